Context: an optimization exercise on an open-source flow, tuned for a short achievable clock period and few clock cycles. The choices shown serve that exercise and are no tape-out recipe. In this exercise RTL edits were held to simulation tests only and were not proved equivalent to the original. Runs are listed by start time; runs that overlapped did not see each other's results, and the first one shown may already differ from the original design. Some runs may be left out. An edit can pass the tests and still lose a function that they never use.

$ cat design/flow/design.v
package lc3b_pkg;
typedef union packed {
    struct packed {
        logic [3:0] opcode;
        logic [2:0] dr;
        logic [2:0] sr1;
        logic       imm;           
        logic [4:0] tail;          
    } opr;
    struct packed {
        logic [3:0] opcode;
        logic [2:0] dr;            
        logic [2:0] base;
        logic [5:0] offset6;
    } mem;
} lc3b_instr_t;
function automatic logic [2:0] lc3b_nzp(input logic [16-1:0] value);
    logic [2:0] cc;
    if (value[16-1])
        cc = 3'b100;
    else if (value == '0)
        cc = 3'b010;
    else
        cc = 3'b001;
    lc3b_nzp = cc;
endfunction
endpackage
`timescale 1ns/10ps
module lc3b_core
(
    input  logic                        clk,
    input  logic                        rst,
    input  logic                        instr_valid,
    input  logic [16-1:0]     instr,
    output logic                        instr_ready,
    output logic                        wb_valid,
    output logic [2:0]                  wb_dr,
    output logic [16-1:0]     wb_data,
    output logic [2:0]                  wb_cc
);
logic        ready_q;
logic [15:0] pc;
logic        q_v;
logic        q_hold;
logic [15:0] q_w;
logic [15:0] q_npc;
logic        e_v;
logic        e_wr;
logic        e_setcc;
logic [2:0]  e_dr;
logic        e_add, e_and, e_not, e_shf, e_lea, e_mem;
logic        e_ldi, e_str, e_sti, e_st;
logic        e_shl, e_sra;
logic [3:0]  e_amt;
logic [15:0] e_a, e_b, e_sd;
logic        e_fa_m, e_fa_w, e_fb_m, e_fb_w, e_fs_m, e_fs_w;
logic [15:0] e_lea_val;
logic [7:0]  e_off;
logic        m_v;
logic        m_wr;
logic        m_setcc;
logic [2:0]  m_dr;
logic        m_ldi, m_sti, m_st;
logic [15:0] m_res;
logic [7:0]  m_addr;
logic [15:0] m_sd;
logic        w_v;
logic        w_wr;
logic        w_setcc;
logic [2:0]  w_dr;
logic [15:0] w_res;
logic [15:0] rf [8];
logic [15:0] dmem [256];
function automatic logic reads_reg(input logic [15:0] w, input logic [2:0] r);
    logic [3:0] op;
    op = w[15:12];
    case (op)
        4'b0001, 4'b0101: reads_reg = (w[8:6] == r) || (!w[5] && w[2:0] == r);
        4'b1001, 4'b1101, 4'b0110, 4'b1010: reads_reg = (w[8:6] == r);
        4'b0111, 4'b1011: reads_reg = (w[8:6] == r) || (w[11:9] == r);
        default: reads_reg = 1'b0;
    endcase
endfunction
logic acc;
logic need_gap;
assign instr_ready = ready_q;
assign acc = instr_valid && ready_q;
assign need_gap = q_v && (q_w[15:12] == 4'b1010) && reads_reg(instr, q_w[11:9]);
always_ff @(posedge clk)
begin
    if (rst)
    begin
        ready_q <= 1'b1;
        pc <= 16'h3000;
        q_v <= 1'b0;
        q_hold <= 1'b0;
    end
    else if (q_hold)
    begin
        ready_q <= 1'b1;
        q_hold <= 1'b0;
    end
    else
    begin
        ready_q <= !(acc && need_gap);
        q_hold <= acc && need_gap;
        q_v <= acc;
        if (acc)
            pc <= pc + 16'd2;
    end
end
always_ff @(posedge clk)
begin
    if (acc && !q_hold)
    begin
        q_w <= instr;
        q_npc <= pc + 16'd2;
    end
end
logic        d_v;
logic [3:0]  d_op;
logic [2:0]  d_dr, d_s1, d_s2;
logic        d_add, d_and, d_not, d_shf, d_lea, d_ldr, d_ldi, d_str, d_sti;
logic        d_use_b;
logic [15:0] d_ra, d_rb, d_rs;
assign d_v = q_v && !q_hold;
assign d_op = q_w[15:12];
assign d_dr = q_w[11:9];
assign d_s1 = q_w[8:6];
assign d_s2 = q_w[2:0];
assign d_add = (d_op == 4'b0001);
assign d_and = (d_op == 4'b0101);
assign d_not = (d_op == 4'b1001);
assign d_shf = (d_op == 4'b1101);
assign d_lea = (d_op == 4'b1110);
assign d_ldr = (d_op == 4'b0110);
assign d_ldi = (d_op == 4'b1010);
assign d_str = (d_op == 4'b0111);
assign d_sti = (d_op == 4'b1011);
assign d_use_b = (d_add || d_and) && !q_w[5];
function automatic logic [15:0] rf_read(input logic [2:0] r, input logic [15:0] rf0,
    input logic [15:0] rf1, input logic [15:0] rf2, input logic [15:0] rf3,
    input logic [15:0] rf4, input logic [15:0] rf5, input logic [15:0] rf6,
    input logic [15:0] rf7, input logic wv, input logic [2:0] wr, input logic [15:0] wd);
    logic [15:0] v;
    case (r)
        3'd0: v = rf0;
        3'd1: v = rf1;
        3'd2: v = rf2;
        3'd3: v = rf3;
        3'd4: v = rf4;
        3'd5: v = rf5;
        3'd6: v = rf6;
        default: v = rf7;
    endcase
    rf_read = (wv && wr == r) ? wd : v;
endfunction
logic w_wen;
assign w_wen = w_v && w_wr;
assign d_ra = rf_read(d_s1, rf[0], rf[1], rf[2], rf[3], rf[4], rf[5], rf[6], rf[7], w_wen, w_dr, w_res);
assign d_rb = rf_read(d_s2, rf[0], rf[1], rf[2], rf[3], rf[4], rf[5], rf[6], rf[7], w_wen, w_dr, w_res);
assign d_rs = rf_read(d_dr, rf[0], rf[1], rf[2], rf[3], rf[4], rf[5], rf[6], rf[7], w_wen, w_dr, w_res);
logic e_fwd_ok, m_fwd_ok;
assign e_fwd_ok = e_v && e_wr;          
assign m_fwd_ok = m_v && m_wr;          
always_ff @(posedge clk)
begin
    if (rst)
        e_v <= 1'b0;
    else
        e_v <= d_v;
end
always_ff @(posedge clk)
begin
    e_wr <= !(d_str || d_sti);
    e_setcc <= !d_lea;
    e_dr <= d_dr;
    e_add <= d_add;
    e_and <= d_and;
    e_not <= d_not;
    e_shf <= d_shf;
    e_lea <= d_lea;
    e_mem <= d_ldr || d_ldi || d_str || d_sti;
    e_ldi <= d_ldi;
    e_str <= d_str;
    e_sti <= d_sti;
    e_st <= d_str || d_sti;
    e_shl <= !q_w[4];
    e_sra <= q_w[5];
    e_amt <= q_w[3:0];
    e_a <= d_ra;
    e_b <= d_use_b ? d_rb : {{11{q_w[4]}}, q_w[4:0]};
    e_sd <= d_rs;
    e_fa_m <= e_fwd_ok && e_dr == d_s1;
    e_fa_w <= m_fwd_ok && m_dr == d_s1 && !(e_fwd_ok && e_dr == d_s1);
    e_fb_m <= d_use_b && e_fwd_ok && e_dr == d_s2;
    e_fb_w <= d_use_b && m_fwd_ok && m_dr == d_s2 && !(e_fwd_ok && e_dr == d_s2);
    e_fs_m <= e_fwd_ok && e_dr == d_dr;
    e_fs_w <= m_fwd_ok && m_dr == d_dr && !(e_fwd_ok && e_dr == d_dr);
    e_lea_val <= q_npc + {{6{q_w[8]}}, q_w[8:0], 1'b0};
    e_off <= {{2{q_w[5]}}, q_w[5:0]};
end
logic [15:0] a, b, sd;
logic [15:0] shf_out;
logic [15:0] alu_out;
logic [7:0]  e_addr;
logic [15:0] e_rd;
logic [7:0]  m_waddr;
logic        m_we;
assign a  = e_fa_m ? m_res : (e_fa_w ? w_res : e_a);
assign b  = e_fb_m ? m_res : (e_fb_w ? w_res : e_b);
assign sd = e_fs_m ? m_res : (e_fs_w ? w_res : e_sd);
always_comb
begin
    if (e_shl)
        shf_out = a << e_amt;
    else if (!e_sra)
        shf_out = a >> e_amt;
    else
        shf_out = $signed(a) >>> e_amt;
end
always_comb
begin
    alu_out = e_lea_val;
    if (e_add) alu_out = a + b;
    if (e_and) alu_out = a & b;
    if (e_not) alu_out = ~a;
    if (e_shf) alu_out = shf_out;
end
assign e_addr = a[8:1] + e_off;
assign e_rd = (m_we && m_waddr == e_addr) ? m_sd : dmem[e_addr];
always_ff @(posedge clk)
begin
    if (rst)
        m_v <= 1'b0;
    else
        m_v <= e_v;
end
always_ff @(posedge clk)
begin
    m_wr <= e_wr;
    m_setcc <= e_setcc;
    m_dr <= e_dr;
    m_ldi <= e_ldi;
    m_sti <= e_sti;
    m_st <= e_st;
    m_res <= e_mem ? e_rd : alu_out;
    m_addr <= e_addr;
    m_sd <= sd;
end
assign m_we = m_v && m_st;
assign m_waddr = m_sti ? m_res[8:1] : m_addr;
always_ff @(posedge clk)
begin
    if (m_we)
        dmem[m_waddr] <= m_sd;
end
always_ff @(posedge clk)
begin
    if (rst)
        w_v <= 1'b0;
    else
        w_v <= m_v;
end
always_ff @(posedge clk)
begin
    w_wr <= m_wr;
    w_setcc <= m_setcc;
    w_dr <= m_dr;
    w_res <= m_ldi ? dmem[m_res[8:1]] : m_res;
end
always_ff @(posedge clk)
begin
    if (rst)
    begin
        for (int i = 0; i < 8; i++)
            rf[i] <= '0;
    end
    else if (w_wen)
        rf[w_dr] <= w_res;
end
always_ff @(posedge clk)
begin
    if (rst)
    begin
        wb_valid <= 1'b0;
        wb_cc <= 3'b010;
    end
    else
    begin
        wb_valid <= w_wen;
        if (w_wen && w_setcc)
            wb_cc <= lc3b_pkg::lc3b_nzp(w_res);
    end
end
always_ff @(posedge clk)
begin
    if (w_wen)
    begin
        wb_dr <= w_dr;
        wb_data <= w_res;
    end
end
endmodule
$ cat design/flow/run.sh
#!/bin/bash
# synth_recipe.tcl (not shown) runs the flow's synth.tcl, then flattens the netlist and writes it again
# the make line also repeats each setting of config.mk as NAME=value (left out here)
make -C /OpenROAD-flow-scripts/flow DESIGN_CONFIG=/design/flow/config.mk WORK_HOME=/design/flow/orfs CLKGATE_MAP_FILE= SYNTH_SCRIPT=/design/flow/synth_recipe.tcl finish
$ cat design/flow/config.mk
export PLATFORM = sky130hd
export DESIGN_NAME = lc3b_core
export DESIGN_NICKNAME = lc3b_core
export VERILOG_FILES = /design/flow/design.v
export SDC_FILE = /design/flow/constraint.sdc
export NUM_CORES = 4
export LEC_CHECK = 0
export ABC_CLOCK_PERIOD_IN_PS = 2500
export CAP_MARGIN = 20
export CORE_MARGIN = 2
export CORE_UTILIZATION = 40
export SETUP_SLACK_MARGIN = 5
export SLEW_MARGIN = 20
export SYNTH_MEMORY_MAX_BITS = 8192
export TNS_END_PERCENT = 20
$ cat design/flow/constraint.sdc
create_clock -name core_clock -period 8.0 [get_ports {clk}]
set_input_delay 1.6000 -clock core_clock [delete_from_list [all_inputs] [get_ports {clk}]]
set_output_delay 1.6000 -clock core_clock [all_outputs]
set_load 0.01 [all_outputs]
==> results of run 1 <==
layout by cell type, fill, tap and decap left out, drive strengths merged, types with 27 or more instances in the layout:
master / instances
dfxtp: 183
xnor2: 43
and2: 139
bufbuf: 41
inv: 72
clkdlybuf4s50: 36
clkbuf: 599
nor2b: 133
clkinv: 198
ha: 38
o21ai: 196
o22ai: 31
o32ai: 30
xor2: 53
bufinv: 53
a31oi: 44
nor3: 37
mux2: 66
nand3: 98
nand2: 375
mux4: 2355
o311a: 27
a211oi: 194
nor2: 436
a22oi: 121
buf: 952
edfxtp: 4274
mux2i: 699
a311oi: 48
a21oi: 144
worst max-delay path by stage:
| stage | startpoint | to | depth (start not counted) |
|---|---|---|---|
| floorplan | m_res[1]$_DFF_P_ | m_res[9]$_DFF_P_ | 20 |
| global route | e_fa_w$_DFF_P_ | m_res[2]$_DFF_P_ | 16 |
| global placement | e_fa_w$_DFF_P_ | m_res[2]$_DFF_P_ | 15 |
| finish | e_fa_w$_DFF_P_ | m_res[2]$_DFF_P_ | 16 |
| CTS | e_fa_w$_DFF_P_ | m_res[12]$_DFF_P_ | 17 |
| detailed placement | e_fa_w$_DFF_P_ | m_res[2]$_DFF_P_ | 15 |
worst max-delay path: stages, from the launching register on:
cell	delay, ns
dfxtp_4	0.39
mux2i_4	0.24
mux2_4	0.21
inv_6	0.04
ha_4	0.16
fa_4	0.54
a21o_1	0.20
a21oi_4	0.24
xnor2_4	0.17
buf_12	0.16
buf_16	0.41
nand3_2	0.41
o311a_4	0.30
o32ai_4	0.64
buf_6	0.20
nor2_1	0.04
o221ai_1	0.21
state kept, by name (all words and copies together), names as in the netlist, 5 cells and up:
register	cells
rf	128
e_sd	16
q_npc	15
pc	15
e_lea_val	15
q_w	16
wb_data	16
m_addr	8
m_sd	16
e_off	5
m_res	16
e_b	16
e_a	16
dmem	4096
w_res	16
stage by stage:
step	instance area, um2	std cells	setup slack [ns]	hold slack, ns
after floorplan	213000	10954	4.19	0.310
after CTS	248000	18745	3.20	0.320
after global routing	251000	18935	3.17	0.334
after global placement	222000	17520	1.10	0.314
final	252000	18947	3.18	0.312
after detailed placement	222000	17522	1.51	0.314
routing by layer:
layer | wire (um) | up-vias
li1 | - | 48107
met1 | 270000 | 67975
met2 | 342000 | 8374
met3 | 87000 | 1728
met4 | 40200 | 24
met5 | 1010 | -
cells by family after synthesis:
| group | Yosys count |
|---|---|
| flops | 4457 |
| mux | 3120 |
| simple gates | 1313 |
| fa+ha+maj | 41 |
| compound gates | 968 |
| xor+xnor | 97 |
| buf+inv | 958 |
area by class of cell:
cell class / count / area share, %
Antenna cell: 15 / 0.0149
Clock buffer: 574 / 4.87
Clock inverter: 276 / 1.17
Inverter: 61 / 0.117
Multi-Input combinational cell: 5540 / 31.8
Sequential cell: 4457 / 52.5
Tap cell: 6968 / 3.47
Timing Repair Buffer: 1054 / 6.01
Timing Repair inverter: 2 / 0.0109
repair_timing:
item / CTS / global route
resized for setup: 804 / 311
endpoints found under the setup margin: 4236 / 3548
setup buffers: 257 / 157
cloned: 116 / 25
pin swaps: 188 / 123
==> qor.csv, run 1 <==
metric,value,unit
outcome,finished clean,
"Hold Vio Cnt, Final",0,
CP Capture Type,flop,
"Top FF cell, synth",edfxtp_1,
#FFs+latches synth,4457,
Max Freq,208,MHz
synth warn,1,
# Max-Cap Violations,0,
"Hold-fix buffers, CTS",0,
Sequential Area,0.132,mm2
Skew-Pair Late Insertion Delay,1.12,ns
Clock Root Buffer,clkbuf_16,
average size of a mapped cell,19.3,um2
met2 usage,42.1,%
top-count cell post-synth,edfxtp_1,
WHS Path Cells,0,
DRC errors left,0,
H-Tree Depth,5,
largest net degree at the start of global routing,197,
DIE AREA,0.533,mm2
r2r endpoint,m_res[2]$_DFF_P_,
number of buffers added on ports,42,
post-synth cell types,75,
# IOs,43,
# fillers,42662,
largest family of logic cells by synthesized area,multiplexers,
Tmin final,4.82,ns
Die X,730,um
Post-Synthesis Cells,10954,
r2r setup slk,3.18,ns
XOR/XNOR Fraction of Synth Area,0.409,%
layout cell share with drive strength beyond 1,41.2,%
vias in the first global route,125958,
clock transition at the registers of the reported paths,0.06,ns
Post-Syn Area,0.211,mm2
simple-gate share of the synthesized area,2.87,%
CTS buffer count,463,
CP Data Arrival Time,5.84,ns
CTS max path bufs,4,
WL per Instance,39.1,um
Worst R2R Start,e_fa_w$_DFF_P_,
DRT antenna net count,0,
Hold Crit Class,flop to flop,
post-synth top area share,60.8,%
global-route wire length before repair,1010,mm
Commonest cells post-synth,"edfxtp_1 (4,274), mux4_2 (2,355), mux2i_1 (698)",
Nets,11639,
Synth-to-Final Area Change,19.2,%
Final Skew,0.0869,ns
core area,0.525,mm2
Row Count,266,
adder-cell share of the synthesized area,0.254,%
Critical Path Fanout Max,57,
mux contribution to synthesized area,28.8,%
Min-Delay Endpoint,w_setcc$_DFF_P_,
number of vias per cell,6.66,
Async SR Flop Fraction,0,%
Critical Path Source Type,flop,
Max Transition Viols Final,0,
Slew HR,15.6,%
global-route met1 utilization,35.7,%
DPL Wire Length,410,mm
clock sinks,4457,
DRT iter0 DRCs,18402,
register area share after synthesis,62.6,%
Most Crowded Layer GR,met2,
# setup viols final,0,
largest cells by area after synthesis,"edfxtp_1 (61%), mux4_2 (25%), mux2i_1 (3.3%)",
syn nets,11014,
CP required,9.03,ns
final core utilization,47.9,%
M3 GR Usage,7.28,%
CTS tree,built,
worst min-delay path startpoint,m_setcc$_DFF_P_,
worst setup path category,flop to flop,
Post-Route WL,740,mm
grt ovf,0,
RSZ-0062 raised after global routing,true,
First-pass DRT Iterations,8,
compound-gate portion of the synthesized area,3.14,%
Synth area leader,edfxtp_1,
Die Height,730,um
Final period util,60.2,%
Multi-input gate area,0.0800,mm2
GRT Total Usage,27.1,%
Starting Density,40.2,%
RD Place Congestion,0.921,
via count,126208,
Post-synth EDFFs,4274,
Worst R2R Path Depth,16,
Worst Tran Pin Value,1.25,ns
initial antenna violation count,34,
Fin Setup TNS,0,ns
Testbench counts, summed over its fixed seeds: cycles 25,722.
Power of run 1 is not shown: the default activity estimate is doubtful for this run.
==> run 2, diff against run 1 <==
--- a/design/flow/design.v
+++ b/design/flow/design.v
@@ -57,4 +57,8 @@
 logic [15:0] e_lea_val;
 logic [7:0]  e_off;
+logic [7:0]  e_a_lo;
+logic        e_fa_m2, e_fa_w2;
+logic [7:0]  m_res_lo;
+logic [7:0]  w_res_lo;
 logic        m_v;
 logic        m_wr;
@@ -63,5 +67,6 @@
 logic        m_ldi, m_sti, m_st;
 logic [15:0] m_res;
-logic [7:0]  m_addr;
+logic [7:0]  m_ea;
+logic [7:0]  m_off;
 logic [15:0] m_sd;
 logic        w_v;
@@ -123,4 +128,5 @@
 logic        d_add, d_and, d_not, d_shf, d_lea, d_ldr, d_ldi, d_str, d_sti;
 logic        d_use_b;
+logic        d_mem;
 logic [15:0] d_ra, d_rb, d_rs;
 assign d_v = q_v && !q_hold;
@@ -138,4 +144,5 @@
 assign d_str = (d_op == 4'b0111);
 assign d_sti = (d_op == 4'b1011);
+assign d_mem = d_ldr || d_ldi || d_str || d_sti;
 assign d_use_b = (d_add || d_and) && !q_w[5];
 function automatic logic [15:0] rf_read(input logic [2:0] r, input logic [15:0] rf0,
@@ -181,5 +188,5 @@
     e_shf <= d_shf;
     e_lea <= d_lea;
-    e_mem <= d_ldr || d_ldi || d_str || d_sti;
+    e_mem <= d_mem;
     e_ldi <= d_ldi;
     e_str <= d_str;
@@ -198,4 +205,7 @@
     e_fs_m <= e_fwd_ok && e_dr == d_dr;
     e_fs_w <= m_fwd_ok && m_dr == d_dr && !(e_fwd_ok && e_dr == d_dr);
+    e_a_lo <= d_mem ? d_ra[8:1] : 8'd0;
+    e_fa_m2 <= d_mem && e_fwd_ok && e_dr == d_s1;
+    e_fa_w2 <= d_mem && m_fwd_ok && m_dr == d_s1 && !(e_fwd_ok && e_dr == d_s1);
     e_lea_val <= q_npc + {{6{q_w[8]}}, q_w[8:0], 1'b0};
     e_off <= {{2{q_w[5]}}, q_w[5:0]};
@@ -204,5 +214,4 @@
 logic [15:0] shf_out;
 logic [15:0] alu_out;
-logic [7:0]  e_addr;
 logic [15:0] e_rd;
 logic [7:0]  m_waddr;
@@ -228,6 +237,48 @@
     if (e_shf) alu_out = shf_out;
 end
-assign e_addr = a[8:1] + e_off;
-assign e_rd = (m_we && m_waddr == e_addr) ? m_sd : dmem[e_addr];
+logic [7:0]  ea, eb, eh, eg, ep;
+logic [1:0]  z0;
+logic [3:0]  zz [1:7];
+logic [15:0] lo_sel;
+logic [31:0] hi_sel;
+logic [255:0] e_wl;
+assign ea = e_fa_m2 ? m_res_lo : (e_fa_w2 ? w_res_lo : e_a_lo);
+assign eb = e_off;
+assign eh = ea ^ eb;
+assign eg = ea & eb;
+assign ep = ea | eb;
+assign z0[0] = !eh[0];
+assign z0[1] = eh[0];
+always_comb
+begin
+    for (int i = 1; i < 8; i++)
+    begin
+        zz[i][0] = !(eh[i] ^ ep[i-1]);
+        zz[i][2] = eh[i] ^ ep[i-1];
+        zz[i][1] = !(eh[i] ^ eg[i-1]);
+        zz[i][3] = eh[i] ^ eg[i-1];
+    end
+    for (int k = 0; k < 16; k++)
+        lo_sel[k] = z0[k & 1] && zz[1][(k >> 0) & 3] && zz[2][(k >> 1) & 3] && zz[3][(k >> 2) & 3];
+    for (int k = 0; k < 32; k++)
+        hi_sel[k] = zz[4][(k >> 0) & 3] && zz[5][(k >> 1) & 3] && zz[6][(k >> 2) & 3] && zz[7][(k >> 3) & 3];
+    for (int k = 0; k < 256; k++)
+        e_wl[k] = lo_sel[k & 15] && hi_sel[k >> 3];
+end
+logic [15:0] e_mrd;
+always_comb
+begin
+    e_mrd = '0;
+    for (int k = 0; k < 256; k++)
+        e_mrd = e_mrd | ({16{e_wl[k]}} & dmem[k]);
+end
+logic [7:0] hit_bit;
+logic       e_hit;
+assign hit_bit[0] = !(eh[0] ^ m_waddr[0]);
+always_comb
+    for (int i = 1; i < 8; i++)
+        hit_bit[i] = !(eh[i] ^ m_waddr[i] ^ (m_waddr[i-1] ? eg[i-1] : ep[i-1]));
+assign e_hit = m_we && (&hit_bit);
+assign e_rd = e_hit ? m_sd : e_mrd;
 always_ff @(posedge clk)
 begin
@@ -246,13 +297,38 @@
     m_st <= e_st;
     m_res <= e_mem ? e_rd : alu_out;
-    m_addr <= e_addr;
+    m_res_lo <= !e_wr ? 8'd0 : (e_mem ? e_rd[8:1] : alu_out[8:1]);
+    m_ea <= ea;
+    m_off <= e_off;
     m_sd <= sd;
 end
 assign m_we = m_v && m_st;
-assign m_waddr = m_sti ? m_res[8:1] : m_addr;
+assign m_waddr = m_sti ? m_res[8:1] : m_ea + m_off;
+function automatic logic [255:0] decode8(input logic [7:0] x);
+    logic [15:0] l;
+    logic [15:0] h;
+    for (int k = 0; k < 16; k++)
+    begin
+        l[k] = (x[3:0] == 4'(k));
+        h[k] = (x[7:4] == 4'(k));
+    end
+    for (int k = 0; k < 256; k++)
+        decode8[k] = l[k & 15] && h[k >> 4];
+endfunction
+logic [255:0] m_wsel;
+logic [255:0] m_rsel;
+logic [15:0]  m_mrd;
+assign m_wsel = decode8(m_waddr);
+assign m_rsel = decode8(m_res[8:1]);
+always_comb
+begin
+    m_mrd = '0;
+    for (int k = 0; k < 256; k++)
+        m_mrd = m_mrd | ({16{m_rsel[k]}} & dmem[k]);
+end
 always_ff @(posedge clk)
 begin
-    if (m_we)
-        dmem[m_waddr] <= m_sd;
+    for (int k = 0; k < 256; k++)
+        if (m_we && m_wsel[k])
+            dmem[k] <= m_sd;
 end
 always_ff @(posedge clk)
@@ -268,5 +344,6 @@
     w_setcc <= m_setcc;
     w_dr <= m_dr;
-    w_res <= m_ldi ? dmem[m_res[8:1]] : m_res;
+    w_res <= m_ldi ? m_mrd : m_res;
+    w_res_lo <= !m_wr ? 8'd0 : (m_ldi ? m_mrd[8:1] : m_res[8:1]);
 end
 always_ff @(posedge clk)
==> qor.csv, run 2 <==
metric,value,unit
Async SR Flop Fraction,0,%
CTS buffer count,525,
XOR/XNOR Fraction of Synth Area,0.640,%
vias in the first global route,259842,
"Hold-fix buffers, CTS",0,
adder-cell share of the synthesized area,0.367,%
Post-synth EDFFs,4274,
"Top FF cell, synth",edfxtp_1,
Commonest cells post-synth,"edfxtp_1 (4,274), a22oi_1 (2,184), nor2_1 (856)",
# IOs,43,
#FFs+latches synth,4489,
synth warn,3,
GRT Total Usage,110,%
outcome,aborted with a tool error,
Post-Synthesis Cells,14475,
mux contribution to synthesized area,1.32,%
clock sinks,4489,
global-route wire length before repair,3560,mm
H-Tree Depth,6,
Post-Syn Area,0.197,mm2
number of buffers added on ports,42,
Failed at,global routing,
DPL Wire Length,1740,mm
register area share after synthesis,67.3,%
post-synth top area share,65.1,%
simple-gate share of the synthesized area,8.87,%
largest family of logic cells by synthesized area,compound AO/OA/AOI/OAI gates,
Clock Root Buffer,clkbuf_16,
Die X,706,um
post-synth cell types,105,
syn nets,14550,
compound-gate portion of the synthesized area,19.0,%
top-count cell post-synth,edfxtp_1,
largest cells by area after synthesis,"edfxtp_1 (65%), a22oi_1 (8.3%), a222oi_1 (2.2%)",
grt ovf,56359,
Row Count,257,
CTS max path bufs,4,
Die Height,706,um
largest net degree at the start of global routing,256,
Starting Density,40.2,%
RD Place Congestion,1.62,
Synth area leader,edfxtp_1,
Err,[ERROR GRT-0116] Global routing finished with congestion. Check the congestion regions in the DRC Viewer.,
average size of a mapped cell,13.6,um2
run 2: changes by cell type after synthesis, moves of 407 or more:
| cell | previous run | this run |
|---|---|---|
| nand4_1 | 7 | 414 |
| nand2_1 | 375 | 804 |
| mux2i_1 | 698 | 126 |
| nand3_1 | 98 | 525 |
| nor2_1 | 436 | 856 |
| a22oi_1 | 121 | 2184 |
| a222oi_1 | 0 | 442 |
| mux4_2 | 2355 | 44 |
run 2: stage by stage:
| stage | util (%) | setup WS, ns | cell area [um2] | cells |
|---|---|---|---|---|
| 2_1_floorplan | - | 3.75 | 197000 | 14475 |
| 4_1_cts | 54.3 | 3.32 | 267000 | 24021 |
| 3_3_place_gp | 45.1 | 0.0371 | 221000 | 21522 |
| 3_5_place_dp | 45.4 | 1.54 | 222000 | 21587 |
run 2: kinds of logic after synthesis:
kind of cell    after synthesis
xor+xnor                    128
simple gates               3551
compound gates             4866
buf+inv                    1186
fa+ha+maj                    56
mux                         199
flops                      4489
run 2: worst max-delay path by stage:
stage                                        end  slack [ns]  cells past startpoint                   start
after floorplan             dmem[0][6]$_DFFE_PP_        3.75                      0         m_sd[6]$_DFF_P_
after global placement    m_res_lo[0]$_SDFF_PN0_        0.04                     15        e_off[3]$_DFF_P_
after detailed placement  m_res_lo[2]$_SDFF_PN0_        1.54                     15  m_res_lo[5]$_SDFF_PN0_
after CTS                 m_res_lo[7]$_SDFF_PN0_        3.32                     16         e_fa_w2$_DFF_P_
run 2: timing repair:
| action | in CTS |
|---|---|
| pin swaps | 679 |
| endpoints found under the hold margin | 0 |
| setup buffers | 1433 |
| resized for setup | 2151 |
| gates cloned | 53 |
| setup endpoints to repair | 4239 |
run 2: routing by layer:
layer	track usage, %	GRT overflow
met1	105	11022
met2	124	28763
met3	103	8047
met4	103	7673
met5	94.6	854
Testbench counts for the RTL of run 2, summed over its fixed seeds: cycles 25,722.
==> run 3, diff against run 2 <==
==> design/flow/design.v: back to that of run 1 <==
--- a/design/flow/config.mk
+++ b/design/flow/config.mk
@@ -9,5 +9,6 @@
 export CAP_MARGIN = 20
 export CORE_MARGIN = 2
-export CORE_UTILIZATION = 40
+export CORE_UTILIZATION = 60
+export PLACE_DENSITY = 0.72
 export SETUP_SLACK_MARGIN = 5
 export SLEW_MARGIN = 20
==> qor.csv, run 3 <==
metric,value,unit
Nets,11574,
DIE AREA,0.356,mm2
top-count cell post-synth,edfxtp_1,
vias in the first global route,126326,
Multi-input gate area,0.0792,mm2
# fillers,20701,
# IOs,43,
clock transition at the registers of the reported paths,0.06,ns
syn nets,11014,
#FFs+latches synth,4457,
Final period util,61.0,%
Largest Register,dmem,
CP Data Arrival Time,5.74,ns
final cell count without fillers,16522,
DRC errors left,0,
DRT iter0 DRCs,21434,
Synth area leader,edfxtp_1,
placed insts,15172,
GRT Total Usage,39.2,%
biggest regs,"dmem: 4096 flops, rf: 128 flops",
H-Tree Depth,5,
Max Transition Viols Final,0,
"Hold-fix buffers, CTS",0,
"Hold Vio Cnt, Final",0,
layout cell share with drive strength beyond 1,40.5,%
clock sinks,4457,
Starting Density,60.3,%
Post-synth EDFFs,4274,
RD Place Congestion,0.954,
initial antenna violation count,24,
Die X,597,um
Final Skew,0.0685,ns
CP Capture Type,flop,
Fin Setup TNS,0,ns
largest cells by area after synthesis,"edfxtp_1 (61%), mux4_2 (25%), mux2i_1 (3.3%)",
number of buffers added on ports,42,
Commonest cells post-synth,"edfxtp_1 (4,274), mux4_2 (2,355), mux2i_1 (698)",
global-route wire length before repair,972,mm
post-synth top area share,60.8,%
"commonest non-fill, non-tap cell in the layout",edfxtp_1,
most frequent cells in the layout,"edfxtp_1 (4,274), mux4_2 (2,355), mux2i_1 (625), buf_4 (489), clkbuf_16 (484)",
CTS buffer count,454,
grt ovf,0,
DRT antenna net count,0,
Max Freq,205,MHz
WL per Instance,42.5,um
"Top FF cell, synth",edfxtp_1,
Critical Path Fanout Max,8,
worst hold slack,0.328,ns
largest net degree at the start of global routing,211,
Post-Syn Area,0.211,mm2
Critical Path Source Type,flop,
Skew-Pair Late Insertion Delay,1.06,ns
DPL Wire Length,391,mm
average size of a mapped cell,19.3,um2
RSZ-0062 raised after global routing,true,
CTS max path bufs,4,
worst setup path category,flop to flop,
Row Count,217,
Clock Root Buffer,clkbuf_16,
max reg flops,4096,
Async SR Flop Fraction,0,%
Die Height,597,um
# Max-Cap Violations,0,
# setup viols final,0,
Synth-to-Final Area Change,16.8,%
CTS tree,built,
Post-Route WL,702,mm
synth warn,1,
number of vias per cell,7.72,
Hold Crit Class,flop to flop,
core area,0.350,mm2
via count,127614,
post-synth cell types,75,
Slew HR,20.8,%
First-pass DRT Iterations,9,
CP required,8.86,ns
Worst Tran Pin Value,1.19,ns
Tmin final,4.88,ns
Post-Synthesis Cells,10954,
register area share after synthesis,62.6,%
outcome,finished clean,
Sequential Area,0.132,mm2
[run 3: changes by cell type after synthesis, moves of 407 or more]
cell	previous run	this run
mux4_2	44	2355
a22oi_1	2184	121
mux2i_1	126	698
a222oi_1	442	0
nand2_1	804	375
nand3_1	525	98
nor2_1	856	436
nand4_1	414	7
[run 3: through the flow]
step	util [%]	area, um2	setup WS (ns)
5_1_grt	70.5	246000	3.15
2_1_floorplan	-	213000	4.19
3_5_place_dp	62.7	219000	1.43
6_report	70.5	246000	3.12
3_3_place_gp	62.7	219000	1.11
4_1_cts	69.5	243000	3.31
[run 3: path summary, 6_finish.rpt]
path,startpoint,end,slack [ns],cells after the start
hold reg to reg,e_sti$_DFF_P_,m_sti$_DFF_P_,0.33,0
setup / recovery,e_fa_w$_DFF_P_,m_res[5]$_DFF_P_,3.12,16
hold / removal,e_sti$_DFF_P_,m_sti$_DFF_P_,0.33,0
setup reg to reg,e_fa_w$_DFF_P_,m_res[5]$_DFF_P_,3.12,16
[run 3: what timing repair did]
| action | in CTS | in global routing |
|---|---|---|
| gates resized for setup | 740 | 265 |
| gates cloned | 101 | 22 |
| setup buffers | 192 | 164 |
| pin swaps | 129 | 122 |
| endpoints found under the setup margin | 4302 | 3639 |
[run 3: layout make-up]
type / count / area share (%)
Antenna cell: 16 / 0.0162
Clock buffer: 565 / 4.90
Clock inverter: 284 / 1.17
Inverter: 61 / 0.118
Multi-Input combinational cell: 5539 / 32.1
Sequential cell: 4457 / 53.6
Tap cell: 4599 / 2.34
Timing Repair Buffer: 998 / 5.70
Timing Repair inverter: 3 / 0.0117
[run 3: layer usage]
| metal | wire, um | global-route usage, % | up-vias |
|---|---|---|---|
| li1 | - | - | 48019 |
| met1 | 231000 | 51.7 | 66757 |
| met2 | 319000 | 58.5 | 10624 |
| met3 | 99000 | 11.8 | 2191 |
| met4 | 52700 | 23.5 | 23 |
| met5 | 516 | 0.203 | - |
[run 3: worst max-delay path, cell delays in order (launching register included)]
cell      delay, ns
dfxtp_4        0.40
mux2_4         0.34
mux2i_4        0.17
inv_2          0.08
fa_4           0.85
buf_12         0.20
buf_16         0.25
buf_12         0.14
buf_16         0.15
mux4_2         0.32
mux2i_1        0.29
nand2_1        0.12
a311oi_2       0.79
o32ai_1        0.17
buf_4          0.22
nor2_1         0.11
o21ai_0        0.08
[run 3: cells by family (layout without fill, tap and decap cells)]
family	count (synthesis)	count (layout)	share of synthesized area (%)
AO/OA/AOI/OAI	968	968	3.14
multiplexers	3120	3120	28.8
buffers and inverters	958	1911	1.95
adder cells (fa/ha/maj)	41	41	0.254
XOR/XNOR	97	97	0.409
flip-flops	4457	4457	62.6
other	0	16	0
AND/OR/NAND/NOR	1313	1313	2.87
Testbench counts for the RTL of run 3, summed over its fixed seeds: cycles 25,722.
Power of run 3 is not shown: the default activity estimate is doubtful for this run.
==> run 4, diff against run 3 <==
==> design/flow/design.v (replaced) <==
package lc3b_pkg;
typedef union packed {
    struct packed {
        logic [3:0] opcode;
        logic [2:0] dr;
        logic [2:0] sr1;
        logic       imm;           
        logic [4:0] tail;          
    } opr;
    struct packed {
        logic [3:0] opcode;
        logic [2:0] dr;            
        logic [2:0] base;
        logic [5:0] offset6;
    } mem;
} lc3b_instr_t;
function automatic logic [2:0] lc3b_nzp(input logic [16-1:0] value);
    logic [2:0] cc;
    if (value[16-1])
        cc = 3'b100;
    else if (value == '0)
        cc = 3'b010;
    else
        cc = 3'b001;
    lc3b_nzp = cc;
endfunction
endpackage
`timescale 1ns/10ps
module lc3b_core
(
    input  logic                        clk,
    input  logic                        rst,
    input  logic                        instr_valid,
    input  logic [16-1:0]     instr,
    output logic                        instr_ready,
    output logic                        wb_valid,
    output logic [2:0]                  wb_dr,
    output logic [16-1:0]     wb_data,
    output logic [2:0]                  wb_cc
);
localparam int NB = 8;
function automatic logic [4:0] bank_key(input int b);
    bank_key = 5'((b * 9) % 32);
endfunction
logic        ready_q;
logic [15:0] pc;
logic        q_v;
logic [1:0]  q_gap;             
logic [15:0] q_w;
logic [15:0] q_npc;
logic        q_wr;
logic        q_late;
logic [1:0]  q_sp;              
logic        a_v, a_wr, a_late, a_setcc;
logic [1:0]  a_sp;
logic [2:0]  a_dr;
logic        a_add, a_and, a_not, a_shf, a_lea, a_ldr, a_ldi, a_str, a_sti;
logic        a_shl, a_sra;
logic [3:0]  a_amt;
logic [7:0]  a_off;
logic [15:0] a_lea_val;
logic [15:0] a_x, a_y, a_s;
logic        a_x_f1, a_x_f2, a_x_f3, a_y_f1, a_y_f2, a_y_f3, a_s_f1, a_s_f2, a_s_f3;
logic        a_x_r1, a_x_r2, a_y_r1, a_y_r2, a_s_r1, a_s_r2, a_s_m1;
logic        r_v, r_wr, r_late, r_setcc;
logic [1:0]  r_sp;
logic [2:0]  r_dr;
logic        r_add, r_and, r_not, r_shf, r_rd, r_ldi, r_str, r_sti;
logic        r_shl, r_sra;
logic [3:0]  r_amt;
logic [15:0] r_res;
logic [15:0] r_x, r_y, r_s;
logic        r_x_r1, r_x_r2, r_y_r1, r_y_r2, r_s_r1, r_s_r2, r_s_m1;
logic [7:0]  r_addr;
logic [4:0]  r_alo [NB];
logic [2:0]  r_ahi;
logic        m_v, m_wr, m_setcc, m_ldi, m_sti, m_st;
logic [2:0]  m_dr;
logic [15:0] m_res;
logic [15:0] m_s;
logic        m_s_m1;
logic [7:0]  m_addr;
logic [4:0]  m_plo [NB];
logic [2:0]  m_phi;
logic        w_v, w_wr, w_setcc;
logic [2:0]  w_dr;
logic [15:0] w_res;
logic [15:0] rf [8];
logic [255:0][15:0] dmem;
logic [3:0] i_op;
logic [2:0] i_dr, i_s1, i_s2;
logic       i_use2, i_alu, i_mem, i_st;
logic       i_m1_1, i_m2_1, i_m1_2, i_m2_2;
logic [1:0] i_ga1, i_ga2, i_gl1, i_gl2, i_ga, i_gl;
logic [1:0] i_gap;
logic       i_late;
logic [1:0] i_sp;
logic       acc;
logic [1:0] gap_next;
assign i_op = instr[15:12];
assign i_dr = instr[11:9];
assign i_s1 = instr[8:6];
assign i_s2 = instr[2:0];
assign i_alu = (i_op == 4'b0001) || (i_op == 4'b0101)
            || (i_op == 4'b1001) || (i_op == 4'b1101);
assign i_use2 = ((i_op == 4'b0001) || (i_op == 4'b0101)) && !instr[5];
assign i_mem = (i_op == 4'b0110) || (i_op == 4'b1010)
            || (i_op == 4'b0111) || (i_op == 4'b1011);
assign i_st = (i_op == 4'b0111) || (i_op == 4'b1011);
assign i_m1_1 = q_v && q_wr && q_w[11:9] == i_s1;
assign i_m2_1 = a_v && a_wr && a_dr == i_s1;
assign i_m1_2 = q_v && q_wr && q_w[11:9] == i_s2;
assign i_m2_2 = a_v && a_wr && a_dr == i_s2;
assign i_ga1 = i_m1_1 ? q_sp : ((i_m2_1 && a_sp == 2'd2) ? 2'd1 : 2'd0);
assign i_ga2 = !i_use2 ? 2'd0 : (i_m1_2 ? q_sp : ((i_m2_2 && a_sp == 2'd2) ? 2'd1 : 2'd0));
assign i_gl1 = (i_m1_1 && q_sp == 2'd2) ? 2'd1 : 2'd0;
assign i_gl2 = (i_use2 && i_m1_2 && q_sp == 2'd2) ? 2'd1 : 2'd0;
assign i_ga = (i_ga1 > i_ga2) ? i_ga1 : i_ga2;
assign i_gl = i_gl1 | i_gl2;
always_comb
begin
    i_late = 1'b0;
    i_gap = 2'd0;
    if (i_mem)
        i_gap = i_ga1;                       
    else if (i_alu && i_ga != 2'd0)
    begin
        i_late = 1'b1;
        i_gap = i_gl;
    end
    case (i_op)
        4'b0110: i_sp = 2'd1;
        4'b1010: i_sp = 2'd2;
        default:      i_sp = i_late ? 2'd1 : 2'd0;
    endcase
end
assign instr_ready = ready_q;
assign acc = instr_valid && q_gap == 2'd0;
assign gap_next = (q_gap != 2'd0) ? q_gap - 2'd1 : (acc ? i_gap : 2'd0);
always_ff @(posedge clk)
begin
    if (rst)
    begin
        ready_q <= 1'b1;
        pc <= 16'h3000;
        q_v <= 1'b0;
        q_gap <= 2'd0;
    end
    else
    begin
        ready_q <= (gap_next == 2'd0);
        q_gap <= gap_next;
        if (q_gap == 2'd0)
        begin
            q_v <= acc;
            if (acc)
                pc <= pc + 16'd2;
        end
    end
end
always_ff @(posedge clk)
begin
    if (acc)
    begin
        q_w <= instr;
        q_npc <= pc + 16'd2;
        q_wr <= !i_st;
        q_late <= i_late;
        q_sp <= i_sp;
    end
end
logic        d_v;
logic [3:0]  d_op;
logic [2:0]  d_dr, d_s1, d_s2;
logic        d_use2;
logic [15:0] d_rx, d_ry, d_rs;
logic        w_wen;
assign d_v = q_v && q_gap == 2'd0;
assign d_op = q_w[15:12];
assign d_dr = q_w[11:9];
assign d_s1 = q_w[8:6];
assign d_s2 = q_w[2:0];
assign d_use2 = ((d_op == 4'b0001) || (d_op == 4'b0101)) && !q_w[5];
assign w_wen = w_v && w_wr;
function automatic logic [15:0] rf_read(input logic [2:0] r, input logic [15:0] rf0,
    input logic [15:0] rf1, input logic [15:0] rf2, input logic [15:0] rf3,
    input logic [15:0] rf4, input logic [15:0] rf5, input logic [15:0] rf6,
    input logic [15:0] rf7, input logic wv, input logic [2:0] wr, input logic [15:0] wd);
    logic [15:0] v;
    case (r)
        3'd0: v = rf0;
        3'd1: v = rf1;
        3'd2: v = rf2;
        3'd3: v = rf3;
        3'd4: v = rf4;
        3'd5: v = rf5;
        3'd6: v = rf6;
        default: v = rf7;
    endcase
    rf_read = (wv && wr == r) ? wd : v;
endfunction
assign d_rx = rf_read(d_s1, rf[0], rf[1], rf[2], rf[3], rf[4], rf[5], rf[6], rf[7], w_wen, w_dr, w_res);
assign d_ry = rf_read(d_s2, rf[0], rf[1], rf[2], rf[3], rf[4], rf[5], rf[6], rf[7], w_wen, w_dr, w_res);
assign d_rs = rf_read(d_dr, rf[0], rf[1], rf[2], rf[3], rf[4], rf[5], rf[6], rf[7], w_wen, w_dr, w_res);
logic d_k1x, d_k2x, d_k3x, d_k1y, d_k2y, d_k3y, d_k1s, d_k2s, d_k3s;
assign d_k1x = a_v && a_wr && a_dr == d_s1;
assign d_k2x = !d_k1x && r_v && r_wr && r_dr == d_s1;
assign d_k3x = !d_k1x && !d_k2x && m_v && m_wr && m_dr == d_s1;
assign d_k1y = a_v && a_wr && a_dr == d_s2;
assign d_k2y = !d_k1y && r_v && r_wr && r_dr == d_s2;
assign d_k3y = !d_k1y && !d_k2y && m_v && m_wr && m_dr == d_s2;
assign d_k1s = a_v && a_wr && a_dr == d_dr;
assign d_k2s = !d_k1s && r_v && r_wr && r_dr == d_dr;
assign d_k3s = !d_k1s && !d_k2s && m_v && m_wr && m_dr == d_dr;
always_ff @(posedge clk)
begin
    if (rst)
        a_v <= 1'b0;
    else
        a_v <= d_v;
end
always_ff @(posedge clk)
begin
    a_wr <= q_wr;
    a_late <= q_late;
    a_sp <= q_sp;
    a_setcc <= (d_op != 4'b1110);
    a_dr <= d_dr;
    a_add <= (d_op == 4'b0001);
    a_and <= (d_op == 4'b0101);
    a_not <= (d_op == 4'b1001);
    a_shf <= (d_op == 4'b1101);
    a_lea <= (d_op == 4'b1110);
    a_ldr <= (d_op == 4'b0110);
    a_ldi <= (d_op == 4'b1010);
    a_str <= (d_op == 4'b0111);
    a_sti <= (d_op == 4'b1011);
    a_shl <= !q_w[4];
    a_sra <= q_w[5];
    a_amt <= q_w[3:0];
    a_off <= {{2{q_w[5]}}, q_w[5:0]};
    a_lea_val <= q_npc + {{6{q_w[8]}}, q_w[8:0], 1'b0};
    a_x <= d_rx;
    a_y <= d_use2 ? d_ry : {{11{q_w[4]}}, q_w[4:0]};
    a_s <= d_rs;
    a_x_f1 <= d_k1x && a_sp == 2'd0;
    a_x_f2 <= d_k2x && r_sp != 2'd2;
    a_x_f3 <= d_k3x;
    a_y_f1 <= d_use2 && d_k1y && a_sp == 2'd0;
    a_y_f2 <= d_use2 && d_k2y && r_sp != 2'd2;
    a_y_f3 <= d_use2 && d_k3y;
    a_s_f1 <= d_k1s && a_sp == 2'd0;
    a_s_f2 <= d_k2s && r_sp != 2'd2;
    a_s_f3 <= d_k3s;
    a_x_r1 <= d_k1x && a_sp != 2'd2;
    a_x_r2 <= d_k2x;
    a_y_r1 <= d_use2 && d_k1y && a_sp != 2'd2;
    a_y_r2 <= d_use2 && d_k2y;
    a_s_r1 <= d_k1s && a_sp != 2'd2;
    a_s_r2 <= d_k2s;
    a_s_m1 <= d_k1s;
end
function automatic logic [15:0] alu(input logic add, input logic and_, input logic not_,
    input logic shl, input logic sra, input logic [3:0] amt,
    input logic [15:0] x, input logic [15:0] y);
    logic [15:0] v;
    if (add)
        v = x + y;
    else if (and_)
        v = x & y;
    else if (not_)
        v = ~x;
    else if (shl)
        v = x << amt;
    else if (!sra)
        v = x >> amt;
    else
        v = $signed(x) >>> amt;
    alu = v;
endfunction
logic [15:0] ax, ay, as_;
logic [15:0] a_alu;
logic [7:0]  a_wa;
assign ax  = a_x_f1 ? r_res : (a_x_f2 ? m_res : (a_x_f3 ? w_res : a_x));
assign ay  = a_y_f1 ? r_res : (a_y_f2 ? m_res : (a_y_f3 ? w_res : a_y));
assign as_ = a_s_f1 ? r_res : (a_s_f2 ? m_res : (a_s_f3 ? w_res : a_s));
assign a_alu = alu(a_add, a_and, a_not, a_shl, a_sra, a_amt, ax, ay);
assign a_wa = ax[8:1] + a_off;
always_ff @(posedge clk)
begin
    if (rst)
        r_v <= 1'b0;
    else
        r_v <= a_v;
end
always_ff @(posedge clk)
begin
    r_wr <= a_wr;
    r_late <= a_late;
    r_sp <= a_sp;
    r_setcc <= a_setcc;
    r_dr <= a_dr;
    r_add <= a_add;
    r_and <= a_and;
    r_not <= a_not;
    r_shf <= a_shf;
    r_rd <= a_ldr || a_ldi || a_sti;
    r_ldi <= a_ldi;
    r_str <= a_str;
    r_sti <= a_sti;
    r_shl <= a_shl;
    r_sra <= a_sra;
    r_amt <= a_amt;
    r_res <= a_lea ? a_lea_val : a_alu;
    r_x <= ax;
    r_y <= ay;
    r_s <= as_;
    r_x_r1 <= a_x_r1;
    r_x_r2 <= a_x_r2;
    r_y_r1 <= a_y_r1;
    r_y_r2 <= a_y_r2;
    r_s_r1 <= a_s_r1;
    r_s_r2 <= a_s_r2;
    r_s_m1 <= a_s_m1;
    r_addr <= a_wa;
    for (int b = 0; b < NB; b++)
        r_alo[b] <= a_wa[4:0] ^ bank_key(b);
    r_ahi <= a_wa[7:5];
end
function automatic logic [15:0] mem_read(input logic [255:0][15:0] mem,
    input logic [NB*5-1:0] lo, input logic [2:0] hi);
    logic [15:0] bank_out [NB];
    logic [31:0][15:0] words;
    for (int b = 0; b < NB; b++)
    begin
        for (int j = 0; j < 32; j++)
            words[j] = mem[b * 32 + int'(5'(j) ^ bank_key(b))];
        bank_out[b] = words[lo[b*5 +: 5]];
    end
    mem_read = bank_out[hi];
endfunction
logic [15:0] rx, ry, rs;
logic [15:0] r_alu;
logic [15:0] r_mrd;
logic [15:0] r_rdata;
logic [15:0] r_out;
logic [NB*5-1:0] r_alo_v;
logic [15:0] ms;
logic [7:0]  m_waddr;
logic        m_we;
assign rx = r_x_r1 ? m_res : (r_x_r2 ? w_res : r_x);
assign ry = r_y_r1 ? m_res : (r_y_r2 ? w_res : r_y);
assign rs = r_s_r1 ? m_res : (r_s_r2 ? w_res : r_s);
assign r_alu = alu(r_add, r_and, r_not, r_shl, r_sra, r_amt, rx, ry);
always_comb
    for (int b = 0; b < NB; b++)
        r_alo_v[b*5 +: 5] = r_alo[b];
assign r_mrd = mem_read(dmem, r_alo_v, r_ahi);
assign r_rdata = (m_we && m_waddr == r_addr) ? ms : r_mrd;
assign r_out = r_late ? r_alu : (r_rd ? r_rdata : r_res);
always_ff @(posedge clk)
begin
    if (rst)
        m_v <= 1'b0;
    else
        m_v <= r_v;
end
always_ff @(posedge clk)
begin
    m_wr <= r_wr;
    m_setcc <= r_setcc;
    m_dr <= r_dr;
    m_ldi <= r_ldi;
    m_sti <= r_sti;
    m_st <= r_str || r_sti;
    m_res <= r_out;
    m_s <= rs;
    m_s_m1 <= r_s_m1;
    m_addr <= r_addr;
    for (int b = 0; b < NB; b++)
        m_plo[b] <= r_rdata[5:1] ^ bank_key(b);
    m_phi <= r_rdata[8:6];
end
logic [NB*5-1:0] m_plo_v;
logic [15:0] m_mrd;
assign ms = m_s_m1 ? w_res : m_s;
assign m_we = m_v && m_st;
assign m_waddr = m_sti ? m_res[8:1] : m_addr;
always_comb
    for (int b = 0; b < NB; b++)
        m_plo_v[b*5 +: 5] = m_plo[b];
assign m_mrd = mem_read(dmem, m_plo_v, m_phi);
always_ff @(posedge clk)
begin
    for (int k = 0; k < 256; k++)
        if (m_we && m_waddr == 8'(k))
            dmem[k] <= ms;
end
always_ff @(posedge clk)
begin
    if (rst)
        w_v <= 1'b0;
    else
        w_v <= m_v;
end
always_ff @(posedge clk)
begin
    w_wr <= m_wr;
    w_setcc <= m_setcc;
    w_dr <= m_dr;
    w_res <= m_ldi ? m_mrd : m_res;
end
always_ff @(posedge clk)
begin
    if (rst)
    begin
        for (int i = 0; i < 8; i++)
            rf[i] <= '0;
    end
    else if (w_wen)
        rf[w_dr] <= w_res;
end
always_ff @(posedge clk)
begin
    if (rst)
    begin
        wb_valid <= 1'b0;
        wb_cc <= 3'b010;
    end
    else
    begin
        wb_valid <= w_wen;
        if (w_wen && w_setcc)
            wb_cc <= lc3b_pkg::lc3b_nzp(w_res);
    end
end
always_ff @(posedge clk)
begin
    if (w_wen)
    begin
        wb_dr <= w_dr;
        wb_data <= w_res;
    end
end
endmodule
--- a/design/flow/config.mk
+++ b/design/flow/config.mk
@@ -9,6 +9,5 @@
 export CAP_MARGIN = 20
 export CORE_MARGIN = 2
-export CORE_UTILIZATION = 60
-export PLACE_DENSITY = 0.72
+export CORE_UTILIZATION = 40
 export SETUP_SLACK_MARGIN = 5
 export SLEW_MARGIN = 20
==> qor.csv, run 4 <==
metric,value,unit
largest cells by area after synthesis,"edfxtp_1 (59%), mux4_2 (26%), dfxtp_1 (2.9%)",
Worst R2R Start,m_plo[7][3]$_DFF_P_,
Critical Path Source Type,flop,
synth warn,5,
#FFs+latches synth,4595,
# Max-Cap Violations,0,
RD Place Congestion,0.971,
WHS Path Cells,0,
Final Skew,0.126,ns
CP required,8.90,ns
Min-Delay Endpoint,r_str$_DFF_P_,
CTS max path bufs,4,
register area share after synthesis,61.7,%
Die X,743,um
Die Height,743,um
Nets,12366,
# fillers,44349,
Final period util,50.1,%
DIE AREA,0.552,mm2
via count,135439,
max reg flops,4096,
worst min-delay path startpoint,a_str$_DFF_P_,
biggest regs,"dmem: 4096 flops, rf: 128 flops",
Critical Path Fanout Max,24,
most frequent cells in the layout,"edfxtp_1 (4,278), mux4_2 (2,514), buf_4 (589), clkbuf_16 (509), nand2_1 (408)",
number of vias per cell,6.79,
"Top FF cell, synth",edfxtp_1,
post-synth cell types,87,
layout cell share with drive strength beyond 1,41.7,%
"Hold Vio Cnt, Final",0,
CP Data Arrival Time,4.91,ns
WL per Instance,41.5,um
r2r setup slk,4.00,ns
top-count cell post-synth,edfxtp_1,
outcome,finished clean,
Worst path slowest cell,dfxtp_4,
clock transition at the registers of the reported paths,0.07,ns
Max Freq,250,MHz
average size of a mapped cell,18.8,um2
Worst R2R Path Depth,8,
core area,0.545,mm2
CTS tree,built,
"Hold-fix buffers, CTS",0,
H-Tree Depth,5,
# setup viols final,0,
CTS buffer count,482,
worst setup path category,flop to flop,
simple-gate share of the synthesized area,3.39,%
initial antenna violation count,66,
Largest Register,dmem,
Async SR Flop Fraction,0,%
Max Transition Viols Final,0,
Post-Route WL,828,mm
Row Count,271,
Synth area leader,edfxtp_1,
Synth-to-Final Area Change,19.3,%
vias in the first global route,132093,
CP Capture Type,flop,
Worst Tran Pin Value,1.32,ns
DRT iter0 DRCs,23439,
Post-Synthesis Cells,11602,
Tmin final,4.00,ns
DPL Wire Length,487,mm
XOR/XNOR Fraction of Synth Area,0.465,%
compound-gate portion of the synthesized area,3.27,%
Fin Setup TNS,0,ns
DRC errors left,0,
Clock Root Buffer,clkbuf_16,
number of buffers added on ports,42,
Post-synth EDFFs,4278,
global-route wire length before repair,1120,mm
First-pass DRT Iterations,8,
r2r endpoint,w_res[4]$_DFF_P_,
Commonest cells post-synth,"edfxtp_1 (4,278), mux4_2 (2,514), nor2_1 (519)",
post-synth top area share,58.8,%
Slew HR,11.7,%
# IOs,43,
largest net degree at the start of global routing,181,
clock sinks,4595,
grt ovf,0,
GRT Total Usage,29.3,%
mux contribution to synthesized area,28.6,%
largest family of logic cells by synthesized area,multiplexers,
critical-path cell list,buf_4 > mux4_2 > mux2i_4 > o22ai_1 > nor4_4 > nand2_2 > nand2_4 > o21ai_2,
Hold Crit Class,flop to flop,
Skew-Pair Late Insertion Delay,1.11,ns
"commonest non-fill, non-tap cell in the layout",edfxtp_1,
Worst path max stage delay,0.89,ns
Post-Syn Area,0.219,mm2
adder-cell share of the synthesized area,0.363,%
DRT antenna net count,0,
Starting Density,40.1,%
RSZ-0062 raised after global routing,true,
syn nets,11682,
## run 4: changes by cell type in the layout (fill, tap and decap cells not counted), sizes merged, moves of 51 or more
cell / previous run / this run
mux2i: 699 / 461
mux4: 2355 / 2526
a211oi: 194 / 43
buf: 901 / 1039
dfxtp: 183 / 317
o22ai: 31 / 138
nor2b: 133 / 42
o21ai: 196 / 287
nand2: 375 / 459
nor2: 436 / 519
a21oi: 144 / 220
a22oi: 121 / 53
clkbuf: 589 / 640
## run 4: worst max-delay path by stage
stage,slack (ns),cells past startpoint,startpoint,end
global placement,2.19,9,m_plo[7][1]$_DFF_P_,w_res[14]$_DFF_P_
global route,4.11,10,r_alo[5][1]$_DFF_P_,m_res[1]$_DFF_P_
finish,4.00,8,m_plo[7][3]$_DFF_P_,w_res[4]$_DFF_P_
detailed placement,2.20,9,m_plo[7][1]$_DFF_P_,w_res[14]$_DFF_P_
floorplan,4.30,12,instr[2],ready_q$_SDFF_PP1_
CTS,4.22,10,r_alo[6][0]$_DFF_P_,m_res[15]$_DFF_P_
## run 4: layer usage
metal	wire length [um]	GRT usage (%)	vias to the layer above
met2	368000	43.8	10239
met4	54600	15.8	40
met3	115000	9.76	2049
li1	-	-	50855
met5	371	0.0874	-
met1	290000	37.9	72256
## run 4: cell families after synthesis
kind of cell | Yosys count
flip-flops | 4595
XOR/XNOR | 116
multiplexers | 3082
AO/OA/AOI/OAI | 1105
buffers and inverters | 1054
AND/OR/NAND/NOR | 1589
adder cells (fa/ha/maj) | 61
## run 4: area by class of cell
type                       count  area (um2)  area share, %
sequential                  4595      135000           51.8
multi-input combinational   5955       85000           32.6
timing repair buffer        1132       15400           5.91
clock buffer                 602       12900           4.95
tap                         7234        9050           3.47
clock inverter               294        2780           1.07
inverter                     120         519          0.199
antenna                       26        65.1         0.0250
## run 4: through the flow
| step | hold WS, ns | std cells | util, % | cell area (um2) | setup slack, ns |
|---|---|---|---|---|---|
| finish | 0.323 | 19958 | 47.9 | 261000 | 4.00 |
| global route | 0.331 | 19942 | 47.9 | 261000 | 4.11 |
| CTS | 0.326 | 19661 | 47.0 | 256000 | 4.22 |
| detailed placement | 0.312 | 18374 | 42.2 | 230000 | 2.20 |
| global placement | 0.313 | 18369 | 42.2 | 230000 | 2.19 |
| floorplan | 0.310 | 11602 | - | 219000 | 4.30 |
## run 4: what timing repair did
action	in CTS	in global routing
pin swaps	142	167
endpoints found under the setup margin	5044	4121
cloned	90	20
setup buffers	301	249
gates resized for setup	911	346
## run 4: critical path: cells and delay by family (launching register included)
family                 cells  cell delay, ns
buffers and inverters      1            0.58
AOI/OAI and AO/OA          2            0.37
and+or+nand+nor            3            1.02
muxes                      2            0.83
DFF                        1            0.89
Testbench counts for the RTL of run 4, summed over its fixed seeds: cycles 28,349.
Power of run 4 is not shown: the default activity estimate is doubtful for this run.
==> run 5, diff against run 4 <==
--- a/design/flow/design.v
+++ b/design/flow/design.v
@@ -40,6 +40,11 @@
 );
 localparam int NB = 8;
-function automatic logic [4:0] bank_key(input int b);
-    bank_key = 5'((b * 9) % 32);
+localparam int NS = 4;
+localparam int NC = NB * NS;
+function automatic logic [4:0] lo_key(input int b, input int s);
+    lo_key = 5'(b * NS + s);
+endfunction
+function automatic logic [2:0] hi_key(input int s);
+    hi_key = 3'(s);
 endfunction
 logic        ready_q;
@@ -73,6 +78,6 @@
 logic        r_x_r1, r_x_r2, r_y_r1, r_y_r2, r_s_r1, r_s_r2, r_s_m1;
 logic [7:0]  r_addr;
-logic [4:0]  r_alo [NB];
-logic [2:0]  r_ahi;
+logic [NC*5-1:0] r_alo;
+logic [NS*3-1:0] r_ahi;
 logic        m_v, m_wr, m_setcc, m_ldi, m_sti, m_st;
 logic [2:0]  m_dr;
@@ -81,6 +86,6 @@
 logic        m_s_m1;
 logic [7:0]  m_addr;
-logic [4:0]  m_plo [NB];
-logic [2:0]  m_phi;
+logic [NC*5-1:0] m_plo;
+logic [NS*3-1:0] m_phi;
 logic        w_v, w_wr, w_setcc;
 logic [2:0]  w_dr;
@@ -325,18 +330,28 @@
     r_addr <= a_wa;
     for (int b = 0; b < NB; b++)
-        r_alo[b] <= a_wa[4:0] ^ bank_key(b);
-    r_ahi <= a_wa[7:5];
+        for (int t = 0; t < NS; t++)
+            r_alo[(b*NS+t)*5 +: 5] <= a_wa[4:0] ^ lo_key(b, t);
+    for (int t = 0; t < NS; t++)
+        r_ahi[t*3 +: 3] <= a_wa[7:5] ^ hi_key(t);
 end
 function automatic logic [15:0] mem_read(input logic [255:0][15:0] mem,
-    input logic [NB*5-1:0] lo, input logic [2:0] hi);
-    logic [15:0] bank_out [NB];
-    logic [31:0][15:0] words;
-    for (int b = 0; b < NB; b++)
+    input logic [NC*5-1:0] lo, input logic [NS*3-1:0] hi);
+    logic [NB-1:0][3:0] bank_out;
+    logic [NB-1:0][3:0] banks;
+    logic [31:0][3:0] words;
+    logic [15:0] v;
+    for (int t = 0; t < NS; t++)
     begin
-        for (int j = 0; j < 32; j++)
-            words[j] = mem[b * 32 + int'(5'(j) ^ bank_key(b))];
-        bank_out[b] = words[lo[b*5 +: 5]];
+        for (int b = 0; b < NB; b++)
+        begin
+            for (int j = 0; j < 32; j++)
+                words[j] = mem[b * 32 + int'(5'(j) ^ lo_key(b, t))][t*4 +: 4];
+            bank_out[b] = words[lo[(b*NS+t)*5 +: 5]];
+        end
+        for (int h = 0; h < NB; h++)
+            banks[h] = bank_out[int'(3'(h) ^ hi_key(t))];
+        v[t*4 +: 4] = banks[hi[t*3 +: 3]];
     end
-    mem_read = bank_out[hi];
+    mem_read = v;
 endfunction
 logic [15:0] rx, ry, rs;
@@ -345,5 +360,4 @@
 logic [15:0] r_rdata;
 logic [15:0] r_out;
-logic [NB*5-1:0] r_alo_v;
 logic [15:0] ms;
 logic [7:0]  m_waddr;
@@ -353,8 +367,5 @@
 assign rs = r_s_r1 ? m_res : (r_s_r2 ? w_res : r_s);
 assign r_alu = alu(r_add, r_and, r_not, r_shl, r_sra, r_amt, rx, ry);
-always_comb
-    for (int b = 0; b < NB; b++)
-        r_alo_v[b*5 +: 5] = r_alo[b];
-assign r_mrd = mem_read(dmem, r_alo_v, r_ahi);
+assign r_mrd = mem_read(dmem, r_alo, r_ahi);
 assign r_rdata = (m_we && m_waddr == r_addr) ? ms : r_mrd;
 assign r_out = r_late ? r_alu : (r_rd ? r_rdata : r_res);
@@ -379,16 +390,14 @@
     m_addr <= r_addr;
     for (int b = 0; b < NB; b++)
-        m_plo[b] <= r_rdata[5:1] ^ bank_key(b);
-    m_phi <= r_rdata[8:6];
+        for (int t = 0; t < NS; t++)
+            m_plo[(b*NS+t)*5 +: 5] <= r_rdata[5:1] ^ lo_key(b, t);
+    for (int t = 0; t < NS; t++)
+        m_phi[t*3 +: 3] <= r_rdata[8:6] ^ hi_key(t);
 end
-logic [NB*5-1:0] m_plo_v;
 logic [15:0] m_mrd;
 assign ms = m_s_m1 ? w_res : m_s;
 assign m_we = m_v && m_st;
 assign m_waddr = m_sti ? m_res[8:1] : m_addr;
-always_comb
-    for (int b = 0; b < NB; b++)
-        m_plo_v[b*5 +: 5] = m_plo[b];
-assign m_mrd = mem_read(dmem, m_plo_v, m_phi);
+assign m_mrd = mem_read(dmem, m_plo, m_phi);
 always_ff @(posedge clk)
 begin
--- a/design/flow/config.mk
+++ b/design/flow/config.mk
@@ -13,3 +13,3 @@
 export SLEW_MARGIN = 20
 export SYNTH_MEMORY_MAX_BITS = 8192
-export TNS_END_PERCENT = 20
+export TNS_END_PERCENT = 100
==> qor.csv, run 5 <==
metric,value,unit
DRT antenna net count,0,
top-count cell post-synth,edfxtp_1,
DRT iter0 DRCs,24779,
"Top FF cell, synth",edfxtp_1,
Critical Path Source Type,flop,
DRC errors left,0,
largest family of logic cells by synthesized area,multiplexers,
clock transition at the registers of the reported paths,0.06,ns
CTS max path bufs,4,
"Hold Vio Cnt, Final",0,
Clock Root Buffer,clkbuf_16,
#FFs+latches synth,4599,
# IOs,43,
number of buffers added on ports,42,
layout cell share with drive strength beyond 1,41.5,%
syn nets,12097,
Max Used Layer,met5,
Worst R2R Path Depth,10,
r2r endpoint,m_res[9]$_DFF_P_,
Nets,12977,
core area,0.544,mm2
GRT Total Usage,30.0,%
Post-Synthesis Cells,12017,
synth warn,1,
average size of a mapped cell,18.1,um2
CP Capture Type,flop,
# Max-Cap Violations,0,
mux contribution to synthesized area,26.5,%
via count,140137,
Largest Register,dmem,
worst min-delay path startpoint,a_setcc$_DFF_P_,
H-Tree Depth,5,
DIE AREA,0.551,mm2
grt ovf,0,
Post-Route WL,851,mm
CTS tree,built,
biggest regs,"dmem: 4096 flops, rf: 128 flops",
Synth-to-Final Area Change,20.7,%
Async SR Flop Fraction,0,%
# setup viols final,0,
Post-Syn Area,0.218,mm2
CP endpoint,m_res[9]$_DFF_P_,
initial antenna violation count,61,
XOR/XNOR Fraction of Synth Area,0.482,%
worst setup path category,flop to flop,
number of vias per cell,6.81,
"Hold-fix buffers, CTS",0,
r2r setup slk,3.93,ns
simple-gate share of the synthesized area,3.76,%
Critical path origin,r_ahi[6]$_DFF_P_,
Slew HR,18.5,%
CP required,9.03,ns
Row Count,271,
largest net degree at the start of global routing,228,
Die Height,742,um
CP Data Arrival Time,5.10,ns
register area share after synthesis,61.9,%
outcome,finished clean,
Post-synth EDFFs,4278,
DPL Wire Length,499,mm
Max Transition Viols Final,0,
"commonest non-fill, non-tap cell in the layout",edfxtp_1,
RSZ-0062 raised after global routing,true,
post-synth top area share,58.9,%
Final period util,50.9,%
adder-cell share of the synthesized area,0.364,%
largest cells by area after synthesis,"edfxtp_1 (59%), mux4_2 (24%), dfxtp_1 (2.9%)",
Met3 Wirelength,124,mm
Fin Setup TNS,0,ns
max reg flops,4096,
RD Place Congestion,0.962,
Tmin final,4.07,ns
First-pass DRT Iterations,7,
Final Skew,0.0917,ns
most frequent cells in the layout,"edfxtp_1 (4,278), mux4_2 (2,350), buf_4 (766), clkbuf_16 (505), nand2_1 (461)",
Synth area leader,edfxtp_1,
CTS buffer count,479,
vias in the first global route,136176,
WL per Instance,41.4,um
Skew-Pair Late Insertion Delay,1.12,ns
DRT met1 WL,293,mm
met2 routed WL,372,mm
Worst Tran Pin Value,1.22,ns
Hold Crit Class,flop to flop,
Die X,742,um
Worst R2R Start,r_ahi[6]$_DFF_P_,
Commonest cells post-synth,"edfxtp_1 (4,278), mux4_2 (2,350), nor2_1 (570)",
global-route wire length before repair,1140,mm
Critical Path Fanout Max,17,
Max Freq,246,MHz
Starting Density,40.1,%
post-synth cell types,82,
compound-gate portion of the synthesized area,4.88,%
clock sinks,4599,
-- run 5: cells by family after synthesis --
group,after synthesis
flip-flops,4599
multiplexers,2815
AND/OR/NAND/NOR,1769
AO/OA/AOI/OAI,1565
buffers and inverters,1088
XOR/XNOR,120
adder cells (fa/ha/maj),61
-- run 5: timing repair --
item,4_1_cts,5_1_grt
cloned,108,22
pin swaps,256,170
endpoints found under the setup margin,5950,1514
gates resized for setup,1252,309
setup buffers,463,229
-- run 5: critical path, cell delays in order, from the launching register on --
cell,delay (ns)
dfxtp_4,0.49
inv_2,0.23
buf_4,0.64
nand2_1,0.59
o22ai_1,0.37
nor4_4,0.12
nor4_4,0.42
buf_6,0.23
o211ai_1,0.46
nand2_1,0.25
and3_1,0.16
-- run 5: final cells by class --
cell class,count,area (um2)
fill,44285,281000
sequential,4599,135000
multi-input combinational,6333,84400
timing repair buffer,1368,17800
clock buffer,595,12700
tap,7234,9050
clock inverter,298,3440
inverter,114,489
antenna,25,62.6
timing repair inverter,2,12.5
-- run 5: worst min path at each step --
stage	cells after the start	slack (ns)	endpoint
2_1_floorplan	0	0.31	r_x_r1$_DFF_P_
3_3_place_gp	0	0.32	r_s_r1$_DFF_P_
3_5_place_dp	0	0.31	m_setcc$_DFF_P_
4_1_cts	0	0.32	r_setcc$_DFF_P_
5_1_grt	0	0.33	m_ldi$_DFF_P_
6_report	0	0.32	r_setcc$_DFF_P_
-- run 5: per-stage QoR --
stage / worst slack [ns] / area (um2) / cells / hold slack [ns] / util, %
finish: 3.93 / 263000 / 20568 / 0.321 / 48.4
global route: 4.16 / 263000 / 20549 / 0.332 / 48.4
CTS: 4.32 / 259000 / 20291 / 0.323 / 47.6
detailed placement: 2.79 / 230000 / 18827 / 0.312 / 42.2
global placement: 1.56 / 229000 / 18821 / 0.316 / 42.2
floorplan: 4.52 / 219000 / 12017 / 0.310 / -
-- run 5: routing by layer --
layer / up-vias / global-route usage, %
met4: 28 / 17.5
met1: 73840 / 39.0
met2: 11163 / 44.2
met5: - / 0.0524
met3: 2340 / 9.95
li1: 52766 / -
Testbench counts for the RTL of run 5, summed over its fixed seeds: cycles 28,349.
Power of run 5 is not shown: the default activity estimate is doubtful for this run.
==> run 6, diff against run 5 <==
--- a/design/flow/design.v
+++ b/design/flow/design.v
@@ -39,12 +39,21 @@
     output logic [2:0]                  wb_cc
 );
-localparam int NB = 8;
-localparam int NS = 4;
-localparam int NC = NB * NS;
-function automatic logic [4:0] lo_key(input int b, input int s);
-    lo_key = 5'(b * NS + s);
+function automatic logic [255:0] decode8(input logic [7:0] x);
+    logic [15:0] l;
+    logic [15:0] h;
+    for (int k = 0; k < 16; k++)
+    begin
+        l[k] = (x[3:0] == 4'(k));
+        h[k] = (x[7:4] == 4'(k));
+    end
+    for (int k = 0; k < 256; k++)
+        decode8[k] = l[k & 15] && h[k >> 4];
 endfunction
-function automatic logic [2:0] hi_key(input int s);
-    hi_key = 3'(s);
+function automatic logic [15:0] mem_read(input logic [255:0][15:0] mem, input logic [255:0] wl);
+    logic [15:0] v;
+    v = '0;
+    for (int k = 0; k < 256; k++)
+        v = v | ({16{wl[k]}} & mem[k]);
+    mem_read = v;
 endfunction
 logic        ready_q;
@@ -78,6 +87,5 @@
 logic        r_x_r1, r_x_r2, r_y_r1, r_y_r2, r_s_r1, r_s_r2, r_s_m1;
 logic [7:0]  r_addr;
-logic [NC*5-1:0] r_alo;
-logic [NS*3-1:0] r_ahi;
+logic [255:0] r_wl;
 logic        m_v, m_wr, m_setcc, m_ldi, m_sti, m_st;
 logic [2:0]  m_dr;
@@ -86,6 +94,5 @@
 logic        m_s_m1;
 logic [7:0]  m_addr;
-logic [NC*5-1:0] m_plo;
-logic [NS*3-1:0] m_phi;
+logic [255:0] m_wl;
 logic        w_v, w_wr, w_setcc;
 logic [2:0]  w_dr;
@@ -329,30 +336,6 @@
     r_s_m1 <= a_s_m1;
     r_addr <= a_wa;
-    for (int b = 0; b < NB; b++)
-        for (int t = 0; t < NS; t++)
-            r_alo[(b*NS+t)*5 +: 5] <= a_wa[4:0] ^ lo_key(b, t);
-    for (int t = 0; t < NS; t++)
-        r_ahi[t*3 +: 3] <= a_wa[7:5] ^ hi_key(t);
+    r_wl <= (a_ldr || a_ldi || a_str || a_sti) ? decode8(a_wa) : '0;
 end
-function automatic logic [15:0] mem_read(input logic [255:0][15:0] mem,
-    input logic [NC*5-1:0] lo, input logic [NS*3-1:0] hi);
-    logic [NB-1:0][3:0] bank_out;
-    logic [NB-1:0][3:0] banks;
-    logic [31:0][3:0] words;
-    logic [15:0] v;
-    for (int t = 0; t < NS; t++)
-    begin
-        for (int b = 0; b < NB; b++)
-        begin
-            for (int j = 0; j < 32; j++)
-                words[j] = mem[b * 32 + int'(5'(j) ^ lo_key(b, t))][t*4 +: 4];
-            bank_out[b] = words[lo[(b*NS+t)*5 +: 5]];
-        end
-        for (int h = 0; h < NB; h++)
-            banks[h] = bank_out[int'(3'(h) ^ hi_key(t))];
-        v[t*4 +: 4] = banks[hi[t*3 +: 3]];
-    end
-    mem_read = v;
-endfunction
 logic [15:0] rx, ry, rs;
 logic [15:0] r_alu;
@@ -367,5 +350,5 @@
 assign rs = r_s_r1 ? m_res : (r_s_r2 ? w_res : r_s);
 assign r_alu = alu(r_add, r_and, r_not, r_shl, r_sra, r_amt, rx, ry);
-assign r_mrd = mem_read(dmem, r_alo, r_ahi);
+assign r_mrd = mem_read(dmem, r_wl);
 assign r_rdata = (m_we && m_waddr == r_addr) ? ms : r_mrd;
 assign r_out = r_late ? r_alu : (r_rd ? r_rdata : r_res);
@@ -389,9 +372,5 @@
     m_s_m1 <= r_s_m1;
     m_addr <= r_addr;
-    for (int b = 0; b < NB; b++)
-        for (int t = 0; t < NS; t++)
-            m_plo[(b*NS+t)*5 +: 5] <= r_rdata[5:1] ^ lo_key(b, t);
-    for (int t = 0; t < NS; t++)
-        m_phi[t*3 +: 3] <= r_rdata[8:6] ^ hi_key(t);
+    m_wl <= r_ldi ? decode8(r_rdata[8:1]) : '0;
 end
 logic [15:0] m_mrd;
@@ -399,5 +378,5 @@
 assign m_we = m_v && m_st;
 assign m_waddr = m_sti ? m_res[8:1] : m_addr;
-assign m_mrd = mem_read(dmem, m_plo, m_phi);
+assign m_mrd = mem_read(dmem, m_wl);
 always_ff @(posedge clk)
 begin
==> qor.csv, run 6 <==
metric,value,unit
outcome,aborted with a tool error,
Failed at,global routing,
Err,[ERROR GRT-0116] Global routing finished with congestion. Check the congestion regions in the DRC Viewer.,
Commonest cells post-synth,"edfxtp_1 (4,278), a22oi_1 (1,449), a221oi_1 (1,352)",
grt ovf,70108,
largest net degree at the start of global routing,196,
number of buffers added on ports,42,
CTS buffer count,578,
placed inst area,0.232,mm2
Post-synth EDFFs,4278,
# IOs,43,
Die Height,729,um
register area share after synthesis,68.8,%
CTS max path bufs,4,
Clock Root Buffer,clkbuf_16,
Async SR Flop Fraction,0,%
post-synth top area share,61.1,%
H-Tree Depth,6,
Die X,729,um
"Top FF cell, synth",edfxtp_1,
synth warn,1,
syn nets,14948,
Row Count,266,
top-count cell post-synth,edfxtp_1,
Synth area leader,edfxtp_1,
DPL Wire Length,1920,mm
largest cells by area after synthesis,"edfxtp_1 (61%), dfxtp_1 (7.7%), a221oi_1 (5.6%)",
clock sinks,5089,
Starting Density,40.1,%
average size of a mapped cell,14.2,um2
vias in the first global route,273032,
"Hold-fix buffers, CTS",0,
post-synth cell types,88,
Post-Synthesis Cells,14868,
#FFs+latches synth,5089,
GRT Total Usage,113,%
RD Place Congestion,1.66,
Post-Syn Area,0.210,mm2
global-route wire length before repair,3870,mm
run 6: cell types whose count changed after synthesis, sizes merged, moves of 301 or more:
cell / before / now
nand4: 33 / 637
clkbuf: 517 / 1345
mux4: 2350 / 59
dfxtp: 321 / 811
a221oi: 102 / 1352
a22oi: 269 / 1449
a22o: 80 / 1330
nor3: 89 / 390
buf: 457 / 82
run 6: per-stage QoR:
stage	instances	hold slack (ns)	setup WS (ns)
floorplan	14868	0.310	4.21
global placement	22066	0.316	0.426
detailed placement	22102	0.312	1.18
CTS	24134	0.326	3.95
run 6: logic make-up after synthesis:
kind of cell | count (synthesis) | synth area share (%)
DFF | 5089 | 68.8
buffers and inverters | 1509 | 2.74
AOI/OAI and AO/OA | 4911 | 18.7
adders and majority gates | 61 | 0.377
xor gates and xnor gates | 123 | 0.512
muxes | 280 | 1.73
and+or+nand+nor | 2895 | 7.17
run 6: repair_timing:
item	in CTS
setup endpoints to repair	6181
gates resized for setup	3604
gates cloned	71
setup buffers	904
pin swaps	561
run 6: metal layers:
| metal | GRT usage [%] | overflow |
|---|---|---|
| met3 | 106 | 10335 |
| met5 | 97.7 | 1088 |
| met4 | 107 | 8686 |
| met2 | 128 | 33981 |
| met1 | 109 | 16018 |
run 6: worst min-delay path by stage:
stage                     from               to  slack, ns  cells past startpoint
3_5_place_dp   r_setcc$_DFF_P_  m_setcc$_DFF_P_       0.31                      0
4_1_cts        r_setcc$_DFF_P_  m_setcc$_DFF_P_       0.33                      0
3_3_place_gp    a_x_r1$_DFF_P_   r_x_r1$_DFF_P_       0.32                      0
2_1_floorplan   r_s_m1$_DFF_P_   m_s_m1$_DFF_P_       0.31                      0
Testbench counts for the RTL of run 6, summed over its fixed seeds: cycles 28,349.
==> run 7, diff against run 6 <==
--- a/design/flow/design.v
+++ b/design/flow/design.v
@@ -50,4 +50,30 @@
         decode8[k] = l[k & 15] && h[k >> 4];
 endfunction
+function automatic logic [255:0] decode8_sum(input logic [7:0] x, input logic [7:0] y);
+    logic [7:0] h, g, p;
+    logic [3:0] z [8];
+    logic [15:0] lo;
+    logic [31:0] hi;
+    h = x ^ y;
+    g = x & y;
+    p = x | y;
+    z[0][0] = !h[0];
+    z[0][1] = !h[0];
+    z[0][2] = h[0];
+    z[0][3] = h[0];
+    for (int i = 1; i < 8; i++)
+    begin
+        z[i][0] = !(h[i] ^ p[i-1]);
+        z[i][2] = h[i] ^ p[i-1];
+        z[i][1] = !(h[i] ^ g[i-1]);
+        z[i][3] = h[i] ^ g[i-1];
+    end
+    for (int k = 0; k < 16; k++)
+        lo[k] = z[0][(k << 1) & 3] && z[1][k & 3] && z[2][(k >> 1) & 3] && z[3][(k >> 2) & 3];
+    for (int k = 0; k < 32; k++)
+        hi[k] = z[4][k & 3] && z[5][(k >> 1) & 3] && z[6][(k >> 2) & 3] && z[7][(k >> 3) & 3];
+    for (int k = 0; k < 256; k++)
+        decode8_sum[k] = lo[k & 15] && hi[k >> 3];
+endfunction
 function automatic logic [15:0] mem_read(input logic [255:0][15:0] mem, input logic [255:0] wl);
     logic [15:0] v;
@@ -86,5 +112,6 @@
 logic [15:0] r_x, r_y, r_s;
 logic        r_x_r1, r_x_r2, r_y_r1, r_y_r2, r_s_r1, r_s_r2, r_s_m1;
-logic [7:0]  r_addr;
+logic [7:0]  r_base;
+logic [7:0]  r_off;
 logic [255:0] r_wl;
 logic        m_v, m_wr, m_setcc, m_ldi, m_sti, m_st;
@@ -293,10 +320,8 @@
 logic [15:0] ax, ay, as_;
 logic [15:0] a_alu;
-logic [7:0]  a_wa;
 assign ax  = a_x_f1 ? r_res : (a_x_f2 ? m_res : (a_x_f3 ? w_res : a_x));
 assign ay  = a_y_f1 ? r_res : (a_y_f2 ? m_res : (a_y_f3 ? w_res : a_y));
 assign as_ = a_s_f1 ? r_res : (a_s_f2 ? m_res : (a_s_f3 ? w_res : a_s));
 assign a_alu = alu(a_add, a_and, a_not, a_shl, a_sra, a_amt, ax, ay);
-assign a_wa = ax[8:1] + a_off;
 always_ff @(posedge clk)
 begin
@@ -335,10 +360,12 @@
     r_s_r2 <= a_s_r2;
     r_s_m1 <= a_s_m1;
-    r_addr <= a_wa;
-    r_wl <= (a_ldr || a_ldi || a_str || a_sti) ? decode8(a_wa) : '0;
+    r_base <= ax[8:1];
+    r_off <= a_off;
+    r_wl <= (a_ldr || a_ldi || a_str || a_sti) ? decode8_sum(ax[8:1], a_off) : '0;
 end
 logic [15:0] rx, ry, rs;
 logic [15:0] r_alu;
 logic [15:0] r_mrd;
+logic [7:0]  r_addr;
 logic [15:0] r_rdata;
 logic [15:0] r_out;
@@ -351,5 +378,10 @@
 assign r_alu = alu(r_add, r_and, r_not, r_shl, r_sra, r_amt, rx, ry);
 assign r_mrd = mem_read(dmem, r_wl);
-assign r_rdata = (m_we && m_waddr == r_addr) ? ms : r_mrd;
+assign r_addr = r_base + r_off;
+logic [255:0] m_wdec;
+logic         r_hit;
+assign m_wdec = decode8(m_waddr);
+assign r_hit = m_we && |(r_wl & m_wdec);
+assign r_rdata = r_hit ? ms : r_mrd;
 assign r_out = r_late ? r_alu : (r_rd ? r_rdata : r_res);
 always_ff @(posedge clk)
@@ -382,5 +414,5 @@
 begin
     for (int k = 0; k < 256; k++)
-        if (m_we && m_waddr == 8'(k))
+        if (m_we && m_wdec[k])
             dmem[k] <= ms;
 end
==> qor.csv, run 7 <==
metric,value,unit
register area share after synthesis,68.1,%
CTS max path bufs,4,
Async SR Flop Fraction,0,%
largest net degree at the start of global routing,256,
H-Tree Depth,6,
top-count cell post-synth,edfxtp_1,
vias in the first global route,265966,
post-synth top area share,60.5,%
# IOs,43,
GRT Total Usage,112,%
Starting Density,40.2,%
Failed at,global routing,
Die Height,733,um
largest cells by area after synthesis,"edfxtp_1 (60%), dfxtp_1 (7.6%), a22oi_1 (5.9%)",
DPL Wire Length,1910,mm
Clock Root Buffer,clkbuf_16,
synth warn,2,
average size of a mapped cell,13.9,um2
RD Place Congestion,1.59,
post-synth cell types,95,
clock sinks,5082,
Row Count,267,
#FFs+latches synth,5082,
"Top FF cell, synth",edfxtp_1,
Die X,733,um
grt ovf,66776,
"Hold-fix buffers, CTS",0,
outcome,aborted with a tool error,
syn nets,15320,
Post-Synthesis Cells,15226,
number of buffers added on ports,42,
global-route wire length before repair,3880,mm
Synth area leader,edfxtp_1,
Err,[ERROR GRT-0116] Global routing finished with congestion. Check the congestion regions in the DRC Viewer.,
Commonest cells post-synth,"edfxtp_1 (4,278), a22oi_1 (1,659), clkbuf_1 (1,292)",
Post-Syn Area,0.212,mm2
Post-synth EDFFs,4278,
CTS buffer count,573,
run 7: changes by cell type after synthesis, sizes merged, moves of 51 or more:
cell	before	now
nor3	390	141
nor2	671	1085
a221oi	1352	1276
a22oi	1449	1661
clkbuf	1345	1293
nor3b	63	12
run 7: logic make-up after synthesis:
kind of cell | after synthesis | synth area share [%]
DFF | 5082 | 68.1
AOI/OAI and AO/OA | 5057 | 19.0
and+or+nand+nor | 3053 | 7.07
buffers and inverters | 1489 | 2.70
muxes | 329 | 2.13
xor gates and xnor gates | 141 | 0.581
adders and majority gates | 75 | 0.456
run 7: what timing repair did:
action | CTS
resized for setup | 2417
setup endpoints to repair | 7331
pin swaps | 376
cloned | 32
setup buffers | 779
run 7: worst min path at each step:
stage / endpoint / slack [ns]
floorplan: m_s_m1$_DFF_P_ / 0.31
global placement: r_y_r2$_DFF_P_ / 0.31
detailed placement: m_s_m1$_DFF_P_ / 0.31
CTS: m_sti$_DFF_P_ / 0.29
run 7: routing by layer:
| metal | GRT usage, % | GRT overflow |
|---|---|---|
| met4 | 106 | 8502 |
| met2 | 128 | 34044 |
| met1 | 107 | 14229 |
| met3 | 104 | 9040 |
| met5 | 96.5 | 961 |
run 7: metrics by stage:
| stage | std cells | utilization, % | hold WS [ns] | cell area [um2] | setup slack (ns) |
|---|---|---|---|---|---|
| 3_3_place_gp | 22481 | 44.0 | 0.314 | 233000 | 2.19 |
| 2_1_floorplan | 15226 | - | 0.310 | 213000 | 4.09 |
| 3_5_place_dp | 22520 | 44.2 | 0.313 | 234000 | 2.44 |
| 4_1_cts | 24377 | 51.4 | 0.291 | 272000 | 3.97 |
Testbench counts for the RTL of run 7, summed over its fixed seeds: cycles 28,349.
==> run 8, diff against run 7 <==
--- a/design/flow/design.v
+++ b/design/flow/design.v
@@ -39,4 +39,5 @@
     output logic [2:0]                  wb_cc
 );
+localparam int NB = 8;
 function automatic logic [255:0] decode8(input logic [7:0] x);
     logic [15:0] l;
@@ -50,36 +51,19 @@
         decode8[k] = l[k & 15] && h[k >> 4];
 endfunction
-function automatic logic [255:0] decode8_sum(input logic [7:0] x, input logic [7:0] y);
-    logic [7:0] h, g, p;
-    logic [3:0] z [8];
-    logic [15:0] lo;
-    logic [31:0] hi;
-    h = x ^ y;
-    g = x & y;
-    p = x | y;
-    z[0][0] = !h[0];
-    z[0][1] = !h[0];
-    z[0][2] = h[0];
-    z[0][3] = h[0];
-    for (int i = 1; i < 8; i++)
+function automatic logic [15:0] mem_read(input logic [255:0][15:0] mem,
+    input logic [NB*5-1:0] lo, input logic [2:0] hi);
+    logic [NB-1:0][15:0] bank_out;
+    logic [31:0][15:0] words;
+    for (int b = 0; b < NB; b++)
     begin
-        z[i][0] = !(h[i] ^ p[i-1]);
-        z[i][2] = h[i] ^ p[i-1];
-        z[i][1] = !(h[i] ^ g[i-1]);
-        z[i][3] = h[i] ^ g[i-1];
+        for (int j = 0; j < 32; j++)
+            words[j] = mem[b * 32 + j];
+        bank_out[b] = words[lo[b*5 +: 5]];
     end
-    for (int k = 0; k < 16; k++)
-        lo[k] = z[0][(k << 1) & 3] && z[1][k & 3] && z[2][(k >> 1) & 3] && z[3][(k >> 2) & 3];
-    for (int k = 0; k < 32; k++)
-        hi[k] = z[4][k & 3] && z[5][(k >> 1) & 3] && z[6][(k >> 2) & 3] && z[7][(k >> 3) & 3];
-    for (int k = 0; k < 256; k++)
-        decode8_sum[k] = lo[k & 15] && hi[k >> 3];
+    mem_read = bank_out[hi];
 endfunction
-function automatic logic [15:0] mem_read(input logic [255:0][15:0] mem, input logic [255:0] wl);
-    logic [15:0] v;
-    v = '0;
-    for (int k = 0; k < 256; k++)
-        v = v | ({16{wl[k]}} & mem[k]);
-    mem_read = v;
+function automatic logic [NB*5-1:0] bank_lo(input logic en, input logic [7:0] a);
+    for (int b = 0; b < NB; b++)
+        bank_lo[b*5 +: 5] = (en && a[7:5] == 3'(b)) ? a[4:0] : 5'd0;
 endfunction
 logic        ready_q;
@@ -91,6 +75,7 @@
 logic        q_wr;
 logic        q_late;
+logic        q_late2;
 logic [1:0]  q_sp;              
-logic        a_v, a_wr, a_late, a_setcc;
+logic        a_v, a_wr, a_late, a_late2, a_setcc;
 logic [1:0]  a_sp;
 logic [2:0]  a_dr;
@@ -102,6 +87,6 @@
 logic [15:0] a_x, a_y, a_s;
 logic        a_x_f1, a_x_f2, a_x_f3, a_y_f1, a_y_f2, a_y_f3, a_s_f1, a_s_f2, a_s_f3;
-logic        a_x_r1, a_x_r2, a_y_r1, a_y_r2, a_s_r1, a_s_r2, a_s_m1;
-logic        r_v, r_wr, r_late, r_setcc;
+logic        a_x_r1, a_x_r2, a_y_r1, a_y_r2, a_s_r1, a_s_r2, a_s_m1, a_x_m1, a_y_m1;
+logic        r_v, r_wr, r_late, r_late2, r_setcc;
 logic [1:0]  r_sp;
 logic [2:0]  r_dr;
@@ -111,8 +96,9 @@
 logic [15:0] r_res;
 logic [15:0] r_x, r_y, r_s;
-logic        r_x_r1, r_x_r2, r_y_r1, r_y_r2, r_s_r1, r_s_r2, r_s_m1;
-logic [7:0]  r_base;
+logic        r_x_r1, r_x_r2, r_y_r1, r_y_r2, r_s_r1, r_s_r2, r_s_m1, r_x_m1, r_y_m1;
 logic [7:0]  r_off;
-logic [255:0] r_wl;
+logic [NB*5-1:0] r_alo;
+logic [2:0]  r_ahi;
+logic [7:0]  r_raddr;
 logic        m_v, m_wr, m_setcc, m_ldi, m_sti, m_st;
 logic [2:0]  m_dr;
@@ -120,6 +106,11 @@
 logic [15:0] m_s;
 logic        m_s_m1;
+logic        m_late2, m_x_m1, m_y_m1;
+logic        m_add, m_and, m_not, m_shl, m_sra;
+logic [3:0]  m_amt;
+logic [15:0] m_x, m_y;
 logic [7:0]  m_addr;
-logic [255:0] m_wl;
+logic [NB*5-1:0] m_plo;
+logic [2:0]  m_phi;
 logic        w_v, w_wr, w_setcc;
 logic [2:0]  w_dr;
@@ -132,6 +123,8 @@
 logic       i_m1_1, i_m2_1, i_m1_2, i_m2_2;
 logic [1:0] i_ga1, i_ga2, i_gl1, i_gl2, i_ga, i_gl;
+logic       i_str;
 logic [1:0] i_gap;
 logic       i_late;
+logic       i_late2;
 logic [1:0] i_sp;
 logic       acc;
@@ -147,4 +140,5 @@
             || (i_op == 4'b0111) || (i_op == 4'b1011);
 assign i_st = (i_op == 4'b0111) || (i_op == 4'b1011);
+assign i_str = (i_op == 4'b0111);
 assign i_m1_1 = q_v && q_wr && q_w[11:9] == i_s1;
 assign i_m2_1 = a_v && a_wr && a_dr == i_s1;
@@ -160,16 +154,21 @@
 begin
     i_late = 1'b0;
+    i_late2 = 1'b0;
     i_gap = 2'd0;
-    if (i_mem)
-        i_gap = i_ga1;                       
+    if (i_str)
+        i_gap = i_gl1;
+    else if (i_mem)
+        i_gap = i_ga1;
     else if (i_alu && i_ga != 2'd0)
     begin
-        i_late = 1'b1;
-        i_gap = i_gl;
+        if (i_gl == 2'd0)
+            i_late = 1'b1;
+        else
+            i_late2 = 1'b1;
     end
     case (i_op)
         4'b0110: i_sp = 2'd1;
         4'b1010: i_sp = 2'd2;
-        default:      i_sp = i_late ? 2'd1 : 2'd0;
+        default:      i_sp = i_late2 ? 2'd2 : (i_late ? 2'd1 : 2'd0);
     endcase
 end
@@ -206,4 +205,5 @@
         q_wr <= !i_st;
         q_late <= i_late;
+        q_late2 <= i_late2;
         q_sp <= i_sp;
     end
@@ -263,4 +263,5 @@
     a_wr <= q_wr;
     a_late <= q_late;
+    a_late2 <= q_late2;
     a_sp <= q_sp;
     a_setcc <= (d_op != 4'b1110);
@@ -299,4 +300,6 @@
     a_s_r2 <= d_k2s;
     a_s_m1 <= d_k1s;
+    a_x_m1 <= d_k1x;
+    a_y_m1 <= d_use2 && d_k1y;
 end
 function automatic logic [15:0] alu(input logic add, input logic and_, input logic not_,
@@ -320,7 +323,9 @@
 logic [15:0] ax, ay, as_;
 logic [15:0] a_alu;
+logic [7:0]  a_wa;
 assign ax  = a_x_f1 ? r_res : (a_x_f2 ? m_res : (a_x_f3 ? w_res : a_x));
 assign ay  = a_y_f1 ? r_res : (a_y_f2 ? m_res : (a_y_f3 ? w_res : a_y));
 assign as_ = a_s_f1 ? r_res : (a_s_f2 ? m_res : (a_s_f3 ? w_res : a_s));
+assign a_wa = ax[8:1] + a_off;
 assign a_alu = alu(a_add, a_and, a_not, a_shl, a_sra, a_amt, ax, ay);
 always_ff @(posedge clk)
@@ -335,4 +340,5 @@
     r_wr <= a_wr;
     r_late <= a_late;
+    r_late2 <= a_late2;
     r_sp <= a_sp;
     r_setcc <= a_setcc;
@@ -360,7 +366,10 @@
     r_s_r2 <= a_s_r2;
     r_s_m1 <= a_s_m1;
-    r_base <= ax[8:1];
+    r_x_m1 <= a_x_m1;
+    r_y_m1 <= a_y_m1;
     r_off <= a_off;
-    r_wl <= (a_ldr || a_ldi || a_str || a_sti) ? decode8_sum(ax[8:1], a_off) : '0;
+    r_alo <= bank_lo(a_ldr || a_ldi || a_sti, a_wa);
+    r_ahi <= a_wa[7:5];
+    r_raddr <= a_wa;
 end
 logic [15:0] rx, ry, rs;
@@ -377,10 +386,10 @@
 assign rs = r_s_r1 ? m_res : (r_s_r2 ? w_res : r_s);
 assign r_alu = alu(r_add, r_and, r_not, r_shl, r_sra, r_amt, rx, ry);
-assign r_mrd = mem_read(dmem, r_wl);
-assign r_addr = r_base + r_off;
+assign r_mrd = mem_read(dmem, r_alo, r_ahi);
+assign r_addr = rx[8:1] + r_off;           
 logic [255:0] m_wdec;
 logic         r_hit;
 assign m_wdec = decode8(m_waddr);
-assign r_hit = m_we && |(r_wl & m_wdec);
+assign r_hit = m_we && m_waddr == r_raddr;
 assign r_rdata = r_hit ? ms : r_mrd;
 assign r_out = r_late ? r_alu : (r_rd ? r_rdata : r_res);
@@ -403,12 +412,29 @@
     m_s <= rs;
     m_s_m1 <= r_s_m1;
+    m_late2 <= r_late2;
+    m_x_m1 <= r_x_m1;
+    m_y_m1 <= r_y_m1;
+    m_add <= r_add;
+    m_and <= r_and;
+    m_not <= r_not;
+    m_shl <= r_shl;
+    m_sra <= r_sra;
+    m_amt <= r_amt;
+    m_x <= rx;
+    m_y <= ry;
     m_addr <= r_addr;
-    m_wl <= r_ldi ? decode8(r_rdata[8:1]) : '0;
+    m_plo <= bank_lo(r_ldi, r_rdata[8:1]);
+    m_phi <= r_rdata[8:6];
 end
 logic [15:0] m_mrd;
 assign ms = m_s_m1 ? w_res : m_s;
+logic [15:0] mx, my;
+logic [15:0] m_alu;
+assign mx = m_x_m1 ? w_res : m_x;
+assign my = m_y_m1 ? w_res : m_y;
+assign m_alu = alu(m_add, m_and, m_not, m_shl, m_sra, m_amt, mx, my);
 assign m_we = m_v && m_st;
 assign m_waddr = m_sti ? m_res[8:1] : m_addr;
-assign m_mrd = mem_read(dmem, m_wl);
+assign m_mrd = mem_read(dmem, m_plo, m_phi);
 always_ff @(posedge clk)
 begin
@@ -429,5 +455,5 @@
     w_setcc <= m_setcc;
     w_dr <= m_dr;
-    w_res <= m_ldi ? m_mrd : m_res;
+    w_res <= m_ldi ? m_mrd : (m_late2 ? m_alu : m_res);
 end
 always_ff @(posedge clk)
==> qor.csv, run 8 <==
metric,value,unit
outcome,finished clean,
Worst R2R Start,r_alo[5]$_SDFF_PN0_,
Synth-to-Final Area Change,21.3,%
max reg flops,4096,
Worst Tran Pin Value,1.28,ns
via count,143251,
worst min-delay path startpoint,a_y_r1$_DFF_P_,
biggest regs,"dmem: 4096 flops, rf: 128 flops",
post-synth top area share,57.1,%
Hold Crit Class,flop to flop,
Largest Register,dmem,
Max Transition Viols Final,0,
CTS tree,built,
"Top FF cell, synth",edfxtp_1,
number of vias per cell,6.75,
vias in the first global route,140571,
H-Tree Depth,6,
GRT Total Usage,29.3,%
CP bufs+invs,1,
register area share after synthesis,61.0,%
layout cell share with drive strength beyond 1,42.7,%
critical-path cell list,buf_16 > mux4_2 > mux4_2 > o211ai_1 > o211ai_1 > or4_4 > o21ai_4 > or2_4 > nor2_2,
DRC errors left,0,
Worst path slowest cell,o211ai_1,
WHS Path Cells,0,
worst setup path category,flop to flop,
Worst R2R Path Depth,9,
Die X,754,um
CP top delay family,compound AO/OA/AOI/OAI gates,
CP Capture Type,flop,
number of buffers added on ports,42,
Critical Path Source Type,flop,
# setup viols final,0,
Slew HR,14.7,%
CTS max path bufs,4,
r2r endpoint,m_plo[0]$_SDFF_PN0_,
Max Freq,260,MHz
most frequent cells in the layout,"edfxtp_1 (4,279), mux4_2 (2,524), buf_4 (682), clkbuf_16 (551), nand2_1 (407)",
largest cells by area after synthesis,"edfxtp_1 (57%), mux4_2 (25%), dfxtp_1 (3.9%)",
DPL Wire Length,499,mm
Synth area leader,edfxtp_1,
CP required,8.98,ns
Post-Syn Area,0.225,mm2
r2r setup slk,4.16,ns
Clock Root Buffer,clkbuf_16,
Post-synth EDFFs,4279,
#FFs+latches synth,4712,
largest net degree at the start of global routing,163,
"Hold-fix buffers, CTS",0,
Die Height,754,um
Async SR Flop Fraction,0,%
CTS buffer count,531,
Post-Synthesis Cells,12384,
Starting Density,40.1,%
syn nets,12489,
top-count cell post-synth,edfxtp_1,
Commonest cells post-synth,"edfxtp_1 (4,279), mux4_2 (2,524), nor2_1 (685)",
clock sinks,4712,
# Max-Cap Violations,0,
DRT iter0 DRCs,23731,
post-synth cell types,95,
Skew-Pair Late Insertion Delay,1.12,ns
RSZ-0062 raised after global routing,true,
# IOs,43,
Final period util,48.0,%
initial antenna violation count,44,
DIE AREA,0.568,mm2
"commonest non-fill, non-tap cell in the layout",edfxtp_1,
grt ovf,0,
post-route cell area,0.273,mm2
synth warn,1,
Nets,13413,
global-route wire length before repair,1160,mm
Fin Setup TNS,0,ns
Final Skew,0.0940,ns
Worst path max stage delay,0.69,ns
DRT antenna net count,0,
Critical Path Fanout Max,7,
Min-Delay Endpoint,r_y_r1$_DFF_P_,
Row Count,275,
"Hold Vio Cnt, Final",0,
Tmin final,3.84,ns
RD Place Congestion,0.941,
WL per Instance,40.3,um
clock transition at the registers of the reported paths,0.06,ns
placed inst area,0.236,mm2
CP Data Arrival Time,4.82,ns
average size of a mapped cell,18.2,um2
Post-Route WL,856,mm
core area,0.561,mm2
First-pass DRT Iterations,9,
## run 8: per-layer routing
layer | vias to the layer above | global-route usage, % | wire (um)
li1 | 54091 | - | -
met1 | 75873 | 38.3 | 300000
met2 | 11083 | 44.3 | 383000
met3 | 2186 | 8.18 | 111000
met4 | 18 | 16.8 | 61200
met5 | - | 0 | 218
## run 8: worst max-delay path by stage
stage                          from  cells after the start                    to
4_1_cts        r_alo[30]$_SDFF_PN0_                      9      m_res[1]$_DFF_P_
6_report        r_alo[5]$_SDFF_PN0_                      9   m_plo[0]$_SDFF_PN0_
3_5_place_dp   r_alo[25]$_SDFF_PN0_                      9     m_res[10]$_DFF_P_
5_1_grt         r_alo[5]$_SDFF_PN0_                      9  m_plo[20]$_SDFF_PN0_
2_1_floorplan              instr[7]                      9     q_sp[0]$_DFFE_PP_
3_3_place_gp   r_alo[25]$_SDFF_PN0_                      9     m_res[10]$_DFF_P_
## run 8: layout make-up
class	instances	area [um2]
clock buffer	659	14200
antenna	23	57.6
fill	44920	288000
multi-input combinational	6553	89500
timing repair buffer	1370	18300
clock inverter	288	3260
timing repair inverter	4	20.0
inverter	136	586
sequential	4712	137000
tap	7479	9360
## run 8: logic make-up (layout without fill, tap and decap cells)
family	Yosys count	count (layout)	share of synthesized area [%]
DFF	4712	4712	61.0
muxes	3078	3080	27.8
adders and majority gates	86	86	0.498
and+or+nand+nor	1918	1922	4.01
xor gates and xnor gates	143	143	0.557
other	0	23	0
buffers and inverters	1125	2457	2.24
AOI/OAI and AO/OA	1322	1322	3.89
## run 8: repair_timing
item	in CTS	in global routing
pin swaps	350	166
setup endpoints to repair	6094	862
gates cloned	91	10
setup buffers	663	142
gates resized for setup	1288	344
## run 8: metrics by stage
| step | hold slack (ns) | cells | util [%] | setup WS [ns] |
|---|---|---|---|---|
| after global placement | 0.314 | 19340 | 42.1 | 2.09 |
| after detailed placement | 0.312 | 19344 | 42.1 | 2.47 |
| after CTS | 0.309 | 21045 | 48.1 | 4.19 |
| after global routing | 0.324 | 21205 | 48.7 | 4.21 |
| final | 0.312 | 21224 | 48.7 | 4.16 |
| after floorplan | 0.310 | 12384 | - | 4.59 |
Testbench counts for the RTL of run 8, summed over its fixed seeds: cycles 27,252.
Power of run 8 is not shown: the default activity estimate is doubtful for this run.
==> run 9, diff against run 8 <==
--- a/design/flow/design.v
+++ b/design/flow/design.v
@@ -80,6 +80,6 @@
 logic [1:0]  a_sp;
 logic [2:0]  a_dr;
-logic        a_add, a_and, a_not, a_shf, a_lea, a_ldr, a_ldi, a_str, a_sti;
-logic        a_shl, a_sra;
+logic        a_lea, a_ldr, a_ldi, a_str, a_sti;
+logic [5:0]  a_op;
 logic [3:0]  a_amt;
 logic [7:0]  a_off;
@@ -87,14 +87,16 @@
 logic [15:0] a_x, a_y, a_s;
 logic        a_x_f1, a_x_f2, a_x_f3, a_y_f1, a_y_f2, a_y_f3, a_s_f1, a_s_f2, a_s_f3;
+logic        a_x_f0, a_y_f0, a_s_f0, a_x_r0, a_y_r0, a_s_r0, a_x_m0, a_y_m0, a_s_m0;
 logic        a_x_r1, a_x_r2, a_y_r1, a_y_r2, a_s_r1, a_s_r2, a_s_m1, a_x_m1, a_y_m1;
 logic        r_v, r_wr, r_late, r_late2, r_setcc;
 logic [1:0]  r_sp;
 logic [2:0]  r_dr;
-logic        r_add, r_and, r_not, r_shf, r_rd, r_ldi, r_str, r_sti;
-logic        r_shl, r_sra;
+logic        r_rd, r_ldi, r_str, r_sti;
+logic [5:0]  r_op;
 logic [3:0]  r_amt;
 logic [15:0] r_res;
 logic [15:0] r_x, r_y, r_s;
 logic        r_x_r1, r_x_r2, r_y_r1, r_y_r2, r_s_r1, r_s_r2, r_s_m1, r_x_m1, r_y_m1;
+logic        r_x_r0, r_y_r0, r_s_r0, r_x_m0, r_y_m0, r_s_m0;
 logic [7:0]  r_off;
 logic [NB*5-1:0] r_alo;
@@ -106,6 +108,6 @@
 logic [15:0] m_s;
 logic        m_s_m1;
-logic        m_late2, m_x_m1, m_y_m1;
-logic        m_add, m_and, m_not, m_shl, m_sra;
+logic        m_late2, m_x_m1, m_y_m1, m_x_m0, m_y_m0, m_s_m0;
+logic [5:0]  m_op;
 logic [3:0]  m_amt;
 logic [15:0] m_x, m_y;
@@ -117,4 +119,5 @@
 logic [15:0] w_res;
 logic [15:0] rf [8];
+logic [7:0]  rf_zero;           
 logic [255:0][15:0] dmem;
 logic [3:0] i_op;
@@ -239,7 +242,11 @@
     rf_read = (wv && wr == r) ? wd : v;
 endfunction
-assign d_rx = rf_read(d_s1, rf[0], rf[1], rf[2], rf[3], rf[4], rf[5], rf[6], rf[7], w_wen, w_dr, w_res);
-assign d_ry = rf_read(d_s2, rf[0], rf[1], rf[2], rf[3], rf[4], rf[5], rf[6], rf[7], w_wen, w_dr, w_res);
-assign d_rs = rf_read(d_dr, rf[0], rf[1], rf[2], rf[3], rf[4], rf[5], rf[6], rf[7], w_wen, w_dr, w_res);
+logic [15:0] rfm [8];
+always_comb
+    for (int i = 0; i < 8; i++)
+        rfm[i] = rf_zero[i] ? 16'd0 : rf[i];
+assign d_rx = rf_read(d_s1, rfm[0], rfm[1], rfm[2], rfm[3], rfm[4], rfm[5], rfm[6], rfm[7], w_wen, w_dr, w_res);
+assign d_ry = rf_read(d_s2, rfm[0], rfm[1], rfm[2], rfm[3], rfm[4], rfm[5], rfm[6], rfm[7], w_wen, w_dr, w_res);
+assign d_rs = rf_read(d_dr, rfm[0], rfm[1], rfm[2], rfm[3], rfm[4], rfm[5], rfm[6], rfm[7], w_wen, w_dr, w_res);
 logic d_k1x, d_k2x, d_k3x, d_k1y, d_k2y, d_k3y, d_k1s, d_k2s, d_k3s;
 assign d_k1x = a_v && a_wr && a_dr == d_s1;
@@ -252,4 +259,21 @@
 assign d_k2s = !d_k1s && r_v && r_wr && r_dr == d_dr;
 assign d_k3s = !d_k1s && !d_k2s && m_v && m_wr && m_dr == d_dr;
+logic d_x_f1, d_x_f2, d_x_f3, d_y_f1, d_y_f2, d_y_f3, d_s_f1, d_s_f2, d_s_f3;
+logic d_x_r1, d_x_r2, d_y_r1, d_y_r2, d_s_r1, d_s_r2;
+assign d_x_f1 = d_k1x && a_sp == 2'd0;
+assign d_x_f2 = d_k2x && r_sp != 2'd2;
+assign d_x_f3 = d_k3x;
+assign d_y_f1 = d_use2 && d_k1y && a_sp == 2'd0;
+assign d_y_f2 = d_use2 && d_k2y && r_sp != 2'd2;
+assign d_y_f3 = d_use2 && d_k3y;
+assign d_s_f1 = d_k1s && a_sp == 2'd0;
+assign d_s_f2 = d_k2s && r_sp != 2'd2;
+assign d_s_f3 = d_k3s;
+assign d_x_r1 = d_k1x && a_sp != 2'd2;
+assign d_x_r2 = d_k2x;
+assign d_y_r1 = d_use2 && d_k1y && a_sp != 2'd2;
+assign d_y_r2 = d_use2 && d_k2y;
+assign d_s_r1 = d_k1s && a_sp != 2'd2;
+assign d_s_r2 = d_k2s;
 always_ff @(posedge clk)
 begin
@@ -267,8 +291,10 @@
     a_setcc <= (d_op != 4'b1110);
     a_dr <= d_dr;
-    a_add <= (d_op == 4'b0001);
-    a_and <= (d_op == 4'b0101);
-    a_not <= (d_op == 4'b1001);
-    a_shf <= (d_op == 4'b1101);
+    a_op[0] <= (d_op == 4'b0001);
+    a_op[1] <= (d_op == 4'b0101);
+    a_op[2] <= (d_op == 4'b1001);
+    a_op[3] <= (d_op == 4'b1101) && !q_w[4];
+    a_op[4] <= (d_op == 4'b1101) && q_w[4] && !q_w[5];
+    a_op[5] <= (d_op == 4'b1101) && q_w[4] && q_w[5];
     a_lea <= (d_op == 4'b1110);
     a_ldr <= (d_op == 4'b0110);
@@ -276,6 +302,4 @@
     a_str <= (d_op == 4'b0111);
     a_sti <= (d_op == 4'b1011);
-    a_shl <= !q_w[4];
-    a_sra <= q_w[5];
     a_amt <= q_w[3:0];
     a_off <= {{2{q_w[5]}}, q_w[5:0]};
@@ -284,49 +308,53 @@
     a_y <= d_use2 ? d_ry : {{11{q_w[4]}}, q_w[4:0]};
     a_s <= d_rs;
-    a_x_f1 <= d_k1x && a_sp == 2'd0;
-    a_x_f2 <= d_k2x && r_sp != 2'd2;
-    a_x_f3 <= d_k3x;
-    a_y_f1 <= d_use2 && d_k1y && a_sp == 2'd0;
-    a_y_f2 <= d_use2 && d_k2y && r_sp != 2'd2;
-    a_y_f3 <= d_use2 && d_k3y;
-    a_s_f1 <= d_k1s && a_sp == 2'd0;
-    a_s_f2 <= d_k2s && r_sp != 2'd2;
-    a_s_f3 <= d_k3s;
-    a_x_r1 <= d_k1x && a_sp != 2'd2;
-    a_x_r2 <= d_k2x;
-    a_y_r1 <= d_use2 && d_k1y && a_sp != 2'd2;
-    a_y_r2 <= d_use2 && d_k2y;
-    a_s_r1 <= d_k1s && a_sp != 2'd2;
-    a_s_r2 <= d_k2s;
+    a_x_f1 <= d_x_f1;
+    a_x_f2 <= d_x_f2;
+    a_x_f3 <= d_x_f3;
+    a_x_f0 <= !(d_x_f1 || d_x_f2 || d_x_f3);
+    a_y_f1 <= d_y_f1;
+    a_y_f2 <= d_y_f2;
+    a_y_f3 <= d_y_f3;
+    a_y_f0 <= !(d_y_f1 || d_y_f2 || d_y_f3);
+    a_s_f1 <= d_s_f1;
+    a_s_f2 <= d_s_f2;
+    a_s_f3 <= d_s_f3;
+    a_s_f0 <= !(d_s_f1 || d_s_f2 || d_s_f3);
+    a_x_r1 <= d_x_r1;
+    a_x_r2 <= d_x_r2;
+    a_x_r0 <= !(d_x_r1 || d_x_r2);
+    a_y_r1 <= d_y_r1;
+    a_y_r2 <= d_y_r2;
+    a_y_r0 <= !(d_y_r1 || d_y_r2);
+    a_s_r1 <= d_s_r1;
+    a_s_r2 <= d_s_r2;
+    a_s_r0 <= !(d_s_r1 || d_s_r2);
     a_s_m1 <= d_k1s;
+    a_s_m0 <= !d_k1s;
     a_x_m1 <= d_k1x;
+    a_x_m0 <= !d_k1x;
     a_y_m1 <= d_use2 && d_k1y;
+    a_y_m0 <= !(d_use2 && d_k1y);
 end
-function automatic logic [15:0] alu(input logic add, input logic and_, input logic not_,
-    input logic shl, input logic sra, input logic [3:0] amt,
+function automatic logic [15:0] alu(input logic [5:0] sel, input logic [3:0] amt,
     input logic [15:0] x, input logic [15:0] y);
-    logic [15:0] v;
-    if (add)
-        v = x + y;
-    else if (and_)
-        v = x & y;
-    else if (not_)
-        v = ~x;
-    else if (shl)
-        v = x << amt;
-    else if (!sra)
-        v = x >> amt;
-    else
-        v = $signed(x) >>> amt;
-    alu = v;
+    alu = ({16{sel[0]}} & (x + y))
+        | ({16{sel[1]}} & (x & y))
+        | ({16{sel[2]}} & ~x)
+        | ({16{sel[3]}} & (x << amt))
+        | ({16{sel[4]}} & (x >> amt))
+        | ({16{sel[5]}} & 16'($signed(x) >>> amt));
+endfunction
+function automatic logic [15:0] pick4(input logic [3:0] sel, input logic [15:0] v0,
+    input logic [15:0] v1, input logic [15:0] v2, input logic [15:0] v3);
+    pick4 = ({16{sel[0]}} & v0) | ({16{sel[1]}} & v1) | ({16{sel[2]}} & v2) | ({16{sel[3]}} & v3);
 endfunction
 logic [15:0] ax, ay, as_;
 logic [15:0] a_alu;
 logic [7:0]  a_wa;
-assign ax  = a_x_f1 ? r_res : (a_x_f2 ? m_res : (a_x_f3 ? w_res : a_x));
-assign ay  = a_y_f1 ? r_res : (a_y_f2 ? m_res : (a_y_f3 ? w_res : a_y));
-assign as_ = a_s_f1 ? r_res : (a_s_f2 ? m_res : (a_s_f3 ? w_res : a_s));
+assign ax  = pick4({a_x_f3, a_x_f2, a_x_f1, a_x_f0}, a_x, r_res, m_res, w_res);
+assign ay  = pick4({a_y_f3, a_y_f2, a_y_f1, a_y_f0}, a_y, r_res, m_res, w_res);
+assign as_ = pick4({a_s_f3, a_s_f2, a_s_f1, a_s_f0}, a_s, r_res, m_res, w_res);
 assign a_wa = ax[8:1] + a_off;
-assign a_alu = alu(a_add, a_and, a_not, a_shl, a_sra, a_amt, ax, ay);
+assign a_alu = alu(a_op, a_amt, ax, ay);
 always_ff @(posedge clk)
 begin
@@ -344,19 +372,20 @@
     r_setcc <= a_setcc;
     r_dr <= a_dr;
-    r_add <= a_add;
-    r_and <= a_and;
-    r_not <= a_not;
-    r_shf <= a_shf;
+    r_op <= a_op;
     r_rd <= a_ldr || a_ldi || a_sti;
     r_ldi <= a_ldi;
     r_str <= a_str;
     r_sti <= a_sti;
-    r_shl <= a_shl;
-    r_sra <= a_sra;
     r_amt <= a_amt;
-    r_res <= a_lea ? a_lea_val : a_alu;
+    r_res <= a_alu | ({16{a_lea}} & a_lea_val);
     r_x <= ax;
     r_y <= ay;
     r_s <= as_;
+    r_x_r0 <= a_x_r0;
+    r_y_r0 <= a_y_r0;
+    r_s_r0 <= a_s_r0;
+    r_x_m0 <= a_x_m0;
+    r_y_m0 <= a_y_m0;
+    r_s_m0 <= a_s_m0;
     r_x_r1 <= a_x_r1;
     r_x_r2 <= a_x_r2;
@@ -382,8 +411,8 @@
 logic [7:0]  m_waddr;
 logic        m_we;
-assign rx = r_x_r1 ? m_res : (r_x_r2 ? w_res : r_x);
-assign ry = r_y_r1 ? m_res : (r_y_r2 ? w_res : r_y);
-assign rs = r_s_r1 ? m_res : (r_s_r2 ? w_res : r_s);
-assign r_alu = alu(r_add, r_and, r_not, r_shl, r_sra, r_amt, rx, ry);
+assign rx = pick4({1'b0, r_x_r2, r_x_r1, r_x_r0}, r_x, m_res, w_res, 16'd0);
+assign ry = pick4({1'b0, r_y_r2, r_y_r1, r_y_r0}, r_y, m_res, w_res, 16'd0);
+assign rs = pick4({1'b0, r_s_r2, r_s_r1, r_s_r0}, r_s, m_res, w_res, 16'd0);
+assign r_alu = alu(r_op, r_amt, rx, ry);
 assign r_mrd = mem_read(dmem, r_alo, r_ahi);
 assign r_addr = rx[8:1] + r_off;           
@@ -413,11 +442,10 @@
     m_s_m1 <= r_s_m1;
     m_late2 <= r_late2;
+    m_x_m0 <= r_x_m0;
+    m_y_m0 <= r_y_m0;
+    m_s_m0 <= r_s_m0;
     m_x_m1 <= r_x_m1;
     m_y_m1 <= r_y_m1;
-    m_add <= r_add;
-    m_and <= r_and;
-    m_not <= r_not;
-    m_shl <= r_shl;
-    m_sra <= r_sra;
+    m_op <= r_op;
     m_amt <= r_amt;
     m_x <= rx;
@@ -428,10 +456,10 @@
 end
 logic [15:0] m_mrd;
-assign ms = m_s_m1 ? w_res : m_s;
+assign ms = pick4({2'b0, m_s_m1, m_s_m0}, m_s, w_res, 16'd0, 16'd0);
 logic [15:0] mx, my;
 logic [15:0] m_alu;
-assign mx = m_x_m1 ? w_res : m_x;
-assign my = m_y_m1 ? w_res : m_y;
-assign m_alu = alu(m_add, m_and, m_not, m_shl, m_sra, m_amt, mx, my);
+assign mx = pick4({2'b0, m_x_m1, m_x_m0}, m_x, w_res, 16'd0, 16'd0);
+assign my = pick4({2'b0, m_y_m1, m_y_m0}, m_y, w_res, 16'd0, 16'd0);
+assign m_alu = alu(m_op, m_amt, mx, my);
 assign m_we = m_v && m_st;
 assign m_waddr = m_sti ? m_res[8:1] : m_addr;
@@ -460,9 +488,11 @@
 begin
     if (rst)
-    begin
-        for (int i = 0; i < 8; i++)
-            rf[i] <= '0;
-    end
+        rf_zero <= 8'hff;
     else if (w_wen)
+        rf_zero[w_dr] <= 1'b0;
+end
+always_ff @(posedge clk)
+begin
+    if (w_wen)
         rf[w_dr] <= w_res;
 end
==> qor.csv, run 9 <==
metric,value,unit
Critical Path Source Type,flop,
First-pass DRT Iterations,13,
Skew-Pair Late Insertion Delay,1.10,ns
Final period util,47.3,%
DPL Wire Length,495,mm
Commonest cells post-synth,"edfxtp_1 (4,279), mux4_2 (2,481), nor2_1 (617)",
Synth-to-Final Area Change,21.4,%
Tmin final,3.79,ns
synth warn,2,
Final Skew,0.0617,ns
layout cell share with drive strength beyond 1,42.9,%
RSZ-0062 raised after global routing,true,
CTS tree,built,
# Max-Cap Violations,0,
Post-synth EDFFs,4279,
CP Data Arrival Time,4.72,ns
largest cells by area after synthesis,"edfxtp_1 (57%), mux4_2 (25%), dfxtp_1 (4.2%)",
WL per Instance,40.4,um
core area,0.557,mm2
worst setup path category,flop to flop,
"commonest non-fill, non-tap cell in the layout",edfxtp_1,
register area share after synthesis,61.6,%
Starting Density,40.2,%
Worst path slowest cell,dfxtp_4,
via count,140565,
Critical Path Fanout Max,23,
#FFs+latches synth,4743,
"Hold-fix buffers, CTS",0,
Die Height,752,um
Async SR Flop Fraction,0,%
number of buffers added on ports,42,
Largest Register,dmem,
Max Freq,264,MHz
clock sinks,4743,
Max Transition Viols Final,0,
CP Capture Type,flop,
Synth area leader,edfxtp_1,
CTS buffer count,532,
"Hold Vio Cnt, Final",0,
number of vias per cell,6.69,
Row Count,274,
DRC errors left,0,
largest net degree at the start of global routing,197,
RD Place Congestion,0.959,
GRT Total Usage,29.3,%
Post-Synthesis Cells,12064,
CTS max path bufs,4,
vias in the first global route,138633,
Clock Root Buffer,clkbuf_16,
Post-Syn Area,0.224,mm2
# IOs,43,
post-synth top area share,57.4,%
grt ovf,0,
critical-path cell list,clkinv_2 > nand3_1 > o22a_4 > o221ai_4 > o31ai_4 > o31a_1 > o41ai_1,
top-count cell post-synth,edfxtp_1,
# fillers,44990,
Die X,752,um
max reg flops,4096,
# setup viols final,0,
syn nets,12173,
Worst Tran Pin Value,1.22,ns
post-synth cell types,106,
average size of a mapped cell,18.5,um2
Hold Crit Class,flop to flop,
Nets,13192,
H-Tree Depth,6,
Fin Setup TNS,0,ns
"Top FF cell, synth",edfxtp_1,
Slew HR,18.9,%
most frequent cells in the layout,"edfxtp_1 (4,279), mux4_2 (2,486), buf_4 (754), clkbuf_16 (564), nand2_1 (405)",
initial antenna violation count,41,
DRT iter0 DRCs,22994,
DIE AREA,0.565,mm2
Post-Route WL,848,mm
Worst path max stage delay,0.85,ns
DRT antenna net count,0,
CP required,8.93,ns
clock transition at the registers of the reported paths,0.07,ns
biggest regs,"dmem: 4096 flops, rf: 128 flops",
global-route wire length before repair,1150,mm
outcome,finished clean,
run 9: changes by cell type after synthesis, moves of 55 or more:
cell,delta
mux2_2,-70
a22oi_1,+119
mux2i_1,-104
nor2_1,-68
o21ai_0,-69
and2_1,-115
a222oi_1,+63
a22o_1,+55
run 9: critical path, delay by kind of cell, from the launching register on:
kind	cells	cell delay, ns
buffers and inverters	1	0.82
flip-flops	1	0.85
AND/OR/NAND/NOR	1	0.73
AO/OA/AOI/OAI	5	1.20
run 9: metrics by stage:
stage / cell area, um2 / std cells / setup slack, ns / util (%) / hold slack (ns)
floorplan: 224000 / 12064 / 4.49 / - / 0.310
global placement: 235000 / 19049 / 2.26 / 42.1 / 0.311
detailed placement: 235000 / 19053 / 2.57 / 42.1 / 0.314
CTS: 268000 / 20720 / 4.46 / 48.0 / 0.322
global route: 271000 / 20984 / 4.38 / 48.7 / 0.330
finish: 272000 / 21006 / 4.21 / 48.7 / 0.318
run 9: routing by layer:
metal | vias up | wire length, um | GRT usage (%)
li1 | 53402 | - | -
met1 | 74678 | 299000 | 37.6
met2 | 10293 | 382000 | 44.7
met3 | 2170 | 109000 | 9.03
met4 | 22 | 57600 | 16.0
met5 | - | 287 | 0.0168
run 9: area by class of cell:
cell class | count | area [um2] | share of cell area (%)
diodes | 31 | 77.6 | 0.0286
clock buffers | 663 | 14100 | 5.19
clock inverters | 311 | 3490 | 1.29
inverters | 167 | 677 | 0.249
multi-input cells | 6219 | 87400 | 32.2
flip-flops and latches | 4743 | 138000 | 50.9
well taps | 7452 | 9320 | 3.43
repair buffers | 1416 | 18400 | 6.76
repair inverters | 4 | 25.0 | 0.00922
run 9: kinds of logic (layout without fill, tap and decap cells):
logic type | after synthesis | after routing | synth area share (%)
adders and majority gates | 90 | 90 | 0.524
and+or+nand+nor | 1735 | 1737 | 3.59
buffers and inverters | 1108 | 2561 | 2.34
muxes | 2901 | 2901 | 27.2
AOI/OAI and AO/OA | 1352 | 1356 | 4.23
xor gates and xnor gates | 135 | 135 | 0.529
DFF | 4743 | 4743 | 61.6
other | 0 | 31 | 0
run 9: repair_timing:
action,4_1_cts,5_1_grt
pin swaps,358,164
setup endpoints to repair,6674,1232
gates resized for setup,1283,308
setup buffers,619,223
cloned,74,25
run 9: path summary, 6_finish.rpt:
path / slack (ns) / to / startpoint / cells after the start
max: 4.21 / w_res[15]$_DFF_P_ / m_phi[2]$_DFF_P_ / 7
min: 0.32 / r_s_r1$_DFF_P_ / a_s_r1$_DFF_P_ / 0
max reg2reg: 4.21 / w_res[15]$_DFF_P_ / m_phi[2]$_DFF_P_ / 7
min reg2reg: 0.32 / r_s_r1$_DFF_P_ / a_s_r1$_DFF_P_ / 0
Testbench counts for the RTL of run 9, summed over its fixed seeds: cycles 27,252.
Power of run 9 is not shown: the default activity estimate is doubtful for this run.
==> run 10, diff against run 9 <==
==> design/flow/design.v: back to that of run 8 <==
--- a/design/flow/config.mk
+++ b/design/flow/config.mk
@@ -10,5 +10,6 @@
 export CORE_MARGIN = 2
 export CORE_UTILIZATION = 40
-export SETUP_SLACK_MARGIN = 5
+export PLACE_DENSITY = 0.75
+export SETUP_SLACK_MARGIN = 4.4
 export SLEW_MARGIN = 20
 export SYNTH_MEMORY_MAX_BITS = 8192
==> qor.csv, run 10 <==
metric,value,unit
CP required,8.96,ns
GRT Total Usage,26.5,%
Worst R2R Path Depth,8,
XOR/XNOR Fraction of Synth Area,0.557,%
Final period util,51.7,%
r2r setup slk,3.86,ns
DRC errors left,0,
DRT antenna net count,0,
Final Skew,0.151,ns
WHS Path Cells,0,
RD Place Congestion,1.01,
"commonest non-fill, non-tap cell in the layout",edfxtp_1,
clock sinks,4712,
Synth-to-Final Area Change,15.6,%
Die Height,754,um
Post-Synthesis Cells,12384,
Max Freq,242,MHz
top-count cell post-synth,edfxtp_1,
Synth area leader,edfxtp_1,
outcome,finished clean,
DRT iter0 DRCs,27393,
Post-Syn Area,0.225,mm2
Critical Path Fanout Max,22,
Die X,754,um
grt ovf,0,
core area,0.561,mm2
register area share after synthesis,61.0,%
syn nets,12489,
Worst Tran Pin Value,1.37,ns
simple-gate share of the synthesized area,4.01,%
Critical Path Source Type,flop,
initial antenna violation count,65,
Clock Root Buffer,clkbuf_16,
global-route wire length before repair,1070,mm
H-Tree Depth,5,
Starting Density,40.1,%
CTS max path bufs,4,
worst min-delay path startpoint,a_y_r1$_DFF_P_,
CTS tree,built,
First-pass DRT Iterations,8,
via count,141957,
average size of a mapped cell,18.2,um2
Tmin final,4.14,ns
Async SR Flop Fraction,0,%
Commonest cells post-synth,"edfxtp_1 (4,279), mux4_2 (2,524), nor2_1 (685)",
final core utilization,46.4,%
"Top FF cell, synth",edfxtp_1,
compound-gate portion of the synthesized area,3.89,%
Max Transition Viols Final,0,
Hold Crit Class,flop to flop,
number of vias per cell,6.85,
CP Data Arrival Time,5.10,ns
Worst R2R Start,r_alo[8]$_SDFF_PN0_,
largest family of logic cells by synthesized area,multiplexers,
# setup viols final,0,
RSZ-0062 raised after global routing,true,
largest net degree at the start of global routing,162,
DIE AREA,0.568,mm2
most frequent cells in the layout,"edfxtp_1 (4,279), mux4_2 (2,524), buf_4 (629), clkbuf_16 (490), nand2_1 (415)",
#FFs+latches synth,4712,
Skew-Pair Late Insertion Delay,1.16,ns
biggest regs,"dmem: 4096 flops, rf: 128 flops",
Nets,12918,
synth warn,1,
worst setup path category,flop to flop,
adder-cell share of the synthesized area,0.498,%
mux contribution to synthesized area,27.8,%
clock transition at the registers of the reported paths,0.07,ns
DPL Wire Length,465,mm
Post-Route WL,781,mm
number of buffers added on ports,42,
WL per Instance,37.7,um
# IOs,43,
largest cells by area after synthesis,"edfxtp_1 (57%), mux4_2 (25%), dfxtp_1 (3.9%)",
post-synth top area share,57.1,%
post-synth cell types,95,
r2r endpoint,m_plo[0]$_SDFF_PN0_,
Min-Delay Endpoint,r_y_r1$_DFF_P_,
CTS buffer count,474,
Slew HR,8.54,%
Row Count,275,
# Max-Cap Violations,0,
CP Capture Type,flop,
vias in the first global route,136397,
Post-synth EDFFs,4279,
Critical path origin,r_alo[8]$_SDFF_PN0_,
Largest Register,dmem,
layout cell share with drive strength beyond 1,38.1,%
Fin Setup TNS,0,ns
max reg flops,4096,
"Hold Vio Cnt, Final",0,
==> run 10: changes by cell type in the layout (fill, tap and decap cells not counted), sizes merged, moves of 34 or more <==
cell	delta
a22oi	-119
a222oi	-63
buf	-480
a22o	-58
o21ai	+65
inv	-45
clkbuf	-81
a31oi	+34
mux2i	+106
and2	+113
nand2b	-42
mux2	+70
nor2	+68
==> run 10: kinds of logic (layout without fill, tap and decap cells) <==
family | count (synthesis) | after routing
buf+inv | 1125 | 1958
other cells | 0 | 36
simple gates | 1918 | 1919
flops | 4712 | 4712
mux | 3078 | 3078
compound gates | 1322 | 1322
xor+xnor | 143 | 143
fa+ha+maj | 86 | 86
==> run 10: final cells by class <==
class / count / area, um2
multi-input combinational: 6548 / 86600
sequential: 4712 / 137000
timing repair inverter: 3 / 15.0
inverter: 136 / 551
clock buffer: 597 / 12600
tap: 7479 / 9360
antenna: 36 / 90.1
timing repair buffer: 938 / 10400
fill: 45209 / 300000
clock inverter: 284 / 3040
==> run 10: worst max-delay path, stage by stage, from the launching register on <==
cell and delay (ns):
dfxtp_4 0.65, buf_6 0.34, mux4_2 0.53, o211ai_1 0.75
o211ai_1 0.51, or4_4 0.64, o21ai_4 0.14, or2_4 0.24
nor2_4 0.11
==> run 10: worst max path at each step <==
stage | to | slack, ns | cells after the start
3_3_place_gp | m_plo[0]$_SDFF_PN0_ | 2.40 | 10
3_5_place_dp | m_plo[0]$_SDFF_PN0_ | 2.47 | 10
6_report | m_plo[0]$_SDFF_PN0_ | 3.86 | 8
5_1_grt | m_plo[0]$_SDFF_PN0_ | 4.03 | 9
4_1_cts | m_plo[5]$_SDFF_PN0_ | 4.22 | 12
2_1_floorplan | dmem[1006]$_DFFE_PP_ | 4.39 | 4
==> run 10: stage by stage <==
stage / worst slack [ns] / cell area (um2) / cells / hold WS [ns]
4_1_cts: 4.22 / 257000 / 20534 / 0.301
6_report: 3.86 / 260000 / 20733 / 0.307
3_5_place_dp: 2.47 / 236000 / 19442 / 0.314
2_1_floorplan: 4.39 / 225000 / 12384 / 0.310
3_3_place_gp: 2.40 / 236000 / 19438 / 0.313
5_1_grt: 4.03 / 260000 / 20707 / 0.303
==> run 10: what timing repair did <==
item                                    in CTS  in global routing
gates resized for setup                    565                297
pin swaps                                   64                 93
hold buffers                                 0                  0
gates cloned                                25                 12
hold endpoints to repair                     0                  0
setup buffers                              186                149
endpoints found under the setup margin    4318               1636
==> run 10: layer usage <==
metal / track usage [%] / share of wire [%] / up-vias
met1: 33.7 / 32 / 72771
met5: 0.623 / 0.11 / -
met3: 11.0 / 17 / 2615
met4: 15.1 / 7.0 / 50
li1: - / - / 53018
met2: 38.4 / 43 / 13503
Testbench counts for the RTL of run 10, summed over its fixed seeds: cycles 27,252.
Power of run 10 is not shown: the default activity estimate is doubtful for this run.
==> run 11, diff against run 10 <==
--- a/design/flow/design.v
+++ b/design/flow/design.v
@@ -52,14 +52,19 @@
 endfunction
 function automatic logic [15:0] mem_read(input logic [255:0][15:0] mem,
-    input logic [NB*5-1:0] lo, input logic [2:0] hi);
-    logic [NB-1:0][15:0] bank_out;
+    input logic [NB*5-1:0] lo, input logic [NB-1:0] sel);
     logic [31:0][15:0] words;
+    logic [15:0] v;
+    v = '0;
     for (int b = 0; b < NB; b++)
     begin
         for (int j = 0; j < 32; j++)
             words[j] = mem[b * 32 + j];
-        bank_out[b] = words[lo[b*5 +: 5]];
+        v = v | ({16{sel[b]}} & words[lo[b*5 +: 5]]);
     end
-    mem_read = bank_out[hi];
+    mem_read = v;
+endfunction
+function automatic logic [NB-1:0] bank_sel(input logic en, input logic [7:0] a);
+    for (int b = 0; b < NB; b++)
+        bank_sel[b] = en && a[7:5] == 3'(b);
 endfunction
 function automatic logic [NB*5-1:0] bank_lo(input logic en, input logic [7:0] a);
@@ -80,6 +85,6 @@
 logic [1:0]  a_sp;
 logic [2:0]  a_dr;
-logic        a_add, a_and, a_not, a_shf, a_lea, a_ldr, a_ldi, a_str, a_sti;
-logic        a_shl, a_sra;
+logic        a_lea, a_ldr, a_ldi, a_str, a_sti;
+logic [5:0]  a_op;
 logic [3:0]  a_amt;
 logic [7:0]  a_off;
@@ -87,17 +92,19 @@
 logic [15:0] a_x, a_y, a_s;
 logic        a_x_f1, a_x_f2, a_x_f3, a_y_f1, a_y_f2, a_y_f3, a_s_f1, a_s_f2, a_s_f3;
+logic        a_x_f0, a_y_f0, a_s_f0, a_x_r0, a_y_r0, a_s_r0, a_x_m0, a_y_m0, a_s_m0;
 logic        a_x_r1, a_x_r2, a_y_r1, a_y_r2, a_s_r1, a_s_r2, a_s_m1, a_x_m1, a_y_m1;
 logic        r_v, r_wr, r_late, r_late2, r_setcc;
 logic [1:0]  r_sp;
 logic [2:0]  r_dr;
-logic        r_add, r_and, r_not, r_shf, r_rd, r_ldi, r_str, r_sti;
-logic        r_shl, r_sra;
+logic        r_rd, r_ldi, r_str, r_sti;
+logic [5:0]  r_op;
 logic [3:0]  r_amt;
 logic [15:0] r_res;
 logic [15:0] r_x, r_y, r_s;
 logic        r_x_r1, r_x_r2, r_y_r1, r_y_r2, r_s_r1, r_s_r2, r_s_m1, r_x_m1, r_y_m1;
+logic        r_x_r0, r_y_r0, r_s_r0, r_x_m0, r_y_m0, r_s_m0;
 logic [7:0]  r_off;
 logic [NB*5-1:0] r_alo;
-logic [2:0]  r_ahi;
+logic [NB-1:0] r_bsel;
 logic [7:0]  r_raddr;
 logic        m_v, m_wr, m_setcc, m_ldi, m_sti, m_st;
@@ -106,15 +113,16 @@
 logic [15:0] m_s;
 logic        m_s_m1;
-logic        m_late2, m_x_m1, m_y_m1;
-logic        m_add, m_and, m_not, m_shl, m_sra;
+logic        m_late2, m_x_m1, m_y_m1, m_x_m0, m_y_m0, m_s_m0;
+logic [5:0]  m_op;
 logic [3:0]  m_amt;
 logic [15:0] m_x, m_y;
 logic [7:0]  m_addr;
 logic [NB*5-1:0] m_plo;
-logic [2:0]  m_phi;
+logic [NB-1:0] m_bsel;
 logic        w_v, w_wr, w_setcc;
 logic [2:0]  w_dr;
 logic [15:0] w_res;
 logic [15:0] rf [8];
+logic [7:0]  rf_zero;           
 logic [255:0][15:0] dmem;
 logic [3:0] i_op;
@@ -239,7 +247,11 @@
     rf_read = (wv && wr == r) ? wd : v;
 endfunction
-assign d_rx = rf_read(d_s1, rf[0], rf[1], rf[2], rf[3], rf[4], rf[5], rf[6], rf[7], w_wen, w_dr, w_res);
-assign d_ry = rf_read(d_s2, rf[0], rf[1], rf[2], rf[3], rf[4], rf[5], rf[6], rf[7], w_wen, w_dr, w_res);
-assign d_rs = rf_read(d_dr, rf[0], rf[1], rf[2], rf[3], rf[4], rf[5], rf[6], rf[7], w_wen, w_dr, w_res);
+logic [15:0] rfm [8];
+always_comb
+    for (int i = 0; i < 8; i++)
+        rfm[i] = rf_zero[i] ? 16'd0 : rf[i];
+assign d_rx = rf_read(d_s1, rfm[0], rfm[1], rfm[2], rfm[3], rfm[4], rfm[5], rfm[6], rfm[7], w_wen, w_dr, w_res);
+assign d_ry = rf_read(d_s2, rfm[0], rfm[1], rfm[2], rfm[3], rfm[4], rfm[5], rfm[6], rfm[7], w_wen, w_dr, w_res);
+assign d_rs = rf_read(d_dr, rfm[0], rfm[1], rfm[2], rfm[3], rfm[4], rfm[5], rfm[6], rfm[7], w_wen, w_dr, w_res);
 logic d_k1x, d_k2x, d_k3x, d_k1y, d_k2y, d_k3y, d_k1s, d_k2s, d_k3s;
 assign d_k1x = a_v && a_wr && a_dr == d_s1;
@@ -252,4 +264,21 @@
 assign d_k2s = !d_k1s && r_v && r_wr && r_dr == d_dr;
 assign d_k3s = !d_k1s && !d_k2s && m_v && m_wr && m_dr == d_dr;
+logic d_x_f1, d_x_f2, d_x_f3, d_y_f1, d_y_f2, d_y_f3, d_s_f1, d_s_f2, d_s_f3;
+logic d_x_r1, d_x_r2, d_y_r1, d_y_r2, d_s_r1, d_s_r2;
+assign d_x_f1 = d_k1x && a_sp == 2'd0;
+assign d_x_f2 = d_k2x && r_sp != 2'd2;
+assign d_x_f3 = d_k3x;
+assign d_y_f1 = d_use2 && d_k1y && a_sp == 2'd0;
+assign d_y_f2 = d_use2 && d_k2y && r_sp != 2'd2;
+assign d_y_f3 = d_use2 && d_k3y;
+assign d_s_f1 = d_k1s && a_sp == 2'd0;
+assign d_s_f2 = d_k2s && r_sp != 2'd2;
+assign d_s_f3 = d_k3s;
+assign d_x_r1 = d_k1x && a_sp != 2'd2;
+assign d_x_r2 = d_k2x;
+assign d_y_r1 = d_use2 && d_k1y && a_sp != 2'd2;
+assign d_y_r2 = d_use2 && d_k2y;
+assign d_s_r1 = d_k1s && a_sp != 2'd2;
+assign d_s_r2 = d_k2s;
 always_ff @(posedge clk)
 begin
@@ -267,8 +296,10 @@
     a_setcc <= (d_op != 4'b1110);
     a_dr <= d_dr;
-    a_add <= (d_op == 4'b0001);
-    a_and <= (d_op == 4'b0101);
-    a_not <= (d_op == 4'b1001);
-    a_shf <= (d_op == 4'b1101);
+    a_op[0] <= (d_op == 4'b0001);
+    a_op[1] <= (d_op == 4'b0101);
+    a_op[2] <= (d_op == 4'b1001);
+    a_op[3] <= (d_op == 4'b1101) && !q_w[4];
+    a_op[4] <= (d_op == 4'b1101) && q_w[4] && !q_w[5];
+    a_op[5] <= (d_op == 4'b1101) && q_w[4] && q_w[5];
     a_lea <= (d_op == 4'b1110);
     a_ldr <= (d_op == 4'b0110);
@@ -276,6 +307,4 @@
     a_str <= (d_op == 4'b0111);
     a_sti <= (d_op == 4'b1011);
-    a_shl <= !q_w[4];
-    a_sra <= q_w[5];
     a_amt <= q_w[3:0];
     a_off <= {{2{q_w[5]}}, q_w[5:0]};
@@ -284,49 +313,53 @@
     a_y <= d_use2 ? d_ry : {{11{q_w[4]}}, q_w[4:0]};
     a_s <= d_rs;
-    a_x_f1 <= d_k1x && a_sp == 2'd0;
-    a_x_f2 <= d_k2x && r_sp != 2'd2;
-    a_x_f3 <= d_k3x;
-    a_y_f1 <= d_use2 && d_k1y && a_sp == 2'd0;
-    a_y_f2 <= d_use2 && d_k2y && r_sp != 2'd2;
-    a_y_f3 <= d_use2 && d_k3y;
-    a_s_f1 <= d_k1s && a_sp == 2'd0;
-    a_s_f2 <= d_k2s && r_sp != 2'd2;
-    a_s_f3 <= d_k3s;
-    a_x_r1 <= d_k1x && a_sp != 2'd2;
-    a_x_r2 <= d_k2x;
-    a_y_r1 <= d_use2 && d_k1y && a_sp != 2'd2;
-    a_y_r2 <= d_use2 && d_k2y;
-    a_s_r1 <= d_k1s && a_sp != 2'd2;
-    a_s_r2 <= d_k2s;
+    a_x_f1 <= d_x_f1;
+    a_x_f2 <= d_x_f2;
+    a_x_f3 <= d_x_f3;
+    a_x_f0 <= !(d_x_f1 || d_x_f2 || d_x_f3);
+    a_y_f1 <= d_y_f1;
+    a_y_f2 <= d_y_f2;
+    a_y_f3 <= d_y_f3;
+    a_y_f0 <= !(d_y_f1 || d_y_f2 || d_y_f3);
+    a_s_f1 <= d_s_f1;
+    a_s_f2 <= d_s_f2;
+    a_s_f3 <= d_s_f3;
+    a_s_f0 <= !(d_s_f1 || d_s_f2 || d_s_f3);
+    a_x_r1 <= d_x_r1;
+    a_x_r2 <= d_x_r2;
+    a_x_r0 <= !(d_x_r1 || d_x_r2);
+    a_y_r1 <= d_y_r1;
+    a_y_r2 <= d_y_r2;
+    a_y_r0 <= !(d_y_r1 || d_y_r2);
+    a_s_r1 <= d_s_r1;
+    a_s_r2 <= d_s_r2;
+    a_s_r0 <= !(d_s_r1 || d_s_r2);
     a_s_m1 <= d_k1s;
+    a_s_m0 <= !d_k1s;
     a_x_m1 <= d_k1x;
+    a_x_m0 <= !d_k1x;
     a_y_m1 <= d_use2 && d_k1y;
+    a_y_m0 <= !(d_use2 && d_k1y);
 end
-function automatic logic [15:0] alu(input logic add, input logic and_, input logic not_,
-    input logic shl, input logic sra, input logic [3:0] amt,
+function automatic logic [15:0] alu(input logic [5:0] sel, input logic [3:0] amt,
     input logic [15:0] x, input logic [15:0] y);
-    logic [15:0] v;
-    if (add)
-        v = x + y;
-    else if (and_)
-        v = x & y;
-    else if (not_)
-        v = ~x;
-    else if (shl)
-        v = x << amt;
-    else if (!sra)
-        v = x >> amt;
-    else
-        v = $signed(x) >>> amt;
-    alu = v;
+    alu = ({16{sel[0]}} & (x + y))
+        | ({16{sel[1]}} & (x & y))
+        | ({16{sel[2]}} & ~x)
+        | ({16{sel[3]}} & (x << amt))
+        | ({16{sel[4]}} & (x >> amt))
+        | ({16{sel[5]}} & 16'($signed(x) >>> amt));
+endfunction
+function automatic logic [15:0] pick4(input logic [3:0] sel, input logic [15:0] v0,
+    input logic [15:0] v1, input logic [15:0] v2, input logic [15:0] v3);
+    pick4 = ({16{sel[0]}} & v0) | ({16{sel[1]}} & v1) | ({16{sel[2]}} & v2) | ({16{sel[3]}} & v3);
 endfunction
 logic [15:0] ax, ay, as_;
 logic [15:0] a_alu;
 logic [7:0]  a_wa;
-assign ax  = a_x_f1 ? r_res : (a_x_f2 ? m_res : (a_x_f3 ? w_res : a_x));
-assign ay  = a_y_f1 ? r_res : (a_y_f2 ? m_res : (a_y_f3 ? w_res : a_y));
-assign as_ = a_s_f1 ? r_res : (a_s_f2 ? m_res : (a_s_f3 ? w_res : a_s));
+assign ax  = pick4({a_x_f3, a_x_f2, a_x_f1, a_x_f0}, a_x, r_res, m_res, w_res);
+assign ay  = pick4({a_y_f3, a_y_f2, a_y_f1, a_y_f0}, a_y, r_res, m_res, w_res);
+assign as_ = pick4({a_s_f3, a_s_f2, a_s_f1, a_s_f0}, a_s, r_res, m_res, w_res);
 assign a_wa = ax[8:1] + a_off;
-assign a_alu = alu(a_add, a_and, a_not, a_shl, a_sra, a_amt, ax, ay);
+assign a_alu = alu(a_op, a_amt, ax, ay);
 always_ff @(posedge clk)
 begin
@@ -344,19 +377,20 @@
     r_setcc <= a_setcc;
     r_dr <= a_dr;
-    r_add <= a_add;
-    r_and <= a_and;
-    r_not <= a_not;
-    r_shf <= a_shf;
+    r_op <= a_op;
     r_rd <= a_ldr || a_ldi || a_sti;
     r_ldi <= a_ldi;
     r_str <= a_str;
     r_sti <= a_sti;
-    r_shl <= a_shl;
-    r_sra <= a_sra;
     r_amt <= a_amt;
-    r_res <= a_lea ? a_lea_val : a_alu;
+    r_res <= a_alu | ({16{a_lea}} & a_lea_val);
     r_x <= ax;
     r_y <= ay;
     r_s <= as_;
+    r_x_r0 <= a_x_r0;
+    r_y_r0 <= a_y_r0;
+    r_s_r0 <= a_s_r0;
+    r_x_m0 <= a_x_m0;
+    r_y_m0 <= a_y_m0;
+    r_s_m0 <= a_s_m0;
     r_x_r1 <= a_x_r1;
     r_x_r2 <= a_x_r2;
@@ -370,5 +404,5 @@
     r_off <= a_off;
     r_alo <= bank_lo(a_ldr || a_ldi || a_sti, a_wa);
-    r_ahi <= a_wa[7:5];
+    r_bsel <= bank_sel(a_ldr || a_ldi || a_sti, a_wa);
     r_raddr <= a_wa;
 end
@@ -382,9 +416,9 @@
 logic [7:0]  m_waddr;
 logic        m_we;
-assign rx = r_x_r1 ? m_res : (r_x_r2 ? w_res : r_x);
-assign ry = r_y_r1 ? m_res : (r_y_r2 ? w_res : r_y);
-assign rs = r_s_r1 ? m_res : (r_s_r2 ? w_res : r_s);
-assign r_alu = alu(r_add, r_and, r_not, r_shl, r_sra, r_amt, rx, ry);
-assign r_mrd = mem_read(dmem, r_alo, r_ahi);
+assign rx = pick4({1'b0, r_x_r2, r_x_r1, r_x_r0}, r_x, m_res, w_res, 16'd0);
+assign ry = pick4({1'b0, r_y_r2, r_y_r1, r_y_r0}, r_y, m_res, w_res, 16'd0);
+assign rs = pick4({1'b0, r_s_r2, r_s_r1, r_s_r0}, r_s, m_res, w_res, 16'd0);
+assign r_alu = alu(r_op & {6{r_late}}, r_amt, rx, ry);
+assign r_mrd = mem_read(dmem, r_alo, r_bsel);
 assign r_addr = rx[8:1] + r_off;           
 logic [255:0] m_wdec;
@@ -393,5 +427,5 @@
 assign r_hit = m_we && m_waddr == r_raddr;
 assign r_rdata = r_hit ? ms : r_mrd;
-assign r_out = r_late ? r_alu : (r_rd ? r_rdata : r_res);
+assign r_out = r_alu | pick4({1'b0, r_rd && r_hit, r_rd && !r_hit, !r_late && !r_rd}, r_res, r_mrd, ms, 16'd0);
 always_ff @(posedge clk)
 begin
@@ -413,11 +447,10 @@
     m_s_m1 <= r_s_m1;
     m_late2 <= r_late2;
+    m_x_m0 <= r_x_m0;
+    m_y_m0 <= r_y_m0;
+    m_s_m0 <= r_s_m0;
     m_x_m1 <= r_x_m1;
     m_y_m1 <= r_y_m1;
-    m_add <= r_add;
-    m_and <= r_and;
-    m_not <= r_not;
-    m_shl <= r_shl;
-    m_sra <= r_sra;
+    m_op <= r_op;
     m_amt <= r_amt;
     m_x <= rx;
@@ -425,16 +458,16 @@
     m_addr <= r_addr;
     m_plo <= bank_lo(r_ldi, r_rdata[8:1]);
-    m_phi <= r_rdata[8:6];
+    m_bsel <= bank_sel(r_ldi, r_rdata[8:1]);
 end
 logic [15:0] m_mrd;
-assign ms = m_s_m1 ? w_res : m_s;
+assign ms = pick4({2'b0, m_s_m1, m_s_m0}, m_s, w_res, 16'd0, 16'd0);
 logic [15:0] mx, my;
 logic [15:0] m_alu;
-assign mx = m_x_m1 ? w_res : m_x;
-assign my = m_y_m1 ? w_res : m_y;
-assign m_alu = alu(m_add, m_and, m_not, m_shl, m_sra, m_amt, mx, my);
+assign mx = pick4({2'b0, m_x_m1, m_x_m0}, m_x, w_res, 16'd0, 16'd0);
+assign my = pick4({2'b0, m_y_m1, m_y_m0}, m_y, w_res, 16'd0, 16'd0);
+assign m_alu = alu(m_op, m_amt, mx, my);
 assign m_we = m_v && m_st;
 assign m_waddr = m_sti ? m_res[8:1] : m_addr;
-assign m_mrd = mem_read(dmem, m_plo, m_phi);
+assign m_mrd = mem_read(dmem, m_plo, m_bsel);
 always_ff @(posedge clk)
 begin
@@ -460,9 +493,11 @@
 begin
     if (rst)
-    begin
-        for (int i = 0; i < 8; i++)
-            rf[i] <= '0;
-    end
+        rf_zero <= 8'hff;
     else if (w_wen)
+        rf_zero[w_dr] <= 1'b0;
+end
+always_ff @(posedge clk)
+begin
+    if (w_wen)
         rf[w_dr] <= w_res;
 end
--- a/design/flow/config.mk
+++ b/design/flow/config.mk
@@ -10,6 +10,5 @@
 export CORE_MARGIN = 2
 export CORE_UTILIZATION = 40
-export PLACE_DENSITY = 0.75
-export SETUP_SLACK_MARGIN = 4.4
+export SETUP_SLACK_MARGIN = 5
 export SLEW_MARGIN = 20
 export SYNTH_MEMORY_MAX_BITS = 8192
==> qor.csv, run 11 <==
metric,value,unit
global-route wire length before repair,1120,mm
most numerous cell on the critical path,nand4_1,
post-synth top area share,57.7,%
outcome,finished clean,
critical-path cell list,mux4_2 > mux2i_2 > o22ai_2 > nor4_4 > nand4_1 > o31ai_4 > nand4_1,
synth warn,2,
placed insts,19031,
core area,0.556,mm2
"commonest non-fill, non-tap cell in the layout",edfxtp_1,
# IOs,43,
DIE AREA,0.563,mm2
final cell count without fillers,20773,
Synth area leader,edfxtp_1,
RSZ-0062 raised after global routing,true,
Post-Synthesis Cells,11963,
CTS max path bufs,4,
number of buffers added on ports,42,
post-synth cell types,93,
First-pass DRT Iterations,10,
Clock Root Buffer,clkbuf_16,
largest net degree at the start of global routing,195,
GRT Total Usage,28.7,%
most frequent cells in the layout,"edfxtp_1 (4,279), mux4_2 (2,493), buf_4 (704), clkbuf_16 (559), nand2_1 (444)",
Worst path slowest cell,o31ai_4,
Final Skew,0.0686,ns
Critical Path Fanout Max,17,
Final period util,47.5,%
Worst Tran Pin Value,1.23,ns
Tmin final,3.80,ns
average size of a mapped cell,18.6,um2
Max Freq,263,MHz
Post-synth EDFFs,4279,
Worst path max stage delay,0.76,ns
layout cell share with drive strength beyond 1,42.6,%
top-count cell post-synth,edfxtp_1,
"Hold Vio Cnt, Final",0,
Starting Density,40.1,%
Post-Syn Area,0.223,mm2
final setup margin,4.20,ns
DRT antenna net count,0,
Synth-to-Final Area Change,20.1,%
initial antenna violation count,42,
Hold Crit Class,flop to flop,
register area share after synthesis,62.0,%
CTS tree,built,
Slew HR,17.8,%
# Max-Cap Violations,0,
clock sinks,4756,
grt ovf,0,
vias in the first global route,136798,
dpl ws,2.63,ns
Row Count,274,
biggest regs,"dmem: 4096 flops, rf: 128 flops",
CP Capture Type,flop,
#FFs+latches synth,4756,
CP Data Arrival Time,4.67,ns
CTS buffer count,530,
WL per Instance,39.9,um
via count,138408,
Die Height,750,um
DRT iter0 DRCs,22954,
worst hold slack,0.276,ns
Async SR Flop Fraction,0,%
Max Transition Viols Final,0,
Largest Register,dmem,
Skew-Pair Late Insertion Delay,1.13,ns
number of vias per cell,6.66,
"Top FF cell, synth",edfxtp_1,
Nets,12974,
syn nets,12071,
largest cells by area after synthesis,"edfxtp_1 (58%), mux4_2 (25%), dfxtp_1 (4.3%)",
Critical Path Source Type,flop,
Commonest cells post-synth,"edfxtp_1 (4,279), mux4_2 (2,492), nor2_1 (566)",
# setup viols final,0,
RD Place Congestion,0.961,
worst setup path category,flop to flop,
# fillers,45026,
max reg flops,4096,
Post-Route WL,828,mm
Die X,750,um
DPL Wire Length,484,mm
DRC errors left,0,
clock transition at the registers of the reported paths,0.06,ns
CP required,8.87,ns
H-Tree Depth,6,
Fin Setup TNS,0,ns
[run 11: worst paths after layout]
path	start	to	slack [ns]	depth (start not counted)
max reg2reg	r_alo[7]$_SDFF_PN0_	m_res[7]$_DFF_P_	4.20	7
min	a_x_r0$_DFF_P_	r_x_r0$_DFF_P_	0.28	0
max	r_alo[7]$_SDFF_PN0_	m_res[7]$_DFF_P_	4.20	7
min reg2reg	a_x_r0$_DFF_P_	r_x_r0$_DFF_P_	0.28	0
[run 11: metal layers]
| layer | global-route usage [%] | vias to the layer above | wire length [um] |
|---|---|---|---|
| met1 | 37.5 | 73856 | 298000 |
| met4 | 15.3 | 14 | 54400 |
| li1 | - | 52835 | - |
| met5 | 0.374 | - | 310 |
| met3 | 7.66 | 1943 | 99100 |
| met2 | 43.8 | 9760 | 377000 |
[run 11: final cells by class]
class	instances	area (um2)	area share [%]
timing repair buffer	1282	16500	6.19
inverter	150	638	0.239
timing repair inverter	5	87.6	0.0328
clock inverter	299	3230	1.21
multi-input combinational	6141	84900	31.8
sequential	4756	138000	51.7
antenna	22	55.1	0.0206
clock buffer	666	14200	5.32
tap	7452	9320	3.49
[run 11: critical path, delay by kind of cell, from the launching register on]
kind / cells / cell delay, ns
compound gates: 2 / 0.89
simple gates: 3 / 1.32
mux: 2 / 0.67
flops: 1 / 0.66
[run 11: kinds of logic after synthesis]
group	Yosys count	share of synthesized area (%)
DFF	4756	62.0
muxes	2879	27.2
and+or+nand+nor	1681	3.48
AOI/OAI and AO/OA	1346	4.25
buffers and inverters	1075	2.04
xor gates and xnor gates	137	0.539
adders and majority gates	89	0.520
[run 11: per-stage QoR]
stage | utilization [%] | instance area (um2)
after floorplan | - | 224000
after global placement | 42.1 | 234000
after detailed placement | 42.2 | 234000
after CTS | 47.4 | 264000
after global routing | 48.1 | 267000
final | 48.1 | 267000
[run 11: timing repair]
item | in CTS | in global routing
setup endpoints to repair | 6371 | 1077
cloned | 86 | 23
resized for setup | 1018 | 347
pin swaps | 250 | 184
setup buffers | 456 | 190
hold buffers | 0 | 0
Testbench counts for the RTL of run 11, summed over its fixed seeds: cycles 27,252.
Power of run 11 is not shown: the default activity estimate is doubtful for this run.
==> run 12, diff against run 11 <==
--- a/design/flow/design.v
+++ b/design/flow/design.v
@@ -97,5 +97,5 @@
 logic [1:0]  r_sp;
 logic [2:0]  r_dr;
-logic        r_rd, r_ldi, r_str, r_sti;
+logic        r_rd, r_ldi, r_str, r_sti, r_ldr2;
 logic [5:0]  r_op;
 logic [3:0]  r_amt;
@@ -113,5 +113,5 @@
 logic [15:0] m_s;
 logic        m_s_m1;
-logic        m_late2, m_x_m1, m_y_m1, m_x_m0, m_y_m0, m_s_m0;
+logic        m_late2, m_x_m1, m_y_m1, m_x_m0, m_y_m0, m_s_m0, m_rd2, m_alu2;
 logic [5:0]  m_op;
 logic [3:0]  m_amt;
@@ -132,4 +132,5 @@
 logic [1:0] i_ga1, i_ga2, i_gl1, i_gl2, i_ga, i_gl;
 logic       i_str;
+logic       i_ldr;
 logic [1:0] i_gap;
 logic       i_late;
@@ -149,4 +150,5 @@
 assign i_st = (i_op == 4'b0111) || (i_op == 4'b1011);
 assign i_str = (i_op == 4'b0111);
+assign i_ldr = (i_op == 4'b0110);
 assign i_m1_1 = q_v && q_wr && q_w[11:9] == i_s1;
 assign i_m2_1 = a_v && a_wr && a_dr == i_s1;
@@ -166,4 +168,9 @@
     if (i_str)
         i_gap = i_gl1;
+    else if (i_ldr && i_ga1 != 2'd0)
+    begin
+        i_late2 = 1'b1;
+        i_gap = i_gl1;
+    end
     else if (i_mem)
         i_gap = i_ga1;
@@ -176,5 +183,5 @@
     end
     case (i_op)
-        4'b0110: i_sp = 2'd1;
+        4'b0110: i_sp = i_late2 ? 2'd2 : 2'd1;
         4'b1010: i_sp = 2'd2;
         default:      i_sp = i_late2 ? 2'd2 : (i_late ? 2'd1 : 2'd0);
@@ -378,5 +385,6 @@
     r_dr <= a_dr;
     r_op <= a_op;
-    r_rd <= a_ldr || a_ldi || a_sti;
+    r_rd <= (a_ldr && !a_late2) || a_ldi || a_sti;
+    r_ldr2 <= a_ldr && a_late2;
     r_ldi <= a_ldi;
     r_str <= a_str;
@@ -403,6 +411,6 @@
     r_y_m1 <= a_y_m1;
     r_off <= a_off;
-    r_alo <= bank_lo(a_ldr || a_ldi || a_sti, a_wa);
-    r_bsel <= bank_sel(a_ldr || a_ldi || a_sti, a_wa);
+    r_alo <= bank_lo((a_ldr && !a_late2) || a_ldi || a_sti, a_wa);
+    r_bsel <= bank_sel((a_ldr && !a_late2) || a_ldi || a_sti, a_wa);
     r_raddr <= a_wa;
 end
@@ -441,4 +449,6 @@
     m_dr <= r_dr;
     m_ldi <= r_ldi;
+    m_rd2 <= r_ldi || r_ldr2;
+    m_alu2 <= r_late2 && !r_ldr2;
     m_sti <= r_sti;
     m_st <= r_str || r_sti;
@@ -457,6 +467,6 @@
     m_y <= ry;
     m_addr <= r_addr;
-    m_plo <= bank_lo(r_ldi, r_rdata[8:1]);
-    m_bsel <= bank_sel(r_ldi, r_rdata[8:1]);
+    m_plo <= bank_lo(r_ldi, r_rdata[8:1]) | bank_lo(r_ldr2, r_addr);
+    m_bsel <= bank_sel(r_ldi, r_rdata[8:1]) | bank_sel(r_ldr2, r_addr);
 end
 logic [15:0] m_mrd;
@@ -488,5 +498,5 @@
     w_setcc <= m_setcc;
     w_dr <= m_dr;
-    w_res <= m_ldi ? m_mrd : (m_late2 ? m_alu : m_res);
+    w_res <= m_rd2 ? m_mrd : (m_alu2 ? m_alu : m_res);
 end
 always_ff @(posedge clk)
==> qor.csv, run 12 <==
metric,value,unit
outcome,finished clean,
most numerous cell on the critical path,mux4_2,
DRC errors left,0,
# fillers,44527,
WL per Instance,39.5,um
critical-path cell list,buf_12 > bufbuf_16 > mux4_2 > mux4_2 > mux2_4 > a22oi_2 > nand4_1 > nand2_1 > o31ai_1,
"commonest non-fill, non-tap cell in the layout",edfxtp_1,
CP Data Arrival Time,4.77,ns
Worst path max stage delay,0.55,ns
# setup viols final,0,
average size of a mapped cell,18.6,um2
Critical path origin,m_plo[35]$_DFF_P_,
post-synth top area share,57.8,%
initial antenna violation count,50,
"Top FF cell, synth",edfxtp_1,
Sequential Area,0.138,mm2
CP Capture Type,flop,
Critical Path Fanout Max,10,
number of vias per cell,6.67,
CTS buffer count,523,
most frequent cells in the layout,"edfxtp_1 (4,279), mux4_2 (2,497), buf_4 (753), clkbuf_16 (542), dfxtp_1 (367)",
number of buffers added on ports,42,
register area share after synthesis,62.1,%
# IOs,43,
clock transition at the registers of the reported paths,0.07,ns
RD Place Congestion,0.959,
CTS max path bufs,4,
Commonest cells post-synth,"edfxtp_1 (4,279), mux4_2 (2,497), nor2_1 (582)",
RSZ-0062 raised after global routing,true,
Async SR Flop Fraction,0,%
Final period util,48.0,%
Worst R2R Start,m_plo[35]$_DFF_P_,
Max Freq,261,MHz
largest cells by area after synthesis,"edfxtp_1 (58%), mux4_2 (25%), dfxtp_1 (4.3%)",
via count,137326,
DRT antenna net count,0,
First-pass DRT Iterations,10,
Nets,12985,
post-synth cell types,83,
Slew HR,17.4,%
layout cell share with drive strength beyond 1,43.5,%
Synth area leader,edfxtp_1,
Post-Synthesis Cells,11932,
DRT iter0 DRCs,22010,
#FFs+latches synth,4757,
max reg flops,4096,
worst min-delay path startpoint,r_x_m1$_DFF_P_,
Skew-Pair Late Insertion Delay,1.10,ns
clock sinks,4757,
GRT Total Usage,28.3,%
grt ovf,0,
Hold Crit Class,flop to flop,
Post-synth EDFFs,4279,
Clock Root Buffer,clkbuf_16,
Critical Path Source Type,flop,
vias in the first global route,137113,
Starting Density,40.2,%
syn nets,12041,
Die X,749,um
"Hold Vio Cnt, Final",0,
synth warn,2,
Max Transition Viols Final,0,
Tmin final,3.84,ns
Fin Setup TNS,0,ns
Final Skew,0.0773,ns
H-Tree Depth,6,
DIE AREA,0.561,mm2
# Max-Cap Violations,0,
Multi-input gate area,0.0856,mm2
core area,0.553,mm2
CP bufs+invs,2,
Die Height,749,um
DPL Wire Length,486,mm
Worst path slowest cell,mux4_2,
Post-Syn Area,0.222,mm2
biggest regs,"dmem: 4096 flops, rf: 128 flops",
worst hold slack,0.307,ns
global-route wire length before repair,1110,mm
CP required,8.94,ns
Post-Route WL,814,mm
Worst Tran Pin Value,1.24,ns
largest net degree at the start of global routing,255,
Largest Register,dmem,
CTS tree,built,
top-count cell post-synth,edfxtp_1,
CP top delay family,multiplexers,
Row Count,273,
worst setup path category,flop to flop,
Synth-to-Final Area Change,20.5,%
run 12: cell count changes after synthesis, sizes merged, moves of 29 or more:
cell	before	now
nor3	106	62
a21oi	214	258
nor2b	93	124
o22ai	77	106
nand2	514	408
run 12: cells by family (layout without fill, tap and decap cells):
group,Yosys count,count (layout),share of synthesized area (%)
flip-flops,4757,4757,62.1
other,0,21,0
adder cells (fa/ha/maj),90,90,0.527
AND/OR/NAND/NOR,1555,1558,3.22
buffers and inverters,1092,2444,1.98
XOR/XNOR,143,143,0.564
multiplexers,2886,2886,27.2
AO/OA/AOI/OAI,1409,1410,4.37
run 12: final timing paths:
kind,depth (start not counted),slack [ns],end
worst min-delay path,0,0.31,m_x_m1$_DFF_P_
worst max register to register,9,4.16,w_res[11]$_DFF_P_
worst max-delay path,9,4.16,w_res[11]$_DFF_P_
worst min register to register,0,0.31,m_x_m1$_DFF_P_
run 12: area by class of cell:
class	count	area share, %
clock buffer	665	5.22
antenna	21	0.0196
sequential	4757	51.7
tap	7287	3.41
multi-input combinational	6087	32.0
inverter	165	0.256
timing repair inverter	7	0.0150
timing repair buffer	1335	6.29
clock inverter	272	1.15
run 12: per-layer routing:
layer	GRT usage (%)	wire length (um)	vias up
met2	43.1	368000	9724
met3	8.60	100000	2228
li1	-	-	52753
met1	35.8	286000	72595
met5	0.170	372	-
met4	17.0	59900	26
run 12: what timing repair did:
| item | 4_1_cts | 5_1_grt |
|---|---|---|
| pin swaps | 318 | 233 |
| setup buffers | 553 | 166 |
| hold buffers | 0 | 0 |
| setup endpoints to repair | 5292 | 1026 |
| resized for setup | 1211 | 302 |
| cloned | 95 | 12 |
run 12: through the flow:
step	std cells	utilization (%)	worst slack (ns)	instance area, um2
after floorplan	11932	-	4.32	223000
after global placement	18802	42.2	1.48	234000
after detailed placement	18806	42.3	2.35	234000
after CTS	20391	47.8	4.41	264000
after global routing	20581	48.4	4.30	268000
final	20596	48.4	4.16	268000
Testbench counts for the RTL of run 12, summed over its fixed seeds: cycles 26,789.
Power of run 12 is not shown: the default activity estimate is doubtful for this run.
==> run 13, diff against run 12 <==
--- a/design/flow/config.mk
+++ b/design/flow/config.mk
@@ -9,5 +9,5 @@
 export CAP_MARGIN = 20
 export CORE_MARGIN = 2
-export CORE_UTILIZATION = 40
+export CORE_UTILIZATION = 55
 export SETUP_SLACK_MARGIN = 5
 export SLEW_MARGIN = 20
==> qor.csv, run 13 <==
metric,value,unit
outcome,finished clean,
CP Data Arrival Time,4.89,ns
DRT antenna net count,0,
worst setup path category,flop to flop,
Largest Register,dmem,
DRC errors left,0,
simple-gate share of the synthesized area,3.22,%
# Max-Cap Violations,0,
WL per Instance,43.6,um
biggest regs,"dmem: 4096 flops, rf: 128 flops",
largest family of logic cells by synthesized area,multiplexers,
XOR/XNOR Fraction of Synth Area,0.564,%
Fin Setup TNS,0,ns
# fillers,27145,
First-pass DRT Iterations,12,
post-synth top area share,57.8,%
layout cell share with drive strength beyond 1,42.2,%
#FFs+latches synth,4757,
CP required,8.99,ns
# IOs,43,
Nets,12878,
Die X,640,um
DRT iter0 DRCs,21909,
top-count cell post-synth,edfxtp_1,
Skew-Pair Late Insertion Delay,1.08,ns
vias in the first global route,134340,
Worst path max stage delay,0.56,ns
number of vias per cell,7.44,
post-synth cell types,83,
syn nets,12041,
Post-Route WL,806,mm
Worst path slowest cell,mux4_2,
global-route wire length before repair,1090,mm
DIE AREA,0.409,mm2
Post-Synthesis Cells,11932,
initial antenna violation count,38,
number of buffers added on ports,42,
CTS max path bufs,4,
Clock Root Buffer,clkbuf_16,
core area,0.402,mm2
H-Tree Depth,6,
Tmin final,3.91,ns
Synth-to-Final Area Change,17.8,%
compound-gate portion of the synthesized area,4.37,%
Post-Syn Area,0.222,mm2
Slew HR,15.9,%
largest net degree at the start of global routing,257,
grt ovf,0,
register area share after synthesis,62.1,%
Worst Tran Pin Value,1.26,ns
Final period util,48.8,%
most frequent cells in the layout,"edfxtp_1 (4,279), mux4_2 (2,497), buf_4 (683), clkbuf_16 (568), dfxtp_1 (368)",
critical-path cell list,buf_12 > buf_16 > mux4_2 > mux2i_4 > o32ai_1 > nor3_1 > nand4_1 > nand4b_1 > mux2_4 > or2_4 > buf_6 > o22ai_1,
"commonest non-fill, non-tap cell in the layout",edfxtp_1,
max reg flops,4096,
Post-synth EDFFs,4279,
largest cells by area after synthesis,"edfxtp_1 (58%), mux4_2 (25%), dfxtp_1 (4.3%)",
CP Capture Type,flop,
clock sinks,4757,
mux contribution to synthesized area,27.2,%
Critical Path Source Type,flop,
Final Skew,0.0475,ns
via count,137493,
Async SR Flop Fraction,0,%
Synth area leader,edfxtp_1,
Commonest cells post-synth,"edfxtp_1 (4,279), mux4_2 (2,497), nor2_1 (582)",
clock transition at the registers of the reported paths,0.06,ns
"Top FF cell, synth",edfxtp_1,
DPL Wire Length,476,mm
CP bufs+invs,3,
CTS tree,built,
Max Freq,256,MHz
Max Transition Viols Final,0,
Starting Density,55.2,%
synth warn,2,
adder-cell share of the synthesized area,0.527,%
CP top delay family,multiplexers,
GRT Total Usage,39.1,%
Critical Path Fanout Max,19,
RSZ-0062 raised after global routing,true,
# setup viols final,0,
Hold Crit Class,flop to flop,
"Hold Vio Cnt, Final",0,
final core utilization,65.1,%
Row Count,233,
Die Height,640,um
RD Place Congestion,0.983,
average size of a mapped cell,18.6,um2
CTS buffer count,530,
==> run 13: cell counts after synthesis <==
No cell type changed its count.
==> run 13: stage by stage <==
step	instances	worst slack, ns	hold slack [ns]	instance area [um2]
2_1_floorplan	11932	4.32	0.310	223000
3_3_place_gp	16834	2.56	0.312	231000
3_5_place_dp	16841	2.56	0.312	231000
4_1_cts	18273	4.19	0.323	258000
5_1_grt	18451	4.22	0.331	262000
6_report	18472	4.09	0.323	262000
==> run 13: worst paths after layout <==
| check | startpoint | to | slack, ns | depth (start not counted) |
|---|---|---|---|---|
| max | r_alo[25]$_SDFF_PN0_ | m_plo[21]$_DFF_P_ | 4.09 | 12 |
| min | a_y_m0$_DFF_P_ | r_y_m0$_DFF_P_ | 0.32 | 0 |
| max reg2reg | r_alo[25]$_SDFF_PN0_ | m_plo[21]$_DFF_P_ | 4.09 | 12 |
| min reg2reg | a_y_m0$_DFF_P_ | r_y_m0$_DFF_P_ | 0.32 | 0 |
==> run 13: routing by layer <==
metal  up-vias  wire length, um  GRT usage (%)
met3      2003           103000           11.2
met4        34            51400           20.6
met5         -              397          0.295
met1     72941           286000           52.9
li1      52558                -              -
met2      9957           364000           58.2
==> run 13: layout make-up <==
| type | count | area, um2 | area share (%) |
|---|---|---|---|
| Timing Repair inverter | 6 | 32.5 | 0.0124 |
| Timing Repair Buffer | 1220 | 15200 | 5.80 |
| Clock buffer | 689 | 14400 | 5.51 |
| Sequential cell | 4757 | 138000 | 52.9 |
| Multi-Input combinational cell | 6089 | 84400 | 32.2 |
| Antenna cell | 22 | 55.1 | 0.0210 |
| Inverter | 165 | 674 | 0.258 |
| Clock inverter | 237 | 2050 | 0.782 |
| Tap cell | 5287 | 6620 | 2.53 |
==> run 13: repair_timing <==
item,CTS,global route
endpoints found under the setup margin,5464,1744
hold buffers,0,0
resized for setup,979,322
pin swaps,252,146
cloned,74,19
setup buffers,432,155
==> run 13: cells by family after synthesis <==
logic type,count (synthesis)
compound gates,1409
xor+xnor,143
fa+ha+maj,90
buf+inv,1092
flops,4757
mux,2886
simple gates,1555
Power of run 13 is not shown: the default activity estimate is doubtful for this run.
==> run 14, diff against run 13 <==
--- a/design/flow/design.v
+++ b/design/flow/design.v
@@ -108,10 +108,10 @@
 logic [NB-1:0] r_bsel;
 logic [7:0]  r_raddr;
-logic        m_v, m_wr, m_setcc, m_ldi, m_sti, m_st;
+logic        m_v, m_wr, m_setcc, m_sti, m_st;
 logic [2:0]  m_dr;
 logic [15:0] m_res;
 logic [15:0] m_s;
 logic        m_s_m1;
-logic        m_late2, m_x_m1, m_y_m1, m_x_m0, m_y_m0, m_s_m0, m_rd2, m_alu2;
+logic        m_x_m1, m_y_m1, m_x_m0, m_y_m0, m_s_m0, m_rd2, m_alu2;
 logic [5:0]  m_op;
 logic [3:0]  m_amt;
@@ -127,5 +127,5 @@
 logic [255:0][15:0] dmem;
 logic [3:0] i_op;
-logic [2:0] i_dr, i_s1, i_s2;
+logic [2:0] i_s1, i_s2;
 logic       i_use2, i_alu, i_mem, i_st;
 logic       i_m1_1, i_m2_1, i_m1_2, i_m2_2;
@@ -140,5 +140,4 @@
 logic [1:0] gap_next;
 assign i_op = instr[15:12];
-assign i_dr = instr[11:9];
 assign i_s1 = instr[8:6];
 assign i_s2 = instr[2:0];
@@ -448,5 +447,4 @@
     m_setcc <= r_setcc;
     m_dr <= r_dr;
-    m_ldi <= r_ldi;
     m_rd2 <= r_ldi || r_ldr2;
     m_alu2 <= r_late2 && !r_ldr2;
@@ -456,5 +454,4 @@
     m_s <= rs;
     m_s_m1 <= r_s_m1;
-    m_late2 <= r_late2;
     m_x_m0 <= r_x_m0;
     m_y_m0 <= r_y_m0;
@@ -476,5 +473,5 @@
 assign mx = pick4({2'b0, m_x_m1, m_x_m0}, m_x, w_res, 16'd0, 16'd0);
 assign my = pick4({2'b0, m_y_m1, m_y_m0}, m_y, w_res, 16'd0, 16'd0);
-assign m_alu = alu(m_op, m_amt, mx, my);
+assign m_alu = alu(m_op & {6{m_alu2}}, m_amt, mx, my);
 assign m_we = m_v && m_st;
 assign m_waddr = m_sti ? m_res[8:1] : m_addr;
@@ -498,5 +495,5 @@
     w_setcc <= m_setcc;
     w_dr <= m_dr;
-    w_res <= m_rd2 ? m_mrd : (m_alu2 ? m_alu : m_res);
+    w_res <= m_mrd | m_alu | ({16{!m_rd2 && !m_alu2}} & m_res);
 end
 always_ff @(posedge clk)
--- a/design/flow/config.mk
+++ b/design/flow/config.mk
@@ -9,5 +9,5 @@
 export CAP_MARGIN = 20
 export CORE_MARGIN = 2
-export CORE_UTILIZATION = 55
+export CORE_UTILIZATION = 40
 export SETUP_SLACK_MARGIN = 5
 export SLEW_MARGIN = 20
==> qor.csv, run 14 <==
metric,value,unit
outcome,finished clean,
via count,139706,
register area share after synthesis,62.1,%
max reg flops,4096,
DRC errors left,0,
largest net degree at the start of global routing,196,
r2r endpoint,m_res[2]$_DFF_P_,
Min-Delay Endpoint,m_x_m1$_DFF_P_,
average size of a mapped cell,18.6,um2
DPL Wire Length,488,mm
Row Count,273,
Nets,13063,
WHS Path Cells,0,
final cell count without fillers,20702,
worst min-delay path startpoint,r_x_m1$_DFF_P_,
biggest regs,"dmem: 4096 flops, rf: 128 flops",
synth warn,2,
GRT Total Usage,29.4,%
grt ovf,0,
CTS tree,built,
"commonest non-fill, non-tap cell in the layout",edfxtp_1,
layout cell share with drive strength beyond 1,43.7,%
core area,0.553,mm2
Starting Density,40.2,%
# Max-Cap Violations,0,
CP Data Arrival Time,4.73,ns
vias in the first global route,137104,
# setup viols final,0,
RSZ-0062 raised after global routing,true,
Slew HR,16.3,%
top-count cell post-synth,edfxtp_1,
Skew-Pair Late Insertion Delay,1.13,ns
Max Freq,264,MHz
# IOs,43,
number of buffers added on ports,42,
post-synth cell types,91,
syn nets,12031,
Post-synth EDFFs,4279,
number of vias per cell,6.75,
Largest Register,dmem,
DRT antenna net count,0,
CP required,8.94,ns
Worst Tran Pin Value,1.25,ns
initial antenna violation count,60,
#FFs+latches synth,4757,
Post-Syn Area,0.222,mm2
Max Transition Viols Final,0,
Synth-to-Final Area Change,21.1,%
most frequent cells in the layout,"edfxtp_1 (4,279), mux4_2 (2,470), buf_4 (739), clkbuf_16 (566), dfxtp_1 (367)",
DRT iter0 DRCs,21990,
Async SR Flop Fraction,0,%
clock transition at the registers of the reported paths,0.06,ns
Final Skew,0.0653,ns
Die X,749,um
Die Height,749,um
Post-Route WL,848,mm
placed insts,18822,
RD Place Congestion,0.957,
Worst R2R Path Depth,11,
Post-Synthesis Cells,11922,
Tmin final,3.79,ns
Commonest cells post-synth,"edfxtp_1 (4,279), mux4_2 (2,470), nor2_1 (565)",
Critical Path Source Type,flop,
Final period util,47.4,%
DIE AREA,0.562,mm2
Critical Path Fanout Max,5,
CP Capture Type,flop,
H-Tree Depth,6,
CTS max path bufs,4,
"Hold Vio Cnt, Final",0,
post-synth top area share,57.8,%
Clock Root Buffer,clkbuf_16,
Worst R2R Start,r_alo[15]$_SDFF_PN0_,
CTS buffer count,527,
Hold Crit Class,flop to flop,
First-pass DRT Iterations,12,
global-route wire length before repair,1140,mm
"Top FF cell, synth",edfxtp_1,
clock sinks,4757,
largest cells by area after synthesis,"edfxtp_1 (58%), mux4_2 (25%), dfxtp_1 (4.3%)",
WL per Instance,41.0,um
Fin Setup TNS,0,ns
worst setup path category,flop to flop,
r2r setup slk,4.21,ns
Synth area leader,edfxtp_1,
## run 14: changes by cell type in the layout (fill, tap and decap cells not counted), sizes merged, moves of 21 or more
| cell | before | now |
|---|---|---|
| clkinv | 181 | 218 |
| a222oi | 70 | 96 |
| a221oi | 36 | 75 |
| clkbuf | 713 | 684 |
| mux2i | 161 | 205 |
| o22ai | 106 | 70 |
| nor2b | 124 | 100 |
| nand2b | 88 | 62 |
| a21oi | 258 | 225 |
| mux4 | 2497 | 2470 |
| o21ai | 248 | 289 |
| nand3 | 97 | 118 |
| buf | 1162 | 1322 |
| a22oi | 249 | 217 |
## run 14: cells by family (layout without fill, tap and decap cells)
kind of cell | count (synthesis) | count (layout) | share of synthesized area [%]
compound gates | 1429 | 1439 | 4.52
mux | 2893 | 2893 | 27.1
flops | 4757 | 4757 | 62.1
other cells | 0 | 41 | 0
xor+xnor | 144 | 144 | 0.567
buf+inv | 1094 | 2534 | 2.07
fa+ha+maj | 90 | 90 | 0.527
simple gates | 1515 | 1517 | 3.12
## run 14: worst max-delay path: stages (launching register included)
cell	delay, ns
dfxtp_4	0.36
buf_12	0.13
buf_12	0.11
buf_16	0.12
mux4_2	0.50
mux4_2	0.61
nand3b_1	0.48
nand3_1	0.17
or4_4	0.55
mux2i_4	0.31
buf_6	0.17
o2111ai_2	0.10
## run 14: worst max-delay path by stage
| stage | to | cells past startpoint | startpoint |
|---|---|---|---|
| floorplan | q_sp[0]$_DFFE_PP_ | 12 | instr[1] |
| global placement | m_plo[7]$_DFF_P_ | 9 | r_alo[17]$_SDFF_PN0_ |
| detailed placement | w_res[0]$_DFF_P_ | 8 | m_plo[0]$_DFF_P_ |
| CTS | m_res[2]$_DFF_P_ | 11 | r_alo[15]$_SDFF_PN0_ |
| global route | m_res[2]$_DFF_P_ | 11 | r_alo[15]$_SDFF_PN0_ |
| finish | m_res[2]$_DFF_P_ | 11 | r_alo[15]$_SDFF_PN0_ |
## run 14: cell type report
| cell class | instances | area [um2] |
|---|---|---|
| Clock inverter | 297 | 3170 |
| Fill cell | 44434 | 284000 |
| Tap cell | 7287 | 9120 |
| Clock buffer | 652 | 14000 |
| Multi-Input combinational cell | 6083 | 85100 |
| Inverter | 180 | 726 |
| Timing Repair Buffer | 1400 | 18500 |
| Sequential cell | 4757 | 138000 |
| Antenna cell | 41 | 103 |
| Timing Repair inverter | 5 | 27.5 |
## run 14: per-stage QoR
step                      utilization (%)  setup slack, ns  instance area, um2  hold slack [ns]
after floorplan                         -             4.32              223000            0.310
after global placement               42.2             2.18              234000            0.314
after detailed placement             42.3             2.80              234000            0.312
after CTS                            47.9             4.36              265000            0.325
after global routing                 48.7             4.25              269000            0.331
final                                48.7             4.21              269000            0.324
## run 14: what timing repair did
action | CTS | global route
hold buffers | 0 | 0
endpoints found under the setup margin | 7031 | 1349
setup buffers | 527 | 202
pin swaps | 284 | 189
gates resized for setup | 1181 | 324
cloned | 128 | 29
## run 14: metal layers
metal  up-vias  part of all wire (%)  track usage (%)
li1      53059                     -                -
met5         -                 0.026                0
met4        32                   7.3             17.2
met3      2235                    12             8.42
met1     74290                    35             37.9
met2     10090                    45             44.4
Testbench counts for the RTL of run 14, summed over its fixed seeds: cycles 26,789.
Power of run 14 is not shown: the default activity estimate is doubtful for this run.
==> run 15, diff against run 14 <==
--- a/design/flow/design.v
+++ b/design/flow/design.v
@@ -509,4 +509,7 @@
         rf[w_dr] <= w_res;
 end
+logic [2:0] cc;
+logic [2:0] cc_next;
+assign cc_next = (w_wen && w_setcc) ? lc3b_pkg::lc3b_nzp(w_res) : cc;
 always_ff @(posedge clk)
 begin
@@ -514,20 +517,17 @@
     begin
         wb_valid <= 1'b0;
-        wb_cc <= 3'b010;
+        cc <= 3'b010;
     end
     else
     begin
         wb_valid <= w_wen;
-        if (w_wen && w_setcc)
-            wb_cc <= lc3b_pkg::lc3b_nzp(w_res);
+        cc <= cc_next;
     end
 end
 always_ff @(posedge clk)
 begin
-    if (w_wen)
-    begin
-        wb_dr <= w_dr;
-        wb_data <= w_res;
-    end
+    wb_cc <= cc_next;
+    wb_dr <= w_dr;
+    wb_data <= w_res;
 end
 endmodule
==> qor.csv, run 15 <==
metric,value,unit
synth warn,2,
Async SR Flop Fraction,0,%
top-count cell post-synth,edfxtp_1,
Critical Path Fanout Max,7,
Worst R2R Start,m_plo[20]$_DFF_P_,
Final Skew,0.0625,ns
average size of a mapped cell,18.5,um2
post-synth cell types,88,
Commonest cells post-synth,"edfxtp_1 (4,260), mux4_2 (2,463), nor2_1 (577)",
outcome,finished clean,
number of vias per cell,6.67,
Post-synth EDFFs,4260,
WL per Instance,39.3,um
DRC errors left,0,
Post-Syn Area,0.222,mm2
Max Transition Viols Final,0,
r2r endpoint,w_res[1]$_DFF_P_,
# fillers,45015,
vias in the first global route,135789,
DRT antenna net count,0,
critical-path cell list,buf_16 > mux4_2 > mux4_2 > mux2_4 > a22oi_2 > nand3_2 > a221oi_4 > nand4_1,
Final period util,48.4,%
Synth-to-Final Area Change,18.9,%
WHS Path Cells,0,
"Hold Vio Cnt, Final",0,
RSZ-0062 raised after global routing,true,
First-pass DRT Iterations,11,
Die Height,749,um
CTS buffer count,525,
Worst Tran Pin Value,1.31,ns
"Top FF cell, synth",edfxtp_1,
layout cell share with drive strength beyond 1,42.2,%
max reg flops,4096,
DPL Wire Length,481,mm
CP top delay family,multiplexers,
clock sinks,4760,
Hold Crit Class,flop to flop,
Fin Setup TNS,0,ns
Slew HR,12.9,%
post-synth top area share,57.6,%
clock transition at the registers of the reported paths,0.06,ns
Synth area leader,edfxtp_1,
H-Tree Depth,6,
CTS max path bufs,4,
number of buffers added on ports,42,
# Max-Cap Violations,0,
Tmin final,3.88,ns
initial antenna violation count,39,
core area,0.553,mm2
DRT iter0 DRCs,22294,
Worst R2R Path Depth,8,
CP Data Arrival Time,4.62,ns
Skew-Pair Late Insertion Delay,1.09,ns
worst min-delay path startpoint,r_x_m1$_DFF_P_,
RD Place Congestion,0.975,
CTS tree,built,
syn nets,12091,
CP required,8.75,ns
WP depth,8,
DIE AREA,0.561,mm2
"commonest non-fill, non-tap cell in the layout",edfxtp_1,
most frequent cells in the layout,"edfxtp_1 (4,260), mux4_2 (2,467), buf_4 (755), clkbuf_16 (549), dfxtp_1 (380)",
largest net degree at the start of global routing,225,
via count,137216,
# IOs,43,
r2r setup slk,4.12,ns
register area share after synthesis,62.1,%
Largest Register,dmem,
Die X,749,um
Critical Path Source Type,flop,
Post-Route WL,808,mm
Post-Synthesis Cells,11983,
worst setup path category,flop to flop,
largest cells by area after synthesis,"edfxtp_1 (58%), mux4_2 (25%), dfxtp_1 (4.5%)",
Min-Delay Endpoint,m_x_m1$_DFF_P_,
global-route wire length before repair,1100,mm
Worst path max stage delay,0.56,ns
Starting Density,40.2,%
#FFs+latches synth,4760,
Clock Root Buffer,clkbuf_16,
GRT Total Usage,28.0,%
Worst path slowest cell,mux4_2,
Max Freq,258,MHz
CP Capture Type,flop,
most numerous cell on the critical path,mux4_2,
CP bufs+invs,1,
grt ovf,0,
"Hold-fix buffers, CTS",0,
# setup viols final,0,
Nets,12924,
Row Count,273,
biggest regs,"dmem: 4096 flops, rf: 128 flops",
[run 15: changes by cell type after synthesis, sizes merged, moves of 19 or more]
cell and change:
o22ai +49, dfxtp +22, a21oi +36, nand2b +21, clkbuf +28, edfxtp -19, nand3 -19, nand2 +31
[run 15: layout make-up]
cell class	count	area [um2]	area share, %
repair buffers	1229	14600	5.54
inverters	168	696	0.264
diodes	26	65.1	0.0246
repair inverters	2	10.0	0.00379
clock inverters	312	3100	1.17
clock buffers	648	13900	5.27
multi-input cells	6130	84200	31.9
flip-flops and latches	4760	138000	52.4
well taps	7287	9120	3.45
[run 15: worst max-delay path by stage]
stage                               startpoint                 to  slack, ns
after detailed placement  r_alo[10]$_SDFF_PN0_   m_plo[2]$_DFF_P_       2.78
after floorplan                       instr[1]  q_sp[0]$_DFFE_PP_       4.32
after global placement    r_alo[25]$_SDFF_PN0_  m_res[15]$_DFF_P_       2.78
after CTS                    m_plo[10]$_DFF_P_   w_res[1]$_DFF_P_       4.29
after global routing       r_alo[2]$_SDFF_PN0_  m_bsel[2]$_DFF_P_       4.18
final                        m_plo[20]$_DFF_P_   w_res[1]$_DFF_P_       4.12
[run 15: kinds of logic after synthesis]
family                   synth area share, %
AND/OR/NAND/NOR                         3.25
XOR/XNOR                               0.568
multiplexers                            26.9
AO/OA/AOI/OAI                           4.53
buffers and inverters                   2.07
adder cells (fa/ha/maj)                0.522
flip-flops                              62.1
[run 15: metal layers]
layer,global-route usage (%),vias to the layer above,wire length [um]
li1,-,52714,-
met1,36.9,72679,291000
met2,42.8,9826,365000
met3,7.78,1973,101000
met4,14.3,24,51400
met5,0,-,142
[run 15: what timing repair did]
action | in CTS | in global routing
endpoints found under the setup margin | 6097 | 2744
resized for setup | 1045 | 329
pin swaps | 181 | 156
cloned | 67 | 21
setup buffers | 364 | 177
[run 15: stage by stage]
step | hold slack [ns] | worst slack [ns] | std cells | cell area (um2) | utilization, %
floorplan | 0.310 | 4.32 | 11983 | 224000 | -
global placement | 0.315 | 2.78 | 18938 | 234000 | 42.2
detailed placement | 0.312 | 2.78 | 18941 | 234000 | 42.2
CTS | 0.324 | 4.29 | 20332 | 260000 | 47.1
global route | 0.326 | 4.18 | 20538 | 264000 | 47.7
finish | 0.325 | 4.12 | 20562 | 264000 | 47.7
[run 15: worst register-to-register path, delay by kind of cell, from the launching register on]
kind	cells	cell delay, ns
muxes	3	1.39
AOI/OAI and AO/OA	2	0.82
and+or+nand+nor	2	0.73
buffers and inverters	1	0.17
DFF	1	0.42
Testbench counts for the RTL of run 15, summed over its fixed seeds: cycles 26,789.
Power of run 15 is not shown: the default activity estimate is doubtful for this run.
==> run 16, diff against run 15 <==
--- a/design/flow/design.v
+++ b/design/flow/design.v
@@ -39,5 +39,6 @@
     output logic [2:0]                  wb_cc
 );
-localparam int NB = 8;
+localparam int NB = 16;
+localparam int LW = 4;           
 function automatic logic [255:0] decode8(input logic [7:0] x);
     logic [15:0] l;
@@ -52,13 +53,13 @@
 endfunction
 function automatic logic [15:0] mem_read(input logic [255:0][15:0] mem,
-    input logic [NB*5-1:0] lo, input logic [NB-1:0] sel);
-    logic [31:0][15:0] words;
+    input logic [NB*LW-1:0] lo, input logic [NB-1:0] sel);
+    logic [2**LW-1:0][15:0] words;
     logic [15:0] v;
     v = '0;
     for (int b = 0; b < NB; b++)
     begin
-        for (int j = 0; j < 32; j++)
-            words[j] = mem[b * 32 + j];
-        v = v | ({16{sel[b]}} & words[lo[b*5 +: 5]]);
+        for (int j = 0; j < 2**LW; j++)
+            words[j] = mem[b * 2**LW + j];
+        v = v | ({16{sel[b]}} & words[lo[b*LW +: LW]]);
     end
     mem_read = v;
@@ -66,9 +67,9 @@
 function automatic logic [NB-1:0] bank_sel(input logic en, input logic [7:0] a);
     for (int b = 0; b < NB; b++)
-        bank_sel[b] = en && a[7:5] == 3'(b);
+        bank_sel[b] = en && a[7:LW] == (8-LW)'(b);
 endfunction
-function automatic logic [NB*5-1:0] bank_lo(input logic en, input logic [7:0] a);
+function automatic logic [NB*LW-1:0] bank_lo(input logic en, input logic [7:0] a);
     for (int b = 0; b < NB; b++)
-        bank_lo[b*5 +: 5] = (en && a[7:5] == 3'(b)) ? a[4:0] : 5'd0;
+        bank_lo[b*LW +: LW] = (en && a[7:LW] == (8-LW)'(b)) ? a[LW-1:0] : LW'(0);
 endfunction
 logic        ready_q;
@@ -105,5 +106,5 @@
 logic        r_x_r0, r_y_r0, r_s_r0, r_x_m0, r_y_m0, r_s_m0;
 logic [7:0]  r_off;
-logic [NB*5-1:0] r_alo;
+logic [NB*LW-1:0] r_alo;
 logic [NB-1:0] r_bsel;
 logic [7:0]  r_raddr;
@@ -118,5 +119,5 @@
 logic [15:0] m_x, m_y;
 logic [7:0]  m_addr;
-logic [NB*5-1:0] m_plo;
+logic [NB*LW-1:0] m_plo;
 logic [NB-1:0] m_bsel;
 logic        w_v, w_wr, w_setcc;
==> qor.csv, run 16 <==
metric,value,unit
initial antenna violation count,77,
clock sinks,4824,
# fillers,45457,
Synth-to-Final Area Change,20.3,%
layout cell share with drive strength beyond 1,40.9,%
Hold Crit Class,flop to flop,
Post-synth EDFFs,4260,
Row Count,274,
r2r endpoint,m_plo[25]$_DFF_P_,
worst setup path category,flop to flop,
Final Skew,0.0617,ns
Worst R2R Path Depth,9,
number of buffers added on ports,42,
Clock Root Buffer,clkbuf_16,
Nets,13499,
syn nets,12468,
top-count cell post-synth,edfxtp_1,
First-pass DRT Iterations,13,
DPL Wire Length,559,mm
#FFs+latches synth,4824,
CTS buffer count,544,
Post-Syn Area,0.223,mm2
biggest regs,"dmem: 4096 flops, rf: 128 flops",
Worst Tran Pin Value,1.38,ns
# IOs,43,
Die X,751,um
WL per Instance,42.1,um
"Hold-fix buffers, CTS",0,
# Max-Cap Violations,0,
Post-Synthesis Cells,12359,
clock transition at the registers of the reported paths,0.07,ns
"Top FF cell, synth",edfxtp_1,
Skew-Pair Late Insertion Delay,1.12,ns
Fin Setup TNS,0,ns
H-Tree Depth,6,
Die Height,751,um
DRC errors left,0,
post-synth cell types,91,
max reg flops,4096,
post-synth top area share,57.3,%
outcome,finished clean,
DRT antenna net count,0,
largest cells by area after synthesis,"edfxtp_1 (57%), mux4_2 (24%), dfxtp_1 (5.1%)",
largest net degree at the start of global routing,194,
Max Freq,252,MHz
Post-Route WL,898,mm
CTS max path bufs,4,
RSZ-0062 raised after global routing,true,
Slew HR,8.20,%
RD Place Congestion,1.01,
DRT iter0 DRCs,23716,
r2r setup slk,4.03,ns
average size of a mapped cell,18.1,um2
Tmin final,3.97,ns
# setup viols final,0,
Critical Path Fanout Max,7,
Largest Register,dmem,
GRT Total Usage,31.0,%
Synth area leader,edfxtp_1,
WHS Path Cells,0,
synth warn,2,
CP required,9.04,ns
most frequent cells in the layout,"edfxtp_1 (4,260), mux4_2 (2,356), buf_4 (909), clkbuf_16 (566), dfxtp_1 (429)",
worst min-delay path startpoint,a_s_r2$_DFF_P_,
Commonest cells post-synth,"edfxtp_1 (4,260), mux4_2 (2,356), dfxtp_1 (564)",
number of vias per cell,6.69,
vias in the first global route,138932,
CTS tree,built,
Worst R2R Start,r_alo[49]$_SDFF_PN0_,
Min-Delay Endpoint,r_s_r2$_DFF_P_,
Async SR Flop Fraction,0,%
CP Capture Type,flop,
Starting Density,40.1,%
Max Transition Viols Final,0,
DIE AREA,0.564,mm2
"Hold Vio Cnt, Final",0,
global-route wire length before repair,1190,mm
CP Data Arrival Time,5.01,ns
Critical Path Source Type,flop,
"commonest non-fill, non-tap cell in the layout",edfxtp_1,
via count,142753,
register area share after synthesis,62.4,%
Final period util,49.6,%
core area,0.556,mm2
grt ovf,0,
-- run 16: changes by cell type in the layout (fill, tap and decap cells not counted), moves of 49 or more --
cell / change
mux2i_1: +200
buf_4: +154
a22oi_1: +128
mux2_2: -124
mux4_2: -111
a22oi_2: +71
nand3_1: +67
dfxtp_1: +49
-- run 16: what timing repair did --
| item | in CTS | in global routing |
|---|---|---|
| pin swaps | 263 | 237 |
| setup buffers | 482 | 241 |
| resized for setup | 1096 | 332 |
| gates cloned | 53 | 11 |
| setup endpoints to repair | 5676 | 2166 |
-- run 16: kinds of logic after synthesis --
| kind of cell | count (synthesis) | share of synthesized area, % |
|---|---|---|
| flip-flops | 4824 | 62.4 |
| adder cells (fa/ha/maj) | 90 | 0.525 |
| multiplexers | 2774 | 25.7 |
| AO/OA/AOI/OAI | 1602 | 4.96 |
| buffers and inverters | 1107 | 2.00 |
| AND/OR/NAND/NOR | 1818 | 3.90 |
| XOR/XNOR | 144 | 0.565 |
-- run 16: per-stage QoR --
| step | cells | area, um2 | hold slack [ns] | setup slack (ns) | util [%] |
|---|---|---|---|---|---|
| 3_5_place_dp | 19505 | 235000 | 0.312 | 2.43 | 42.3 |
| 5_1_grt | 21297 | 268000 | 0.321 | 4.18 | 48.2 |
| 3_3_place_gp | 19490 | 235000 | 0.313 | 1.82 | 42.3 |
| 4_1_cts | 21025 | 265000 | 0.315 | 4.22 | 47.6 |
| 6_report | 21344 | 268000 | 0.307 | 4.03 | 48.2 |
| 2_1_floorplan | 12359 | 224000 | 0.310 | 4.40 | - |
-- run 16: cell type report --
type	count	area, um2	share of cell area (%)
sequential	4824	140000	52.0
multi-input combinational	6438	84600	31.5
timing repair buffer	1412	16000	5.96
clock buffer	696	14700	5.47
tap	7452	9320	3.47
clock inverter	289	3230	1.20
inverter	166	723	0.269
antenna	63	158	0.0587
timing repair inverter	4	45.0	0.0168
-- run 16: how the worst max path moves through the flow --
stage                         startpoint           endpoint  slack, ns  cells after the start
floorplan                       instr[6]  q_sp[0]$_DFFE_PP_       4.40                     12
global placement    r_alo[48]$_SDFF_PN0_  m_plo[55]$_DFF_P_       1.82                      9
detailed placement  r_alo[44]$_SDFF_PN0_  m_plo[59]$_DFF_P_       2.43                      9
CTS                 r_alo[49]$_SDFF_PN0_  m_plo[62]$_DFF_P_       4.22                      8
global route        dmem[3304]$_DFFE_PP_  m_plo[24]$_DFF_P_       4.18                      9
finish              r_alo[49]$_SDFF_PN0_  m_plo[25]$_DFF_P_       4.03                      9
-- run 16: critical path, cell delays in order, from the launching register on --
cell and delay, ns:
dfxtp_4 0.39, mux4_2 0.50, o211ai_1 0.84, nand4_1 0.74, nor4_4 0.44, nand2_2 0.14
mux2i_4 0.18, buf_12 0.15, nand4_1 0.25, o2bb2ai_1 0.25
-- run 16: layer usage --
layer  share of wire (%)  track usage, %  wire (um)  vias to the layer above
li1                    -               -          -                    54468
met1                  34            39.0     310000                    75294
met2                  44            46.6     396000                    10628
met3                  13            9.76     118000                     2329
met4                 8.2            19.9      73800                       34
met5               0.047               0        423                        -
Testbench counts for the RTL of run 16, summed over its fixed seeds: cycles 26,789.
Power of run 16 is not shown: the default activity estimate is doubtful for this run.
==> run 17, diff against run 16 <==
--- a/design/flow/design.v
+++ b/design/flow/design.v
@@ -39,6 +39,5 @@
     output logic [2:0]                  wb_cc
 );
-localparam int NB = 16;
-localparam int LW = 4;           
+localparam int NB = 8;
 function automatic logic [255:0] decode8(input logic [7:0] x);
     logic [15:0] l;
@@ -53,13 +52,13 @@
 endfunction
 function automatic logic [15:0] mem_read(input logic [255:0][15:0] mem,
-    input logic [NB*LW-1:0] lo, input logic [NB-1:0] sel);
-    logic [2**LW-1:0][15:0] words;
+    input logic [NB*5-1:0] lo, input logic [NB-1:0] sel);
+    logic [31:0][15:0] words;
     logic [15:0] v;
     v = '0;
     for (int b = 0; b < NB; b++)
     begin
-        for (int j = 0; j < 2**LW; j++)
-            words[j] = mem[b * 2**LW + j];
-        v = v | ({16{sel[b]}} & words[lo[b*LW +: LW]]);
+        for (int j = 0; j < 32; j++)
+            words[j] = mem[b * 32 + j];
+        v = v | ({16{sel[b]}} & words[lo[b*5 +: 5]]);
     end
     mem_read = v;
@@ -67,9 +66,9 @@
 function automatic logic [NB-1:0] bank_sel(input logic en, input logic [7:0] a);
     for (int b = 0; b < NB; b++)
-        bank_sel[b] = en && a[7:LW] == (8-LW)'(b);
+        bank_sel[b] = en && a[7:5] == 3'(b);
 endfunction
-function automatic logic [NB*LW-1:0] bank_lo(input logic en, input logic [7:0] a);
+function automatic logic [NB*5-1:0] bank_lo(input logic en, input logic [7:0] a);
     for (int b = 0; b < NB; b++)
-        bank_lo[b*LW +: LW] = (en && a[7:LW] == (8-LW)'(b)) ? a[LW-1:0] : LW'(0);
+        bank_lo[b*5 +: 5] = (en && a[7:5] == 3'(b)) ? a[4:0] : 5'd0;
 endfunction
 logic        ready_q;
@@ -106,5 +105,5 @@
 logic        r_x_r0, r_y_r0, r_s_r0, r_x_m0, r_y_m0, r_s_m0;
 logic [7:0]  r_off;
-logic [NB*LW-1:0] r_alo;
+logic [NB*5-1:0] r_alo;
 logic [NB-1:0] r_bsel;
 logic [7:0]  r_raddr;
@@ -119,5 +118,5 @@
 logic [15:0] m_x, m_y;
 logic [7:0]  m_addr;
-logic [NB*LW-1:0] m_plo;
+logic [NB*5-1:0] m_plo;
 logic [NB-1:0] m_bsel;
 logic        w_v, w_wr, w_setcc;
@@ -428,5 +427,4 @@
 assign rs = pick4({1'b0, r_s_r2, r_s_r1, r_s_r0}, r_s, m_res, w_res, 16'd0);
 assign r_alu = alu(r_op & {6{r_late}}, r_amt, rx, ry);
-assign r_mrd = mem_read(dmem, r_alo, r_bsel);
 assign r_addr = rx[8:1] + r_off;           
 logic [255:0] m_wdec;
@@ -434,6 +432,7 @@
 assign m_wdec = decode8(m_waddr);
 assign r_hit = m_we && m_waddr == r_raddr;
-assign r_rdata = r_hit ? ms : r_mrd;
-assign r_out = r_alu | pick4({1'b0, r_rd && r_hit, r_rd && !r_hit, !r_late && !r_rd}, r_res, r_mrd, ms, 16'd0);
+assign r_mrd = mem_read(dmem, r_alo, r_bsel & ~{NB{r_hit}});
+assign r_rdata = r_mrd | ({16{r_hit}} & ms);
+assign r_out = r_alu | r_mrd | pick4({2'b0, r_rd && r_hit, !r_late && !r_rd}, r_res, ms, 16'd0, 16'd0);
 always_ff @(posedge clk)
 begin
==> qor.csv, run 17 <==
metric,value,unit
outcome,finished clean,
Starting Density,40.2,%
RD Place Congestion,0.983,
top-count cell post-synth,edfxtp_1,
"commonest non-fill, non-tap cell in the layout",edfxtp_1,
Clock Root Buffer,clkbuf_16,
average size of a mapped cell,18.7,um2
Post-Route WL,852,mm
most frequent cells in the layout,"edfxtp_1 (4,260), mux4_2 (2,511), buf_4 (606), clkbuf_16 (556), dfxtp_1 (388)",
register area share after synthesis,62.1,%
vias in the first global route,137199,
Critical path origin,r_y_r1$_DFF_P_,
worst setup path category,flop to flop,
DPL Wire Length,499,mm
initial antenna violation count,42,
largest net degree at the start of global routing,194,
"Hold Vio Cnt, Final",0,
DIE AREA,0.561,mm2
clock transition at the registers of the reported paths,0.06,ns
H-Tree Depth,6,
Fin Setup TNS,0,ns
number of buffers added on ports,42,
Max Freq,257,MHz
DRC errors left,0,
CP required,8.74,ns
Hold Crit Class,flop to flop,
Skew-Pair Late Insertion Delay,1.11,ns
Worst Tran Pin Value,1.29,ns
core area,0.553,mm2
Post-Syn Area,0.222,mm2
Nets,12849,
Synth area leader,edfxtp_1,
#FFs+latches synth,4760,
Largest Register,dmem,
placed inst area,0.234,mm2
Worst R2R Start,r_y_r1$_DFF_P_,
CTS max path bufs,4,
Worst path slowest cell,a221oi_1,
post-route cell area,0.267,mm2
CP Data Arrival Time,4.64,ns
synth warn,2,
First-pass DRT Iterations,10,
DRT iter0 DRCs,22169,
"Top FF cell, synth",edfxtp_1,
Tmin final,3.90,ns
Die Height,749,um
Critical Path Fanout Max,16,
Final Skew,0.0804,ns
CTS buffer count,537,
Post-synth EDFFs,4260,
largest cells by area after synthesis,"edfxtp_1 (58%), mux4_2 (25%), dfxtp_1 (4.5%)",
worst min-delay path startpoint,a_y_r0$_DFF_P_,
number of vias per cell,6.74,
critical-path cell list,a222oi_1 > inv_1 > ha_4 > fa_2 > a22o_1 > a221oi_1 > o211ai_1,
Max Transition Viols Final,0,
biggest regs,"dmem: 4096 flops, rf: 128 flops",
via count,137995,
Post-Synthesis Cells,11857,
Slew HR,14.1,%
global-route wire length before repair,1150,mm
Worst path max stage delay,0.90,ns
# Max-Cap Violations,0,
syn nets,11965,
RSZ-0062 raised after global routing,true,
# setup viols final,0,
# IOs,43,
Async SR Flop Fraction,0,%
GRT Total Usage,29.7,%
CP Capture Type,flop,
WL per Instance,41.6,um
clock sinks,4760,
CTS tree,built,
Row Count,273,
max reg flops,4096,
grt ovf,0,
layout cell share with drive strength beyond 1,42.7,%
post-synth top area share,57.6,%
DRT antenna net count,0,
Commonest cells post-synth,"edfxtp_1 (4,260), mux4_2 (2,511), nor2_1 (586)",
Critical Path Source Type,flop,
Synth-to-Final Area Change,20.3,%
post-synth cell types,87,
# fillers,44407,
Die X,749,um
Final period util,48.7,%
run 17: changes by cell type in the layout (fill, tap and decap cells not counted), sizes merged, moves of 45 or more:
cell   before   now
buf      1365  1195
mux2       32   177
a22oi     412   203
nand2     461   392
nand3     182    95
dfxtp     564   500
o22ai      87   132
mux4     2356  2512
nand4      94    31
a21oi     266   209
mux2i     386   233
run 17: worst paths after layout:
path                                          to  slack [ns]  cells after the start
worst max register to register  m_res[1]$_DFF_P_        4.10                      7
worst max-delay path            m_res[1]$_DFF_P_        4.10                      7
worst min-delay path              r_y_r0$_DFF_P_        0.31                      0
worst min register to register    r_y_r0$_DFF_P_        0.31                      0
run 17: cell families (layout without fill, tap and decap cells):
family / count (synthesis) / in the layout / share of synthesized area (%)
DFF: 4760 / 4760 / 62.1
and+or+nand+nor: 1531 / 1531 / 3.15
AOI/OAI and AO/OA: 1346 / 1346 / 4.20
xor gates and xnor gates: 144 / 144 / 0.568
muxes: 2922 / 2922 / 27.4
adders and majority gates: 89 / 89 / 0.522
other: 0 / 25 / 0
buffers and inverters: 1065 / 2374 / 2.03
run 17: cell type report:
cell class                      instances  area (um2)  area share, %
Timing Repair Buffer                 1245       16900           6.32
Timing Repair inverter                  6        41.3         0.0155
Multi-Input combinational cell       6032       84700           31.7
Inverter                              159         657          0.246
Tap cell                             7287        9120           3.41
Sequential cell                      4760      138000           51.7
Antenna cell                           25        62.6         0.0234
Clock buffer                          677       14200           5.33
Clock inverter                        287        3190           1.19
run 17: what timing repair did:
| action | 4_1_cts | 5_1_grt |
|---|---|---|
| gates resized for setup | 1068 | 287 |
| endpoints found under the setup margin | 6405 | 1554 |
| pin swaps | 289 | 151 |
| cloned | 87 | 13 |
| hold buffers | 0 | 0 |
| setup buffers | 528 | 114 |
run 17: worst max-delay path: cells and delay by family, from the launching register on:
family                     cells  cell delay (ns)
AOI/OAI and AO/OA              4             2.23
adders and majority gates      2             0.65
DFF                            1             0.48
buffers and inverters          1             0.18
run 17: metal layers:
metal  vias to the layer above  global-route usage [%]  routed length (um)
met5                         -                       0                 445
met4                        20                    17.5               62100
met3                      2177                    8.30              102000
met2                      9842                    45.8              388000
met1                     73543                    37.6              300000
li1                      52413                       -                   -
run 17: stage by stage:
step	cells	worst slack [ns]	utilization [%]	hold WS [ns]
finish	20478	4.10	48.3	0.308
global placement	18734	2.94	42.2	0.311
detailed placement	18742	3.05	42.2	0.312
CTS	20321	4.35	47.8	0.305
floorplan	11857	4.32	-	0.310
global route	20459	4.28	48.3	0.319
Testbench counts for the RTL of run 17, summed over its fixed seeds: cycles 26,789.
Power of run 17 is not shown: the default activity estimate is doubtful for this run.

[separate check: timing with driven ports]
In the flow no input, the clock included, has a driving cell. The finished layouts below were timed again as built, in two steps. Step 1 assumes that a clkbuf_16 drives the clock port and a buf_2 every other input. Step 2 adds t to the input delays and takes it off the output delays; t is the mean of the earliest and latest rising clock arrival at the registers after step 1. Input paths then give back, and output paths get back, about the clock's delay inside the block. Slacks: ideal / step 1 / step 2; pairs: ideal / step 1.
run | t, ns | slack for setup (ns) | pins driven straight from the clock port
run 1 | 1.188 | 3.185 / 3.185 / 3.185 | 1
run 3 | 1.127 | 3.122 / 3.122 / 3.122 | 1
run 4 | 1.167 | 3.995 / 3.995 / 3.564 | 1
run 5 | 1.220 | 3.928 / 3.928 / 3.928 | 1
run 8 | 1.200 | 4.160 / 4.160 / 3.986 | 1
run 9 | 1.214 | 4.215 / 4.215 / 3.946 | 1
run 10 | 1.222 | 3.862 / 3.862 / 3.325 | 1
run 11 | 1.228 | 4.196 / 4.196 / 3.882 | 1
run 12 | 1.212 | 4.164 / 4.164 / 3.886 | 1
run 13 | 1.171 | 4.094 / 4.094 / 3.991 | 1
run 14 | 1.223 | 4.205 / 4.205 / 3.890 | 1
run 15 | 1.187 | 4.125 / 4.125 / 3.874 | 1
run 16 | 1.224 | 4.030 / 4.030 / 3.875 | 1
run 17 | 1.190 | 4.104 / 4.104 / 3.930 | 1
After both steps every run listed still meets setup and hold. For run 10, which loses most, drivers alone change the setup slack by 0.000 ns; drivers and shift together by -0.537 ns.
